This is an optimization exercise on Yosys and OpenROAD, whose aim is small area and few clock cycles, not a production implementation.
RTL that was checked went through simulation tests only; none was proved equivalent to the original.
Order is by start time. A run may have started before the one above it ended, and the first run may already hold edits.
Some runs may be left out. An edit can pass the tests and still lose a function that they never use.
Function not checked in runs 3 to 5, 13 and 14: the RTL went through the layout flow alone.
Power figures rest on the tool's default switching activity, not on a simulated workload.

--- flow/run.sh ---
#!/bin/bash
# synth_recipe.tcl (not shown) runs the flow's synth.tcl, then flattens the netlist and writes it again
# the make line also repeats each setting of config.mk as NAME=value (left out here)
make -C /OpenROAD-flow-scripts/flow DESIGN_CONFIG=/design/flow/config.mk WORK_HOME=/design/flow/orfs CLKGATE_MAP_FILE= SYNTH_SCRIPT=/design/flow/synth_recipe.tcl finish
--- flow/config.mk ---
export PLATFORM = sky130hd
export DESIGN_NAME = multi_button_debounce_press_latch
export DESIGN_NICKNAME = multi_button_debounce_press_latch
export VERILOG_FILES = /design/flow/design.v
export SDC_FILE = /design/flow/constraint.sdc
export NUM_CORES = 4
export LEC_CHECK = 0
export CAP_MARGIN = 20
export CORE_MARGIN = 2
export CORE_UTILIZATION = 40
export SLEW_MARGIN = 20
--- flow/constraint.sdc ---
create_clock -name core_clock -period 6.5 [get_ports {clk}]
set_input_delay 1.3000 -clock core_clock [delete_from_list [all_inputs] [get_ports {clk}]]
set_output_delay 1.3000 -clock core_clock [all_outputs]
set_load 0.01 [all_outputs]
--- flow/design.v ---
`default_nettype none
package mbdpl_pkg;
    typedef enum logic
    {
        KIND_SAMPLE = 1'b0,
        KIND_FETCH  = 1'b1
    } kind_t;
    localparam int RAW_WIDTH      = 5;
    localparam int TIME_WIDTH     = 32;
    localparam int INTERVAL_WIDTH = 16;
    localparam int ACTION_WIDTH   = 3;
    localparam int DOWN_INDEX     = 3;
    localparam logic [INTERVAL_WIDTH-1:0] INTERVAL_RESET = 16'd50;
    localparam int            ADDR_WIDTH             = 3;
    localparam logic [2:0]    ADDR_DEBOUNCE_INTERVAL = 3'd0;
    localparam int            APB_DATA_WIDTH         = 32;
    localparam int IN_TDATA_WIDTH  = 40;
    localparam int OUT_TDATA_WIDTH = 8;
    typedef struct packed
    {
        logic [TIME_WIDTH-1:0] now_ms;
        logic [RAW_WIDTH-1:0]  raw_levels;
        kind_t                 kind;
    } item_t;
endpackage
`default_nettype wire
`default_nettype none
module mbdpl_button_bank #(
    parameter int BUTTON_COUNT = 5
) (
    input  wire logic                                   clk,
    input  wire logic                                   rst_n,
    input  wire logic                                   fire,
    input  wire mbdpl_pkg::item_t                       item,
    input  wire logic [mbdpl_pkg::INTERVAL_WIDTH-1:0]   interval,
    output logic      [mbdpl_pkg::ACTION_WIDTH-1:0]     action_code,
    output logic                                        down_held
);
    logic [BUTTON_COUNT-1:0]               prev_reg;
    logic [BUTTON_COUNT-1:0]               prev_next;
    logic [BUTTON_COUNT-1:0]               stable_reg;
    logic [BUTTON_COUNT-1:0]               stable_next;
    logic [BUTTON_COUNT-1:0]               press_reg;
    logic [BUTTON_COUNT-1:0]               press_next;
    logic [mbdpl_pkg::TIME_WIDTH-1:0]      change_time_reg [BUTTON_COUNT];
    logic [mbdpl_pkg::TIME_WIDTH-1:0]      change_time_next [BUTTON_COUNT];
    logic [BUTTON_COUNT-1:0]               raw_ext;
    logic [BUTTON_COUNT-1:0]               first_press;
    assign raw_ext = BUTTON_COUNT'(item.raw_levels);
    always_comb
    begin
        logic [mbdpl_pkg::TIME_WIDTH-1:0] elapsed;
        logic                             settled;
        elapsed     = '0;
        settled     = 1'b0;
        prev_next   = prev_reg;
        stable_next = stable_reg;
        press_next  = press_reg;
        action_code = '0;
        first_press = '0;
        for (int i = 0; i < BUTTON_COUNT; i++)
        begin
            change_time_next[i] = change_time_reg[i];
        end
        if (item.kind == mbdpl_pkg::KIND_SAMPLE)
        begin
            prev_next = raw_ext;
            for (int i = 0; i < BUTTON_COUNT; i++)
            begin
                if (raw_ext[i] != prev_reg[i])
                begin
                    change_time_next[i] = item.now_ms;
                end
                elapsed = item.now_ms - change_time_next[i];
                settled = elapsed >= mbdpl_pkg::TIME_WIDTH'(interval);
                if (settled && (raw_ext[i] != stable_reg[i]))
                begin
                    stable_next[i] = raw_ext[i];
                    if (!raw_ext[i])
                    begin
                        press_next[i] = 1'b1;
                    end
                end
            end
        end
        else
        begin
            for (int i = BUTTON_COUNT - 1; i >= 0; i--)
            begin
                if (press_reg[i])
                begin
                    first_press = '0;
                    first_press[i] = 1'b1;
                    action_code = mbdpl_pkg::ACTION_WIDTH'(i + 1);
                end
            end
            press_next = press_reg & ~first_press;
        end
    end
    generate
        if (BUTTON_COUNT > mbdpl_pkg::DOWN_INDEX)
        begin : g_down
            assign down_held = ~stable_next[mbdpl_pkg::DOWN_INDEX];
        end
        else
        begin : g_no_down
            assign down_held = 1'b0;
        end
    endgenerate
    always_ff @(posedge clk or negedge rst_n)
    begin
        if (!rst_n)
        begin
            prev_reg   <= '1;
            stable_reg <= '1;
            press_reg  <= '0;
            for (int i = 0; i < BUTTON_COUNT; i++)
            begin
                change_time_reg[i] <= '0;
            end
        end
        else if (fire)
        begin
            prev_reg   <= prev_next;
            stable_reg <= stable_next;
            press_reg  <= press_next;
            for (int i = 0; i < BUTTON_COUNT; i++)
            begin
                change_time_reg[i] <= change_time_next[i];
            end
        end
    end
endmodule
`default_nettype wire
`default_nettype none
module multi_button_debounce_press_latch #(
    parameter int BUTTON_COUNT = 5
) (
    input  wire logic                                   clk,
    input  wire logic                                   rst_n,
    input  wire logic [mbdpl_pkg::IN_TDATA_WIDTH-1:0]   s_tdata,
    input  wire logic                                   s_tuser,
    input  wire logic                                   s_tvalid,
    output logic                                        s_tready,
    output logic      [mbdpl_pkg::OUT_TDATA_WIDTH-1:0]  m_tdata,
    output logic                                        m_tvalid,
    input  wire logic                                   m_tready,
    input  wire logic                                   psel,
    input  wire logic                                   penable,
    input  wire logic                                   pwrite,
    input  wire logic [mbdpl_pkg::ADDR_WIDTH-1:0]       paddr,
    input  wire logic [mbdpl_pkg::APB_DATA_WIDTH-1:0]   pwdata,
    output logic      [mbdpl_pkg::APB_DATA_WIDTH-1:0]   prdata,
    output logic                                        pready
);
    logic                                       stage_valid_reg;
    mbdpl_pkg::item_t                           stage_item_reg;
    logic                                       out_valid_reg;
    logic [mbdpl_pkg::ACTION_WIDTH-1:0]         out_action_reg;
    logic                                       out_down_reg;
    logic [mbdpl_pkg::INTERVAL_WIDTH-1:0]       interval_reg;
    logic                                       advance;
    logic                                       in_xfer;
    logic                                       cfg_write;
    logic [mbdpl_pkg::ACTION_WIDTH-1:0]         action_code;
    logic                                       down_held;
    mbdpl_pkg::item_t                           in_item;
    assign in_item.kind       = mbdpl_pkg::kind_t'(s_tuser);
    assign in_item.raw_levels = s_tdata[mbdpl_pkg::RAW_WIDTH-1:0];
    assign in_item.now_ms     =
        s_tdata[mbdpl_pkg::RAW_WIDTH +: mbdpl_pkg::TIME_WIDTH];
    assign advance  = stage_valid_reg && (!out_valid_reg || m_tready);
    assign s_tready = !stage_valid_reg || advance;
    assign in_xfer  = s_tvalid && s_tready;
    assign m_tvalid = out_valid_reg;
    assign m_tdata  = {
        (mbdpl_pkg::OUT_TDATA_WIDTH - mbdpl_pkg::ACTION_WIDTH - 1)'(0),
        out_down_reg, out_action_reg};
    assign pready    = 1'b1;
    assign cfg_write = psel && penable && pwrite && pready
                       && (paddr == mbdpl_pkg::ADDR_DEBOUNCE_INTERVAL);
    assign prdata    = (paddr == mbdpl_pkg::ADDR_DEBOUNCE_INTERVAL)
                       ? mbdpl_pkg::APB_DATA_WIDTH'(interval_reg) : '0;
    mbdpl_button_bank #(
        .BUTTON_COUNT (BUTTON_COUNT)
    ) u_bank (
        .clk         (clk),
        .rst_n       (rst_n),
        .fire        (advance),
        .item        (stage_item_reg),
        .interval    (interval_reg),
        .action_code (action_code),
        .down_held   (down_held)
    );
    always_ff @(posedge clk or negedge rst_n)
    begin
        if (!rst_n)
        begin
            stage_valid_reg <= 1'b0;
            out_valid_reg   <= 1'b0;
            interval_reg    <= mbdpl_pkg::INTERVAL_RESET;
        end
        else
        begin
            if (in_xfer)
            begin
                stage_valid_reg <= 1'b1;
            end
            else if (advance)
            begin
                stage_valid_reg <= 1'b0;
            end
            if (advance)
            begin
                out_valid_reg <= 1'b1;
            end
            else if (m_tready)
            begin
                out_valid_reg <= 1'b0;
            end
            if (cfg_write)
            begin
                interval_reg <= pwdata[mbdpl_pkg::INTERVAL_WIDTH-1:0];
            end
        end
    end
    always_ff @(posedge clk)
    begin
        if (in_xfer)
        begin
            stage_item_reg <= in_item;
        end
        if (advance)
        begin
            out_action_reg <= action_code;
            out_down_reg   <= down_held;
        end
    end
endmodule
`default_nettype wire
==> impl_metrics.prom, run 1 <==
# TYPE chip_impl_metric gauge
chip_impl_metric{name="inserted_clock_buffers",unit=""} 31
chip_impl_metric{name="number_of_global_route_vias_before_repair",unit=""} 20000
chip_impl_metric{name="count_of_nets_left_with_antenna_violations_after_detail_routing",unit=""} 0
chip_impl_metric{name="cts.hold.buffers_added",unit=""} 0
chip_impl_metric{name="final.setup.tns",unit="ns"} 0
chip_impl_metric{name="number_of_antenna_violations_at_the_first_check_in_global_routing",unit=""} 0
chip_impl_metric{name="post_synthesis_mean_instance_area",unit="µm²"} 8.21
chip_impl_info{name="dominantRegCellSynth",value="dfrtp_1"} 1
chip_impl_metric{name="placement.io_buffers",unit=""} 85
chip_impl_metric{name="fp-row-count",unit=""} 86
chip_impl_metric{name="worst_skew_pair.late_latency",unit="ns"} 0.60
chip_impl_metric{name="grt_first_pass_wirelength",unit="µm"} 112000
chip_impl_info{name="synth_largest_area_cell",value="dfrtp_1"} 1
chip_impl_metric{name="power_leakage",unit="µW"} 0.0106
chip_impl_metric{name="report.power.total",unit="µW"} 10500
chip_impl_metric{name="remaining_drc_errors",unit=""} 0
chip_impl_metric{name="grt-ovfl-total",unit=""} 0
chip_impl_metric{name="dpl.hpwl",unit="µm"} 53100
chip_impl_metric{name="maximum_clock_frequency",unit="MHz"} 164
chip_impl_metric{name="rr_worst_depth",unit=""} 23
chip_impl_metric{name="drt_first_iter_violations",unit=""} 1325
chip_impl_metric{name="yosys_synthesis_warning_count",unit=""} 4
chip_impl_metric{name="htreeDepth",unit=""} 1
chip_impl_info{name="worstPathCellList",value="xnor2_2 -> nand2_1 -> o21ai_0 -> ha_1 -> inv_1 -> ha_1 -> o21ba_2 -> o22ai_1 -> a2111oi_2 -> o31ai_1 -> xor2_1 -> ha_1 -> nor2b_1 -> o21ai_0 -> and3_1 -> o2111ai_1 -> or4_1 -> nor4_1 -> o311ai_0 -> nor4_1 -> nand3_1 -> o31ai_1 -> mux2_2"} 1
chip_impl_info{name="yosysMostFrequentCell",value="nand2_1"} 1
chip_impl_metric{name="cpPeakStageDelay",unit="ns"} 0.55
chip_impl_metric{name="dr.pass1.iters",unit=""} 5
chip_impl_metric{name="worst_hold_path.num_cells",unit=""} 2
chip_impl_metric{name="clock_sinks",unit=""} 235
chip_impl_metric{name="layout-area-overhead-vs-synth",unit="%"} 11.9
chip_impl_info{name="critPathLaunchType",value="register"} 1
chip_impl_info{name="cts_tree",value="built"} 1
chip_impl_metric{name="synth_edf_count",unit=""} 42
chip_impl_metric{name="p_per_area",unit="nW/µm²"} 419
chip_impl_info{name="worstSetupEndpointType",value="register"} 1
chip_impl_info{name="synth_top_cells_by_area",value="dfrtp_1 20%, ha_1 10%, o21ai_0 6.1%"} 1
chip_impl_metric{name="post-route-period-util",unit=""} 0.936
chip_impl_metric{name="drive_gt1_frac",unit=""} 0.0711
chip_impl_metric{name="period_minus_slack",unit="ns"} 6.08
chip_impl_metric{name="design.die.area",unit="µm²"} 57800
chip_impl_metric{name="fin_hold_ws",unit="ns"} 0.479
chip_impl_metric{name="cts.path.max_buffers",unit=""} 3
chip_impl_metric{name="avgRoutedWirePerCell",unit="µm"} 20.4
chip_impl_metric{name="final_nets",unit=""} 3012
chip_impl_info{name="timing.critical_path.max_delay_family",value="compound AO/OA/AOI/OAI gates"} 1
chip_impl_metric{name="post_cts.repair.setup_buffers",unit=""} 0
chip_impl_metric{name="start_util",unit=""} 0.405
chip_impl_metric{name="fp.dieW",unit="µm"} 240
chip_impl_metric{name="critical_path_arrival",unit="ns"} 6.61
chip_impl_metric{name="slew_headroom",unit=""} 0.310
chip_impl_metric{name="report.final.hold_viol_count",unit=""} 0
chip_impl_metric{name="worst-slew-pin-transition",unit="ns"} 1.02
chip_impl_info{name="worst_path_most_repeated_cell",value="ha_1"} 1
chip_impl_metric{name="required",unit="ns"} 7.03
chip_impl_metric{name="yosysUniqueCellTypes",unit=""} 90
chip_impl_metric{name="dr_vias_cell",unit=""} 5.83
chip_impl_info{name="root_buffer",value="clkbuf_16"} 1
chip_impl_metric{name="num_vias",unit=""} 20500
chip_impl_metric{name="grt.total_usage",unit=""} 0.248
chip_impl_metric{name="clkTransAtPathRegs",unit="ns"} 0.06
chip_impl_metric{name="wirelength",unit="µm"} 71800
chip_impl_metric{name="number_of_slew_limit_violations_in_the_final_report",unit=""} 0
chip_impl_metric{name="critical_path_buf_inv_count",unit=""} 1
chip_impl_metric{name="vdd_drop_max",unit="mV"} 0.243
chip_impl_metric{name="synthesis.instances",unit=""} 2722
chip_impl_metric{name="fin_skew",unit="ns"} 0.0170
chip_impl_metric{name="final_util",unit=""} 0.453
chip_impl_metric{name="timing.max_cap.violations",unit=""} 0
chip_impl_info{name="path_class",value="register to register"} 1
chip_impl_metric{name="die_span_in_y",unit="µm"} 240
chip_impl_metric{name="largest_register_ffs",unit=""} 160
chip_impl_info{name="slowest_stage",value="edfxtp_1"} 1
chip_impl_metric{name="pin_count_of_the_biggest_net_entering_global_routing",unit=""} 150
chip_impl_info{name="hold_class",value="register to register"} 1
chip_impl_metric{name="core_area",unit="µm²"} 55200
chip_impl_metric{name="synth_top_cell_area_share",unit=""} 0.202
chip_impl_info{name="rsz_0062_raised_after_global_routing",value="false"} 1
chip_impl_info{name="status",value="finished clean"} 1
chip_impl_info{name="synth_cell_count_leaders",value="303 x nand2_1, 273 x o21ai_0, 197 x a21oi_1"} 1
chip_impl_metric{name="critical_path_cell_count",unit=""} 23
chip_impl_metric{name="crit_fanout",unit=""} 5
chip_impl_metric{name="synth_seq_cells",unit=""} 235
chip_impl_metric{name="synthesis.area",unit="µm²"} 22300
chip_impl_metric{name="yosysSeqAreaShare",unit=""} 0.273
chip_impl_metric{name="setup_violations",unit=""} 0
chip_impl_metric{name="top_level_ports",unit=""} 126
chip_impl_metric{name="antenna_cells_inserted",unit=""} 0
chip_impl_metric{name="routabilityCongestion",unit=""} 0.947
chip_impl_metric{name="synthArstFlopShare",unit=""} 0.821
## power breakdown
part	switching [µW]	leakage, µW	internal [µW]
registers	441	0.00276	1970
clock network	698	0.000505	1080
logic	3680	0.00734	2600
## final timing paths
path,startpoint,end,slack (ns)
max in group asynchronous,rst_n,u_bank.change_time_reg[0][4],4.35
min in group asynchronous,rst_n,u_bank.change_time_reg[2][8],0.76
max reg2reg,stage_item_reg[5],u_bank.stable_reg[4],0.42
max,stage_item_reg[5],u_bank.stable_reg[4],0.42
min,u_bank.change_time_reg[1][16],u_bank.change_time_reg[1][16],0.48
min reg2reg,u_bank.change_time_reg[1][16],u_bank.change_time_reg[1][16],0.48
## worst min-delay path: stages, from the launching register on
cell     delay, ns
dfrtp_1       0.34
nand2_1       0.04
o21ai_0       0.06
## final cells by class
cell class | instances | area (µm²)
clock buffers | 39 | 816
multi-input cells | 2248 | 15300
well taps | 748 | 936
fillers | 5471 | 30200
flip-flops and latches | 235 | 6110
inverters | 98 | 368
repair buffers | 130 | 1220
clock inverters | 19 | 231
## cells in the final DEF, fill, tap and decap left out, types with 18 or more instances in the layout
cell and n:
a211oi_1 23, a21o_1 72, a21oi_1 197, a31oi_1 28, and2_1 28, buf_4 42
clkbuf_16 31, clkdlybuf4s50_1 84, conb_1 21, dfrtp_1 180, edfxtp_1 42, ha_1 185
inv_1 91, maj3_1 47, mux2_2 49, mux2i_1 101, nand2_1 303, nand2b_1 70
nand3_1 44, nand4_1 38, nor2_1 164, nor2b_1 51, nor3_1 44, nor4_1 18
o211ai_1 25, o21a_1 27, o21ai_0 273, o21bai_1 19, o31ai_1 21, xnor2_1 80
xor2_1 67
## cells by family after synthesis
| group | after synthesis | synth area share |
|---|---|---|
| other | 2 | 0.000336 |
| muxes | 152 | 0.0709 |
| DFF | 235 | 0.273 |
| adders and majority gates | 232 | 0.125 |
| and+or+nand+nor | 837 | 0.180 |
| buffers and inverters | 258 | 0.0484 |
| AOI/OAI and AO/OA | 851 | 0.241 |
| xor gates and xnor gates | 155 | 0.0611 |
## per-stage QoR
step | setup WS [ns] | instance area [µm²] | instances
after floorplan | 0.799 | 22400 | 2741
after global placement | 0.418 | 23900 | 3458
after detailed placement | 0.348 | 23900 | 3458
after CTS | 0.274 | 25000 | 3516
after global routing | 0.0173 | 25000 | 3517
final | 0.419 | 25000 | 3517
## repair_timing
item                                    4_1_cts  5_1_grt
hold endpoints to repair                      0        0
gates resized for setup                       0        2
endpoints found under the setup margin        0        2
## layer usage
metal,wire [µm],global-route usage,share of wire
met1,32000,0.325,0.45
met2,34600,0.435,0.48
met3,3260,0.0248,0.045
met4,1980,0.0666,0.028
met5,0,0,0
Testbench counts, summed over its fixed seeds: cycles 12,016.
==> run 2, diff against run 1 <==
==> flow/design.v (replaced) <==
`default_nettype none
package mbdpl_pkg;
    typedef enum logic
    {
        KIND_SAMPLE = 1'b0,
        KIND_FETCH  = 1'b1
    } kind_t;
    localparam int RAW_WIDTH      = 5;
    localparam int TIME_WIDTH     = 32;
    localparam int INTERVAL_WIDTH = 16;
    localparam int ACTION_WIDTH   = 3;
    localparam int DOWN_INDEX     = 3;
    localparam logic [INTERVAL_WIDTH-1:0] INTERVAL_RESET = 16'd50;
    localparam int            ADDR_WIDTH             = 3;
    localparam logic [2:0]    ADDR_DEBOUNCE_INTERVAL = 3'd0;
    localparam int            APB_DATA_WIDTH         = 32;
    localparam int IN_TDATA_WIDTH  = 40;
    localparam int OUT_TDATA_WIDTH = 8;
    typedef struct packed
    {
        logic [TIME_WIDTH-1:0] now_ms;
        logic [RAW_WIDTH-1:0]  raw_levels;
        kind_t                 kind;
    } item_t;
endpackage
`default_nettype wire
`default_nettype none
module mbdpl_button_bank #(
    parameter int BUTTON_COUNT = 5
) (
    input  wire logic                                   clk,
    input  wire logic                                   rst_n,
    input  wire logic                                   fire,
    input  wire mbdpl_pkg::item_t                       item,
    input  wire logic [mbdpl_pkg::INTERVAL_WIDTH-1:0]   interval,
    output logic      [mbdpl_pkg::ACTION_WIDTH-1:0]     action_code,
    output logic                                        down_held
);
    localparam int TW = mbdpl_pkg::TIME_WIDTH;
    logic [BUTTON_COUNT-1:0] prev_reg;
    logic [BUTTON_COUNT-1:0] stable_reg;
    logic [BUTTON_COUNT-1:0] press_reg;
    logic                    fetch_reg;      
    logic [TW-1:0]           change_time_reg [BUTTON_COUNT];
    logic [BUTTON_COUNT-1:0] raw;
    logic [BUTTON_COUNT-1:0] changed;
    logic [BUTTON_COUNT-1:0] settled;
    logic [BUTTON_COUNT-1:0] pick;           
    logic [BUTTON_COUNT-1:0] press_eff;      
    logic [BUTTON_COUNT-1:0] stable_next;
    logic [BUTTON_COUNT-1:0] press_next;
    logic                    sample;
    logic                    interval_zero;
    assign raw           = BUTTON_COUNT'(item.raw_levels);
    assign sample        = (item.kind == mbdpl_pkg::KIND_SAMPLE);
    assign changed       = raw ^ prev_reg;
    assign interval_zero = (interval == '0);
    localparam int HW = TW / 2;
    logic [HW-1:0] now_lo;
    logic [HW-1:0] now_hi;
    logic [HW-1:0] now_hi_m1;
    logic [HW-1:0] win_lo;       
    logic          win_wrap;     
    assign now_lo    = item.now_ms[HW-1:0];
    assign now_hi    = item.now_ms[TW-1:HW];
    assign now_hi_m1 = now_hi - 1'b1;
    assign {win_wrap, win_lo} = {1'b0, now_lo} - {1'b0, interval};
    always_comb
    begin
        logic [HW-1:0] ct_lo;
        logic [HW-1:0] ct_hi;
        logic          br_now;     
        logic          br_win;     
        logic          in_lo;
        logic          hi_near;
        for (int i = 0; i < BUTTON_COUNT; i++)
        begin
            ct_lo  = change_time_reg[i][HW-1:0];
            ct_hi  = change_time_reg[i][TW-1:HW];
            br_now = 1'b0;
            br_win = 1'b0;
            for (int b = 0; b < HW; b++)
            begin
                br_now = (~now_lo[b] & ct_lo[b]) | (~now_lo[b] & br_now) | (ct_lo[b] & br_now);
                br_win = (~win_lo[b] & ct_lo[b]) | (~win_lo[b] & br_win) | (ct_lo[b] & br_win);
            end
            in_lo   = win_wrap ? (br_win | ~br_now) : (br_win & ~br_now);
            hi_near = br_now ? (ct_hi == now_hi_m1) : (ct_hi == now_hi);
            settled[i] = changed[i] ? interval_zero : ~(in_lo & hi_near);
        end
    end
    assign pick      = press_reg & ~(press_reg - 1'b1);
    assign press_eff = fetch_reg ? (press_reg & ~pick) : press_reg;
    always_comb
    begin
        action_code = '0;
        for (int i = BUTTON_COUNT - 1; i >= 0; i--)
        begin
            if (pick[i])
            begin
                action_code = mbdpl_pkg::ACTION_WIDTH'(i + 1);
            end
        end
        if (!fetch_reg)
        begin
            action_code = '0;
        end
    end
    assign stable_next = sample ? ((settled & raw) | (~settled & stable_reg)) : stable_reg;
    assign press_next  = sample ? (press_eff | (settled & ~raw & stable_reg)) : press_eff;
    assign down_held = ~stable_reg[mbdpl_pkg::DOWN_INDEX];
    always_ff @(posedge clk or negedge rst_n)
    begin
        if (!rst_n)
        begin
            prev_reg   <= '1;
            stable_reg <= '1;
            press_reg  <= '0;
            fetch_reg  <= 1'b0;
        end
        else if (fire)
        begin
            if (sample)
            begin
                prev_reg <= raw;
            end
            stable_reg <= stable_next;
            press_reg  <= press_next;
            fetch_reg  <= !sample;
        end
    end
    always_ff @(posedge clk)
    begin
        for (int i = 0; i < BUTTON_COUNT; i++)
        begin
            if (fire && sample && changed[i])
            begin
                change_time_reg[i] <= item.now_ms;
            end
        end
    end
endmodule
`default_nettype wire
`default_nettype none
module multi_button_debounce_press_latch #(
    parameter int BUTTON_COUNT = 5
) (
    input  wire logic                                   clk,
    input  wire logic                                   rst_n,
    input  wire logic [mbdpl_pkg::IN_TDATA_WIDTH-1:0]   s_tdata,
    input  wire logic                                   s_tuser,
    input  wire logic                                   s_tvalid,
    output logic                                        s_tready,
    output logic      [mbdpl_pkg::OUT_TDATA_WIDTH-1:0]  m_tdata,
    output logic                                        m_tvalid,
    input  wire logic                                   m_tready,
    input  wire logic                                   psel,
    input  wire logic                                   penable,
    input  wire logic                                   pwrite,
    input  wire logic [mbdpl_pkg::ADDR_WIDTH-1:0]       paddr,
    input  wire logic [mbdpl_pkg::APB_DATA_WIDTH-1:0]   pwdata,
    output logic      [mbdpl_pkg::APB_DATA_WIDTH-1:0]   prdata,
    output logic                                        pready
);
    logic                                       out_valid_reg;
    logic [mbdpl_pkg::INTERVAL_WIDTH-1:0]       interval_reg;
    logic                                       in_xfer;
    logic                                       cfg_write;
    logic [mbdpl_pkg::ACTION_WIDTH-1:0]         action_code;
    logic                                       down_held;
    mbdpl_pkg::item_t                           in_item;
    assign in_item.kind       = mbdpl_pkg::kind_t'(s_tuser);
    assign in_item.raw_levels = s_tdata[mbdpl_pkg::RAW_WIDTH-1:0];
    assign in_item.now_ms     =
        s_tdata[mbdpl_pkg::RAW_WIDTH +: mbdpl_pkg::TIME_WIDTH];
    assign s_tready = !out_valid_reg || m_tready;
    assign in_xfer  = s_tvalid && s_tready;
    assign m_tvalid = out_valid_reg;
    assign m_tdata  = {
        (mbdpl_pkg::OUT_TDATA_WIDTH - mbdpl_pkg::ACTION_WIDTH - 1)'(0),
        down_held, action_code};
    assign pready    = 1'b1;
    assign cfg_write = psel && penable && pwrite
                       && (paddr == mbdpl_pkg::ADDR_DEBOUNCE_INTERVAL);
    assign prdata    = (paddr == mbdpl_pkg::ADDR_DEBOUNCE_INTERVAL)
                       ? mbdpl_pkg::APB_DATA_WIDTH'(interval_reg) : '0;
    mbdpl_button_bank #(
        .BUTTON_COUNT (BUTTON_COUNT)
    ) u_bank (
        .clk         (clk),
        .rst_n       (rst_n),
        .fire        (in_xfer),
        .item        (in_item),
        .interval    (interval_reg),
        .action_code (action_code),
        .down_held   (down_held)
    );
    always_ff @(posedge clk or negedge rst_n)
    begin
        if (!rst_n)
        begin
            out_valid_reg <= 1'b0;
            interval_reg  <= mbdpl_pkg::INTERVAL_RESET;
        end
        else
        begin
            if (in_xfer)
            begin
                out_valid_reg <= 1'b1;
            end
            else if (m_tready)
            begin
                out_valid_reg <= 1'b0;
            end
            if (cfg_write)
            begin
                interval_reg <= pwdata[mbdpl_pkg::INTERVAL_WIDTH-1:0];
            end
        end
    end
endmodule
`default_nettype wire
==> run 2 against run 1 <==
  * Maximum frequency grew 10%
  * Worst hold slack lost 0.0015 ns
  * Area after synthesis shrank 41%
  * Utilization grew 2.2 points
==> impl_metrics.prom, run 2 <==
# TYPE chip_impl_metric gauge
chip_impl_info{name="status",value="finished clean"} 1
chip_impl_metric{name="grt.total_usage",unit=""} 0.229
chip_impl_metric{name="fin_ws",unit="ns"} 0.988
chip_impl_metric{name="routabilityCongestion",unit=""} 0.876
chip_impl_metric{name="crit_fanout",unit=""} 12
chip_impl_metric{name="preCtsSetupSlack",unit="ns"} 0.520
chip_impl_metric{name="number_of_antenna_violations_at_the_first_check_in_global_routing",unit=""} 0
chip_impl_metric{name="synthArstFlopShare",unit=""} 0.171
chip_impl_info{name="most_common_cell_after_layout_fill_and_taps_aside",value="edfxtp_1"} 1
chip_impl_metric{name="maximum_clock_frequency",unit="MHz"} 181
chip_impl_info{name="critPathLaunchType",value="primary input"} 1
chip_impl_metric{name="pin_count_of_the_biggest_net_entering_global_routing",unit=""} 34
chip_impl_info{name="cts_tree",value="built"} 1
chip_impl_info{name="rr_startpoint",value="interval_reg[4]"} 1
chip_impl_metric{name="top_level_ports",unit=""} 126
chip_impl_metric{name="dr_vias_cell",unit=""} 5.84
chip_impl_metric{name="vdd_drop_max",unit="mV"} 0.195
chip_impl_info{name="slowest_stage",value="clkdlybuf4s50_1"} 1
chip_impl_metric{name="fp-row-count",unit=""} 66
chip_impl_metric{name="post_synthesis_mean_instance_area",unit="µm²"} 9.68
chip_impl_info{name="hold_class",value="register to register"} 1
chip_impl_metric{name="synth_edf_count",unit=""} 160
chip_impl_metric{name="synthesis.area",unit="µm²"} 13100
chip_impl_metric{name="layout-area-overhead-vs-synth",unit="%"} 17.5
chip_impl_metric{name="largest_register_ffs",unit=""} 160
chip_impl_metric{name="clock_sinks",unit=""} 193
chip_impl_metric{name="n_fill_cell",unit=""} 3063
chip_impl_metric{name="reg2reg_slack",unit="ns"} 1.98
chip_impl_metric{name="post_cts.repair.setup_buffers",unit=""} 0
chip_impl_metric{name="power_leakage",unit="µW"} 0.00544
chip_impl_metric{name="synth_top_cell_area_share",unit=""} 0.367
chip_impl_info{name="synth_top_cells_by_area",value="edfxtp_1 37%, xnor2_1 5.7%, dfrtp_1 3.8%"} 1
chip_impl_metric{name="yosysUniqueCellTypes",unit=""} 93
chip_impl_metric{name="drive_gt1_frac",unit=""} 0.103
chip_impl_metric{name="timing.max_cap.violations",unit=""} 0
chip_impl_metric{name="regArea",unit="µm²"} 5650
chip_impl_info{name="synth_cell_count_leaders",value="160 x edfxtp_1, 105 x nand2_1, 85 x xnor2_1"} 1
chip_impl_info{name="dominantRegCellSynth",value="edfxtp_1"} 1
chip_impl_metric{name="critical_path_arrival",unit="ns"} 5.90
chip_impl_metric{name="cts_resized",unit=""} 0
chip_impl_info{name="worstPathCellList",value="clkdlybuf4s50_1 -> nor4_4 -> nand4_2 -> xor2_1 -> o31ai_1 -> o2111ai_1 -> nor4_1 -> o211ai_1 -> a2111oi_0 -> a21oi_1 -> a21oi_1 -> mux2_2"} 1
chip_impl_metric{name="grt-ovfl-total",unit=""} 0
chip_impl_metric{name="core_area",unit="µm²"} 32400
chip_impl_metric{name="yosysSeqAreaShare",unit=""} 0.431
chip_impl_metric{name="die_span_in_y",unit="µm"} 185
chip_impl_metric{name="number_of_slew_limit_violations_in_the_final_report",unit=""} 0
chip_impl_metric{name="fp.dieW",unit="µm"} 185
chip_impl_metric{name="grt_first_pass_wirelength",unit="µm"} 59700
chip_impl_info{name="path_class",value="primary input to register"} 1
chip_impl_metric{name="start_util",unit=""} 0.404
chip_impl_info{name="crit_startpoint",value="s_tdata[23]"} 1
chip_impl_metric{name="final_nets",unit=""} 1560
chip_impl_metric{name="rr_worst_depth",unit=""} 13
chip_impl_metric{name="cts.path.max_buffers",unit=""} 2
chip_impl_metric{name="design.die.area",unit="µm²"} 34200
chip_impl_metric{name="avgRoutedWirePerCell",unit="µm"} 20.3
chip_impl_metric{name="synthesis.instances",unit=""} 1352
chip_impl_metric{name="setup_violations",unit=""} 0
chip_impl_info{name="rsz_0062_raised_after_global_routing",value="false"} 1
chip_impl_metric{name="cts.hold.buffers_added",unit=""} 0
chip_impl_metric{name="clkTransAtPathRegs",unit="ns"} 0.08
chip_impl_metric{name="period_minus_slack",unit="ns"} 5.51
chip_impl_metric{name="slew_headroom",unit=""} 0.376
chip_impl_info{name="root_buffer",value="clkbuf_16"} 1
chip_impl_metric{name="htreeDepth",unit=""} 4
chip_impl_metric{name="num_vias",unit=""} 11200
chip_impl_metric{name="count_of_nets_left_with_antenna_violations_after_detail_routing",unit=""} 0
chip_impl_info{name="regToRegEndpoint",value="u_bank.press_reg[0]"} 1
chip_impl_metric{name="required",unit="ns"} 6.88
chip_impl_metric{name="dr.pass1.iters",unit=""} 5
chip_impl_metric{name="wirelength",unit="µm"} 38800
chip_impl_metric{name="synth_seq_cells",unit=""} 193
chip_impl_metric{name="drt_first_iter_violations",unit=""} 1120
chip_impl_metric{name="dpl.hpwl",unit="µm"} 28600
chip_impl_metric{name="number_of_global_route_vias_before_repair",unit=""} 10300
chip_impl_metric{name="worst-slew-pin-transition",unit="ns"} 0.933
chip_impl_info{name="yosysMostFrequentCell",value="edfxtp_1"} 1
chip_impl_metric{name="antenna_cells_inserted",unit=""} 0
chip_impl_metric{name="inserted_clock_buffers",unit=""} 17
chip_impl_metric{name="final.setup.tns",unit="ns"} 0
chip_impl_info{name="top_library_cells_by_usage_in_the_layout_fill_and_taps_aside",value="160 x edfxtp_1, 105 x nand2_1, 84 x xnor2_1, 84 x clkdlybuf4s50_1, 78 x o21ai_0"} 1
chip_impl_metric{name="placement.io_buffers",unit=""} 85
chip_impl_info{name="worstSetupEndpointType",value="register"} 1
chip_impl_info{name="worst_path_most_repeated_cell",value="a21oi_1"} 1
chip_impl_metric{name="yosys_synthesis_warning_count",unit=""} 3
chip_impl_metric{name="worst_skew_pair.late_latency",unit="ns"} 0.45
chip_impl_metric{name="remaining_drc_errors",unit=""} 0
chip_impl_info{name="synth_largest_area_cell",value="edfxtp_1"} 1
chip_impl_metric{name="p_per_area",unit="nW/µm²"} 269
chip_impl_metric{name="multi_input_area",unit="µm²"} 6880
chip_impl_metric{name="report.final.hold_viol_count",unit=""} 0
chip_impl_metric{name="post-route-period-util",unit=""} 0.848
chip_impl_metric{name="fin_skew",unit="ns"} 0.0118
chip_impl_metric{name="cpPeakStageDelay",unit="ns"} 0.74
[run 2: cell types whose count changed after synthesis, moves of 97 or more]
cell      before  now
a21oi_1      197   59
dfrtp_1      180   20
edfxtp_1      42  160
ha_1         185   17
mux2i_1      101    4
nand2_1      303  105
o21ai_0      273   78
[run 2: report_power, final]
part           switching (µW)  total, µW  internal, µW
clock                     538       1130           589
sequential               77.0       1540          1460
combinational             883       1470           584
total                    1500       4130          2630
[run 2: worst min path at each step]
stage	from	endpoint	slack, ns	cells after the start
after floorplan	u_bank.prev_reg[4]	u_bank.prev_reg[4]	0.45	2
after global routing	u_bank.prev_reg[4]	u_bank.prev_reg[4]	0.50	2
final	u_bank.prev_reg[4]	u_bank.prev_reg[4]	0.48	2
after global placement	u_bank.prev_reg[4]	u_bank.prev_reg[4]	0.46	2
after detailed placement	u_bank.prev_reg[4]	u_bank.prev_reg[4]	0.47	2
after CTS	u_bank.prev_reg[4]	u_bank.prev_reg[4]	0.48	2
[run 2: logic make-up (layout without fill, tap and decap cells)]
kind of cell    Yosys count  count (layout)  synth area share
fa+ha+maj                39              39            0.0341
xor+xnor                117             117            0.0783
compound gates          412             412             0.225
simple gates            430             430             0.172
flops                   193             193             0.431
buf+inv                 151             252            0.0516
mux                       8               8           0.00650
other cells               2              21          0.000574
[run 2: area by class of cell]
cell class / instances / share of cell area
Multi-Input combinational cell: 1027 / 0.448
Sequential cell: 193 / 0.367
Timing Repair Buffer: 146 / 0.0908
Tap cell: 442 / 0.0360
Clock buffer: 17 / 0.0277
Inverter: 74 / 0.0181
Clock inverter: 15 / 0.0125
[run 2: layer usage]
metal	GRT usage	part of all wire	vias up
met5	0	0	-
met4	0.0511	0.012	0
met3	0.0387	0.068	29
met2	0.343	0.44	388
met1	0.343	0.48	5456
li1	-	-	5307
[run 2: stage by stage]
| stage | area, µm² | total power [µW] | hold slack (ns) | utilization | instances |
|---|---|---|---|---|---|
| after floorplan | 13200 | 2520 | 0.446 | - | 1371 |
| after global placement | 14600 | 2970 | 0.456 | 0.452 | 1877 |
| after detailed placement | 14600 | 3000 | 0.467 | 0.452 | 1878 |
| after CTS | 15300 | 4130 | 0.480 | 0.472 | 1910 |
| after global routing | 15400 | 4350 | 0.500 | 0.475 | 1914 |
| final | 15400 | 4130 | 0.478 | 0.475 | 1914 |
[run 2: worst max-delay path: cells and delay by family]
kind	cells	cell delay, ns
and+or+nand+nor	3	1.42
buffers and inverters	1	0.74
muxes	1	0.37
xor gates and xnor gates	1	0.26
AOI/OAI and AO/OA	6	1.79
Testbench counts for the RTL of run 2, summed over its fixed seeds: cycles 12,008.
==> run 3, diff against run 2 <==
--- a/flow/design.v
+++ b/flow/design.v
@@ -27,2 +27,55 @@
 `default_nettype none
+module mbdpl_maj (
+    input  wire logic a,
+    input  wire logic b,
+    input  wire logic c,
+    output logic      y
+);
+    assign y = (a & b) | (a & c) | (b & c);
+endmodule
+module mbdpl_gt8 (
+    input  wire logic [7:0] nx,
+    input  wire logic [7:0] y,
+    output logic            gt
+);
+    logic [8:1] br;
+    assign br[1] = nx[0] & y[0];
+    for (genvar b = 1; b < 8; b++)
+    begin : g_bit
+        mbdpl_maj u_maj (.a(nx[b]), .b(y[b]), .c(br[b]), .y(br[b+1]));
+    end
+    assign gt = br[8];
+endmodule
+module mbdpl_gt16 (
+    input  wire logic [15:0] nx,
+    input  wire logic [15:0] y,
+    output logic             gt
+);
+    logic gt_lo;
+    logic gt_hi;
+    mbdpl_gt8 u_lo (.nx(nx[7:0]),  .y(y[7:0]),  .gt(gt_lo));
+    mbdpl_gt8 u_hi (.nx(nx[15:8]), .y(y[15:8]), .gt(gt_hi));
+    assign gt = gt_hi | (gt_lo & ((nx[15:8] ^ y[15:8]) == '1));
+endmodule
+module mbdpl_window (
+    input  wire logic [31:0] ct,
+    input  wire logic [15:0] nnow_lo,     
+    input  wire logic [15:0] nwin_lo,     
+    input  wire logic        win_wrap,    
+    input  wire logic [15:0] now_hi,      
+    input  wire logic [15:0] now_hi_m1,   
+    output logic             in_window
+);
+    logic br_now;    
+    logic br_win;    
+    logic in_lo;
+    logic hi_eq;
+    logic hi_eq_m1;
+    mbdpl_gt16 u_now (.nx(nnow_lo), .y(ct[15:0]), .gt(br_now));
+    mbdpl_gt16 u_win (.nx(nwin_lo), .y(ct[15:0]), .gt(br_win));
+    assign hi_eq    = (ct[31:16] == now_hi);
+    assign hi_eq_m1 = (ct[31:16] == now_hi_m1);
+    assign in_lo    = win_wrap ? (br_win | ~br_now) : (br_win & ~br_now);
+    assign in_window   = in_lo & (br_now ? hi_eq_m1 : hi_eq);
+endmodule
 module mbdpl_button_bank #(
@@ -33,2 +86,3 @@
     input  wire logic                                   fire,
+    input  wire logic                                   commit,
     input  wire mbdpl_pkg::item_t                       item,
@@ -39,2 +93,3 @@
     localparam int TW = mbdpl_pkg::TIME_WIDTH;
+    localparam int HW = TW / 2;
     logic [BUTTON_COUNT-1:0] prev_reg;
@@ -44,4 +99,7 @@
     logic [TW-1:0]           change_time_reg [BUTTON_COUNT];
+    logic [BUTTON_COUNT-1:0] settled_reg;    
+    logic                    sample_reg;     
     logic [BUTTON_COUNT-1:0] raw;
     logic [BUTTON_COUNT-1:0] changed;
+    logic [BUTTON_COUNT-1:0] in_window;
     logic [BUTTON_COUNT-1:0] settled;
@@ -49,6 +107,9 @@
     logic [BUTTON_COUNT-1:0] press_eff;      
-    logic [BUTTON_COUNT-1:0] stable_next;
-    logic [BUTTON_COUNT-1:0] press_next;
     logic                    sample;
     logic                    interval_zero;
+    logic [HW-1:0]           now_lo;
+    logic [HW-1:0]           now_hi;
+    logic [HW-1:0]           now_hi_m1;
+    logic [HW-1:0]           nwin_lo;
+    logic                    win_wrap;
     assign raw           = BUTTON_COUNT'(item.raw_levels);
@@ -57,8 +118,2 @@
     assign interval_zero = (interval == '0);
-    localparam int HW = TW / 2;
-    logic [HW-1:0] now_lo;
-    logic [HW-1:0] now_hi;
-    logic [HW-1:0] now_hi_m1;
-    logic [HW-1:0] win_lo;       
-    logic          win_wrap;     
     assign now_lo    = item.now_ms[HW-1:0];
@@ -66,26 +121,15 @@
     assign now_hi_m1 = now_hi - 1'b1;
-    assign {win_wrap, win_lo} = {1'b0, now_lo} - {1'b0, interval};
-    always_comb
-    begin
-        logic [HW-1:0] ct_lo;
-        logic [HW-1:0] ct_hi;
-        logic          br_now;     
-        logic          br_win;     
-        logic          in_lo;
-        logic          hi_near;
-        for (int i = 0; i < BUTTON_COUNT; i++)
-        begin
-            ct_lo  = change_time_reg[i][HW-1:0];
-            ct_hi  = change_time_reg[i][TW-1:HW];
-            br_now = 1'b0;
-            br_win = 1'b0;
-            for (int b = 0; b < HW; b++)
-            begin
-                br_now = (~now_lo[b] & ct_lo[b]) | (~now_lo[b] & br_now) | (ct_lo[b] & br_now);
-                br_win = (~win_lo[b] & ct_lo[b]) | (~win_lo[b] & br_win) | (ct_lo[b] & br_win);
-            end
-            in_lo   = win_wrap ? (br_win | ~br_now) : (br_win & ~br_now);
-            hi_near = br_now ? (ct_hi == now_hi_m1) : (ct_hi == now_hi);
-            settled[i] = changed[i] ? interval_zero : ~(in_lo & hi_near);
-        end
+    assign {win_wrap, nwin_lo} = {1'b0, interval} + {1'b0, ~now_lo};
+    for (genvar i = 0; i < BUTTON_COUNT; i++)
+    begin : g_button
+        mbdpl_window u_window (
+            .ct        (change_time_reg[i]),
+            .nnow_lo   (~now_lo),
+            .nwin_lo   (nwin_lo),
+            .win_wrap  (win_wrap),
+            .now_hi    (now_hi),
+            .now_hi_m1 (now_hi_m1),
+            .in_window    (in_window[i])
+        );
+        assign settled[i] = changed[i] ? interval_zero : ~in_window[i];
     end
@@ -108,4 +152,2 @@
     end
-    assign stable_next = sample ? ((settled & raw) | (~settled & stable_reg)) : stable_reg;
-    assign press_next  = sample ? (press_eff | (settled & ~raw & stable_reg)) : press_eff;
     assign down_held = ~stable_reg[mbdpl_pkg::DOWN_INDEX];
@@ -120,5 +162,5 @@
         end
-        else if (fire)
-        begin
-            if (sample)
+        else
+        begin
+            if (fire && sample)
             begin
@@ -126,5 +168,15 @@
             end
-            stable_reg <= stable_next;
-            press_reg  <= press_next;
-            fetch_reg  <= !sample;
+            if (commit)
+            begin
+                if (sample_reg)
+                begin
+                    stable_reg <= (settled_reg & prev_reg) | (~settled_reg & stable_reg);
+                    press_reg  <= press_eff | (settled_reg & ~prev_reg & stable_reg);
+                end
+                else
+                begin
+                    press_reg  <= press_eff;
+                end
+                fetch_reg <= !sample_reg;
+            end
         end
@@ -139,2 +191,7 @@
             end
+        end
+        if (fire)
+        begin
+            settled_reg <= settled;
+            sample_reg  <= sample;
         end
@@ -164,4 +221,6 @@
 );
+    logic                                       stage_valid_reg;
     logic                                       out_valid_reg;
     logic [mbdpl_pkg::INTERVAL_WIDTH-1:0]       interval_reg;
+    logic                                       commit;
     logic                                       in_xfer;
@@ -175,3 +234,4 @@
         s_tdata[mbdpl_pkg::RAW_WIDTH +: mbdpl_pkg::TIME_WIDTH];
-    assign s_tready = !out_valid_reg || m_tready;
+    assign commit   = stage_valid_reg && (!out_valid_reg || m_tready);
+    assign s_tready = !stage_valid_reg || commit;
     assign in_xfer  = s_tvalid && s_tready;
@@ -192,2 +252,3 @@
         .fire        (in_xfer),
+        .commit      (commit),
         .item        (in_item),
@@ -201,4 +262,5 @@
         begin
-            out_valid_reg <= 1'b0;
-            interval_reg  <= mbdpl_pkg::INTERVAL_RESET;
+            stage_valid_reg <= 1'b0;
+            out_valid_reg   <= 1'b0;
+            interval_reg    <= mbdpl_pkg::INTERVAL_RESET;
         end
@@ -208,2 +270,10 @@
             begin
+                stage_valid_reg <= 1'b1;
+            end
+            else if (commit)
+            begin
+                stage_valid_reg <= 1'b0;
+            end
+            if (commit)
+            begin
                 out_valid_reg <= 1'b1;
--- a/flow/config.mk
+++ b/flow/config.mk
@@ -11 +11,2 @@
 export SLEW_MARGIN = 20
+export SYNTH_HIERARCHICAL = 1
==> run 3 against run 2 <==
  * First-iteration DRC count down 62%
  * Die area decreased by 4.2%
  * Critical path depth grew 13
  * Clock power down 4%
  * Sequential share of layout area increased by 2.6 points
  * Count of clock-buffer cells in the layout did not move
  * Still clean on timing, DRC and antenna
  * Global-route usage fell by 4.7 points
  * Sequential power grew 5%
  * Worst hold slack better by 0.014 ns
  * Final cell count down 17%
  * Combinational power down 4%
  * Area after synthesis decreased by 4.3%
==> impl_metrics.prom, run 3 <==
# TYPE chip_impl_metric gauge
chip_impl_info{name="status",value="finished clean"} 1
chip_impl_metric{name="timing.max_cap.violations",unit=""} 0
chip_impl_metric{name="start_util",unit=""} 0.407
chip_impl_metric{name="largest_register_ffs",unit=""} 160
chip_impl_info{name="most_common_cell_after_layout_fill_and_taps_aside",value="edfxtp_1"} 1
chip_impl_metric{name="power_leakage",unit="µW"} 0.00553
chip_impl_metric{name="htreeDepth",unit=""} 4
chip_impl_metric{name="report.final.hold_viol_count",unit=""} 0
chip_impl_metric{name="synthArstFlopShare",unit=""} 0.170
chip_impl_metric{name="worst_skew_pair.late_latency",unit="ns"} 0.43
chip_impl_metric{name="num_vias",unit=""} 8247
chip_impl_metric{name="final_util",unit=""} 0.484
chip_impl_metric{name="final_nets",unit=""} 1274
chip_impl_metric{name="dpl.hpwl",unit="µm"} 21600
chip_impl_metric{name="post-route-period-util",unit=""} 0.951
chip_impl_metric{name="worst-slew-pin-transition",unit="ns"} 0.858
chip_impl_metric{name="critical_path_arrival",unit="ns"} 6.44
chip_impl_metric{name="top_level_ports",unit=""} 126
chip_impl_info{name="worstSetupEndpointType",value="register"} 1
chip_impl_metric{name="crit_fanout",unit=""} 7
chip_impl_metric{name="post_synthesis_mean_instance_area",unit="µm²"} 12.3
chip_impl_info{name="top_library_cells_by_usage_in_the_layout_fill_and_taps_aside",value="166 x edfxtp_1, 140 x maj3_2, 107 x xnor2_1"} 1
chip_impl_info{name="synth_cell_count_leaders",value="166 x edfxtp_1, 140 x maj3_2, 107 x xnor2_1"} 1
chip_impl_metric{name="instances_no_fill",unit=""} 1582
chip_impl_metric{name="maximum_clock_frequency",unit="MHz"} 162
chip_impl_metric{name="setup_violations",unit=""} 0
chip_impl_info{name="critPathLaunchType",value="primary input"} 1
chip_impl_metric{name="yosysSeqAreaShare",unit=""} 0.467
chip_impl_info{name="cts_tree",value="built"} 1
chip_impl_info{name="hold_class",value="register to register"} 1
chip_impl_metric{name="required",unit="ns"} 6.76
chip_impl_metric{name="clkTransAtPathRegs",unit="ns"} 0.08
chip_impl_metric{name="vdd_drop_max",unit="mV"} 0.160
chip_impl_metric{name="drt_first_iter_violations",unit=""} 424
chip_impl_metric{name="design.die.area",unit="µm²"} 32700
chip_impl_metric{name="drive_gt1_frac",unit=""} 0.239
chip_impl_metric{name="fin_skew",unit="ns"} 0.0132
chip_impl_info{name="dominantRegCellSynth",value="edfxtp_1"} 1
chip_impl_info{name="synth_top_cells_by_area",value="edfxtp_1 40%, maj3_2 13%, xnor2_1 7.5%"} 1
chip_impl_metric{name="slew_headroom",unit=""} 0.428
chip_impl_metric{name="synth_edf_count",unit=""} 166
chip_impl_metric{name="core_area",unit="µm²"} 30700
chip_impl_metric{name="grt_first_pass_wirelength",unit="µm"} 46100
chip_impl_metric{name="pin_count_of_the_biggest_net_entering_global_routing",unit=""} 35
chip_impl_metric{name="synth_seq_cells",unit=""} 200
chip_impl_metric{name="fp.dieW",unit="µm"} 181
chip_impl_metric{name="wirelength",unit="µm"} 29700
chip_impl_metric{name="routabilityCongestion",unit=""} 0.848
chip_impl_metric{name="period_minus_slack",unit="ns"} 6.18
chip_impl_metric{name="number_of_slew_limit_violations_in_the_final_report",unit=""} 0
chip_impl_metric{name="number_of_global_route_vias_before_repair",unit=""} 8255
chip_impl_metric{name="die_span_in_y",unit="µm"} 181
chip_impl_metric{name="n_fill_cell",unit=""} 2800
chip_impl_metric{name="yosys_synthesis_warning_count",unit=""} 10
chip_impl_metric{name="placement.io_buffers",unit=""} 85
chip_impl_metric{name="synth_top_cell_area_share",unit=""} 0.398
chip_impl_metric{name="grt-ovfl-total",unit=""} 0
chip_impl_metric{name="synthesis.area",unit="µm²"} 12500
chip_impl_metric{name="post-place-cells",unit=""} 1547
chip_impl_metric{name="dr_vias_cell",unit=""} 5.21
chip_impl_metric{name="remaining_drc_errors",unit=""} 0
chip_impl_info{name="root_buffer",value="clkbuf_16"} 1
chip_impl_info{name="synth_largest_area_cell",value="edfxtp_1"} 1
chip_impl_metric{name="fp-row-count",unit=""} 64
chip_impl_metric{name="antenna_cells_inserted",unit=""} 0
chip_impl_metric{name="p_per_area",unit="nW/µm²"} 276
chip_impl_metric{name="clock_sinks",unit=""} 200
chip_impl_metric{name="number_of_antenna_violations_at_the_first_check_in_global_routing",unit=""} 1
chip_impl_metric{name="count_of_nets_left_with_antenna_violations_after_detail_routing",unit=""} 0
chip_impl_metric{name="layout-area-overhead-vs-synth",unit="%"} 18.7
chip_impl_metric{name="yosysUniqueCellTypes",unit=""} 53
chip_impl_metric{name="cts.path.max_buffers",unit=""} 2
chip_impl_metric{name="grt.total_usage",unit=""} 0.182
chip_impl_metric{name="inserted_clock_buffers",unit=""} 17
chip_impl_info{name="yosysMostFrequentCell",value="edfxtp_1"} 1
chip_impl_info{name="path_class",value="primary input to register"} 1
chip_impl_metric{name="avgRoutedWirePerCell",unit="µm"} 18.8
chip_impl_info{name="rsz_0062_raised_after_global_routing",value="false"} 1
chip_impl_metric{name="synthesis.instances",unit=""} 1022
chip_impl_metric{name="dr.pass1.iters",unit=""} 5
run 3: metal layers:
layer  part of all wire  routed length, µm  track usage  up-vias
met5            0.00044                 13            0        -
met4              0.012                369       0.0459        2
met3              0.040               1180       0.0286       27
met2               0.48              14200        0.308      152
met1               0.47              13900        0.243     4047
li1                   -                  -            -     4019
run 3: worst paths after layout:
| kind | startpoint | depth (start not counted) | to | slack [ns] |
|---|---|---|---|---|
| worst max register to register | interval_reg[5] | 20 | u_bank.settled_reg[1] | 1.30 |
| worst min-delay path | stage_valid_reg | 1 | out_valid_reg | 0.49 |
| worst max-delay path | s_tdata[5] | 25 | u_bank.settled_reg[1] | 0.32 |
| min in group asynchronous | rst_n | 1 | interval_reg[2] | 0.95 |
| max in group asynchronous | rst_n | 1 | out_valid_reg | 4.99 |
| worst min register to register | stage_valid_reg | 1 | out_valid_reg | 0.49 |
run 3: repair_timing:
| action | CTS | global route |
|---|---|---|
| hold buffers | 0 | 0 |
| gates resized for setup | 0 | 2 |
| endpoints found under the setup margin | 0 | 2 |
| setup buffers | 0 | 0 |
run 3: critical path, cell delays in order:
cell             delay, ns
clkdlybuf4s50_1       0.48
inv_1                 0.09
ha_1                  0.22
inv_1                 0.07
fa_1                  0.20
nor2b_2               0.06
o21ba_2               0.21
o21a_1                0.20
o211ai_1              0.16
o311ai_1              0.12
buf_4                 0.18
and2_1                0.17
maj3_2                0.31
maj3_2                0.31
maj3_2                0.32
maj3_2                0.32
maj3_2                0.31
maj3_2                0.31
maj3_2                0.30
a41o_1                0.24
a21oi_1               0.13
a21oi_1               0.07
nand4_1               0.12
nor4_2                0.06
mux2i_1               0.17
run 3: per-module statistics from Yosys, one instance, submodules excluded, a selection:
module                             flip-flops and latches  area (µm²)  cells inside
mbdpl_maj                                               0        11.3             1
mbdpl_gt8                                               0        6.26             1
mbdpl_window                                            0         389            49
multi_button_debounce_press_latch                      18         997            85
mbdpl_gt16                                              0        91.3            11
run 3: where the power goes:
part           switching, µW  total [µW]  internal (µW)
registers               85.1        1610           1530
logic                    707        1410            698
clock network            556        1080            524
total                   1350        4100           2750
run 3: metrics by stage:
step	area (µm²)	TNS [ns]	setup slack (ns)	hold slack (ns)	total power (µW)
floorplan	12600	0	0.427	0.449	2590
global placement	14200	-0.263	-0.0684	0.461	3020
detailed placement	14200	-0.611	-0.185	0.472	3040
global route	14900	0	0.00750	0.538	4330
CTS	14800	0	0.271	0.496	4130
finish	14900	0	0.321	0.491	4100
run 3: kinds of logic (layout without fill, tap and decap cells):
logic type,Yosys count,in the layout,share of synthesized area
buffers and inverters,86,231,0.0371
XOR/XNOR,177,177,0.124
adder cells (fa/ha/maj),158,158,0.144
AND/OR/NAND/NOR,197,197,0.0896
AO/OA/AOI/OAI,96,96,0.0501
other,2,21,0.000600
flip-flops,200,200,0.467
multiplexers,106,106,0.0873
run 3: cell type report:
| cell class | instances | area (µm²) | share of cell area |
|---|---|---|---|
| Sequential cell | 200 | 5850 | 0.394 |
| Clock inverter | 15 | 169 | 0.0114 |
| Tap cell | 396 | 495 | 0.0333 |
| Clock buffer | 17 | 425 | 0.0286 |
| Multi-Input combinational cell | 755 | 6320 | 0.425 |
| Timing Repair Buffer | 150 | 1420 | 0.0956 |
| Inverter | 49 | 184 | 0.0124 |
==> run 4, diff against run 3 <==
--- a/flow/config.mk
+++ b/flow/config.mk
@@ -7,2 +7,3 @@
 export LEC_CHECK = 0
+export ABC_AREA = 1
 export CAP_MARGIN = 20
@@ -10,2 +11,4 @@
 export CORE_UTILIZATION = 40
+export CTS_BUF_LIST = sky130_fd_sc_hd__clkbuf_8
+export GPL_TIMING_DRIVEN = 0
 export SLEW_MARGIN = 20
==> run 4 against run 3 <==
  * Area after synthesis up 26%
  * Worst hold slack worse by 0.024 ns
  * Sequential power about the same
  * Clock power decreased by 27%
  * Utilization decreased by 2.2 points
  * First-iteration DRC count up 120%
  * Synthesized cell count increased by 120%
  * Flip-flop and latch count did not move
  * Wire length increased by 43%
  * Setup slack gained 0.28 ns
  * Global-route usage up 2.7 points
  * Critical endpoint is now u_bank.settled_reg[2]
  * Largest cell class unchanged
==> impl_metrics.prom, run 4 <==
# TYPE chip_impl_metric gauge
chip_impl_info{name="most_common_cell_after_layout_fill_and_taps_aside",value="nand2_1"} 1
chip_impl_metric{name="synth_fa_ha_area_frac",unit=""} 0.0148
chip_impl_info{name="root_buffer",value="clkbuf_8"} 1
chip_impl_metric{name="top_level_ports",unit=""} 126
chip_impl_metric{name="number_of_antenna_violations_at_the_first_check_in_global_routing",unit=""} 0
chip_impl_metric{name="timing.max_cap.violations",unit=""} 0
chip_impl_metric{name="avgRoutedWirePerCell",unit="µm"} 14.4
chip_impl_info{name="synth_cell_count_leaders",value="1021 x nand2_1, 297 x inv_1, 214 x nor2_1"} 1
chip_impl_metric{name="muxShareOfSynthArea",unit=""} 0.00460
chip_impl_info{name="status",value="finished clean"} 1
chip_impl_info{name="synth_top_cells_by_area",value="edfxtp_1 32%, nand2_1 24%, nand3_2 9.0%"} 1
chip_impl_info{name="slowest_stage",value="xnor2_2"} 1
chip_impl_metric{name="worst-slew-pin-transition",unit="ns"} 0.890
chip_impl_metric{name="num_vias",unit=""} 14200
chip_impl_metric{name="dpl.hpwl",unit="µm"} 32500
chip_impl_info{name="crit_path_end",value="u_bank.settled_reg[2]"} 1
chip_impl_metric{name="htreeDepth",unit=""} 4
chip_impl_metric{name="inserted_clock_buffers",unit=""} 17
chip_impl_metric{name="report.final.hold_viol_count",unit=""} 0
chip_impl_info{name="hold_class",value="register to register"} 1
chip_impl_metric{name="yosysSeqAreaShare",unit=""} 0.371
chip_impl_metric{name="slew_headroom",unit=""} 0.406
chip_impl_metric{name="core_area",unit="µm²"} 38700
chip_impl_metric{name="cpPeakStageDelay",unit="ns"} 0.63
chip_impl_metric{name="dr_vias_cell",unit=""} 4.84
chip_impl_metric{name="reg2reg_slack",unit="ns"} 1.68
chip_impl_metric{name="remaining_drc_errors",unit=""} 0
chip_impl_metric{name="grt.total_usage",unit=""} 0.209
chip_impl_metric{name="final_util",unit=""} 0.462
chip_impl_metric{name="final_nets",unit=""} 2510
chip_impl_info{name="rsz_0062_raised_after_global_routing",value="false"} 1
chip_impl_metric{name="final.setup.tns",unit="ns"} 0
chip_impl_metric{name="yosys.area_share.simple",unit=""} 0.451
chip_impl_metric{name="power_leakage",unit="µW"} 0.00914
chip_impl_metric{name="routabilityCongestion",unit=""} 0.861
chip_impl_metric{name="dr.pass1.iters",unit=""} 5
chip_impl_metric{name="post-route-period-util",unit=""} 0.907
chip_impl_info{name="worst_path_most_repeated_cell",value="nand2_1"} 1
chip_impl_metric{name="post-place-cells",unit=""} 2908
chip_impl_metric{name="synthArstFlopShare",unit=""} 0.170
chip_impl_info{name="synth_largest_area_cell",value="edfxtp_1"} 1
chip_impl_metric{name="yosys_synthesis_warning_count",unit=""} 10
chip_impl_metric{name="required",unit="ns"} 6.76
chip_impl_info{name="dominantRegCellSynth",value="edfxtp_1"} 1
chip_impl_info{name="cts_tree",value="built"} 1
chip_impl_metric{name="cts.hold.buffers_added",unit=""} 0
chip_impl_metric{name="yosysUniqueCellTypes",unit=""} 45
chip_impl_metric{name="wirelength",unit="µm"} 42500
chip_impl_metric{name="pin_count_of_the_biggest_net_entering_global_routing",unit=""} 27
chip_impl_metric{name="synthesis.area",unit="µm²"} 15800
chip_impl_metric{name="rr_worst_depth",unit=""} 32
chip_impl_info{name="regToRegEndpoint",value="u_bank.settled_reg[2]"} 1
chip_impl_metric{name="start_util",unit=""} 0.407
chip_impl_info{name="path_class",value="primary input to register"} 1
chip_impl_metric{name="grt-ovfl-total",unit=""} 0
chip_impl_metric{name="largest_register_ffs",unit=""} 160
chip_impl_metric{name="post_synthesis_mean_instance_area",unit="µm²"} 6.91
chip_impl_metric{name="synth_edf_count",unit=""} 166
chip_impl_metric{name="number_of_global_route_vias_before_repair",unit=""} 12900
chip_impl_metric{name="drt_first_iter_violations",unit=""} 952
chip_impl_metric{name="synth_top_cell_area_share",unit=""} 0.316
chip_impl_metric{name="cts.path.max_buffers",unit=""} 2
chip_impl_metric{name="post_cts.repair.setup_buffers",unit=""} 0
chip_impl_metric{name="fin_area",unit="µm²"} 17900
chip_impl_metric{name="period_minus_slack",unit="ns"} 5.89
chip_impl_metric{name="design.die.area",unit="µm²"} 41000
chip_impl_metric{name="synthesis.instances",unit=""} 2280
chip_impl_info{name="synth_comb_area_leader",value="simple AND/OR/NAND/NOR gates"} 1
chip_impl_metric{name="instances_no_fill",unit=""} 2940
chip_impl_metric{name="number_of_slew_limit_violations_in_the_final_report",unit=""} 0
chip_impl_metric{name="clock_sinks",unit=""} 200
chip_impl_metric{name="vdd_drop_max",unit="mV"} 0.153
chip_impl_metric{name="count_of_nets_left_with_antenna_violations_after_detail_routing",unit=""} 0
chip_impl_info{name="worstSetupEndpointType",value="register"} 1
chip_impl_metric{name="grt_first_pass_wirelength",unit="µm"} 67400
chip_impl_metric{name="critical_path_arrival",unit="ns"} 6.16
chip_impl_metric{name="cts_resized",unit=""} 0
chip_impl_metric{name="layout-area-overhead-vs-synth",unit="%"} 13.4
chip_impl_metric{name="area_fraction_in_compound_gates_after_synthesis",unit=""} 0.0408
chip_impl_info{name="crit_startpoint",value="s_tdata[5]"} 1
chip_impl_metric{name="synth_seq_cells",unit=""} 200
chip_impl_metric{name="report.power.total",unit="µW"} 4360
chip_impl_metric{name="fp-row-count",unit=""} 72
chip_impl_metric{name="setup_violations",unit=""} 0
chip_impl_metric{name="crit_fanout",unit=""} 15
chip_impl_info{name="yosysMostFrequentCell",value="nand2_1"} 1
chip_impl_metric{name="worst_skew_pair.late_latency",unit="ns"} 0.53
chip_impl_metric{name="fin_skew",unit="ns"} 0.0150
chip_impl_metric{name="clkTransAtPathRegs",unit="ns"} 0.09
chip_impl_metric{name="p_per_area",unit="nW/µm²"} 244
chip_impl_info{name="rr_startpoint",value="interval_reg[1]"} 1
chip_impl_metric{name="yosys.area_share.xor_xnor",unit=""} 0.0206
chip_impl_metric{name="placement.io_buffers",unit=""} 85
chip_impl_metric{name="fp.dieW",unit="µm"} 203
chip_impl_info{name="top_library_cells_by_usage_in_the_layout_fill_and_taps_aside",value="1021 x nand2_1, 302 x inv_1, 209 x nor2_1"} 1
chip_impl_metric{name="antenna_cells_inserted",unit=""} 0
chip_impl_metric{name="die_span_in_y",unit="µm"} 203
chip_impl_metric{name="drive_gt1_frac",unit=""} 0.109
chip_impl_metric{name="dpl-instance-area",unit="µm²"} 17500
chip_impl_metric{name="maximum_clock_frequency",unit="MHz"} 170
chip_impl_info{name="critPathLaunchType",value="primary input"} 1
[run 4: cell types whose count changed after synthesis, sizes merged, moves of 42 or more]
cell | previous run | this run
inv | 49 | 305
maj3 | 140 | 0
nor2 | 29 | 219
nand3 | 6 | 271
mux2i | 80 | 5
xnor2 | 107 | 9
xor2 | 70 | 28
nand2 | 30 | 1024
[run 4: where the power goes]
part / internal (µW) / total [µW] / leakage [µW] / switching [µW]
combinational: 688 / 1930 / 0.00703 / 1250
clock: 326 / 785 / 0.000207 / 459
sequential: 1540 / 1640 / 0.00191 / 102
total: 2550 / 4360 / 0.00914 / 1810
[run 4: how the worst min path moves through the flow]
stage / end / cells after the start / slack [ns] / start
4_1_cts: register / 2 / 0.47 / register
3_5_place_dp: register / 2 / 0.46 / register
5_1_grt: register / 2 / 0.50 / register
3_3_place_gp: register / 2 / 0.45 / register
6_report: register / 2 / 0.47 / register
2_1_floorplan: register / 2 / 0.44 / register
[run 4: cells by family after synthesis]
family | count (synthesis)
other | 2
buffers and inverters | 349
XOR/XNOR | 37
AO/OA/AOI/OAI | 104
AND/OR/NAND/NOR | 1563
flip-flops | 200
multiplexers | 7
adder cells (fa/ha/maj) | 18
[run 4: cell type report]
cell class                      instances  area (µm²)
Tap cell                              518         648
Inverter                              305        1150
Fill cell                            3867       20900
Timing Repair Buffer                   91         988
Multi-Input combinational cell       1750        8500
Buffer                                 44         382
Clock buffer                           20         275
Clock inverter                         12        86.3
Sequential cell                       200        5850
[run 4: routing by layer]
layer / vias up / GRT usage / wire length [µm]
li1: 7385 / - / -
met1: 6527 / 0.288 / 20500
met2: 291 / 0.345 / 19400
met3: 41 / 0.0292 / 1870
met4: 0 / 0.0527 / 708
met5: - / 0 / 0
[run 4: modules after synthesis (local to each module, per instance), excerpt]
module,cell area [µm²],cells,flops+latches
mbdpl_gt16,139,33,0
mbdpl_gt8,7.51,2,0
mbdpl_maj,21.3,4,0
mbdpl_window,568,133,0
multi_button_debounce_press_latch,1180,145,18
[run 4: worst max-delay path, delay by kind of cell]
family | cells | cell delay (ns)
buffers and inverters | 7 | 1.07
XOR/XNOR | 1 | 0.63
AO/OA/AOI/OAI | 3 | 0.37
multiplexers | 1 | 0.11
AND/OR/NAND/NOR | 21 | 2.03
adder cells (fa/ha/maj) | 2 | 0.62
[run 4: per-stage QoR]
step / hold WS, ns / setup WS [ns]
after floorplan: 0.441 / 1.52
after global placement: 0.448 / -0.139
after detailed placement: 0.456 / 0.148
after CTS: 0.469 / 0.668
after global routing: 0.496 / 0.170
final: 0.467 / 0.606
==> run 5, diff against run 4 <==
--- a/flow/config.mk
+++ b/flow/config.mk
@@ -7,3 +7,2 @@
 export LEC_CHECK = 0
-export ABC_AREA = 1
 export CAP_MARGIN = 20
==> run 5 against run 4 <==
  * Combinational power decreased by 29%
  * Die area fell by 20%
  * Worst hold slack improved by 0.033 ns
  * Register-to-register slack got worse by 0.61 ns
  * Count of clock-buffer cells in the layout fell by 3
  * Flip-flop and latch count is the same
  * Maximum frequency is 5.2% lower
  * Sequential share of layout area grew 6.9 points
  * Critical path depth fell by 13
  * Area after synthesis down 21%
  * Largest power group is now sequential cells
==> impl_metrics.prom, run 5 <==
# TYPE chip_impl_metric gauge
chip_impl_metric{name="synthArstFlopShare",unit=""} 0.170
chip_impl_metric{name="design.die.area",unit="µm²"} 32700
chip_impl_metric{name="dr_vias_cell",unit=""} 5.20
chip_impl_metric{name="share_seq_of_total_power",unit=""} 0.413
chip_impl_metric{name="cpPeakStageDelay",unit="ns"} 0.57
chip_impl_metric{name="count_of_nets_left_with_antenna_violations_after_detail_routing",unit=""} 0
chip_impl_metric{name="setup_violations",unit=""} 0
chip_impl_info{name="cts_tree",value="built"} 1
chip_impl_metric{name="number_of_antenna_violations_at_the_first_check_in_global_routing",unit=""} 1
chip_impl_metric{name="final.setup.tns",unit="ns"} 0
chip_impl_metric{name="maximum_clock_frequency",unit="MHz"} 161
chip_impl_metric{name="instances_no_fill",unit=""} 1568
chip_impl_metric{name="synthesis.instances",unit=""} 1022
chip_impl_metric{name="grt_first_pass_wirelength",unit="µm"} 46500
chip_impl_metric{name="avgRoutedWirePerCell",unit="µm"} 18.7
chip_impl_metric{name="drive_gt1_frac",unit=""} 0.237
chip_impl_metric{name="period_minus_slack",unit="ns"} 6.22
chip_impl_info{name="slowest_stage",value="clkdlybuf4s50_1"} 1
chip_impl_metric{name="worst-slew-pin-transition",unit="ns"} 0.904
chip_impl_metric{name="pin_count_of_the_biggest_net_entering_global_routing",unit=""} 27
chip_impl_metric{name="clkTransAtPathRegs",unit="ns"} 0.12
chip_impl_metric{name="htreeDepth",unit=""} 4
chip_impl_metric{name="fin_hold_ws",unit="ns"} 0.501
chip_impl_info{name="status",value="finished clean"} 1
chip_impl_metric{name="remaining_drc_errors",unit=""} 0
chip_impl_info{name="critPathLaunchType",value="primary input"} 1
chip_impl_metric{name="fp-row-count",unit=""} 64
chip_impl_metric{name="top_level_ports",unit=""} 126
chip_impl_metric{name="drt_first_iter_violations",unit=""} 537
chip_impl_metric{name="synth_top_cell_area_share",unit=""} 0.398
chip_impl_metric{name="antenna_cells_inserted",unit=""} 0
chip_impl_info{name="worstSetupEndpointType",value="register"} 1
chip_impl_metric{name="fin_skew",unit="ns"} 0.0213
chip_impl_info{name="timing.critical_path.max_delay_family",value="adder cells"} 1
chip_impl_metric{name="slew_headroom",unit=""} 0.394
chip_impl_metric{name="p_sw_frac",unit=""} 0.336
chip_impl_info{name="hold_class",value="register to register"} 1
chip_impl_metric{name="required",unit="ns"} 6.82
chip_impl_metric{name="critical_path_arrival",unit="ns"} 6.54
chip_impl_metric{name="fp.dieW",unit="µm"} 181
chip_impl_metric{name="p_per_area",unit="nW/µm²"} 264
chip_impl_metric{name="grt.total_usage",unit=""} 0.183
chip_impl_metric{name="dpl-instance-area",unit="µm²"} 14200
chip_impl_info{name="synth_largest_area_cell",value="edfxtp_1"} 1
chip_impl_metric{name="critical_path_buf_inv_count",unit=""} 4
chip_impl_metric{name="synth_edf_count",unit=""} 166
chip_impl_info{name="root_buffer",value="clkbuf_8"} 1
chip_impl_metric{name="dpl.hpwl",unit="µm"} 21900
chip_impl_info{name="rsz_0062_raised_after_global_routing",value="false"} 1
chip_impl_info{name="most_common_cell_after_layout_fill_and_taps_aside",value="edfxtp_1"} 1
chip_impl_info{name="synth_cell_count_leaders",value="166 x edfxtp_1, 140 x maj3_2, 107 x xnor2_1"} 1
chip_impl_info{name="worstPathCellList",value="clkdlybuf4s50_1 -> inv_1 -> ha_1 -> clkbuf_1 -> inv_1 -> nor2_1 -> a221oi_2 -> o21ai_1 -> xor2_2 -> maj3_2 -> maj3_2 -> maj3_2 -> maj3_2 -> maj3_2 -> maj3_2 -> maj3_2 -> a41o_1 -> a21oi_1 -> a21oi_1 -> nand4_1 -> nor4_2 -> mux2i_1"} 1
chip_impl_metric{name="clock_power_share",unit=""} 0.236
chip_impl_metric{name="grt-ovfl-total",unit=""} 0
chip_impl_metric{name="timing.max_cap.violations",unit=""} 0
chip_impl_metric{name="layout-area-overhead-vs-synth",unit="%"} 17.8
chip_impl_metric{name="core_area",unit="µm²"} 30700
chip_impl_metric{name="vdd_drop_max",unit="mV"} 0.134
chip_impl_metric{name="worst_skew_pair.late_latency",unit="ns"} 0.48
chip_impl_metric{name="yosys_synthesis_warning_count",unit=""} 10
chip_impl_metric{name="combPwrFrac",unit=""} 0.351
chip_impl_metric{name="crit_fanout",unit=""} 10
chip_impl_metric{name="post_synthesis_mean_instance_area",unit="µm²"} 12.3
chip_impl_metric{name="post-place-cells",unit=""} 1532
chip_impl_metric{name="start_util",unit=""} 0.407
chip_impl_info{name="dominantRegCellSynth",value="edfxtp_1"} 1
chip_impl_metric{name="power_leakage",unit="µW"} 0.00549
chip_impl_metric{name="wirelength",unit="µm"} 29300
chip_impl_metric{name="yosysSeqAreaShare",unit=""} 0.467
chip_impl_metric{name="synthesis.area",unit="µm²"} 12500
chip_impl_metric{name="post-route-period-util",unit=""} 0.957
chip_impl_metric{name="placement.io_buffers",unit=""} 85
chip_impl_metric{name="synth_seq_cells",unit=""} 200
chip_impl_info{name="synth_top_cells_by_area",value="edfxtp_1 40%, maj3_2 13%, xnor2_1 7.5%"} 1
chip_impl_metric{name="largest_register_ffs",unit=""} 160
chip_impl_metric{name="clock_sinks",unit=""} 200
chip_impl_metric{name="number_of_slew_limit_violations_in_the_final_report",unit=""} 0
chip_impl_metric{name="final_nets",unit=""} 1260
chip_impl_metric{name="inserted_clock_buffers",unit=""} 17
chip_impl_metric{name="dr.pass1.iters",unit=""} 5
chip_impl_metric{name="cts.path.max_buffers",unit=""} 2
chip_impl_info{name="top_library_cells_by_usage_in_the_layout_fill_and_taps_aside",value="166 x edfxtp_1, 140 x maj3_2, 106 x xnor2_1"} 1
chip_impl_info{name="worst_path_most_repeated_cell",value="maj3_2"} 1
chip_impl_metric{name="number_of_global_route_vias_before_repair",unit=""} 8196
chip_impl_metric{name="num_vias",unit=""} 8149
chip_impl_metric{name="report.final.hold_viol_count",unit=""} 0
chip_impl_metric{name="p_switching",unit="µW"} 1310
chip_impl_metric{name="routabilityCongestion",unit=""} 0.821
chip_impl_metric{name="die_span_in_y",unit="µm"} 181
chip_impl_info{name="path_class",value="primary input to register"} 1
chip_impl_metric{name="fin_area",unit="µm²"} 14800
chip_impl_info{name="yosysMostFrequentCell",value="edfxtp_1"} 1
chip_impl_metric{name="yosysUniqueCellTypes",unit=""} 53
chip_impl_metric{name="intPower",unit="µW"} 2590
-- run 5: power groups by stage --
stage	combinational (µW)	sequential, µW	clock, µW
after floorplan	971	1620	0
after global placement	1290	1650	0
after detailed placement	1350	1640	0
after CTS	1360	1610	945
after global routing	1500	1630	994
final	1370	1610	921
-- run 5: Yosys stat by module (local to each module, per instance), excerpt --
module | area [µm²] | cells inside
mbdpl_maj | 11.3 | 1
mbdpl_gt16 | 91.3 | 11
mbdpl_gt8 | 6.26 | 1
mbdpl_window | 389 | 49
multi_button_debounce_press_latch | 997 | 85
-- run 5: what timing repair did --
| action | 4_1_cts | 5_1_grt |
|---|---|---|
| resized for setup | 4 | 14 |
| hold buffers | 0 | 0 |
| endpoints found under the setup margin | 5 | 5 |
| setup buffers | 1 | 3 |
| pin swaps | 0 | 3 |
-- run 5: cell type report --
| type | instances | area, µm² |
|---|---|---|
| tap | 396 | 495 |
| timing repair buffer | 99 | 1090 |
| inverter | 49 | 188 |
| sequential | 200 | 5850 |
| multi-input combinational | 755 | 6380 |
| fill | 2773 | 16000 |
| buffer | 37 | 280 |
| clock inverter | 15 | 233 |
| clock buffer | 17 | 234 |
-- run 5: per-stage QoR --
step           utilization  total power (µW)  worst slack (ns)
2_1_floorplan            -              2590             0.427
3_3_place_gp         0.453              2940             -1.78
3_5_place_dp         0.461              2990            -0.647
4_1_cts              0.478              3920           0.00590
5_1_grt              0.480              4120            0.0288
6_report             0.480              3900             0.282
-- run 5: routing by layer --
layer	global-route usage	vias to the layer above	wire length (µm)	part of all wire
met3	0.0284	36	1130	0.039
met4	0.0533	2	571	0.020
met2	0.302	178	13700	0.47
met5	0	-	13	0.00044
met1	0.250	3945	13800	0.47
li1	-	3988	-	-
-- run 5: kinds of logic (layout without fill, tap and decap cells) --
kind of cell / count (synthesis) / after routing / synth area share
flip-flops: 200 / 200 / 0.467
AND/OR/NAND/NOR: 197 / 197 / 0.0896
XOR/XNOR: 177 / 177 / 0.124
adder cells (fa/ha/maj): 158 / 158 / 0.144
multiplexers: 106 / 106 / 0.0873
AO/OA/AOI/OAI: 96 / 96 / 0.0501
buffers and inverters: 86 / 217 / 0.0371
other: 2 / 21 / 0.000600
-- run 5: worst paths after layout --
| kind | startpoint | slack (ns) | to | cells past startpoint |
|---|---|---|---|---|
| setup / recovery | s_tdata[11] | 0.28 | u_bank.settled_reg[2] | 22 |
| hold / removal | stage_valid_reg | 0.50 | out_valid_reg | 1 |
| setup reg to reg | interval_reg[5] | 1.07 | u_bank.settled_reg[2] | 21 |
| hold reg to reg | stage_valid_reg | 0.50 | out_valid_reg | 1 |
| max in group asynchronous | rst_n | 5.34 | u_bank.prev_reg[3] | 2 |
| min in group asynchronous | rst_n | 0.65 | interval_reg[0] | 1 |
==> run 6, diff against run 5 <==
--- a/flow/design.v
+++ b/flow/design.v
@@ -27,22 +27,20 @@
 `default_nettype none
-module mbdpl_maj (
-    input  wire logic a,
-    input  wire logic b,
-    input  wire logic c,
-    output logic      y
-);
-    assign y = (a & b) | (a & c) | (b & c);
-endmodule
-module mbdpl_gt8 (
-    input  wire logic [7:0] nx,
-    input  wire logic [7:0] y,
+module mbdpl_gt2 (
+    input  wire logic [1:0] nx,
+    input  wire logic [1:0] y,
+    input  wire logic       c,
     output logic            gt
 );
-    logic [8:1] br;
-    assign br[1] = nx[0] & y[0];
-    for (genvar b = 1; b < 8; b++)
-    begin : g_bit
-        mbdpl_maj u_maj (.a(nx[b]), .b(y[b]), .c(br[b]), .y(br[b+1]));
-    end
-    assign gt = br[8];
+    logic br;
+    assign br = (nx[0] & y[0]) | (nx[0] & c) | (y[0] & c);
+    assign gt = (nx[1] & y[1]) | (nx[1] & br) | (y[1] & br);
+endmodule
+module mbdpl_gt2_first (
+    input  wire logic [1:0] nx,
+    input  wire logic [1:0] y,
+    output logic            gt
+);
+    logic br;
+    assign br = nx[0] & y[0];
+    assign gt = (nx[1] & y[1]) | (nx[1] & br) | (y[1] & br);
 endmodule
@@ -53,7 +51,21 @@
 );
-    logic gt_lo;
-    logic gt_hi;
-    mbdpl_gt8 u_lo (.nx(nx[7:0]),  .y(y[7:0]),  .gt(gt_lo));
-    mbdpl_gt8 u_hi (.nx(nx[15:8]), .y(y[15:8]), .gt(gt_hi));
-    assign gt = gt_hi | (gt_lo & ((nx[15:8] ^ y[15:8]) == '1));
+    logic [8:1] br;
+    mbdpl_gt2_first u_first (.nx(nx[1:0]), .y(y[1:0]), .gt(br[1]));
+    for (genvar s = 1; s < 8; s++)
+    begin : g_step
+        mbdpl_gt2 u_step (
+            .nx (nx[2*s +: 2]),
+            .y  (y[2*s +: 2]),
+            .c  (br[s]),
+            .gt (br[s+1])
+        );
+    end
+    assign gt = br[8];
+endmodule
+module mbdpl_eq16 (
+    input  wire logic [15:0] a,
+    input  wire logic [15:0] b,
+    output logic             eq
+);
+    assign eq = (a == b);
 endmodule
@@ -75,4 +87,4 @@
     mbdpl_gt16 u_win (.nx(nwin_lo), .y(ct[15:0]), .gt(br_win));
-    assign hi_eq    = (ct[31:16] == now_hi);
-    assign hi_eq_m1 = (ct[31:16] == now_hi_m1);
+    mbdpl_eq16 u_hi_eq    (.a(ct[31:16]), .b(now_hi),    .eq(hi_eq));
+    mbdpl_eq16 u_hi_eq_m1 (.a(ct[31:16]), .b(now_hi_m1), .eq(hi_eq_m1));
     assign in_lo    = win_wrap ? (br_win | ~br_now) : (br_win & ~br_now);
--- a/flow/config.mk
+++ b/flow/config.mk
@@ -10,3 +10,2 @@
 export CORE_UTILIZATION = 40
-export CTS_BUF_LIST = sky130_fd_sc_hd__clkbuf_8
 export GPL_TIMING_DRIVEN = 0
==> run 6 against run 5 <==
  * Critical endpoint is now u_bank.settled_reg[1]
  * Count of clock-buffer cells in the layout grew 1
  * Still clean
  * Utilization grew 0.74 points
  * Wire length shrank 4.3%
  * Critical path type unchanged
  * First-iteration DRC count grew 28%
  * Largest power group unchanged
==> impl_metrics.prom, run 6 <==
# TYPE chip_impl_metric gauge
chip_impl_info{name="status",value="finished clean"} 1
chip_impl_info{name="worstSetupEndpointType",value="register"} 1
chip_impl_metric{name="slew_headroom",unit=""} 0.340
chip_impl_metric{name="layout-area-overhead-vs-synth",unit="%"} 19.4
chip_impl_metric{name="grt.total_usage",unit=""} 0.190
chip_impl_info{name="path_class",value="primary input to register"} 1
chip_impl_metric{name="post-route-period-util",unit=""} 0.934
chip_impl_info{name="synth_largest_area_cell",value="edfxtp_1"} 1
chip_impl_metric{name="remaining_drc_errors",unit=""} 0
chip_impl_metric{name="clkTransAtPathRegs",unit="ns"} 0.08
chip_impl_metric{name="rr_worst_depth",unit=""} 23
chip_impl_info{name="slowest_stage",value="clkdlybuf4s50_1"} 1
chip_impl_metric{name="num_vias",unit=""} 8576
chip_impl_metric{name="synthArstFlopShare",unit=""} 0.170
chip_impl_metric{name="critical_path_buf_inv_count",unit=""} 2
chip_impl_metric{name="number_of_antenna_violations_at_the_first_check_in_global_routing",unit=""} 0
chip_impl_info{name="worst_path_most_repeated_cell",value="o21ai_1"} 1
chip_impl_metric{name="die_span_in_y",unit="µm"} 173
chip_impl_metric{name="fp-row-count",unit=""} 61
chip_impl_metric{name="placement.io_buffers",unit=""} 85
chip_impl_info{name="startpoint_of_the_lowest_slack_hold_path",value="stage_valid_reg"} 1
chip_impl_info{name="rr_startpoint",value="interval_reg[0]"} 1
chip_impl_metric{name="vdd_drop_max",unit="mV"} 0.175
chip_impl_info{name="critPathLaunchType",value="primary input"} 1
chip_impl_metric{name="yosys_synthesis_warning_count",unit=""} 10
chip_impl_info{name="cts_tree",value="built"} 1
chip_impl_metric{name="final.setup.tns",unit="ns"} 0
chip_impl_metric{name="final_nets",unit=""} 1278
chip_impl_metric{name="post-place-cells",unit=""} 1536
chip_impl_info{name="dominantRegCellSynth",value="edfxtp_1"} 1
chip_impl_metric{name="p_per_area",unit="nW/µm²"} 278
chip_impl_info{name="synth_cell_count_leaders",value="172 x xnor2_1, 166 x edfxtp_1, 100 x nand2_1"} 1
chip_impl_metric{name="design.die.area",unit="µm²"} 29900
chip_impl_metric{name="routabilityCongestion",unit=""} 0.833
chip_impl_metric{name="cts_resized",unit=""} 0
chip_impl_info{name="yosysMostFrequentCell",value="xnor2_1"} 1
chip_impl_metric{name="wirelength",unit="µm"} 28000
chip_impl_metric{name="worst_skew_pair.late_latency",unit="ns"} 0.44
chip_impl_metric{name="count_of_nets_left_with_antenna_violations_after_detail_routing",unit=""} 0
chip_impl_metric{name="cpPeakStageDelay",unit="ns"} 0.59
chip_impl_metric{name="timing.max_cap.violations",unit=""} 0
chip_impl_metric{name="synth_edf_count",unit=""} 166
chip_impl_info{name="whs_endpoint",value="out_valid_reg"} 1
chip_impl_info{name="regToRegEndpoint",value="u_bank.settled_reg[4]"} 1
chip_impl_metric{name="critical_path_arrival",unit="ns"} 6.24
chip_impl_info{name="most_common_cell_after_layout_fill_and_taps_aside",value="xnor2_1"} 1
chip_impl_metric{name="report.final.hold_viol_count",unit=""} 0
chip_impl_metric{name="instances_no_fill",unit=""} 1568
chip_impl_metric{name="grt-ovfl-total",unit=""} 0
chip_impl_metric{name="inserted_clock_buffers",unit=""} 17
chip_impl_metric{name="dr.pass1.iters",unit=""} 5
chip_impl_metric{name="synthesis.instances",unit=""} 1047
chip_impl_info{name="root_buffer",value="clkbuf_16"} 1
chip_impl_info{name="synth_top_cells_by_area",value="edfxtp_1 44%, xnor2_1 13%, dfrtp_1 4.6%"} 1
chip_impl_metric{name="period_minus_slack",unit="ns"} 6.07
chip_impl_info{name="timing.critical_path.max_delay_family",value="compound AO/OA/AOI/OAI gates"} 1
chip_impl_metric{name="synthesis.area",unit="µm²"} 11400
chip_impl_metric{name="reg2reg_slack",unit="ns"} 1.66
chip_impl_metric{name="post_cts.repair.setup_buffers",unit=""} 0
chip_impl_info{name="top_library_cells_by_usage_in_the_layout_fill_and_taps_aside",value="169 x xnor2_1, 166 x edfxtp_1, 100 x nand2_1"} 1
chip_impl_metric{name="number_of_slew_limit_violations_in_the_final_report",unit=""} 0
chip_impl_metric{name="pin_count_of_the_biggest_net_entering_global_routing",unit=""} 28
chip_impl_metric{name="synth_top_cell_area_share",unit=""} 0.437
chip_impl_info{name="worstPathCellList",value="clkdlybuf4s50_1 -> inv_1 -> ha_1 -> a21oi_1 -> nand2_1 -> xor2_2 -> o22ai_1 -> o21ai_1 -> o22ai_1 -> o21ai_1 -> o22ai_1 -> o21ai_1 -> o22ai_1 -> o21ai_1 -> o22ai_1 -> o21ai_1 -> o22ai_1 -> o21ai_1 -> o22ai_1 -> o21ai_1 -> nand4_1 -> o21ai_1 -> mux2i_1"} 1
chip_impl_metric{name="power_leakage",unit="µW"} 0.00463
chip_impl_metric{name="dr_vias_cell",unit=""} 5.47
chip_impl_metric{name="top_level_ports",unit=""} 126
chip_impl_metric{name="fin_skew",unit="ns"} 0.0171
chip_impl_metric{name="avgRoutedWirePerCell",unit="µm"} 17.9
chip_impl_metric{name="cts.path.max_buffers",unit=""} 2
chip_impl_metric{name="crit_fanout",unit=""} 11
chip_impl_info{name="rsz_0062_raised_after_global_routing",value="false"} 1
chip_impl_info{name="hold_class",value="register to register"} 1
chip_impl_metric{name="fp.dieW",unit="µm"} 173
chip_impl_metric{name="drive_gt1_frac",unit=""} 0.101
chip_impl_metric{name="htreeDepth",unit=""} 4
chip_impl_metric{name="setup_violations",unit=""} 0
chip_impl_metric{name="dpl.hpwl",unit="µm"} 20400
chip_impl_metric{name="worst-slew-pin-transition",unit="ns"} 0.983
chip_impl_metric{name="yosysSeqAreaShare",unit=""} 0.513
chip_impl_metric{name="largest_register_ffs",unit=""} 160
chip_impl_metric{name="maximum_clock_frequency",unit="MHz"} 165
chip_impl_metric{name="grt_first_pass_wirelength",unit="µm"} 44800
chip_impl_metric{name="worst_hold_path.num_cells",unit=""} 1
chip_impl_metric{name="required",unit="ns"} 6.67
chip_impl_metric{name="core_area",unit="µm²"} 27900
chip_impl_metric{name="clock_sinks",unit=""} 200
chip_impl_metric{name="yosysUniqueCellTypes",unit=""} 50
chip_impl_metric{name="number_of_global_route_vias_before_repair",unit=""} 8096
chip_impl_metric{name="post_synthesis_mean_instance_area",unit="µm²"} 10.9
chip_impl_metric{name="drt_first_iter_violations",unit=""} 685
chip_impl_metric{name="cts.hold.buffers_added",unit=""} 0
chip_impl_metric{name="start_util",unit=""} 0.408
chip_impl_metric{name="synth_seq_cells",unit=""} 200
chip_impl_metric{name="antenna_cells_inserted",unit=""} 0
-- run 6: routing by layer --
layer / vias to the layer above / track usage / share of wire
li1: 4145 / - / -
met1: 4192 / 0.272 / 0.48
met2: 211 / 0.302 / 0.47
met3: 28 / 0.0215 / 0.036
met4: 0 / 0.0583 / 0.015
met5: - / 0 / 0
-- run 6: final cells by class --
type	instances	area, µm²
well taps	378	473
multi-input cells	810	5400
clock inverters	14	153
clock buffers	18	429
inverters	29	109
fillers	2548	14300
repair buffers	92	1000
plain buffers	27	199
flip-flops and latches	200	5850
-- run 6: cell families after synthesis --
| kind of cell | synth area share |
|---|---|
| adder cells (fa/ha/maj) | 0.0204 |
| other | 0.000659 |
| multiplexers | 0.0301 |
| buffers and inverters | 0.0270 |
| XOR/XNOR | 0.144 |
| AO/OA/AOI/OAI | 0.141 |
| flip-flops | 0.513 |
| AND/OR/NAND/NOR | 0.124 |
-- run 6: per-module statistics from Yosys (local to each module, per instance), a selection --
module	area, µm²	copies in the design	cells	flops+latches
mbdpl_eq16	178	10	21	0
mbdpl_gt2	20.0	70	4	0
mbdpl_gt2_first	15.0	10	3	0
mbdpl_window	21.3	5	4	0
multi_button_debounce_press_latch	997	1	85	18
-- run 6: stage by stage --
stage / area, µm² / hold slack (ns) / util / worst slack, ns / power [µW]
floorplan: 11500 / 0.449 / - / 1.49 / 2370
global placement: 12800 / 0.467 / 0.458 / -0.190 / 2680
detailed placement: 13000 / 0.472 / 0.465 / -0.175 / 2730
CTS: 13600 / 0.492 / 0.486 / 0.220 / 3780
global route: 13600 / 0.538 / 0.487 / 0.0362 / 3990
finish: 13600 / 0.484 / 0.487 / 0.427 / 3780
-- run 6: worst reg2reg max path: cells and delay by family, from the launching register on --
kind                     cells  cell delay, ns
flip-flops                   1            0.42
buffers and inverters        2            0.32
adder cells (fa/ha/maj)      2            0.62
AO/OA/AOI/OAI               16            2.80
AND/OR/NAND/NOR              2            0.33
multiplexers                 1            0.08
-- run 6: how the worst max path moves through the flow --
stage / startpoint / end / slack [ns] / cells past startpoint
finish: s_tdata[7] / u_bank.settled_reg[1] / 0.43 / 23
floorplan: s_tdata[5] / u_bank.settled_reg[0] / 1.49 / 23
detailed placement: s_tdata[5] / u_bank.settled_reg[1] / -0.17 / 23
global route: s_tdata[10] / u_bank.settled_reg[4] / 0.04 / 20
global placement: s_tdata[5] / u_bank.settled_reg[2] / -0.19 / 20
CTS: s_tdata[5] / u_bank.settled_reg[4] / 0.22 / 23
-- run 6: where the power goes --
part | internal, µW | total (µW) | switching, µW
Combinational | 453 | 1120 | 668
Clock | 518 | 1050 | 529
Sequential | 1530 | 1610 | 85.8
Testbench counts for the RTL of run 6, summed over its fixed seeds: cycles 12,016.
==> run 7, diff against run 6 <==
==> flow/flow/run.sh (new file) <==
#!/bin/bash
# Layout flow: the standard flow (standard synthesis unchanged), with
# synthesis buffers removed at floorplan (repair re-buffers where needed),
# single-strength buffers on the ports and a clock tree of clkbuf_8 in small
# clusters without dummy loads. make's whole output goes to flow_make.log
# here; each ORFS step also keeps its own log under orfs/logs/.
set -euo pipefail
bash standard.sh \
    "REMOVE_ABC_BUFFERS=1" \
    "BUFFER_PORTS_ARGS=-buffer_cell sky130_fd_sc_hd__buf_1" \
    "CTS_ARGS=-sink_clustering_enable -repair_clock_nets -buf_list sky130_fd_sc_hd__clkbuf_8 -sink_clustering_size 10 -dont_use_dummy_load" \
    finish > flow_make.log 2>&1
==> flow/standard.sh (new file) <==
#!/bin/bash
# synth_recipe.tcl (not shown) runs the flow's synth.tcl, then flattens the netlist and writes it again
# the make line also repeats each setting of config.mk as NAME=value (left out here)
make -C /OpenROAD-flow-scripts/flow DESIGN_CONFIG=/design/flow/config.mk WORK_HOME=/design/flow/orfs CLKGATE_MAP_FILE= SYNTH_SCRIPT=/design/flow/synth_recipe.tcl "${@:-finish}"
removed: flow/run.sh
==> run 7 against run 6 <==
  * Maximum frequency increased by 2.3%
  * Setup slack better by 0.14 ns
  * Global-route usage shrank 1.1 points
  * Via count decreased by 2.9%
  * Sequential share of layout area rose by 3.8 points
  * Utilization shrank 4.0 points
  * Final cell count down 2.7%
  * Clock skew rose by 0.032 ns
  * Die area unchanged
  * Worst hold slack better by 0.0087 ns
  * Register-to-register slack worse by 0.18 ns
  * Largest power group unchanged
==> impl_metrics.prom, run 7 <==
# TYPE chip_impl_metric gauge
chip_impl_metric{name="post_synthesis_mean_instance_area",unit="µm²"} 10.9
chip_impl_info{name="rsz_0062_raised_after_global_routing",value="false"} 1
chip_impl_metric{name="antenna_cells_inserted",unit=""} 0
chip_impl_metric{name="num_vias",unit=""} 8326
chip_impl_metric{name="yosysSeqAreaShare",unit=""} 0.513
chip_impl_metric{name="setup_violations",unit=""} 0
chip_impl_metric{name="final_util",unit=""} 0.447
chip_impl_metric{name="design.die.area",unit="µm²"} 29900
chip_impl_info{name="yosysMostFrequentCell",value="xnor2_1"} 1
chip_impl_metric{name="critical_path_buf_inv_count",unit=""} 3
chip_impl_metric{name="post_cts.repair.setup_buffers",unit=""} 0
chip_impl_metric{name="clkTransAtPathRegs",unit="ns"} 0.11
chip_impl_metric{name="combPwrFrac",unit=""} 0.320
chip_impl_metric{name="largest_register_ffs",unit=""} 160
chip_impl_metric{name="fin_hold_ws",unit="ns"} 0.493
chip_impl_metric{name="yosys_synthesis_warning_count",unit=""} 10
chip_impl_metric{name="dr.pass1.iters",unit=""} 5
chip_impl_metric{name="drt_first_iter_violations",unit=""} 691
chip_impl_metric{name="rr_worst_depth",unit=""} 20
chip_impl_metric{name="share_seq_of_total_power",unit=""} 0.493
chip_impl_metric{name="worst_hold_path.num_cells",unit=""} 1
chip_impl_info{name="root_buffer",value="clkbuf_8"} 1
chip_impl_info{name="dominantRegCellSynth",value="edfxtp_1"} 1
chip_impl_metric{name="clock_sinks",unit=""} 200
chip_impl_metric{name="crit_fanout",unit=""} 11
chip_impl_info{name="worst_path_most_repeated_cell",value="o21ai_1"} 1
chip_impl_metric{name="inserted_clock_buffers",unit=""} 17
chip_impl_metric{name="clock_power_share",unit=""} 0.188
chip_impl_metric{name="dpl.hpwl",unit="µm"} 20000
chip_impl_metric{name="intPower",unit="µW"} 2150
chip_impl_metric{name="report.power.total",unit="µW"} 3270
chip_impl_info{name="worstPathCellList",value="buf_1 -> inv_1 -> ha_1 -> inv_1 -> fa_1 -> xnor2_1 -> a21oi_1 -> o21ai_1 -> o22ai_1 -> o21ai_1 -> o22ai_1 -> o21ai_1 -> o22ai_1 -> o21ai_1 -> o22ai_1 -> o21ai_1 -> o22ai_1 -> o21ai_1 -> o22ai_1 -> o21ai_1 -> nor2_1 -> o21ai_1 -> mux2i_1"} 1
chip_impl_metric{name="p_per_area",unit="nW/µm²"} 262
chip_impl_metric{name="cts.hold.buffers_added",unit=""} 0
chip_impl_metric{name="instances_no_fill",unit=""} 1526
chip_impl_metric{name="vdd_drop_max",unit="mV"} 0.113
chip_impl_metric{name="grt_first_pass_wirelength",unit="µm"} 42100
chip_impl_metric{name="fp.dieW",unit="µm"} 173
chip_impl_metric{name="top_level_ports",unit=""} 126
chip_impl_metric{name="timing.max_cap.violations",unit=""} 0
chip_impl_info{name="status",value="finished clean"} 1
chip_impl_metric{name="avgRoutedWirePerCell",unit="µm"} 17.8
chip_impl_metric{name="die_span_in_y",unit="µm"} 173
chip_impl_metric{name="final.setup.tns",unit="ns"} 0
chip_impl_metric{name="worst-slew-pin-transition",unit="ns"} 1.06
chip_impl_info{name="cts_tree",value="built"} 1
chip_impl_metric{name="synth_edf_count",unit=""} 166
chip_impl_metric{name="number_of_global_route_vias_before_repair",unit=""} 7869
chip_impl_metric{name="grt.total_usage",unit=""} 0.179
chip_impl_metric{name="routabilityCongestion",unit=""} 0.833
chip_impl_metric{name="post-place-cells",unit=""} 1509
chip_impl_metric{name="p_switching",unit="µW"} 1120
chip_impl_metric{name="period_minus_slack",unit="ns"} 5.94
chip_impl_metric{name="cts.path.max_buffers",unit=""} 2
chip_impl_metric{name="n_fill_cell",unit=""} 2613
chip_impl_metric{name="synth_top_cell_area_share",unit=""} 0.437
chip_impl_metric{name="post-route-period-util",unit=""} 0.914
chip_impl_info{name="synth_top_cells_by_area",value="edfxtp_1 44%, xnor2_1 13%, dfrtp_1 4.6%"} 1
chip_impl_metric{name="grt-ovfl-total",unit=""} 0
chip_impl_metric{name="wirelength",unit="µm"} 27200
chip_impl_info{name="critPathLaunchType",value="primary input"} 1
chip_impl_metric{name="maximum_clock_frequency",unit="MHz"} 168
chip_impl_info{name="path_class",value="primary input to register"} 1
chip_impl_info{name="slowest_stage",value="xnor2_1"} 1
chip_impl_metric{name="critical_path_arrival",unit="ns"} 6.14
chip_impl_metric{name="fp-row-count",unit=""} 61
chip_impl_info{name="timing.critical_path.max_delay_family",value="compound AO/OA/AOI/OAI gates"} 1
chip_impl_metric{name="synth_seq_cells",unit=""} 200
chip_impl_metric{name="dr_vias_cell",unit=""} 5.46
chip_impl_metric{name="critical_path_cell_count",unit=""} 23
chip_impl_metric{name="final_nets",unit=""} 1251
chip_impl_metric{name="start_util",unit=""} 0.408
chip_impl_metric{name="placement.io_buffers",unit=""} 85
chip_impl_info{name="hold_class",value="register to register"} 1
chip_impl_metric{name="synthesis.area",unit="µm²"} 11400
chip_impl_metric{name="synthesis.instances",unit=""} 1047
chip_impl_metric{name="p_sw_frac",unit=""} 0.343
chip_impl_info{name="synth_cell_count_leaders",value="172 x xnor2_1, 166 x edfxtp_1, 100 x nand2_1"} 1
chip_impl_metric{name="cpPeakStageDelay",unit="ns"} 0.74
chip_impl_metric{name="cts_resized",unit=""} 0
chip_impl_metric{name="count_of_nets_left_with_antenna_violations_after_detail_routing",unit=""} 0
chip_impl_metric{name="htreeDepth",unit=""} 4
chip_impl_metric{name="fin_skew",unit="ns"} 0.0490
chip_impl_info{name="synth_largest_area_cell",value="edfxtp_1"} 1
chip_impl_metric{name="drive_gt1_frac",unit=""} 0.0662
chip_impl_metric{name="number_of_slew_limit_violations_in_the_final_report",unit=""} 0
chip_impl_metric{name="core_area",unit="µm²"} 27900
chip_impl_metric{name="power_leakage",unit="µW"} 0.00409
chip_impl_metric{name="number_of_antenna_violations_at_the_first_check_in_global_routing",unit=""} 0
chip_impl_info{name="worstSetupEndpointType",value="register"} 1
chip_impl_metric{name="yosysUniqueCellTypes",unit=""} 50
chip_impl_metric{name="remaining_drc_errors",unit=""} 0
chip_impl_info{name="top_library_cells_by_usage_in_the_layout_fill_and_taps_aside",value="172 x xnor2_1, 166 x edfxtp_1, 100 x nand2_1"} 1
chip_impl_metric{name="synthArstFlopShare",unit=""} 0.170
chip_impl_metric{name="required",unit="ns"} 6.71
chip_impl_metric{name="pin_count_of_the_biggest_net_entering_global_routing",unit=""} 25
chip_impl_metric{name="worst_skew_pair.late_latency",unit="ns"} 0.47
chip_impl_info{name="most_common_cell_after_layout_fill_and_taps_aside",value="xnor2_1"} 1
chip_impl_metric{name="layout-area-overhead-vs-synth",unit="%"} 9.62
chip_impl_metric{name="slew_headroom",unit=""} 0.290
chip_impl_metric{name="report.final.hold_viol_count",unit=""} 0
==> run 7: cell counts after synthesis <==
No cell type changed its count.
==> run 7: path summary, 6_finish.rpt <==
kind	start	to	slack (ns)
max in group asynchronous	rst_n	u_bank.prev_reg[2]	5.25
min in group asynchronous	rst_n	interval_reg[0]	0.72
worst max-delay path	s_tdata[5]	u_bank.settled_reg[1]	0.56
worst max register to register	interval_reg[1]	u_bank.settled_reg[1]	1.48
worst min-delay path	stage_valid_reg	out_valid_reg	0.49
worst min register to register	stage_valid_reg	out_valid_reg	0.49
==> run 7: per-stage QoR <==
stage,setup WS [ns],area [µm²]
final,0.562,12500
after global routing,0.120,12500
after CTS,0.670,12500
after detailed placement,0.149,12300
after global placement,0.134,12100
after floorplan,1.49,11300
==> run 7: logic make-up after synthesis <==
| kind of cell | share of synthesized area |
|---|---|
| fa+ha+maj | 0.0204 |
| xor+xnor | 0.144 |
| other cells | 0.000659 |
| buf+inv | 0.0270 |
| mux | 0.0301 |
| flops | 0.513 |
| compound gates | 0.141 |
| simple gates | 0.124 |
==> run 7: final cells by class <==
| type | count | area [µm²] | share of cell area |
|---|---|---|---|
| Tap cell | 378 | 473 | 0.0378 |
| Clock buffer | 17 | 234 | 0.0187 |
| Inverter | 29 | 109 | 0.00871 |
| Timing Repair Buffer | 92 | 475 | 0.0380 |
| Multi-Input combinational cell | 810 | 5360 | 0.428 |
| Sequential cell | 200 | 5850 | 0.468 |
==> run 7: power by group through the flow <==
| stage | sequential, µW | clock, µW | combinational [µW] |
|---|---|---|---|
| 3_3_place_gp | 1640 | 0 | 975 |
| 6_report | 1610 | 615 | 1050 |
| 3_5_place_dp | 1640 | 0 | 1030 |
| 5_1_grt | 1630 | 684 | 1150 |
| 4_1_cts | 1610 | 637 | 1040 |
| 2_1_floorplan | 1620 | 0 | 738 |
==> run 7: routing by layer <==
layer,track usage,vias to the layer above,wire [µm]
met1,0.244,4033,13000
li1,-,4056,-
met4,0.0667,0,711
met3,0.0332,34,1150
met5,0,-,0
met2,0.285,203,12400
==> run 7: per-module statistics from Yosys, one instance, submodules excluded, a selection <==
| module | cells | flops+latches | times used | area, µm² |
|---|---|---|---|---|
| mbdpl_gt2_first | 3 | 0 | 10 | 15.0 |
| mbdpl_window | 4 | 0 | 5 | 21.3 |
| multi_button_debounce_press_latch | 85 | 18 | 1 | 997 |
| mbdpl_eq16 | 21 | 0 | 10 | 178 |
| mbdpl_gt2 | 4 | 0 | 70 | 20.0 |
==> run 8, diff against run 7 <==
==> flow/flow/run.sh (replaced) <==
#!/bin/bash
# Layout flow: the standard flow (standard synthesis unchanged), with
# synthesis buffers removed at floorplan (repair re-buffers where needed),
# single-strength buffers on the ports and a clock tree of clkbuf_16 without
# dummy loads. make's whole output goes to flow_make.log
# here; each ORFS step also keeps its own log under orfs/logs/.
set -euo pipefail
bash standard.sh \
    "REMOVE_ABC_BUFFERS=1" \
    "BUFFER_PORTS_ARGS=-buffer_cell sky130_fd_sc_hd__buf_1" \
    "CTS_ARGS=-sink_clustering_enable -repair_clock_nets -buf_list sky130_fd_sc_hd__clkbuf_16 -dont_use_dummy_load" \
    finish > flow_make.log 2>&1
==> run 8 against run 7 <==
  * Still clean on timing, DRC and antenna
  * Via count up 0.19%
  * Synthesized cell count is the same
  * Final cell count unchanged
  * Setup slack got worse by 0.026 ns
  * Register-to-register slack hardly changed
  * Sequential share of layout area decreased by 0.71 points
  * Die area did not move
  * Largest cell class unchanged
  * Largest power group unchanged
==> impl_metrics.prom, run 8 <==
# TYPE chip_impl_metric gauge
chip_impl_metric{name="synthArstFlopShare",unit=""} 0.170
chip_impl_metric{name="fp-row-count",unit=""} 61
chip_impl_metric{name="num_vias",unit=""} 8342
chip_impl_metric{name="setup_violations",unit=""} 0
chip_impl_metric{name="crit_fanout",unit=""} 11
chip_impl_metric{name="dpl.hpwl",unit="µm"} 20000
chip_impl_metric{name="cts.hold.buffers_added",unit=""} 0
chip_impl_metric{name="avgRoutedWirePerCell",unit="µm"} 17.8
chip_impl_metric{name="wirelength",unit="µm"} 27100
chip_impl_metric{name="p_per_area",unit="nW/µm²"} 278
chip_impl_metric{name="yosysUniqueCellTypes",unit=""} 50
chip_impl_metric{name="worst_skew_pair.late_latency",unit="ns"} 0.44
chip_impl_metric{name="synth_top_cell_area_share",unit=""} 0.437
chip_impl_metric{name="slew_headroom",unit=""} 0.293
chip_impl_info{name="critPathLaunchType",value="primary input"} 1
chip_impl_info{name="root_buffer",value="clkbuf_16"} 1
chip_impl_metric{name="critical_path_arrival",unit="ns"} 6.13
chip_impl_metric{name="drt_first_iter_violations",unit=""} 586
chip_impl_metric{name="fin_skew",unit="ns"} 0.0360
chip_impl_info{name="cts_tree",value="built"} 1
chip_impl_metric{name="p_switching",unit="µW"} 1150
chip_impl_metric{name="combPwrFrac",unit=""} 0.296
chip_impl_metric{name="post_cts.repair.setup_buffers",unit=""} 0
chip_impl_metric{name="dr_vias_cell",unit=""} 5.47
chip_impl_metric{name="post_synthesis_mean_instance_area",unit="µm²"} 10.9
chip_impl_metric{name="grt_first_pass_wirelength",unit="µm"} 42000
chip_impl_metric{name="power_leakage",unit="µW"} 0.00418
chip_impl_metric{name="report.power.total",unit="µW"} 3530
chip_impl_metric{name="synthesis.instances",unit=""} 1047
chip_impl_metric{name="number_of_antenna_violations_at_the_first_check_in_global_routing",unit=""} 0
chip_impl_metric{name="core_area",unit="µm²"} 27900
chip_impl_metric{name="period_minus_slack",unit="ns"} 5.96
chip_impl_metric{name="drive_gt1_frac",unit=""} 0.0662
chip_impl_metric{name="cts.path.max_buffers",unit=""} 2
chip_impl_info{name="top_library_cells_by_usage_in_the_layout_fill_and_taps_aside",value="172 x xnor2_1, 166 x edfxtp_1, 100 x nand2_1"} 1
chip_impl_metric{name="timing.max_cap.violations",unit=""} 0
chip_impl_info{name="status",value="finished clean"} 1
chip_impl_metric{name="yosysSeqAreaShare",unit=""} 0.513
chip_impl_metric{name="clock_sinks",unit=""} 200
chip_impl_metric{name="clkTransAtPathRegs",unit="ns"} 0.08
chip_impl_metric{name="top_level_ports",unit=""} 126
chip_impl_metric{name="count_of_nets_left_with_antenna_violations_after_detail_routing",unit=""} 0
chip_impl_metric{name="fin_area",unit="µm²"} 12700
chip_impl_metric{name="fin_ws",unit="ns"} 0.536
chip_impl_metric{name="pin_count_of_the_biggest_net_entering_global_routing",unit=""} 25
chip_impl_metric{name="fp.dieW",unit="µm"} 173
chip_impl_metric{name="placement.io_buffers",unit=""} 85
chip_impl_metric{name="layout-area-overhead-vs-synth",unit="%"} 11.3
chip_impl_metric{name="remaining_drc_errors",unit=""} 0
chip_impl_metric{name="grt.total_usage",unit=""} 0.179
chip_impl_metric{name="die_span_in_y",unit="µm"} 173
chip_impl_info{name="worstSetupEndpointType",value="register"} 1
chip_impl_metric{name="number_of_slew_limit_violations_in_the_final_report",unit=""} 0
chip_impl_info{name="yosysMostFrequentCell",value="xnor2_1"} 1
chip_impl_metric{name="antenna_cells_inserted",unit=""} 0
chip_impl_metric{name="worst-slew-pin-transition",unit="ns"} 1.05
chip_impl_metric{name="htreeDepth",unit=""} 4
chip_impl_info{name="dominantRegCellSynth",value="edfxtp_1"} 1
chip_impl_metric{name="maximum_clock_frequency",unit="MHz"} 168
chip_impl_metric{name="grt-ovfl-total",unit=""} 0
chip_impl_metric{name="number_of_global_route_vias_before_repair",unit=""} 7916
chip_impl_metric{name="synth_seq_cells",unit=""} 200
chip_impl_info{name="most_common_cell_after_layout_fill_and_taps_aside",value="xnor2_1"} 1
chip_impl_info{name="synth_top_cells_by_area",value="edfxtp_1 44%, xnor2_1 13%, dfrtp_1 4.6%"} 1
chip_impl_metric{name="inserted_clock_buffers",unit=""} 17
chip_impl_metric{name="routabilityCongestion",unit=""} 0.833
chip_impl_metric{name="dr.pass1.iters",unit=""} 5
chip_impl_metric{name="synth_edf_count",unit=""} 166
chip_impl_info{name="synth_cell_count_leaders",value="172 x xnor2_1, 166 x edfxtp_1, 100 x nand2_1"} 1
chip_impl_metric{name="intPower",unit="µW"} 2380
chip_impl_metric{name="yosys_synthesis_warning_count",unit=""} 10
chip_impl_metric{name="clock_power_share",unit=""} 0.246
chip_impl_metric{name="design.die.area",unit="µm²"} 29900
chip_impl_metric{name="final.setup.tns",unit="ns"} 0
chip_impl_metric{name="start_util",unit=""} 0.408
chip_impl_info{name="rsz_0062_raised_after_global_routing",value="false"} 1
chip_impl_info{name="hold_class",value="register to register"} 1
chip_impl_metric{name="preCtsSetupSlack",unit="ns"} 0.149
chip_impl_metric{name="cts_resized",unit=""} 0
chip_impl_metric{name="p_sw_frac",unit=""} 0.326
chip_impl_metric{name="post-route-period-util",unit=""} 0.918
chip_impl_metric{name="report.final.hold_viol_count",unit=""} 0
chip_impl_metric{name="fin_hold_ws",unit="ns"} 0.485
chip_impl_metric{name="share_seq_of_total_power",unit=""} 0.458
chip_impl_metric{name="dpl-instance-area",unit="µm²"} 12300
chip_impl_info{name="synth_largest_area_cell",value="edfxtp_1"} 1
chip_impl_metric{name="largest_register_ffs",unit=""} 160
chip_impl_metric{name="required",unit="ns"} 6.67
chip_impl_metric{name="final_nets",unit=""} 1251
chip_impl_info{name="path_class",value="primary input to register"} 1
chip_impl_metric{name="vdd_drop_max",unit="mV"} 0.180
chip_impl_metric{name="synthesis.area",unit="µm²"} 11400
run 8: cell counts after synthesis:
No cell type changed its count.
run 8: through the flow:
| stage | instances | util |
|---|---|---|
| after floorplan | 1039 | - |
| after CTS | 1526 | 0.454 |
| final | 1526 | 0.454 |
| after global routing | 1526 | 0.454 |
| after detailed placement | 1509 | 0.439 |
| after global placement | 1502 | 0.432 |
run 8: layout make-up:
class / instances / area (µm²)
inverters: 29 / 109
repair buffers: 92 / 475
well taps: 378 / 473
multi-input cells: 810 / 5360
flip-flops and latches: 200 / 5850
clock buffers: 17 / 425
fillers: 2595 / 15200
run 8: worst paths after layout:
kind	from	end	slack, ns	depth (start not counted)
worst max-delay path	s_tdata[5]	u_bank.settled_reg[1]	0.54	24
worst min-delay path	stage_valid_reg	out_valid_reg	0.48	1
worst max register to register	interval_reg[1]	u_bank.settled_reg[1]	1.49	21
worst min register to register	stage_valid_reg	out_valid_reg	0.48	1
max in group asynchronous	rst_n	u_bank.prev_reg[2]	5.23	2
min in group asynchronous	rst_n	interval_reg[0]	0.76	1
run 8: power by group through the flow:
stage          logic, µW  clock network (µW)  registers, µW
6_report            1040                 869           1610
2_1_floorplan        738                   0           1620
3_3_place_gp         975                   0           1640
3_5_place_dp        1030                   0           1640
4_1_cts             1040                 897           1620
5_1_grt             1150                 938           1630
run 8: per-layer routing:
metal | routed length [µm] | track usage
met5 | 0 | 0
met4 | 666 | 0.0639
met3 | 1180 | 0.0334
met2 | 12500 | 0.286
met1 | 12800 | 0.243
run 8: kinds of logic after synthesis:
kind of cell	share of synthesized area
other	0.000659
AND/OR/NAND/NOR	0.124
XOR/XNOR	0.144
flip-flops	0.513
AO/OA/AOI/OAI	0.141
multiplexers	0.0301
buffers and inverters	0.0270
adder cells (fa/ha/maj)	0.0204
run 8: modules after synthesis, one instance, submodules excluded, excerpt:
| module | cells inside | copies in the design |
|---|---|---|
| multi_button_debounce_press_latch | 85 | 1 |
| mbdpl_gt2_first | 3 | 10 |
| mbdpl_eq16 | 21 | 10 |
| mbdpl_gt2 | 4 | 70 |
| mbdpl_window | 4 | 5 |
run 8: critical path: stages:
cell and delay (ns):
buf_1 0.15, inv_1 0.29, ha_1 0.23, inv_1 0.05, fa_1 0.39, nor2b_1 0.18
o21a_1 0.13, nor2_1 0.04, xnor2_1 0.71, a21oi_1 0.16, o21ai_1 0.32, o22ai_1 0.14
o21ai_1 0.22, o22ai_1 0.12, o21ai_1 0.28, o22ai_1 0.13, o21ai_1 0.22, o22ai_1 0.12
o21ai_1 0.23, o22ai_1 0.12, o21ai_1 0.26, nor2_1 0.09, o21ai_1 0.15, mux2i_1 0.09
==> run 9, diff against run 8 <==
--- a/flow/design.v
+++ b/flow/design.v
@@ -27,3 +27,3 @@
 `default_nettype none
-module mbdpl_gt2 (
+module mbdpl_maj2 (
     input  wire logic [1:0] nx,
@@ -37,3 +37,3 @@
 endmodule
-module mbdpl_gt2_first (
+module mbdpl_maj2_first (
     input  wire logic [1:0] nx,
@@ -52,6 +52,6 @@
     logic [8:1] br;
-    mbdpl_gt2_first u_first (.nx(nx[1:0]), .y(y[1:0]), .gt(br[1]));
+    mbdpl_maj2_first u_first (.nx(nx[1:0]), .y(y[1:0]), .gt(br[1]));
     for (genvar s = 1; s < 8; s++)
     begin : g_step
-        mbdpl_gt2 u_step (
+        mbdpl_maj2 u_step (
             .nx (nx[2*s +: 2]),
@@ -64,11 +64,116 @@
 endmodule
-module mbdpl_eq16 (
+module mbdpl_fa (
+    input  wire logic a,
+    input  wire logic b,
+    input  wire logic c,
+    output logic      s,
+    output logic      co
+);
+    assign s  = a ^ b ^ c;
+    assign co = (a & b) | (a & c) | (b & c);
+endmodule
+module mbdpl_add16 (
     input  wire logic [15:0] a,
     input  wire logic [15:0] b,
-    output logic             eq
+    output logic [16:0]      s
 );
-    assign eq = (a == b);
+    logic [16:0] c;
+    assign c[0] = 1'b0;
+    assign s[0] = a[0] ^ b[0];
+    assign c[1] = a[0] & b[0];
+    mbdpl_maj2_first u_first (.nx(a[1:0]), .y(b[1:0]), .gt(c[2]));
+    mbdpl_fa u_sum_1 (.a(a[1]), .b(b[1]), .c(c[1]), .s(s[1]), .co());
+    for (genvar k = 1; k < 8; k++)
+    begin : g_step
+        mbdpl_maj2 u_carry (
+            .nx (a[2*k +: 2]),
+            .y  (b[2*k +: 2]),
+            .c  (c[2*k]),
+            .gt (c[2*k+2])
+        );
+        mbdpl_fa u_fa (
+            .a  (a[2*k]),
+            .b  (b[2*k]),
+            .c  (c[2*k]),
+            .s  (s[2*k]),
+            .co (c[2*k+1])
+        );
+        mbdpl_fa u_sum (.a(a[2*k+1]), .b(b[2*k+1]), .c(c[2*k+1]), .s(s[2*k+1]), .co());
+    end
+    assign s[16] = c[16];
+endmodule
+module mbdpl_gray16 (
+    input  wire logic [15:0] x,
+    output logic [15:0]      g
+);
+    assign g = x ^ (x >> 1);
+endmodule
+module mbdpl_low_step2 (
+    input  wire logic       z,
+    input  wire logic [1:0] x,
+    output logic [1:0]      m,
+    output logic            zo
+);
+    assign m[0] = z & x[0];
+    assign m[1] = z & ~x[0] & x[1];
+    assign zo   = z & ~x[0] & ~x[1];
+endmodule
+module mbdpl_gray_step16 (
+    input  wire logic [15:0] x,
+    output logic [15:0]      m
+);
+    logic [8:0]  z;      
+    logic [15:0] low;    
+    assign z[0] = 1'b1;
+    for (genvar k = 0; k < 8; k++)
+    begin : g_step
+        mbdpl_low_step2 u_step (
+            .z  (z[k]),
+            .x  (x[2*k +: 2]),
+            .m  (low[2*k +: 2]),
+            .zo (z[k+1])
+        );
+    end
+    assign m = {low[15] | z[8], low[14:0]};
+endmodule
+module mbdpl_gray_slice2 (
+    input  wire logic [1:0] g,
+    input  wire logic [1:0] gx,
+    input  wire logic [1:0] m,
+    output logic            ne,
+    output logic            na
+);
+    logic [1:0] e;
+    assign e  = ~(g ^ gx);
+    assign ne = ~(e[0] & e[1]);
+    assign na = ~((e[0] | m[0]) & (e[1] | m[1]));
+endmodule
+module mbdpl_gray_near16 (
+    input  wire logic [15:0] g,
+    input  wire logic [15:0] gx,
+    input  wire logic [15:0] m,
+    input  wire logic        b,
+    output logic             near
+);
+    logic [7:0] ne;
+    logic [7:0] na;
+    logic       all_eq;
+    logic       rest_eq;
+    for (genvar k = 0; k < 8; k++)
+    begin : g_slice
+        mbdpl_gray_slice2 u_slice (
+            .g  (g[2*k +: 2]),
+            .gx (gx[2*k +: 2]),
+            .m  (m[2*k +: 2]),
+            .ne (ne[k]),
+            .na (na[k])
+        );
+    end
+    assign all_eq  = ~(|ne);
+    assign rest_eq = ~(|na);
+    assign near    = b ? (rest_eq & ~all_eq) : all_eq;
 endmodule
 module mbdpl_window (
-    input  wire logic [31:0] ct,
+    input  wire logic [15:0] ct_lo,
+    input  wire logic [15:0] ct_hi_gray,
     input  wire logic [15:0] nnow_lo,     
@@ -76,4 +181,4 @@
     input  wire logic        win_wrap,    
-    input  wire logic [15:0] now_hi,      
-    input  wire logic [15:0] now_hi_m1,   
+    input  wire logic [15:0] now_hi_gray,
+    input  wire logic [15:0] step,        
     output logic             in_window
@@ -83,10 +188,14 @@
     logic in_lo;
-    logic hi_eq;
-    logic hi_eq_m1;
-    mbdpl_gt16 u_now (.nx(nnow_lo), .y(ct[15:0]), .gt(br_now));
-    mbdpl_gt16 u_win (.nx(nwin_lo), .y(ct[15:0]), .gt(br_win));
-    mbdpl_eq16 u_hi_eq    (.a(ct[31:16]), .b(now_hi),    .eq(hi_eq));
-    mbdpl_eq16 u_hi_eq_m1 (.a(ct[31:16]), .b(now_hi_m1), .eq(hi_eq_m1));
-    assign in_lo    = win_wrap ? (br_win | ~br_now) : (br_win & ~br_now);
-    assign in_window   = in_lo & (br_now ? hi_eq_m1 : hi_eq);
+    logic hi_near;
+    mbdpl_gt16 u_now (.nx(nnow_lo), .y(ct_lo), .gt(br_now));
+    mbdpl_gt16 u_win (.nx(nwin_lo), .y(ct_lo), .gt(br_win));
+    mbdpl_gray_near16 u_hi (
+        .g    (ct_hi_gray),
+        .gx   (now_hi_gray),
+        .m    (step),
+        .b    (br_now),
+        .near (hi_near)
+    );
+    assign in_lo     = win_wrap ? (br_win | ~br_now) : (br_win & ~br_now);
+    assign in_window = in_lo & hi_near;
 endmodule
@@ -123,3 +232,4 @@
     logic [HW-1:0]           now_hi;
-    logic [HW-1:0]           now_hi_m1;
+    logic [HW-1:0]           now_hi_gray;
+    logic [HW-1:0]           step;
     logic [HW-1:0]           nwin_lo;
@@ -132,4 +242,5 @@
     assign now_hi    = item.now_ms[TW-1:HW];
-    assign now_hi_m1 = now_hi - 1'b1;
-    assign {win_wrap, nwin_lo} = {1'b0, interval} + {1'b0, ~now_lo};
+    mbdpl_gray16      u_now_hi_gray (.x(now_hi), .g(now_hi_gray));
+    mbdpl_gray_step16 u_step        (.x(now_hi), .m(step));
+    mbdpl_add16 u_win (.a(interval), .b(~now_lo), .s({win_wrap, nwin_lo}));
     for (genvar i = 0; i < BUTTON_COUNT; i++)
@@ -137,8 +248,9 @@
         mbdpl_window u_window (
-            .ct        (change_time_reg[i]),
-            .nnow_lo   (~now_lo),
-            .nwin_lo   (nwin_lo),
-            .win_wrap  (win_wrap),
-            .now_hi    (now_hi),
-            .now_hi_m1 (now_hi_m1),
+            .ct_lo       (change_time_reg[i][HW-1:0]),
+            .ct_hi_gray  (change_time_reg[i][TW-1:HW]),
+            .nnow_lo     (~now_lo),
+            .nwin_lo     (nwin_lo),
+            .win_wrap    (win_wrap),
+            .now_hi_gray (now_hi_gray),
+            .step        (step),
             .in_window    (in_window[i])
@@ -201,3 +313,3 @@
             begin
-                change_time_reg[i] <= item.now_ms;
+                change_time_reg[i] <= {now_hi_gray, now_lo};
             end
==> run 9 against run 8 <==
  * Clock skew is 0.011 ns lower
  * Critical path type unchanged
  * Flip-flop and latch count unchanged
  * Final area decreased by 5.7%
  * Final cell count down 8.1%
  * Largest power group unchanged
  * Combinational power shrank 6%
  * Setup slack improved by 0.019 ns
  * Critical endpoint is now u_bank.settled_reg[0]
  * Global-route usage shrank 0.34 points
  * Sequential power about the same
==> impl_metrics.prom, run 9 <==
# TYPE chip_impl_metric gauge
chip_impl_metric{name="antenna_cells_inserted",unit=""} 0
chip_impl_metric{name="clock_power_share",unit=""} 0.247
chip_impl_metric{name="drt_first_iter_violations",unit=""} 558
chip_impl_metric{name="share_seq_of_total_power",unit=""} 0.470
chip_impl_metric{name="instances_no_fill",unit=""} 1402
chip_impl_metric{name="yosys.area_share.simple",unit=""} 0.116
chip_impl_metric{name="synth_fa_ha_area_frac",unit=""} 0.0291
chip_impl_metric{name="required",unit="ns"} 6.77
chip_impl_metric{name="die_span_in_y",unit="µm"} 168
chip_impl_metric{name="p_switching",unit="µW"} 1100
chip_impl_metric{name="number_of_slew_limit_violations_in_the_final_report",unit=""} 0
chip_impl_metric{name="muxShareOfSynthArea",unit=""} 0.0383
chip_impl_metric{name="combPwrFrac",unit=""} 0.282
chip_impl_metric{name="synthesis.area",unit="µm²"} 10800
chip_impl_metric{name="yosys_synthesis_warning_count",unit=""} 10
chip_impl_metric{name="fin_skew",unit="ns"} 0.0251
chip_impl_metric{name="clkTransAtPathRegs",unit="ns"} 0.08
chip_impl_info{name="most_common_cell_after_layout_fill_and_taps_aside",value="edfxtp_1"} 1
chip_impl_metric{name="number_of_global_route_vias_before_repair",unit=""} 6969
chip_impl_metric{name="setup_violations",unit=""} 0
chip_impl_info{name="worstSetupEndpointType",value="register"} 1
chip_impl_metric{name="cts.hold.buffers_added",unit=""} 0
chip_impl_metric{name="fp-row-count",unit=""} 60
chip_impl_metric{name="post-place-cells",unit=""} 1385
chip_impl_metric{name="crit_fanout",unit=""} 12
chip_impl_metric{name="number_of_antenna_violations_at_the_first_check_in_global_routing",unit=""} 4
chip_impl_metric{name="post_cts.repair.setup_buffers",unit=""} 0
chip_impl_metric{name="final.setup.tns",unit="ns"} 0
chip_impl_metric{name="worst_skew_pair.late_latency",unit="ns"} 0.43
chip_impl_metric{name="pin_count_of_the_biggest_net_entering_global_routing",unit=""} 28
chip_impl_metric{name="start_util",unit=""} 0.404
chip_impl_metric{name="remaining_drc_errors",unit=""} 0
chip_impl_metric{name="wirelength",unit="µm"} 24600
chip_impl_metric{name="maximum_clock_frequency",unit="MHz"} 168
chip_impl_metric{name="yosys.area_share.xor_xnor",unit=""} 0.0814
chip_impl_metric{name="worst-slew-pin-transition",unit="ns"} 0.971
chip_impl_metric{name="largest_register_ffs",unit=""} 160
chip_impl_metric{name="power_leakage",unit="µW"} 0.00403
chip_impl_metric{name="dr.pass1.iters",unit=""} 5
chip_impl_info{name="synth_comb_area_leader",value="compound AO/OA/AOI/OAI gates"} 1
chip_impl_metric{name="intPower",unit="µW"} 2370
chip_impl_info{name="hold_class",value="register to register"} 1
chip_impl_metric{name="drive_gt1_frac",unit=""} 0.0716
chip_impl_info{name="critPathLaunchType",value="primary input"} 1
chip_impl_metric{name="grt_first_pass_wirelength",unit="µm"} 38500
chip_impl_metric{name="timing.max_cap.violations",unit=""} 0
chip_impl_metric{name="yosysSeqAreaShare",unit=""} 0.544
chip_impl_metric{name="n_fill_cell",unit=""} 2408
chip_impl_metric{name="dr_vias_cell",unit=""} 5.46
chip_impl_metric{name="cts.path.max_buffers",unit=""} 2
chip_impl_metric{name="report.final.hold_viol_count",unit=""} 0
chip_impl_metric{name="p_sw_frac",unit=""} 0.317
chip_impl_metric{name="grt-ovfl-total",unit=""} 0
chip_impl_info{name="synth_largest_area_cell",value="edfxtp_1"} 1
chip_impl_metric{name="num_vias",unit=""} 7661
chip_impl_metric{name="period_minus_slack",unit="ns"} 5.94
chip_impl_info{name="dominantRegCellSynth",value="edfxtp_1"} 1
chip_impl_metric{name="fp.dieW",unit="µm"} 168
chip_impl_metric{name="synth_edf_count",unit=""} 166
chip_impl_metric{name="area_fraction_in_compound_gates_after_synthesis",unit=""} 0.164
chip_impl_info{name="status",value="finished clean"} 1
chip_impl_metric{name="vdd_drop_max",unit="mV"} 0.174
chip_impl_metric{name="synthesis.instances",unit=""} 960
chip_impl_info{name="synth_top_cells_by_area",value="edfxtp_1 46%, xnor2_1 6.9%, o22ai_1 6.8%"} 1
chip_impl_metric{name="yosysUniqueCellTypes",unit=""} 42
chip_impl_metric{name="inserted_clock_buffers",unit=""} 17
chip_impl_info{name="synth_cell_count_leaders",value="166 x edfxtp_1, 134 x nand2_1, 117 x o22ai_1"} 1
chip_impl_info{name="cts_tree",value="built"} 1
chip_impl_metric{name="p_per_area",unit="nW/µm²"} 291
chip_impl_metric{name="grt.total_usage",unit=""} 0.175
chip_impl_metric{name="layout-area-overhead-vs-synth",unit="%"} 11.2
chip_impl_info{name="root_buffer",value="clkbuf_16"} 1
chip_impl_metric{name="synth_top_cell_area_share",unit=""} 0.463
chip_impl_metric{name="routabilityCongestion",unit=""} 0.839
chip_impl_metric{name="post_synthesis_mean_instance_area",unit="µm²"} 11.2
chip_impl_info{name="yosysMostFrequentCell",value="edfxtp_1"} 1
chip_impl_info{name="top_library_cells_by_usage_in_the_layout_fill_and_taps_aside",value="166 x edfxtp_1, 134 x nand2_1, 117 x o22ai_1"} 1
chip_impl_metric{name="design.die.area",unit="µm²"} 28200
chip_impl_metric{name="count_of_nets_left_with_antenna_violations_after_detail_routing",unit=""} 0
chip_impl_metric{name="final_nets",unit=""} 1162
chip_impl_metric{name="htreeDepth",unit=""} 4
chip_impl_metric{name="avgRoutedWirePerCell",unit="µm"} 17.6
chip_impl_metric{name="top_level_ports",unit=""} 126
chip_impl_metric{name="placement.io_buffers",unit=""} 85
chip_impl_metric{name="fin_hold_ws",unit="ns"} 0.490
chip_impl_metric{name="dpl.hpwl",unit="µm"} 18200
chip_impl_metric{name="synthArstFlopShare",unit=""} 0.170
chip_impl_metric{name="critical_path_arrival",unit="ns"} 6.22
chip_impl_info{name="path_class",value="primary input to register"} 1
chip_impl_info{name="rsz_0062_raised_after_global_routing",value="false"} 1
chip_impl_metric{name="clock_sinks",unit=""} 200
chip_impl_metric{name="synth_seq_cells",unit=""} 200
chip_impl_metric{name="core_area",unit="µm²"} 26700
chip_impl_metric{name="slew_headroom",unit=""} 0.350
chip_impl_metric{name="post-route-period-util",unit=""} 0.915
## run 9: worst paths after layout
check	end	startpoint	slack, ns	depth (start not counted)
hold reg to reg	out_valid_reg	stage_valid_reg	0.49	1
min in group asynchronous	interval_reg[2]	rst_n	0.73	1
hold / removal	out_valid_reg	stage_valid_reg	0.49	1
setup reg to reg	u_bank.settled_reg[0]	interval_reg[1]	1.29	21
max in group asynchronous	u_bank.prev_reg[1]	rst_n	5.26	2
setup / recovery	u_bank.settled_reg[0]	s_tdata[6]	0.56	23
## run 9: Yosys stat by module (local to each module, per instance), excerpt
| module | times used | flops+latches | cell area, µm² | cells |
|---|---|---|---|---|
| mbdpl_gray_slice2 | 40 | 0 | 27.5 | 4 |
| mbdpl_maj2_first | 11 | 0 | 15.0 | 3 |
| mbdpl_gray_near16 | 5 | 0 | 46.3 | 7 |
| mbdpl_gray16 | 1 | 0 | 139 | 16 |
| mbdpl_window | 5 | 0 | 18.8 | 3 |
| mbdpl_fa | 15 | 0 | 20.0 | 1 |
| mbdpl_maj2 | 77 | 0 | 20.0 | 4 |
| mbdpl_gray_step16 | 1 | 0 | 10.0 | 2 |
| mbdpl_add16 | 1 | 0 | 20.0 | 2 |
| mbdpl_low_step2 | 8 | 0 | 28.8 | 3 |
| multi_button_debounce_press_latch | 1 | 18 | 997 | 85 |
## run 9: layout make-up
| cell class | count | area, µm² | area share |
|---|---|---|---|
| Clock buffer | 17 | 425 | 0.0356 |
| Inverter | 19 | 71.3 | 0.00596 |
| Multi-Input combinational cell | 734 | 4740 | 0.396 |
| Sequential cell | 200 | 5850 | 0.489 |
| Tap cell | 341 | 427 | 0.0357 |
| Timing Repair Buffer | 91 | 448 | 0.0375 |
## run 9: metal layers
| layer | up-vias | routed length (µm) | GRT usage | part of all wire |
|---|---|---|---|---|
| met5 | - | 57 | 0 | 0.0023 |
| met4 | 8 | 537 | 0.0567 | 0.022 |
| met3 | 34 | 1370 | 0.0376 | 0.056 |
| met2 | 213 | 11300 | 0.277 | 0.46 |
| met1 | 3649 | 11400 | 0.242 | 0.46 |
| li1 | 3757 | - | - | - |
## run 9: kinds of logic (layout without fill, tap and decap cells)
kind of cell	Yosys count	count (layout)
multiplexers	36	36
AND/OR/NAND/NOR	245	245
AO/OA/AOI/OAI	313	313
other	3	24
flip-flops	200	200
XOR/XNOR	100	100
adder cells (fa/ha/maj)	16	16
buffers and inverters	47	127
## run 9: power by group through the flow
| stage | Sequential (µW) | Clock, µW | Combinational [µW] |
|---|---|---|---|
| floorplan | 1640 | 0 | 714 |
| global placement | 1660 | 0 | 932 |
| finish | 1630 | 859 | 981 |
| CTS | 1640 | 880 | 979 |
| detailed placement | 1660 | 0 | 978 |
| global route | 1650 | 926 | 1090 |
## run 9: critical path, stage by stage
cell and delay (ns):
buf_1 0.15, inv_1 0.32, a31oi_1 0.07, nor2_1 0.23, o22ai_1 0.13, o21ai_1 0.30
o22ai_1 0.15, o21ai_1 0.28, o22ai_1 0.13, o21ai_1 0.30, o22ai_1 0.13, o21ai_1 0.29
o22ai_1 0.14, o21ai_1 0.29, o22ai_1 0.13, o21ai_1 0.29, fa_1 0.26, fa_1 0.59
o22ai_1 0.25, o21ai_1 0.10, o21bai_1 0.14, a21boi_1 0.10, mux2i_1 0.14
## run 9: repair_timing
item / 4_1_cts / 5_1_grt
hold endpoints to repair: 0 / 0
endpoints found under the setup margin: 0 / 1
resized for setup: 0 / 1
## run 9: through the flow
stage	utilization	power (µW)	worst slack [ns]	area, µm²
detailed placement	0.433	2640	0.109	11500
floorplan	-	2350	1.32	10600
global placement	0.427	2600	0.299	11400
global route	0.449	3670	0.0485	12000
CTS	0.449	3490	0.553	12000
finish	0.449	3480	0.555	12000
Testbench counts for the RTL of run 9, summed over its fixed seeds: cycles 12,016.
==> run 10, diff against run 9 <==
==> flow/flow/run.sh (replaced) <==
#!/bin/bash
# Layout flow: the standard flow (standard synthesis unchanged), with
# synthesis buffers removed at floorplan (repair re-buffers where needed),
# one tie cell per constant level rather than one per load, single-strength
# buffers on the ports and a clock tree of clkbuf_8 in small clusters without
# dummy loads. make's whole output goes to flow_make.log here; each ORFS step
# also keeps its own log under orfs/logs/.
set -euo pipefail
bash standard.sh \
    "REMOVE_ABC_BUFFERS=1" \
    "SKIP_REPAIR_TIE_FANOUT=1" \
    "BUFFER_PORTS_ARGS=-buffer_cell sky130_fd_sc_hd__buf_1" \
    "CTS_ARGS=-sink_clustering_enable -repair_clock_nets -buf_list sky130_fd_sc_hd__clkbuf_8 -sink_clustering_size 8 -dont_use_dummy_load" \
    finish > flow_make.log 2>&1
--- a/flow/config.mk
+++ b/flow/config.mk
@@ -9,3 +9,3 @@
 export CORE_MARGIN = 2
-export CORE_UTILIZATION = 40
+export CORE_UTILIZATION = 55
 export GPL_TIMING_DRIVEN = 0
==> run 10 against run 9 <==
  * Final cell count shrank 6.9%
  * Final area shrank 2.9%
  * Maximum frequency grew 0.17%
  * Critical endpoint unchanged
  * Combinational power decreased by 1%
  * Clock skew about the same
  * Flip-flop and latch count is the same
  * Highest routed layer is now met4
  * Critical path type unchanged
  * Synthesized cell count stayed put
  * Clock power fell by 31%
==> impl_metrics.prom, run 10 <==
# TYPE chip_impl_metric gauge
chip_impl_info{name="cts_tree",value="built"} 1
chip_impl_metric{name="maximum_clock_frequency",unit="MHz"} 168
chip_impl_metric{name="p_per_area",unit="nW/µm²"} 275
chip_impl_metric{name="grt-ovfl-total",unit=""} 0
chip_impl_metric{name="fin_area",unit="µm²"} 11600
chip_impl_info{name="path_class",value="primary input to register"} 1
chip_impl_metric{name="synth_top_cell_area_share",unit=""} 0.463
chip_impl_info{name="rsz_0062_raised_after_global_routing",value="false"} 1
chip_impl_metric{name="count_of_nets_left_with_antenna_violations_after_detail_routing",unit=""} 0
chip_impl_metric{name="number_of_slew_limit_violations_in_the_final_report",unit=""} 0
chip_impl_metric{name="crit_fanout",unit=""} 13
chip_impl_metric{name="synth_seq_cells",unit=""} 200
chip_impl_info{name="synth_cell_count_leaders",value="166 x edfxtp_1, 134 x nand2_1, 117 x o22ai_1"} 1
chip_impl_metric{name="yosys_synthesis_warning_count",unit=""} 10
chip_impl_metric{name="required",unit="ns"} 6.79
chip_impl_info{name="startpoint_of_the_lowest_slack_hold_path",value="stage_valid_reg"} 1
chip_impl_metric{name="yosysUniqueCellTypes",unit=""} 42
chip_impl_metric{name="report.final.hold_viol_count",unit=""} 0
chip_impl_info{name="rr_startpoint",value="interval_reg[1]"} 1
chip_impl_metric{name="worst_hold_path.num_cells",unit=""} 1
chip_impl_metric{name="post-place-cells",unit=""} 1288
chip_impl_metric{name="reg2reg_slack",unit="ns"} 1.29
chip_impl_metric{name="cts.path.max_buffers",unit=""} 2
chip_impl_metric{name="period_minus_slack",unit="ns"} 5.93
chip_impl_metric{name="grt_first_pass_wirelength",unit="µm"} 36300
chip_impl_metric{name="start_util",unit=""} 0.556
chip_impl_metric{name="yosys.area_share.xor_xnor",unit=""} 0.0814
chip_impl_metric{name="dpl-instance-area",unit="µm²"} 11400
chip_impl_metric{name="timing.max_cap.violations",unit=""} 0
chip_impl_metric{name="largest_register_ffs",unit=""} 160
chip_impl_metric{name="final_nets",unit=""} 1141
chip_impl_metric{name="placement.io_buffers",unit=""} 85
chip_impl_metric{name="clkTransAtPathRegs",unit="ns"} 0.09
chip_impl_info{name="root_buffer",value="clkbuf_8"} 1
chip_impl_metric{name="critical_path_arrival",unit="ns"} 6.23
chip_impl_info{name="synth_comb_area_leader",value="compound AO/OA/AOI/OAI gates"} 1
chip_impl_metric{name="instances_no_fill",unit=""} 1305
chip_impl_metric{name="wirelength",unit="µm"} 23300
chip_impl_info{name="hold_class",value="register to register"} 1
chip_impl_metric{name="inserted_clock_buffers",unit=""} 17
chip_impl_metric{name="worst_skew_pair.late_latency",unit="ns"} 0.46
chip_impl_metric{name="final.setup.tns",unit="ns"} 0
chip_impl_metric{name="synth_edf_count",unit=""} 166
chip_impl_metric{name="core_area",unit="µm²"} 19300
chip_impl_info{name="regToRegEndpoint",value="u_bank.settled_reg[0]"} 1
chip_impl_info{name="status",value="finished clean"} 1
chip_impl_metric{name="number_of_antenna_violations_at_the_first_check_in_global_routing",unit=""} 0
chip_impl_metric{name="cts.hold.buffers_added",unit=""} 0
chip_impl_metric{name="design.die.area",unit="µm²"} 20700
chip_impl_metric{name="dr.pass1.iters",unit=""} 5
chip_impl_info{name="synth_top_cells_by_area",value="edfxtp_1 46%, xnor2_1 6.9%, o22ai_1 6.8%"} 1
chip_impl_metric{name="fp.dieW",unit="µm"} 144
chip_impl_metric{name="post-route-period-util",unit=""} 0.913
chip_impl_metric{name="remaining_drc_errors",unit=""} 0
chip_impl_metric{name="antenna_cells_inserted",unit=""} 0
chip_impl_metric{name="routabilityCongestion",unit=""} 0.820
chip_impl_metric{name="yosys.area_share.simple",unit=""} 0.116
chip_impl_metric{name="dpl.hpwl",unit="µm"} 17200
chip_impl_metric{name="drt_first_iter_violations",unit=""} 479
chip_impl_metric{name="vdd_drop_max",unit="mV"} 0.137
chip_impl_metric{name="die_span_in_y",unit="µm"} 144
chip_impl_metric{name="yosysSeqAreaShare",unit=""} 0.544
chip_impl_metric{name="drive_gt1_frac",unit=""} 0.0721
chip_impl_metric{name="fp-row-count",unit=""} 51
chip_impl_metric{name="area_fraction_in_compound_gates_after_synthesis",unit=""} 0.164
chip_impl_metric{name="slew_headroom",unit=""} 0.355
chip_impl_metric{name="dr_vias_cell",unit=""} 5.78
chip_impl_metric{name="top_level_ports",unit=""} 126
chip_impl_metric{name="avgRoutedWirePerCell",unit="µm"} 17.8
chip_impl_metric{name="setup_violations",unit=""} 0
chip_impl_info{name="dominantRegCellSynth",value="edfxtp_1"} 1
chip_impl_metric{name="synth_fa_ha_area_frac",unit=""} 0.0291
chip_impl_metric{name="synthesis.area",unit="µm²"} 10800
chip_impl_metric{name="num_vias",unit=""} 7538
chip_impl_metric{name="clock_sinks",unit=""} 200
chip_impl_info{name="top_library_cells_by_usage_in_the_layout_fill_and_taps_aside",value="166 x edfxtp_1, 134 x nand2_1, 117 x o22ai_1"} 1
chip_impl_info{name="whs_endpoint",value="out_valid_reg"} 1
chip_impl_metric{name="layout-area-overhead-vs-synth",unit="%"} 7.99
chip_impl_metric{name="rr_worst_depth",unit=""} 21
chip_impl_metric{name="n_fill_cell",unit=""} 1619
chip_impl_metric{name="fin_skew",unit="ns"} 0.0252
chip_impl_metric{name="number_of_global_route_vias_before_repair",unit=""} 6666
chip_impl_info{name="most_common_cell_after_layout_fill_and_taps_aside",value="edfxtp_1"} 1
chip_impl_info{name="worstSetupEndpointType",value="register"} 1
chip_impl_metric{name="cts_resized",unit=""} 0
chip_impl_metric{name="post_cts.repair.setup_buffers",unit=""} 0
chip_impl_metric{name="grt.total_usage",unit=""} 0.232
chip_impl_metric{name="synthArstFlopShare",unit=""} 0.170
chip_impl_info{name="critPathLaunchType",value="primary input"} 1
chip_impl_metric{name="multi_input_area",unit="µm²"} 4660
chip_impl_info{name="yosysMostFrequentCell",value="edfxtp_1"} 1
chip_impl_metric{name="post_synthesis_mean_instance_area",unit="µm²"} 11.2
chip_impl_metric{name="pin_count_of_the_biggest_net_entering_global_routing",unit=""} 24
chip_impl_metric{name="muxShareOfSynthArea",unit=""} 0.0383
chip_impl_metric{name="regArea",unit="µm²"} 5850
chip_impl_metric{name="worst-slew-pin-transition",unit="ns"} 0.965
chip_impl_metric{name="power_leakage",unit="µW"} 0.00389
chip_impl_metric{name="synthesis.instances",unit=""} 960
chip_impl_info{name="synth_largest_area_cell",value="edfxtp_1"} 1
chip_impl_metric{name="htreeDepth",unit=""} 4
-- run 10: worst max-delay path, cell delays in order --
cell and delay [ns]:
buf_1 0.12, inv_1 0.32, a31oi_1 0.14, nor2_1 0.21, o22ai_1 0.12, o21ai_1 0.29, o22ai_1 0.14, o21ai_1 0.30
o22ai_1 0.14, o21ai_1 0.31, o22ai_1 0.15, o21ai_1 0.28, o22ai_1 0.13, o21ai_1 0.30, o22ai_1 0.14, o21ai_1 0.28
fa_1 0.25, fa_1 0.57, o22ai_1 0.25, o21ai_1 0.11, o21bai_1 0.14, a21boi_1 0.09, mux2i_1 0.15
-- run 10: kinds of logic after synthesis --
| group | after synthesis |
|---|---|
| AO/OA/AOI/OAI | 313 |
| XOR/XNOR | 100 |
| adder cells (fa/ha/maj) | 16 |
| buffers and inverters | 47 |
| flip-flops | 200 |
| multiplexers | 36 |
| other | 3 |
| AND/OR/NAND/NOR | 245 |
-- run 10: metrics by stage --
stage,total power [µW],hold WS (ns),utilization,worst slack [ns]
2_1_floorplan,2350,0.449,-,1.32
6_report,3200,0.489,0.601,0.565
5_1_grt,3390,0.502,0.601,0.108
3_3_place_gp,2590,0.471,0.579,0.342
3_5_place_dp,2630,0.478,0.589,0.109
4_1_cts,3220,0.494,0.601,0.610
-- run 10: area by class of cell --
type | instances | share of cell area
multi-input combinational | 713 | 0.401
tap | 265 | 0.0285
clock buffer | 17 | 0.0201
timing repair buffer | 91 | 0.0405
sequential | 200 | 0.504
inverter | 19 | 0.00614
-- run 10: modules after synthesis, one instance, submodules excluded, a selection --
module | cell area [µm²] | flip-flops and latches | copies in the design
mbdpl_add16 | 20.0 | 0 | 1
mbdpl_fa | 20.0 | 0 | 15
mbdpl_gray16 | 139 | 0 | 1
mbdpl_gray_near16 | 46.3 | 0 | 5
mbdpl_gray_slice2 | 27.5 | 0 | 40
mbdpl_gray_step16 | 10.0 | 0 | 1
mbdpl_low_step2 | 28.8 | 0 | 8
mbdpl_maj2 | 20.0 | 0 | 77
mbdpl_maj2_first | 15.0 | 0 | 11
mbdpl_window | 18.8 | 0 | 5
multi_button_debounce_press_latch | 997 | 18 | 1
-- run 10: routing by layer --
layer,track usage,share of wire,up-vias
li1,-,-,3734
met1,0.350,0.48,3607
met5,0,0,-
met4,0.0583,0.0090,0
met2,0.349,0.46,187
met3,0.0443,0.050,10
-- run 10: worst max path at each step --
stage	start	to	slack [ns]	cells after the start
finish	s_tdata[5]	u_bank.settled_reg[0]	0.57	23
global route	s_tdata[5]	u_bank.settled_reg[0]	0.11	23
CTS	s_tdata[5]	u_bank.settled_reg[0]	0.61	23
detailed placement	s_tdata[5]	u_bank.settled_reg[0]	0.11	23
global placement	s_tdata[5]	u_bank.settled_reg[1]	0.34	23
floorplan	s_tdata[5]	u_bank.settled_reg[0]	1.32	22
-- run 10: power breakdown --
part	total, µW	leakage, µW	internal (µW)	switching [µW]
registers	1630	0.00192	1540	93.1
clock network	597	0.000122	232	365
logic	970	0.00185	380	591
total	3200	0.00389	2150	1050
==> run 11, diff against run 10 <==
--- a/flow/config.mk
+++ b/flow/config.mk
@@ -9,3 +9,3 @@
 export CORE_MARGIN = 2
-export CORE_UTILIZATION = 55
+export CORE_UTILIZATION = 70
 export GPL_TIMING_DRIVEN = 0
==> run 11 against run 10 <==
  * Largest cell class unchanged
  * Sequential share of layout area rose by 0.45 points
  * Clock skew grew 0.0088 ns
  * First-iteration DRC count up 46%
  * Power about the same
  * Die area is 21% lower
  * Synthesized cell count unchanged
  * Flip-flop and latch count unchanged
==> impl_metrics.prom, run 11 <==
# TYPE chip_impl_metric gauge
chip_impl_metric{name="fp-row-count",unit=""} 45
chip_impl_metric{name="core_area",unit="µm²"} 15100
chip_impl_metric{name="preCtsSetupSlack",unit="ns"} 0.178
chip_impl_metric{name="setup_violations",unit=""} 0
chip_impl_metric{name="synthesis.area",unit="µm²"} 10800
chip_impl_metric{name="critical_path_arrival",unit="ns"} 6.28
chip_impl_metric{name="timing.max_cap.violations",unit=""} 0
chip_impl_info{name="worstPathCellList",value="buf_1 -> inv_1 -> a31oi_1 -> nor2_1 -> o22ai_1 -> o21ai_1 -> o22ai_1 -> o21ai_1 -> a21oi_1 -> o21ai_1 -> o22ai_1 -> o21ai_1 -> o22ai_1 -> o21ai_1 -> o22ai_1 -> o21ai_1 -> fa_1 -> fa_1 -> o22ai_1 -> o21ai_1 -> o21bai_1 -> a21boi_1 -> mux2i_1"} 1
chip_impl_metric{name="top_level_ports",unit=""} 126
chip_impl_info{name="status",value="finished clean"} 1
chip_impl_metric{name="pin_count_of_the_biggest_net_entering_global_routing",unit=""} 24
chip_impl_info{name="worstSetupEndpointType",value="register"} 1
chip_impl_metric{name="dr_vias_cell",unit=""} 6.39
chip_impl_metric{name="synth_top_cell_area_share",unit=""} 0.463
chip_impl_metric{name="p_per_area",unit="nW/µm²"} 278
chip_impl_metric{name="instances_no_fill",unit=""} 1228
chip_impl_metric{name="num_vias",unit=""} 7845
chip_impl_metric{name="htreeDepth",unit=""} 4
chip_impl_info{name="root_buffer",value="clkbuf_8"} 1
chip_impl_info{name="regToRegEndpoint",value="u_bank.settled_reg[1]"} 1
chip_impl_metric{name="layout-area-overhead-vs-synth",unit="%"} 7.02
chip_impl_metric{name="global_route_met3_utilization",unit=""} 0.0538
chip_impl_metric{name="synth_edf_count",unit=""} 166
chip_impl_metric{name="post-route-period-util",unit=""} 0.921
chip_impl_metric{name="number_of_global_route_vias_before_repair",unit=""} 7325
chip_impl_metric{name="critical_path_buf_inv_count",unit=""} 2
chip_impl_metric{name="yosysUniqueCellTypes",unit=""} 42
chip_impl_metric{name="number_of_antenna_violations_at_the_first_check_in_global_routing",unit=""} 0
chip_impl_metric{name="drive_gt1_frac",unit=""} 0.0721
chip_impl_info{name="rsz_0062_raised_after_global_routing",value="false"} 1
chip_impl_info{name="crit_startpoint",value="s_tdata[5]"} 1
chip_impl_metric{name="use_met1",unit=""} 0.411
chip_impl_metric{name="post_synthesis_mean_instance_area",unit="µm²"} 11.2
chip_impl_info{name="globalRoute.busiestLayer",value="met2"} 1
chip_impl_info{name="yosysMostFrequentCell",value="edfxtp_1"} 1
chip_impl_metric{name="clkTransAtPathRegs",unit="ns"} 0.07
chip_impl_metric{name="number_of_slew_limit_violations_in_the_final_report",unit=""} 0
chip_impl_metric{name="vdd_drop_max",unit="mV"} 0.177
chip_impl_metric{name="intPower",unit="µW"} 2150
chip_impl_metric{name="inserted_clock_buffers",unit=""} 17
chip_impl_metric{name="drt_first_iter_violations",unit=""} 701
chip_impl_metric{name="rr_worst_depth",unit=""} 21
chip_impl_metric{name="slew_headroom",unit=""} 0.352
chip_impl_metric{name="largest_register_ffs",unit=""} 160
chip_impl_metric{name="worst-slew-pin-transition",unit="ns"} 0.969
chip_impl_metric{name="dpl.hpwl",unit="µm"} 17200
chip_impl_metric{name="worst_skew_pair.late_latency",unit="ns"} 0.47
chip_impl_metric{name="wirelength",unit="µm"} 23200
chip_impl_metric{name="final_nets",unit=""} 1141
chip_impl_info{name="crit_path_end",value="u_bank.settled_reg[1]"} 1
chip_impl_metric{name="cts.hold.buffers_added",unit=""} 0
chip_impl_metric{name="cts.path.max_buffers",unit=""} 2
chip_impl_metric{name="synth_seq_cells",unit=""} 200
chip_impl_metric{name="required",unit="ns"} 6.79
chip_impl_info{name="top_library_cells_by_usage_in_the_layout_fill_and_taps_aside",value="166 x edfxtp_1, 134 x nand2_1, 117 x o22ai_1"} 1
chip_impl_metric{name="grt.total_usage",unit=""} 0.293
chip_impl_metric{name="power_leakage",unit="µW"} 0.00389
chip_impl_info{name="synth_cell_count_leaders",value="166 x edfxtp_1, 134 x nand2_1, 117 x o22ai_1"} 1
chip_impl_metric{name="crit_fanout",unit=""} 13
chip_impl_metric{name="regArea",unit="µm²"} 5850
chip_impl_metric{name="period_minus_slack",unit="ns"} 5.99
chip_impl_info{name="most_common_cell_after_layout_fill_and_taps_aside",value="edfxtp_1"} 1
chip_impl_metric{name="count_of_nets_left_with_antenna_violations_after_detail_routing",unit=""} 0
chip_impl_metric{name="multi_input_area",unit="µm²"} 4660
chip_impl_info{name="synth_top_cells_by_area",value="edfxtp_1 46%, xnor2_1 6.9%, o22ai_1 6.8%"} 1
chip_impl_metric{name="design.die.area",unit="µm²"} 16400
chip_impl_info{name="hold_class",value="register to register"} 1
chip_impl_metric{name="remaining_drc_errors",unit=""} 0
chip_impl_metric{name="clock_sinks",unit=""} 200
chip_impl_metric{name="post_cts.repair.setup_buffers",unit=""} 0
chip_impl_metric{name="routabilityCongestion",unit=""} 0.903
chip_impl_metric{name="cts_resized",unit=""} 0
chip_impl_metric{name="report.final.hold_viol_count",unit=""} 0
chip_impl_metric{name="antenna_cells_inserted",unit=""} 0
chip_impl_metric{name="synthesis.instances",unit=""} 960
chip_impl_info{name="timing.critical_path.max_delay_family",value="compound AO/OA/AOI/OAI gates"} 1
chip_impl_info{name="cts_tree",value="built"} 1
chip_impl_info{name="synth_largest_area_cell",value="edfxtp_1"} 1
chip_impl_metric{name="p_sw_frac",unit=""} 0.329
chip_impl_metric{name="critical_path_cell_count",unit=""} 23
chip_impl_metric{name="fin_skew",unit="ns"} 0.0340
chip_impl_metric{name="p_switching",unit="µW"} 1050
chip_impl_metric{name="placement.io_buffers",unit=""} 85
chip_impl_metric{name="cpPeakStageDelay",unit="ns"} 0.56
chip_impl_metric{name="maximum_clock_frequency",unit="MHz"} 167
chip_impl_metric{name="post-place-cells",unit=""} 1211
chip_impl_metric{name="share_seq_of_total_power",unit=""} 0.511
chip_impl_metric{name="grt_first_pass_wirelength",unit="µm"} 36700
chip_impl_metric{name="die_span_in_y",unit="µm"} 128
chip_impl_metric{name="final.setup.tns",unit="ns"} 0
chip_impl_info{name="critPathLaunchType",value="primary input"} 1
chip_impl_metric{name="yosys_synthesis_warning_count",unit=""} 10
chip_impl_metric{name="synthArstFlopShare",unit=""} 0.170
chip_impl_metric{name="fp.dieW",unit="µm"} 128
chip_impl_metric{name="combPwrFrac",unit=""} 0.304
chip_impl_metric{name="fin_ws",unit="ns"} 0.512
chip_impl_info{name="worst_path_most_repeated_cell",value="o21ai_1"} 1
chip_impl_metric{name="n_fill_cell",unit=""} 1042
chip_impl_metric{name="yosysSeqAreaShare",unit=""} 0.544
chip_impl_metric{name="reg2reg_slack",unit="ns"} 1.29
chip_impl_metric{name="grt-ovfl-total",unit=""} 0
chip_impl_info{name="rr_startpoint",value="interval_reg[1]"} 1
chip_impl_metric{name="start_util",unit=""} 0.713
chip_impl_metric{name="clock_power_share",unit=""} 0.185
chip_impl_metric{name="dr.pass1.iters",unit=""} 5
chip_impl_metric{name="grt_use_met2",unit=""} 0.483
chip_impl_info{name="slowest_stage",value="fa_1"} 1
chip_impl_info{name="dominantRegCellSynth",value="edfxtp_1"} 1
chip_impl_info{name="path_class",value="primary input to register"} 1
chip_impl_metric{name="avgRoutedWirePerCell",unit="µm"} 18.9
-- run 11: cell types whose count changed in the layout (fill, tap and decap cells not counted) --
cell | before | now
buf_12 | 2 | 3
buf_16 | 4 | 3
-- run 11: cells by family after synthesis --
family,share of synthesized area
other cells,0.00105
mux,0.0383
flops,0.544
fa+ha+maj,0.0291
compound gates,0.164
xor+xnor,0.0814
buf+inv,0.0265
simple gates,0.116
-- run 11: layout make-up --
cell class                      instances  area share
Clock buffer                           17      0.0203
Inverter                               19     0.00619
Timing Repair Buffer                   91      0.0402
Tap cell                              188      0.0204
Sequential cell                       200       0.508
Multi-Input combinational cell        713       0.405
-- run 11: per-layer routing --
metal | wire length (µm) | vias up
li1 | - | 3738
met1 | 10100 | 3767
met5 | 0 | -
met4 | 302 | 0
met3 | 1750 | 22
met2 | 11100 | 318
-- run 11: power by group through the flow --
stage	logic, µW	clock network [µW]	registers, µW
finish	974	592	1630
CTS	963	596	1630
global route	1070	643	1650
detailed placement	958	0	1660
global placement	903	0	1660
floorplan	714	0	1640
-- run 11: per-module statistics from Yosys, one instance, submodules excluded, excerpt --
module                             flops+latches  cells
multi_button_debounce_press_latch             18     85
mbdpl_maj2_first                               0      3
mbdpl_window                                   0      3
mbdpl_add16                                    0      2
mbdpl_gray_step16                              0      2
mbdpl_maj2                                     0      4
mbdpl_low_step2                                0      3
mbdpl_gray16                                   0     16
mbdpl_gray_near16                              0      7
mbdpl_fa                                       0      1
mbdpl_gray_slice2                              0      4
-- run 11: worst min path at each step --
stage	from	end	cells past startpoint
final	stage_valid_reg	out_valid_reg	1
after floorplan	stage_valid_reg	out_valid_reg	1
after global placement	stage_valid_reg	out_valid_reg	1
after CTS	stage_valid_reg	out_valid_reg	1
after detailed placement	stage_valid_reg	out_valid_reg	1
after global routing	stage_valid_reg	out_valid_reg	1
-- run 11: stage by stage --
stage	hold WS (ns)	utilization	power, µW	instance area (µm²)
CTS	0.502	0.763	3190	11500
floorplan	0.449	-	2350	10500
global placement	0.472	0.735	2560	11100
global route	0.520	0.763	3370	11500
detailed placement	0.478	0.748	2620	11300
finish	0.492	0.763	3200	11500
==> run 12, diff against run 11 <==
--- a/flow/design.v
+++ b/flow/design.v
@@ -110,3 +110,5 @@
 endmodule
-module mbdpl_low_step2 (
+module mbdpl_low_step2 #(
+    parameter bit ONE = 1'b1
+) (
     input  wire logic       z,
@@ -116,7 +118,11 @@
 );
-    assign m[0] = z & x[0];
-    assign m[1] = z & ~x[0] & x[1];
-    assign zo   = z & ~x[0] & ~x[1];
+    logic [1:0] hit;
+    assign hit  = ONE ? x : ~x;
+    assign m[0] = z & hit[0];
+    assign m[1] = z & ~hit[0] & hit[1];
+    assign zo   = z & ~hit[0] & ~hit[1];
 endmodule
-module mbdpl_gray_step16 (
+module mbdpl_gray_step16 #(
+    parameter bit UP = 1'b0
+) (
     input  wire logic [15:0] x,
@@ -129,3 +135,5 @@
     begin : g_step
-        mbdpl_low_step2 u_step (
+        mbdpl_low_step2 #(
+            .ONE (!UP)
+        ) u_step (
             .z  (z[k]),
@@ -141,10 +149,13 @@
     input  wire logic [1:0] gx,
-    input  wire logic [1:0] m,
+    input  wire logic [1:0] m_dn,
+    input  wire logic [1:0] m_up,
     output logic            ne,
-    output logic            na
+    output logic            na_dn,
+    output logic            na_up
 );
     logic [1:0] e;
-    assign e  = ~(g ^ gx);
-    assign ne = ~(e[0] & e[1]);
-    assign na = ~((e[0] | m[0]) & (e[1] | m[1]));
+    assign e     = ~(g ^ gx);
+    assign ne    = ~(e[0] & e[1]);
+    assign na_dn = ~((e[0] | m_dn[0]) & (e[1] | m_dn[1]));
+    assign na_up = ~((e[0] | m_up[0]) & (e[1] | m_up[1]));
 endmodule
@@ -153,10 +164,11 @@
     input  wire logic [15:0] gx,
-    input  wire logic [15:0] m,
-    input  wire logic        b,
-    output logic             near
+    input  wire logic [15:0] m_dn,
+    input  wire logic [15:0] m_up,
+    output logic             same,
+    output logic             one_above,    
+    output logic             one_below     
 );
     logic [7:0] ne;
-    logic [7:0] na;
-    logic       all_eq;
-    logic       rest_eq;
+    logic [7:0] na_dn;
+    logic [7:0] na_up;
     for (genvar k = 0; k < 8; k++)
@@ -164,12 +176,14 @@
         mbdpl_gray_slice2 u_slice (
-            .g  (g[2*k +: 2]),
-            .gx (gx[2*k +: 2]),
-            .m  (m[2*k +: 2]),
-            .ne (ne[k]),
-            .na (na[k])
+            .g     (g[2*k +: 2]),
+            .gx    (gx[2*k +: 2]),
+            .m_dn  (m_dn[2*k +: 2]),
+            .m_up  (m_up[2*k +: 2]),
+            .ne    (ne[k]),
+            .na_dn (na_dn[k]),
+            .na_up (na_up[k])
         );
     end
-    assign all_eq  = ~(|ne);
-    assign rest_eq = ~(|na);
-    assign near    = b ? (rest_eq & ~all_eq) : all_eq;
+    assign same      = ~(|ne);
+    assign one_above = ~(|na_dn) & ~same;
+    assign one_below = ~(|na_up) & ~same;
 endmodule
@@ -177,3 +191,3 @@
     input  wire logic [15:0] ct_lo,
-    input  wire logic [15:0] ct_hi_gray,
+    input  wire logic        ct_wrap,     
     input  wire logic [15:0] nnow_lo,     
@@ -181,21 +195,16 @@
     input  wire logic        win_wrap,    
-    input  wire logic [15:0] now_hi_gray,
-    input  wire logic [15:0] step,        
+    input  wire logic        hi_same,     
+    input  wire logic        hi_above,    
+    input  wire logic        hi_below,    
+    output logic             br_now,      
     output logic             in_window
 );
-    logic br_now;    
     logic br_win;    
     logic in_lo;
-    logic hi_near;
+    logic hi_ok;     
     mbdpl_gt16 u_now (.nx(nnow_lo), .y(ct_lo), .gt(br_now));
     mbdpl_gt16 u_win (.nx(nwin_lo), .y(ct_lo), .gt(br_win));
-    mbdpl_gray_near16 u_hi (
-        .g    (ct_hi_gray),
-        .gx   (now_hi_gray),
-        .m    (step),
-        .b    (br_now),
-        .near (hi_near)
-    );
     assign in_lo     = win_wrap ? (br_win | ~br_now) : (br_win & ~br_now);
-    assign in_window = in_lo & hi_near;
+    assign hi_ok     = (br_now == ct_wrap) ? hi_same : (br_now ? hi_above : hi_below);
+    assign in_window = in_lo & hi_ok;
 endmodule
@@ -219,3 +228,5 @@
     logic                    fetch_reg;      
-    logic [TW-1:0]           change_time_reg [BUTTON_COUNT];
+    logic [HW-1:0]           change_time_reg [BUTTON_COUNT];   
+    logic [BUTTON_COUNT-1:0] ct_wrap_reg;    
+    logic [HW-1:0]           last_hi_gray_reg;                 
     logic [BUTTON_COUNT-1:0] settled_reg;    
@@ -225,2 +236,3 @@
     logic [BUTTON_COUNT-1:0] in_window;
+    logic [BUTTON_COUNT-1:0] br_now;
     logic [BUTTON_COUNT-1:0] settled;
@@ -229,2 +241,3 @@
     logic                    sample;
+    logic                    load;
     logic                    interval_zero;
@@ -233,3 +246,7 @@
     logic [HW-1:0]           now_hi_gray;
-    logic [HW-1:0]           step;
+    logic [HW-1:0]           step_dn;
+    logic [HW-1:0]           step_up;
+    logic                    hi_same;
+    logic                    hi_above;
+    logic                    hi_below;
     logic [HW-1:0]           nwin_lo;
@@ -238,9 +255,20 @@
     assign sample        = (item.kind == mbdpl_pkg::KIND_SAMPLE);
+    assign load          = fire && sample;
     assign changed       = raw ^ prev_reg;
     assign interval_zero = (interval == '0);
-    assign now_lo    = item.now_ms[HW-1:0];
-    assign now_hi    = item.now_ms[TW-1:HW];
-    mbdpl_gray16      u_now_hi_gray (.x(now_hi), .g(now_hi_gray));
-    mbdpl_gray_step16 u_step        (.x(now_hi), .m(step));
+    assign now_lo = item.now_ms[HW-1:0];
+    assign now_hi = item.now_ms[TW-1:HW];
     mbdpl_add16 u_win (.a(interval), .b(~now_lo), .s({win_wrap, nwin_lo}));
+    mbdpl_gray16 u_now_hi_gray (.x(now_hi), .g(now_hi_gray));
+    mbdpl_gray_step16 #(.UP(1'b0)) u_step_dn (.x(now_hi), .m(step_dn));
+    mbdpl_gray_step16 #(.UP(1'b1)) u_step_up (.x(now_hi), .m(step_up));
+    mbdpl_gray_near16 u_hi (
+        .g         (last_hi_gray_reg),
+        .gx        (now_hi_gray),
+        .m_dn      (step_dn),
+        .m_up      (step_up),
+        .same      (hi_same),
+        .one_above (hi_above),
+        .one_below (hi_below)
+    );
     for (genvar i = 0; i < BUTTON_COUNT; i++)
@@ -248,10 +276,12 @@
         mbdpl_window u_window (
-            .ct_lo       (change_time_reg[i][HW-1:0]),
-            .ct_hi_gray  (change_time_reg[i][TW-1:HW]),
-            .nnow_lo     (~now_lo),
-            .nwin_lo     (nwin_lo),
-            .win_wrap    (win_wrap),
-            .now_hi_gray (now_hi_gray),
-            .step        (step),
-            .in_window    (in_window[i])
+            .ct_lo     (change_time_reg[i]),
+            .ct_wrap   (ct_wrap_reg[i]),
+            .nnow_lo   (~now_lo),
+            .nwin_lo   (nwin_lo),
+            .win_wrap  (win_wrap),
+            .hi_same   (hi_same),
+            .hi_above  (hi_above),
+            .hi_below  (hi_below),
+            .br_now    (br_now[i]),
+            .in_window (in_window[i])
         );
@@ -288,3 +318,3 @@
         begin
-            if (fire && sample)
+            if (load)
             begin
@@ -309,8 +339,13 @@
     begin
-        for (int i = 0; i < BUTTON_COUNT; i++)
+        if (load)
         begin
-            if (fire && sample && changed[i])
+            for (int i = 0; i < BUTTON_COUNT; i++)
             begin
-                change_time_reg[i] <= {now_hi_gray, now_lo};
+                if (changed[i])
+                begin
+                    change_time_reg[i] <= now_lo;
+                end
             end
+            ct_wrap_reg      <= br_now & ~changed;
+            last_hi_gray_reg <= now_hi_gray;
         end
--- a/flow/config.mk
+++ b/flow/config.mk
@@ -9,3 +9,3 @@
 export CORE_MARGIN = 2
-export CORE_UTILIZATION = 70
+export CORE_UTILIZATION = 55
 export GPL_TIMING_DRIVEN = 0
==> run 12 against run 11 <==
  * Critical endpoint is now u_bank.settled_reg[4]
  * Synthesized cell count is 16% lower
  * Largest power group unchanged
  * Combinational power fell by 8.6%
  * Wire length decreased by 13%
==> impl_metrics.prom, run 12 <==
# TYPE chip_impl_metric gauge
chip_impl_info{name="rr_startpoint",value="interval_reg[1]"} 1
chip_impl_metric{name="number_of_antenna_violations_at_the_first_check_in_global_routing",unit=""} 0
chip_impl_metric{name="htreeDepth",unit=""} 4
chip_impl_metric{name="clkTransAtPathRegs",unit="ns"} 0.08
chip_impl_metric{name="grt-ovfl-total",unit=""} 0
chip_impl_metric{name="cts.hold.buffers_added",unit=""} 0
chip_impl_metric{name="slew_headroom",unit=""} 0.410
chip_impl_metric{name="yosysSeqAreaShare",unit=""} 0.485
chip_impl_metric{name="clock_sinks",unit=""} 141
chip_impl_metric{name="rr_worst_depth",unit=""} 22
chip_impl_info{name="crit_startpoint",value="s_tdata[6]"} 1
chip_impl_metric{name="die_span_in_y",unit="µm"} 128
chip_impl_metric{name="routabilityCongestion",unit=""} 0.830
chip_impl_metric{name="synth_edf_count",unit=""} 107
chip_impl_metric{name="dpl.hpwl",unit="µm"} 14900
chip_impl_metric{name="worst_hold_path.num_cells",unit=""} 2
chip_impl_info{name="cts_tree",value="built"} 1
chip_impl_info{name="slowest_stage",value="fa_1"} 1
chip_impl_metric{name="num_vias",unit=""} 6601
chip_impl_metric{name="fp.dieW",unit="µm"} 128
chip_impl_metric{name="avgRoutedWirePerCell",unit="µm"} 18.8
chip_impl_metric{name="multi_input_area",unit="µm²"} 4060
chip_impl_metric{name="remaining_drc_errors",unit=""} 0
chip_impl_metric{name="synthesis.instances",unit=""} 803
chip_impl_metric{name="critical_path_cell_count",unit=""} 24
chip_impl_metric{name="grt_first_pass_wirelength",unit="µm"} 32000
chip_impl_metric{name="largest_register_ffs",unit=""} 80
chip_impl_metric{name="yosysUniqueCellTypes",unit=""} 45
chip_impl_metric{name="timing.max_cap.violations",unit=""} 0
chip_impl_metric{name="preCtsSetupSlack",unit="ns"} 0.0600
chip_impl_info{name="hold_class",value="register to register"} 1
chip_impl_info{name="most_common_cell_after_layout_fill_and_taps_aside",value="edfxtp_1"} 1
chip_impl_metric{name="number_of_slew_limit_violations_in_the_final_report",unit=""} 0
chip_impl_metric{name="post_cts.repair.setup_buffers",unit=""} 0
chip_impl_metric{name="dr.pass1.iters",unit=""} 6
chip_impl_info{name="worst_path_most_repeated_cell",value="o21ai_1"} 1
chip_impl_metric{name="dpl-instance-area",unit="µm²"} 8850
chip_impl_info{name="synth_largest_area_cell",value="edfxtp_1"} 1
chip_impl_metric{name="crit_fanout",unit=""} 12
chip_impl_metric{name="placement.io_buffers",unit=""} 85
chip_impl_metric{name="setup_violations",unit=""} 0
chip_impl_metric{name="fin_ws",unit="ns"} 0.505
chip_impl_metric{name="count_of_nets_left_with_antenna_violations_after_detail_routing",unit=""} 0
chip_impl_metric{name="critical_path_buf_inv_count",unit=""} 2
chip_impl_info{name="synth_cell_count_leaders",value="107 x edfxtp_1, 98 x nand2_1, 93 x o22ai_1"} 1
chip_impl_metric{name="fin_hold_ws",unit="ns"} 0.510
chip_impl_info{name="worstPathCellList",value="buf_1 -> inv_1 -> a31oi_1 -> nor2_1 -> a21oi_1 -> o21ai_1 -> fa_1 -> fa_1 -> o22ai_1 -> o21ai_1 -> o22ai_1 -> o21ai_1 -> o22ai_1 -> o21ai_1 -> o22ai_1 -> o21ai_1 -> o22ai_1 -> o21ai_1 -> o22ai_1 -> o21ai_1 -> nand2_1 -> o22ai_2 -> o21a_1 -> mux2i_1"} 1
chip_impl_metric{name="period_minus_slack",unit="ns"} 6.00
chip_impl_metric{name="p_per_area",unit="nW/µm²"} 285
chip_impl_metric{name="report.power.total",unit="µW"} 2590
chip_impl_metric{name="drive_gt1_frac",unit=""} 0.125
chip_impl_metric{name="yosys_synthesis_warning_count",unit=""} 10
chip_impl_metric{name="power_leakage",unit="µW"} 0.00330
chip_impl_metric{name="cts.path.max_buffers",unit=""} 2
chip_impl_metric{name="final_nets",unit=""} 983
chip_impl_info{name="path_class",value="primary input to register"} 1
chip_impl_metric{name="fp-row-count",unit=""} 45
chip_impl_metric{name="maximum_clock_frequency",unit="MHz"} 167
chip_impl_metric{name="drt_first_iter_violations",unit=""} 418
chip_impl_metric{name="post_synthesis_mean_instance_area",unit="µm²"} 10.5
chip_impl_info{name="rsz_0062_raised_after_global_routing",value="false"} 1
chip_impl_metric{name="post-route-period-util",unit=""} 0.922
chip_impl_metric{name="worst_skew_pair.late_latency",unit="ns"} 0.45
chip_impl_metric{name="synth_seq_cells",unit=""} 141
chip_impl_metric{name="number_of_global_route_vias_before_repair",unit=""} 6332
chip_impl_metric{name="wirelength",unit="µm"} 20200
chip_impl_metric{name="vdd_drop_max",unit="mV"} 0.200
chip_impl_metric{name="fin_area",unit="µm²"} 9090
chip_impl_metric{name="critical_path_arrival",unit="ns"} 6.19
chip_impl_metric{name="antenna_cells_inserted",unit=""} 0
chip_impl_metric{name="pin_count_of_the_biggest_net_entering_global_routing",unit=""} 30
chip_impl_info{name="synth_top_cells_by_area",value="edfxtp_1 38%, o22ai_1 6.9%, dfrtp_1 6.2%"} 1
chip_impl_info{name="top_library_cells_by_usage_in_the_layout_fill_and_taps_aside",value="107 x edfxtp_1, 98 x nand2_1, 93 x o22ai_1"} 1
chip_impl_metric{name="synth_top_cell_area_share",unit=""} 0.382
chip_impl_info{name="yosysMostFrequentCell",value="edfxtp_1"} 1
chip_impl_metric{name="design.die.area",unit="µm²"} 16300
chip_impl_info{name="critPathLaunchType",value="primary input"} 1
chip_impl_metric{name="grt.total_usage",unit=""} 0.255
chip_impl_metric{name="start_util",unit=""} 0.558
chip_impl_metric{name="final.setup.tns",unit="ns"} 0
chip_impl_metric{name="n_fill_cell",unit=""} 1259
chip_impl_metric{name="worst-slew-pin-transition",unit="ns"} 0.884
chip_impl_metric{name="core_area",unit="µm²"} 15100
chip_impl_metric{name="regArea",unit="µm²"} 4080
chip_impl_metric{name="cpPeakStageDelay",unit="ns"} 0.72
chip_impl_metric{name="synthArstFlopShare",unit=""} 0.241
chip_impl_metric{name="report.final.hold_viol_count",unit=""} 0
chip_impl_info{name="dominantRegCellSynth",value="edfxtp_1"} 1
chip_impl_info{name="timing.critical_path.max_delay_family",value="compound AO/OA/AOI/OAI gates"} 1
chip_impl_metric{name="fin_skew",unit="ns"} 0.0306
chip_impl_metric{name="layout-area-overhead-vs-synth",unit="%"} 8.00
chip_impl_info{name="root_buffer",value="clkbuf_8"} 1
chip_impl_metric{name="inserted_clock_buffers",unit=""} 17
chip_impl_info{name="worstSetupEndpointType",value="register"} 1
chip_impl_metric{name="required",unit="ns"} 6.70
chip_impl_metric{name="dr_vias_cell",unit=""} 6.17
chip_impl_metric{name="synthesis.area",unit="µm²"} 8410
chip_impl_metric{name="top_level_ports",unit=""} 126
chip_impl_info{name="status",value="finished clean"} 1
==> run 12: changes by cell type in the layout (fill, tap and decap cells not counted), moves of 13 or more <==
cell and delta:
nand2_1 -36, o22ai_1 -24, xnor2_1 -64, nor4_1 -13
edfxtp_1 -59
==> run 12: routing by layer <==
metal,vias up,part of all wire,GRT usage
met4,0,0.031,0.118
met5,-,0,0
met2,221,0.50,0.444
met3,40,0.044,0.0351
met1,3200,0.42,0.317
li1,3140,-,-
==> run 12: tightest hold or removal path: cells and delay by family (launching register included) <==
kind | cells | cell delay [ns]
AOI/OAI and AO/OA | 1 | 0.06
and+or+nand+nor | 1 | 0.05
DFF | 1 | 0.37
==> run 12: where the power goes <==
| part | internal, µW | switching [µW] |
|---|---|---|
| clock network | 230 | 284 |
| registers | 1090 | 91.9 |
| logic | 344 | 546 |
==> run 12: final timing paths <==
path	endpoint	slack (ns)
setup / recovery	u_bank.settled_reg[4]	0.50
min in group asynchronous	u_bank.press_reg[1]	0.66
hold reg to reg	u_bank.press_reg[4]	0.51
setup reg to reg	u_bank.settled_reg[4]	1.23
max in group asynchronous	interval_reg[4]	5.34
hold / removal	u_bank.press_reg[4]	0.51
==> run 12: repair_timing <==
action	4_1_cts	5_1_grt
gates resized for setup	0	2
endpoints found under the setup margin	0	2
endpoints found under the hold margin	0	0
==> run 12: metrics by stage <==
stage / instances / utilization
after floorplan: 774 / -
after global placement: 1047 / 0.580
after detailed placement: 1053 / 0.587
after CTS: 1070 / 0.602
after global routing: 1070 / 0.602
final: 1070 / 0.602
==> run 12: cell families after synthesis <==
logic type / Yosys count / share of synthesized area
DFF: 141 / 0.485
xor gates and xnor gates: 36 / 0.0375
buffers and inverters: 49 / 0.0349
other: 4 / 0.00178
adders and majority gates: 16 / 0.0372
and+or+nand+nor: 225 / 0.149
muxes: 41 / 0.0578
AOI/OAI and AO/OA: 291 / 0.196
==> run 12: layout make-up <==
class | instances | share of cell area
Clock buffer | 17 | 0.0257
Inverter | 20 | 0.00826
Multi-Input combinational cell | 613 | 0.446
Sequential cell | 141 | 0.449
Tap cell | 188 | 0.0259
Timing Repair Buffer | 91 | 0.0449
==> run 12: Yosys stat by module, one instance, submodules excluded, a selection <==
module,flip-flops and latches,times used,cells inside
multi_button_debounce_press_latch,18,1,85
mbdpl_gray_near16,0,1,9
mbdpl_gray_slice2,0,8,5
mbdpl_window,0,5,6
mbdpl_add16,0,1,2
mbdpl_maj2,0,77,4
mbdpl_maj2_first,0,11,3
Testbench counts for the RTL of run 12, summed over its fixed seeds: cycles 12,016.
==> run 13, diff against run 12 <==
--- a/flow/design.v
+++ b/flow/design.v
@@ -110,5 +110,3 @@
 endmodule
-module mbdpl_low_step2 #(
-    parameter bit ONE = 1'b1
-) (
+module mbdpl_low_step2 (
     input  wire logic       z,
@@ -118,11 +116,7 @@
 );
-    logic [1:0] hit;
-    assign hit  = ONE ? x : ~x;
-    assign m[0] = z & hit[0];
-    assign m[1] = z & ~hit[0] & hit[1];
-    assign zo   = z & ~hit[0] & ~hit[1];
+    assign m[0] = z & x[0];
+    assign m[1] = z & ~x[0] & x[1];
+    assign zo   = z & ~x[0] & ~x[1];
 endmodule
-module mbdpl_gray_step16 #(
-    parameter bit UP = 1'b0
-) (
+module mbdpl_low16 (
     input  wire logic [15:0] x,
@@ -131,3 +125,3 @@
     logic [8:0]  z;      
-    logic [15:0] low;    
+    logic [15:0] low;
     assign z[0] = 1'b1;
@@ -135,5 +129,3 @@
     begin : g_step
-        mbdpl_low_step2 #(
-            .ONE (!UP)
-        ) u_step (
+        mbdpl_low_step2 u_step (
             .z  (z[k]),
@@ -149,13 +141,24 @@
     input  wire logic [1:0] gx,
-    input  wire logic [1:0] m_dn,
-    input  wire logic [1:0] m_up,
+    input  wire logic [1:0] q,
+    output logic            ne,
+    output logic            na
+);
+    logic [1:0] e;
+    assign e  = ~(g ^ gx);
+    assign ne = ~(e[0] & e[1]);
+    assign na = ~((e[0] | q[0]) & (e[1] | q[1]));
+endmodule
+module mbdpl_gray_slice2_first (
+    input  wire logic [1:0] g,
+    input  wire logic [1:0] gx,
+    input  wire logic       q1,
     output logic            ne,
-    output logic            na_dn,
-    output logic            na_up
+    output logic            na,
+    output logic            f0
 );
     logic [1:0] e;
-    assign e     = ~(g ^ gx);
-    assign ne    = ~(e[0] & e[1]);
-    assign na_dn = ~((e[0] | m_dn[0]) & (e[1] | m_dn[1]));
-    assign na_up = ~((e[0] | m_up[0]) & (e[1] | m_up[1]));
+    assign e  = ~(g ^ gx);
+    assign ne = ~(e[0] & e[1]);
+    assign na = ~(e[0] & (e[1] | q1));
+    assign f0 = e[1] & ~e[0];
 endmodule
@@ -163,5 +166,4 @@
     input  wire logic [15:0] g,
+    input  wire logic        y0,
     input  wire logic [15:0] gx,
-    input  wire logic [15:0] m_dn,
-    input  wire logic [15:0] m_up,
     output logic             same,
@@ -170,15 +172,27 @@
 );
-    logic [7:0] ne;
-    logic [7:0] na_dn;
-    logic [7:0] na_up;
-    for (genvar k = 0; k < 8; k++)
+    logic [15:0] low;      
+    logic [15:0] q;        
+    logic [7:0]  ne;
+    logic [7:0]  na;
+    logic        f0;
+    logic        flip0;    
+    logic        flipq;    
+    mbdpl_low16 u_low (.x(g), .m(low));
+    assign q = {low[15] | low[14], low[13:0], 1'b0};
+    mbdpl_gray_slice2_first u_slice_0 (
+        .g  (g[1:0]),
+        .gx (gx[1:0]),
+        .q1 (q[1]),
+        .ne (ne[0]),
+        .na (na[0]),
+        .f0 (f0)
+    );
+    for (genvar k = 1; k < 8; k++)
     begin : g_slice
         mbdpl_gray_slice2 u_slice (
-            .g     (g[2*k +: 2]),
-            .gx    (gx[2*k +: 2]),
-            .m_dn  (m_dn[2*k +: 2]),
-            .m_up  (m_up[2*k +: 2]),
-            .ne    (ne[k]),
-            .na_dn (na_dn[k]),
-            .na_up (na_up[k])
+            .g  (g[2*k +: 2]),
+            .gx (gx[2*k +: 2]),
+            .q  (q[2*k +: 2]),
+            .ne (ne[k]),
+            .na (na[k])
         );
@@ -186,4 +200,6 @@
     assign same      = ~(|ne);
-    assign one_above = ~(|na_dn) & ~same;
-    assign one_below = ~(|na_up) & ~same;
+    assign flip0     = ~(|ne[7:1]) & f0;
+    assign flipq     = ~(|na) & ~same;
+    assign one_above = y0 ? flipq : flip0;
+    assign one_below = y0 ? flip0 : flipq;
 endmodule
@@ -231,2 +247,3 @@
     logic [HW-1:0]           last_hi_gray_reg;                 
+    logic                    last_hi_lsb_reg;                  
     logic [BUTTON_COUNT-1:0] settled_reg;    
@@ -246,4 +263,2 @@
     logic [HW-1:0]           now_hi_gray;
-    logic [HW-1:0]           step_dn;
-    logic [HW-1:0]           step_up;
     logic                    hi_same;
@@ -262,9 +277,6 @@
     mbdpl_gray16 u_now_hi_gray (.x(now_hi), .g(now_hi_gray));
-    mbdpl_gray_step16 #(.UP(1'b0)) u_step_dn (.x(now_hi), .m(step_dn));
-    mbdpl_gray_step16 #(.UP(1'b1)) u_step_up (.x(now_hi), .m(step_up));
     mbdpl_gray_near16 u_hi (
         .g         (last_hi_gray_reg),
+        .y0        (last_hi_lsb_reg),
         .gx        (now_hi_gray),
-        .m_dn      (step_dn),
-        .m_up      (step_up),
         .same      (hi_same),
@@ -350,2 +362,3 @@
             last_hi_gray_reg <= now_hi_gray;
+            last_hi_lsb_reg  <= now_hi[0];
         end
==> run 13 against run 12 <==
  * Still clean
  * First-iteration DRC count up 1.9%
  * Power rose by 0.12%
  * Clock power grew 2%
  * Synthesized cell count decreased by 3.5%
  * Sequential power about the same
  * Setup slack lost 0.13 ns
  * Largest cell class unchanged
==> impl_metrics.prom, run 13 <==
# TYPE chip_impl_metric gauge
chip_impl_metric{name="design.die.area",unit="µm²"} 15900
chip_impl_metric{name="final.setup.tns",unit="ns"} 0
chip_impl_info{name="path_class",value="primary input to register"} 1
chip_impl_metric{name="fin_skew",unit="ns"} 0.0214
chip_impl_metric{name="clock_power_share",unit=""} 0.201
chip_impl_metric{name="avgRoutedWirePerCell",unit="µm"} 19.1
chip_impl_info{name="regToRegEndpoint",value="u_bank.settled_reg[1]"} 1
chip_impl_metric{name="post-route-period-util",unit=""} 0.942
chip_impl_metric{name="p_switching",unit="µW"} 922
chip_impl_metric{name="cts.path.max_buffers",unit=""} 2
chip_impl_metric{name="number_of_slew_limit_violations_in_the_final_report",unit=""} 0
chip_impl_metric{name="p_per_area",unit="nW/µm²"} 292
chip_impl_metric{name="dpl.hpwl",unit="µm"} 14600
chip_impl_info{name="cts_tree",value="built"} 1
chip_impl_info{name="critPathLaunchType",value="primary input"} 1
chip_impl_metric{name="clkTransAtPathRegs",unit="ns"} 0.08
chip_impl_info{name="root_buffer",value="clkbuf_8"} 1
chip_impl_metric{name="global_route_met3_utilization",unit=""} 0.0523
chip_impl_metric{name="antenna_cells_inserted",unit=""} 0
chip_impl_metric{name="rr_worst_depth",unit=""} 22
chip_impl_metric{name="final_nets",unit=""} 955
chip_impl_metric{name="largest_register_ffs",unit=""} 80
chip_impl_metric{name="vdd_drop_max",unit="mV"} 0.217
chip_impl_metric{name="synthesis.area",unit="µm²"} 8210
chip_impl_metric{name="worst_skew_pair.late_latency",unit="ns"} 0.44
chip_impl_metric{name="yosys_synthesis_warning_count",unit=""} 10
chip_impl_metric{name="fin_area",unit="µm²"} 8880
chip_impl_metric{name="use_met1",unit=""} 0.318
chip_impl_info{name="synth_largest_area_cell",value="edfxtp_1"} 1
chip_impl_metric{name="post_synthesis_mean_instance_area",unit="µm²"} 10.6
chip_impl_metric{name="synth_edf_count",unit=""} 108
chip_impl_metric{name="dr.pass1.iters",unit=""} 5
chip_impl_metric{name="cts_resized",unit=""} 0
chip_impl_metric{name="slew_headroom",unit=""} 0.402
chip_impl_metric{name="fp.dieW",unit="µm"} 126
chip_impl_metric{name="count_of_nets_left_with_antenna_violations_after_detail_routing",unit=""} 0
chip_impl_metric{name="maximum_clock_frequency",unit="MHz"} 163
chip_impl_metric{name="fin_ws",unit="ns"} 0.374
chip_impl_metric{name="cts.hold.buffers_added",unit=""} 0
chip_impl_metric{name="p_sw_frac",unit=""} 0.356
chip_impl_info{name="rr_startpoint",value="interval_reg[1]"} 1
chip_impl_metric{name="wirelength",unit="µm"} 19800
chip_impl_metric{name="remaining_drc_errors",unit=""} 0
chip_impl_info{name="crit_path_end",value="u_bank.settled_reg[1]"} 1
chip_impl_info{name="globalRoute.busiestLayer",value="met2"} 1
chip_impl_metric{name="setup_violations",unit=""} 0
chip_impl_metric{name="synthesis.instances",unit=""} 775
chip_impl_metric{name="core_area",unit="µm²"} 14500
chip_impl_metric{name="grt_use_met2",unit=""} 0.437
chip_impl_metric{name="num_vias",unit=""} 6405
chip_impl_info{name="top_library_cells_by_usage_in_the_layout_fill_and_taps_aside",value="108 x edfxtp_1, 99 x nand2_1, 89 x a21oi_1"} 1
chip_impl_metric{name="number_of_global_route_vias_before_repair",unit=""} 6245
chip_impl_metric{name="period_minus_slack",unit="ns"} 6.13
chip_impl_info{name="worstSetupEndpointType",value="register"} 1
chip_impl_metric{name="fin_hold_ws",unit="ns"} 0.491
chip_impl_metric{name="grt_first_pass_wirelength",unit="µm"} 31700
chip_impl_info{name="status",value="finished clean"} 1
chip_impl_metric{name="htreeDepth",unit=""} 4
chip_impl_metric{name="intPower",unit="µW"} 1670
chip_impl_metric{name="pin_count_of_the_biggest_net_entering_global_routing",unit=""} 30
chip_impl_info{name="synth_cell_count_leaders",value="108 x edfxtp_1, 99 x nand2_1, 89 x a21oi_1"} 1
chip_impl_metric{name="drt_first_iter_violations",unit=""} 426
chip_impl_metric{name="share_seq_of_total_power",unit=""} 0.463
chip_impl_metric{name="routabilityCongestion",unit=""} 0.802
chip_impl_info{name="dominantRegCellSynth",value="edfxtp_1"} 1
chip_impl_metric{name="synth_seq_cells",unit=""} 142
chip_impl_metric{name="drive_gt1_frac",unit=""} 0.102
chip_impl_metric{name="power_leakage",unit="µW"} 0.00317
chip_impl_info{name="crit_startpoint",value="s_tdata[5]"} 1
chip_impl_info{name="rsz_0062_raised_after_global_routing",value="false"} 1
chip_impl_metric{name="grt.total_usage",unit=""} 0.255
chip_impl_metric{name="number_of_antenna_violations_at_the_first_check_in_global_routing",unit=""} 0
chip_impl_metric{name="worst-slew-pin-transition",unit="ns"} 0.897
chip_impl_metric{name="placement.io_buffers",unit=""} 85
chip_impl_metric{name="reg2reg_slack",unit="ns"} 1.31
chip_impl_metric{name="die_span_in_y",unit="µm"} 126
chip_impl_metric{name="preCtsSetupSlack",unit="ns"} 0.0149
chip_impl_info{name="most_common_cell_after_layout_fill_and_taps_aside",value="edfxtp_1"} 1
chip_impl_metric{name="post_cts.repair.setup_buffers",unit=""} 0
chip_impl_metric{name="synthArstFlopShare",unit=""} 0.239
chip_impl_metric{name="layout-area-overhead-vs-synth",unit="%"} 8.11
chip_impl_metric{name="dr_vias_cell",unit=""} 6.17
chip_impl_info{name="hold_class",value="register to register"} 1
chip_impl_metric{name="combPwrFrac",unit=""} 0.336
chip_impl_info{name="yosysMostFrequentCell",value="edfxtp_1"} 1
chip_impl_metric{name="timing.max_cap.violations",unit=""} 0
chip_impl_metric{name="crit_fanout",unit=""} 13
chip_impl_metric{name="final_util",unit=""} 0.611
chip_impl_metric{name="report.final.hold_viol_count",unit=""} 0
chip_impl_metric{name="top_level_ports",unit=""} 126
chip_impl_metric{name="yosysSeqAreaShare",unit=""} 0.501
chip_impl_metric{name="dpl-instance-area",unit="µm²"} 8640
chip_impl_metric{name="grt-ovfl-total",unit=""} 0
chip_impl_metric{name="yosysUniqueCellTypes",unit=""} 46
chip_impl_metric{name="inserted_clock_buffers",unit=""} 17
chip_impl_metric{name="clock_sinks",unit=""} 142
chip_impl_metric{name="start_util",unit=""} 0.565
chip_impl_info{name="synth_top_cells_by_area",value="edfxtp_1 39%, dfrtp_1 6.4%, o22ai_1 6.4%"} 1
chip_impl_metric{name="synth_top_cell_area_share",unit=""} 0.395
chip_impl_metric{name="fp-row-count",unit=""} 44
chip_impl_metric{name="required",unit="ns"} 6.67
chip_impl_metric{name="critical_path_arrival",unit="ns"} 6.30
## run 13: area by class of cell
class	count	area, µm²
Sequential cell	142	4110
Inverter	21	78.8
Multi-Input combinational cell	583	3820
Clock buffer	17	234
Fill cell	1238	5660
Tap cell	184	230
Timing Repair Buffer	91	408
## run 13: per-stage QoR
stage / std cells / power (µW)
detailed placement: 1021 / 2070
finish: 1038 / 2590
global placement: 1015 / 2030
global route: 1038 / 2730
floorplan: 746 / 1820
CTS: 1038 / 2590
## run 13: power by group through the flow
stage          logic, µW  registers, µW  clock network [µW]
4_1_cts              859           1200                 530
6_report             870           1200                 521
3_5_place_dp         856           1220                   0
5_1_grt              952           1210                 564
3_3_place_gp         815           1210                   0
2_1_floorplan        631           1190                   0
## run 13: worst max-delay path, stage by stage
cell and delay, ns:
buf_1 0.23, inv_1 0.26, a31oi_1 0.23, nor2_1 0.11, fa_1 0.38, fa_1 0.74
o22ai_1 0.13, o21ai_1 0.27, a21oi_1 0.12, o21ai_1 0.23, o22ai_1 0.12, o21ai_1 0.25
o22ai_1 0.14, o21ai_1 0.22, o22ai_1 0.12, o21ai_1 0.25, o22ai_1 0.13, o21ai_1 0.26
o22ai_1 0.13, o21ai_1 0.17, nand2_1 0.08, o22ai_2 0.18, o21a_1 0.15, mux2i_1 0.09
## run 13: how the worst min path moves through the flow
stage               slack [ns]            start             to  depth (start not counted)
global placement          0.46  stage_valid_reg  out_valid_reg                          1
CTS                       0.50  stage_valid_reg  out_valid_reg                          1
floorplan                 0.45  stage_valid_reg  out_valid_reg                          1
detailed placement        0.49  stage_valid_reg  out_valid_reg                          1
finish                    0.49  stage_valid_reg  out_valid_reg                          1
global route              0.51  stage_valid_reg  out_valid_reg                          1
## run 13: cells by family (layout without fill, tap and decap cells)
group | count (synthesis) | count (layout) | share of synthesized area
compound gates | 283 | 283 | 0.195
simple gates | 204 | 204 | 0.131
flops | 142 | 142 | 0.501
buf+inv | 50 | 129 | 0.0363
mux | 41 | 41 | 0.0593
xor+xnor | 36 | 36 | 0.0384
fa+ha+maj | 16 | 16 | 0.0381
other cells | 3 | 3 | 0.00137
## run 13: Yosys stat by module, one instance, submodules excluded, excerpt
module / flip-flops and latches / area [µm²] / times used
mbdpl_low_step2: 0 / 28.8 / 8
mbdpl_gray_slice2: 0 / 27.5 / 7
mbdpl_maj2_first: 0 / 15.0 / 11
mbdpl_low16: 0 / 10.0 / 1
mbdpl_gray16: 0 / 139 / 1
mbdpl_window: 0 / 52.6 / 5
mbdpl_gray_near16: 0 / 96.3 / 1
multi_button_debounce_press_latch: 18 / 997 / 1
## run 13: metal layers
layer	up-vias	wire [µm]
li1	3033	-
met1	3105	8200
met2	230	10100
met3	37	940
met4	0	591
met5	-	0
==> run 14, diff against run 13 <==
--- a/flow/config.mk
+++ b/flow/config.mk
@@ -7,3 +7,3 @@
 export LEC_CHECK = 0
-export CAP_MARGIN = 20
+export CAP_MARGIN = 0
 export CORE_MARGIN = 2
@@ -11,3 +11,3 @@
 export GPL_TIMING_DRIVEN = 0
-export SLEW_MARGIN = 20
+export SLEW_MARGIN = 0
 export SYNTH_HIERARCHICAL = 1
==> run 14 against run 13 <==
  * Still clean on timing, DRC and antenna
  * Sequential share of layout area is essentially flat
  * Count of clock-buffer cells in the layout is the same
  * Sequential power is essentially flat
  * Final area is essentially flat
  * Die area is the same
  * Non-clock buffer count shrank 1
  * Combinational power is essentially flat
  * Worst hold slack gained 0.014 ns
  * Flip-flop and latch count is the same
  * Largest cell class unchanged
  * Highest routed layer unchanged
==> impl_metrics.prom, run 14 <==
# TYPE chip_impl_metric gauge
chip_impl_metric{name="layout-area-overhead-vs-synth",unit="%"} 8.06
chip_impl_info{name="worstSetupEndpointType",value="register"} 1
chip_impl_metric{name="post-route-period-util",unit=""} 0.943
chip_impl_metric{name="cts.path.max_buffers",unit=""} 2
chip_impl_info{name="path_class",value="primary input to register"} 1
chip_impl_metric{name="grt-ovfl-total",unit=""} 0
chip_impl_metric{name="core_area",unit="µm²"} 14500
chip_impl_metric{name="die_span_in_y",unit="µm"} 126
chip_impl_metric{name="worst_hold_path.num_cells",unit=""} 1
chip_impl_metric{name="final_nets",unit=""} 954
chip_impl_metric{name="post_cts.repair.setup_buffers",unit=""} 0
chip_impl_metric{name="routabilityCongestion",unit=""} 0.802
chip_impl_metric{name="number_of_antenna_violations_at_the_first_check_in_global_routing",unit=""} 0
chip_impl_metric{name="design.die.area",unit="µm²"} 15900
chip_impl_metric{name="grt_use_met2",unit=""} 0.443
chip_impl_metric{name="top_level_ports",unit=""} 126
chip_impl_metric{name="critical_path_arrival",unit="ns"} 6.32
chip_impl_metric{name="drive_gt1_frac",unit=""} 0.101
chip_impl_metric{name="grt.total_usage",unit=""} 0.254
chip_impl_metric{name="fp-row-count",unit=""} 44
chip_impl_metric{name="synth_seq_cells",unit=""} 142
chip_impl_metric{name="maximum_clock_frequency",unit="MHz"} 163
chip_impl_metric{name="cts.hold.buffers_added",unit=""} 0
chip_impl_metric{name="clock_sinks",unit=""} 142
chip_impl_metric{name="num_vias",unit=""} 6401
chip_impl_metric{name="dr.pass1.iters",unit=""} 8
chip_impl_metric{name="htreeDepth",unit=""} 4
chip_impl_metric{name="number_of_slew_limit_violations_in_the_final_report",unit=""} 0
chip_impl_metric{name="wirelength",unit="µm"} 19900
chip_impl_metric{name="yosys_synthesis_warning_count",unit=""} 10
chip_impl_metric{name="worst_skew_pair.late_latency",unit="ns"} 0.45
chip_impl_metric{name="remaining_drc_errors",unit=""} 0
chip_impl_metric{name="global_route_met3_utilization",unit=""} 0.0429
chip_impl_metric{name="slew_headroom",unit=""} 0.401
chip_impl_metric{name="grt_first_pass_wirelength",unit="µm"} 31500
chip_impl_metric{name="cts_resized",unit=""} 0
chip_impl_metric{name="drt_first_iter_violations",unit=""} 457
chip_impl_info{name="status",value="finished clean"} 1
chip_impl_metric{name="power_leakage",unit="µW"} 0.00317
chip_impl_metric{name="report.final.hold_viol_count",unit=""} 0
chip_impl_metric{name="fin_skew",unit="ns"} 0.0162
chip_impl_metric{name="inserted_clock_buffers",unit=""} 17
chip_impl_metric{name="post_synthesis_mean_instance_area",unit="µm²"} 10.6
chip_impl_metric{name="largest_register_ffs",unit=""} 80
chip_impl_info{name="synth_cell_count_leaders",value="108 x edfxtp_1, 99 x nand2_1, 89 x a21oi_1"} 1
chip_impl_metric{name="use_met1",unit=""} 0.320
chip_impl_metric{name="synthesis.instances",unit=""} 775
chip_impl_metric{name="setup_violations",unit=""} 0
chip_impl_metric{name="vdd_drop_max",unit="mV"} 0.215
chip_impl_metric{name="timing.max_cap.violations",unit=""} 0
chip_impl_metric{name="period_minus_slack",unit="ns"} 6.13
chip_impl_metric{name="reg2reg_slack",unit="ns"} 1.22
chip_impl_metric{name="synth_top_cell_area_share",unit=""} 0.395
chip_impl_metric{name="dpl.hpwl",unit="µm"} 14700
chip_impl_info{name="root_buffer",value="clkbuf_8"} 1
chip_impl_metric{name="worst-slew-pin-transition",unit="ns"} 0.897
chip_impl_metric{name="n_fill_cell",unit=""} 1214
chip_impl_info{name="dominantRegCellSynth",value="edfxtp_1"} 1
chip_impl_metric{name="crit_fanout",unit=""} 13
chip_impl_info{name="yosysMostFrequentCell",value="edfxtp_1"} 1
chip_impl_info{name="globalRoute.busiestLayer",value="met2"} 1
chip_impl_metric{name="yosysUniqueCellTypes",unit=""} 46
chip_impl_metric{name="synth_edf_count",unit=""} 108
chip_impl_metric{name="final_util",unit=""} 0.611
chip_impl_info{name="most_common_cell_after_layout_fill_and_taps_aside",value="edfxtp_1"} 1
chip_impl_metric{name="fp.dieW",unit="µm"} 126
chip_impl_metric{name="cpPeakStageDelay",unit="ns"} 0.74
chip_impl_info{name="cts_tree",value="built"} 1
chip_impl_metric{name="synthArstFlopShare",unit=""} 0.239
chip_impl_info{name="slowest_stage",value="fa_1"} 1
chip_impl_metric{name="count_of_nets_left_with_antenna_violations_after_detail_routing",unit=""} 0
chip_impl_info{name="top_library_cells_by_usage_in_the_layout_fill_and_taps_aside",value="108 x edfxtp_1, 99 x nand2_1, 89 x a21oi_1"} 1
chip_impl_metric{name="avgRoutedWirePerCell",unit="µm"} 19.2
chip_impl_metric{name="regArea",unit="µm²"} 4110
chip_impl_metric{name="yosysSeqAreaShare",unit=""} 0.501
chip_impl_info{name="hold_class",value="register to register"} 1
chip_impl_metric{name="required",unit="ns"} 6.68
chip_impl_metric{name="pin_count_of_the_biggest_net_entering_global_routing",unit=""} 35
chip_impl_metric{name="placement.io_buffers",unit=""} 85
chip_impl_info{name="synth_largest_area_cell",value="edfxtp_1"} 1
chip_impl_info{name="critPathLaunchType",value="primary input"} 1
chip_impl_info{name="synth_top_cells_by_area",value="edfxtp_1 39%, dfrtp_1 6.4%, o22ai_1 6.4%"} 1
chip_impl_metric{name="rr_worst_depth",unit=""} 22
chip_impl_metric{name="antenna_cells_inserted",unit=""} 0
chip_impl_metric{name="start_util",unit=""} 0.565
chip_impl_metric{name="final.setup.tns",unit="ns"} 0
chip_impl_metric{name="multi_input_area",unit="µm²"} 3820
chip_impl_metric{name="clkTransAtPathRegs",unit="ns"} 0.08
chip_impl_metric{name="p_per_area",unit="nW/µm²"} 292
chip_impl_metric{name="number_of_global_route_vias_before_repair",unit=""} 6205
chip_impl_info{name="worstPathCellList",value="buf_1 -> inv_1 -> a31oi_1 -> nor2_1 -> fa_1 -> fa_1 -> o22ai_1 -> o21ai_1 -> o22ai_1 -> o21ai_1 -> o22ai_1 -> o21ai_1 -> o22ai_1 -> o21ai_1 -> o22ai_1 -> o21ai_1 -> o22ai_1 -> o21ai_1 -> o22ai_1 -> o21ai_1 -> nand2_1 -> o22ai_2 -> o21a_1 -> mux2i_1"} 1
chip_impl_info{name="rsz_0062_raised_after_global_routing",value="false"} 1
chip_impl_metric{name="post-place-cells",unit=""} 1020
chip_impl_metric{name="synthesis.area",unit="µm²"} 8210
chip_impl_metric{name="dr_vias_cell",unit=""} 6.17
chip_impl_metric{name="instances_no_fill",unit=""} 1037
run 14: where the power goes:
| part | internal [µW] | switching, µW |
|---|---|---|
| logic | 338 | 534 |
| clock network | 230 | 293 |
| registers | 1100 | 98.2 |
| total | 1670 | 925 |
run 14: final cells by class:
type / instances / area share
inverters: 21 / 0.00888
well taps: 184 / 0.0259
multi-input cells: 583 / 0.430
flip-flops and latches: 142 / 0.463
repair buffers: 90 / 0.0455
clock buffers: 17 / 0.0264
run 14: final timing paths:
kind                                              end       startpoint
worst min-delay path                    out_valid_reg  stage_valid_reg
min in group asynchronous         u_bank.press_reg[1]            rst_n
max in group asynchronous            interval_reg[12]            rst_n
worst min register to register          out_valid_reg  stage_valid_reg
worst max register to register  u_bank.settled_reg[1]  interval_reg[1]
worst max-delay path            u_bank.settled_reg[3]       s_tdata[5]
run 14: cell families (layout without fill, tap and decap cells):
logic type | Yosys count | count (layout) | share of synthesized area
buffers and inverters | 50 | 128 | 0.0363
AND/OR/NAND/NOR | 204 | 204 | 0.131
XOR/XNOR | 36 | 36 | 0.0384
other | 3 | 3 | 0.00137
AO/OA/AOI/OAI | 283 | 283 | 0.195
multiplexers | 41 | 41 | 0.0593
flip-flops | 142 | 142 | 0.501
adder cells (fa/ha/maj) | 16 | 16 | 0.0381
run 14: through the flow:
step	cell area [µm²]	worst slack [ns]	hold WS, ns	power [µW]
2_1_floorplan	7990	1.22	0.449	1820
3_3_place_gp	8540	0.152	0.461	2030
3_5_place_dp	8640	0.0101	0.493	2080
4_1_cts	8870	0.488	0.513	2590
5_1_grt	8870	0.136	0.525	2730
6_report	8870	0.367	0.505	2590
run 14: per-module statistics from Yosys, one instance, submodules excluded, a selection:
module | times used | flip-flops and latches | cell area [µm²] | cells inside
multi_button_debounce_press_latch | 1 | 18 | 997 | 85
mbdpl_low_step2 | 8 | 0 | 28.8 | 3
mbdpl_gray_slice2 | 7 | 0 | 27.5 | 4
mbdpl_window | 5 | 0 | 52.6 | 6
mbdpl_fa | 15 | 0 | 20.0 | 1
mbdpl_maj2_first | 11 | 0 | 15.0 | 3
mbdpl_add16 | 1 | 0 | 20.0 | 2
mbdpl_maj2 | 77 | 0 | 20.0 | 4
mbdpl_gray_slice2_first | 1 | 0 | 32.5 | 5
mbdpl_low16 | 1 | 0 | 10.0 | 2
run 14: worst max-delay path, delay by kind of cell:
| family | cells | cell delay, ns |
|---|---|---|
| AO/OA/AOI/OAI | 17 | 3.13 |
| adder cells (fa/ha/maj) | 2 | 1.13 |
| buffers and inverters | 2 | 0.45 |
| multiplexers | 1 | 0.07 |
| AND/OR/NAND/NOR | 2 | 0.20 |
run 14: routing by layer:
layer	wire, µm	vias up
met5	0	-
met4	461	0
met3	850	28
met2	10200	200
met1	8390	3146
li1	-	3027
==> run 15, diff against run 14 <==
--- a/flow/design.v
+++ b/flow/design.v
@@ -338,3 +338,6 @@
                 begin
-                    stable_reg <= (settled_reg & prev_reg) | (~settled_reg & stable_reg);
+                    for (int i = 0; i < BUTTON_COUNT; i++)
+                    begin
+                        stable_reg[i] <= settled_reg[i] ? prev_reg[i] : stable_reg[i];
+                    end
                     press_reg  <= press_eff | (settled_reg & ~prev_reg & stable_reg);
--- a/flow/config.mk
+++ b/flow/config.mk
@@ -7,3 +7,3 @@
 export LEC_CHECK = 0
-export CAP_MARGIN = 0
+export CAP_MARGIN = 20
 export CORE_MARGIN = 2
@@ -11,3 +11,3 @@
 export GPL_TIMING_DRIVEN = 0
-export SLEW_MARGIN = 0
+export SLEW_MARGIN = 20
 export SYNTH_HIERARCHICAL = 1
==> run 15 against run 14 <==
  * Still clean
  * Register-to-register slack gained 0.02 ns
  * First-iteration DRC count shrank 3.3%
  * Die area is the same
  * Combinational power is essentially flat
  * Area after synthesis is the same
  * Setup slack gained 0.033 ns
==> impl_metrics.prom, run 15 <==
# TYPE chip_impl_metric gauge
chip_impl_info{name="status",value="finished clean"} 1
chip_impl_metric{name="fin_hold_ws",unit="ns"} 0.487
chip_impl_metric{name="number_of_slew_limit_violations_in_the_final_report",unit=""} 0
chip_impl_metric{name="largest_register_ffs",unit=""} 80
chip_impl_metric{name="slew_headroom",unit=""} 0.382
chip_impl_metric{name="p_per_area",unit="nW/µm²"} 291
chip_impl_metric{name="yosysSeqAreaShare",unit=""} 0.501
chip_impl_info{name="dominantRegCellSynth",value="edfxtp_1"} 1
chip_impl_info{name="critPathLaunchType",value="primary input"} 1
chip_impl_metric{name="n_fill_cell",unit=""} 1173
chip_impl_info{name="yosysMostFrequentCell",value="edfxtp_1"} 1
chip_impl_metric{name="synthesis.area",unit="µm²"} 8210
chip_impl_metric{name="p_switching",unit="µW"} 911
chip_impl_info{name="worstSetupEndpointType",value="register"} 1
chip_impl_metric{name="setup_violations",unit=""} 0
chip_impl_metric{name="antenna_cells_inserted",unit=""} 0
chip_impl_metric{name="post_cts.repair.setup_buffers",unit=""} 0
chip_impl_info{name="most_common_cell_after_layout_fill_and_taps_aside",value="edfxtp_1"} 1
chip_impl_metric{name="timing.max_cap.violations",unit=""} 0
chip_impl_info{name="synth_largest_area_cell",value="edfxtp_1"} 1
chip_impl_metric{name="cts.path.max_buffers",unit=""} 2
chip_impl_metric{name="top_level_ports",unit=""} 126
chip_impl_metric{name="cts_resized",unit=""} 0
chip_impl_metric{name="yosys_synthesis_warning_count",unit=""} 10
chip_impl_metric{name="post_synthesis_mean_instance_area",unit="µm²"} 10.6
chip_impl_metric{name="die_span_in_y",unit="µm"} 126
chip_impl_metric{name="dr_vias_cell",unit=""} 6.10
chip_impl_metric{name="reg2reg_slack",unit="ns"} 1.24
chip_impl_metric{name="critical_path_arrival",unit="ns"} 6.28
chip_impl_metric{name="design.die.area",unit="µm²"} 15900
chip_impl_metric{name="m1WireLength",unit="µm"} 8260
chip_impl_metric{name="preCtsSetupSlack",unit="ns"} -0.0773
chip_impl_metric{name="start_util",unit=""} 0.565
chip_impl_metric{name="clkTransAtPathRegs",unit="ns"} 0.08
chip_impl_metric{name="wirelength",unit="µm"} 19700
chip_impl_metric{name="required",unit="ns"} 6.68
chip_impl_metric{name="synthArstFlopShare",unit=""} 0.239
chip_impl_metric{name="met2RoutedLength",unit="µm"} 10100
chip_impl_metric{name="synthesis.instances",unit=""} 775
chip_impl_metric{name="critical_path_buf_inv_count",unit=""} 2
chip_impl_metric{name="share_seq_of_total_power",unit=""} 0.464
chip_impl_metric{name="final_nets",unit=""} 955
chip_impl_info{name="maxUsedRoutingLayer",value="met4"} 1
chip_impl_info{name="hold_class",value="register to register"} 1
chip_impl_metric{name="intPower",unit="µW"} 1670
chip_impl_metric{name="layout-area-overhead-vs-synth",unit="%"} 8.15
chip_impl_metric{name="report.final.hold_viol_count",unit=""} 0
chip_impl_metric{name="avgRoutedWirePerCell",unit="µm"} 19.0
chip_impl_info{name="timing.critical_path.max_delay_family",value="compound AO/OA/AOI/OAI gates"} 1
chip_impl_metric{name="post-place-cells",unit=""} 1021
chip_impl_metric{name="dr.pass1.iters",unit=""} 5
chip_impl_metric{name="dpl.hpwl",unit="µm"} 14600
chip_impl_metric{name="number_of_antenna_violations_at_the_first_check_in_global_routing",unit=""} 0
chip_impl_metric{name="vdd_drop_max",unit="mV"} 0.198
chip_impl_metric{name="synth_top_cell_area_share",unit=""} 0.395
chip_impl_metric{name="core_area",unit="µm²"} 14500
chip_impl_metric{name="post-route-period-util",unit=""} 0.938
chip_impl_info{name="root_buffer",value="clkbuf_8"} 1
chip_impl_metric{name="worst-slew-pin-transition",unit="ns"} 0.926
chip_impl_metric{name="combPwrFrac",unit=""} 0.337
chip_impl_metric{name="fp-row-count",unit=""} 44
chip_impl_metric{name="cts.hold.buffers_added",unit=""} 0
chip_impl_metric{name="count_of_nets_left_with_antenna_violations_after_detail_routing",unit=""} 0
chip_impl_metric{name="worst_skew_pair.late_latency",unit="ns"} 0.44
chip_impl_metric{name="grt-ovfl-total",unit=""} 0
chip_impl_metric{name="grt_first_pass_wirelength",unit="µm"} 31600
chip_impl_metric{name="p_sw_frac",unit=""} 0.353
chip_impl_metric{name="fin_skew",unit="ns"} 0.0194
chip_impl_metric{name="cpPeakStageDelay",unit="ns"} 0.68
chip_impl_metric{name="yosysUniqueCellTypes",unit=""} 46
chip_impl_info{name="slowest_stage",value="fa_2"} 1
chip_impl_metric{name="power_leakage",unit="µW"} 0.00316
chip_impl_metric{name="placement.io_buffers",unit=""} 85
chip_impl_metric{name="clock_power_share",unit=""} 0.199
chip_impl_metric{name="drive_gt1_frac",unit=""} 0.107
chip_impl_metric{name="drt_first_iter_violations",unit=""} 442
chip_impl_info{name="synth_cell_count_leaders",value="108 x edfxtp_1, 99 x nand2_1, 89 x a21oi_1"} 1
chip_impl_metric{name="synth_seq_cells",unit=""} 142
chip_impl_metric{name="num_vias",unit=""} 6334
chip_impl_metric{name="fin_ws",unit="ns"} 0.400
chip_impl_metric{name="met3WireLength",unit="µm"} 1050
chip_impl_metric{name="pin_count_of_the_biggest_net_entering_global_routing",unit=""} 30
chip_impl_metric{name="grt.total_usage",unit=""} 0.253
chip_impl_metric{name="inserted_clock_buffers",unit=""} 17
chip_impl_info{name="cts_tree",value="built"} 1
chip_impl_metric{name="synth_edf_count",unit=""} 108
chip_impl_metric{name="crit_fanout",unit=""} 12
chip_impl_info{name="top_library_cells_by_usage_in_the_layout_fill_and_taps_aside",value="108 x edfxtp_1, 99 x nand2_1, 89 x a21oi_1"} 1
chip_impl_info{name="synth_top_cells_by_area",value="edfxtp_1 39%, dfrtp_1 6.4%, o22ai_1 6.4%"} 1
chip_impl_metric{name="maximum_clock_frequency",unit="MHz"} 164
chip_impl_info{name="worstPathCellList",value="buf_1 -> inv_1 -> a31oi_1 -> nor2_1 -> fa_1 -> fa_2 -> o22ai_1 -> o21ai_1 -> o22ai_1 -> o21ai_1 -> o22ai_1 -> o21ai_1 -> o22ai_1 -> o21ai_1 -> o22ai_1 -> o21ai_1 -> o22ai_1 -> o21ai_1 -> o22ai_1 -> o21ai_1 -> nand2_1 -> o22ai_2 -> o21a_1 -> mux2i_1"} 1
chip_impl_metric{name="remaining_drc_errors",unit=""} 0
chip_impl_metric{name="clock_sinks",unit=""} 142
chip_impl_info{name="path_class",value="primary input to register"} 1
chip_impl_info{name="rsz_0062_raised_after_global_routing",value="false"} 1
chip_impl_metric{name="htreeDepth",unit=""} 4
chip_impl_metric{name="period_minus_slack",unit="ns"} 6.10
chip_impl_metric{name="instances_no_fill",unit=""} 1038
chip_impl_metric{name="routabilityCongestion",unit=""} 0.822
chip_impl_metric{name="fp.dieW",unit="µm"} 126
chip_impl_metric{name="number_of_global_route_vias_before_repair",unit=""} 6322
## run 15: per-layer routing
metal / global-route usage / vias to the layer above
met4: 0.0698 / 0
met2: 0.447 / 219
met1: 0.320 / 3072
met3: 0.0467 / 22
li1: - / 3021
met5: 0 / -
## run 15: final timing paths
check / from / endpoint / cells past startpoint
worst min register to register: stage_valid_reg / out_valid_reg / 1
worst max-delay path: s_tdata[6] / u_bank.settled_reg[3] / 24
worst max register to register: interval_reg[1] / u_bank.settled_reg[3] / 22
worst min-delay path: stage_valid_reg / out_valid_reg / 1
min in group asynchronous: rst_n / u_bank.press_reg[1] / 1
max in group asynchronous: rst_n / interval_reg[4] / 2
## run 15: cell families after synthesis
family	share of synthesized area
compound gates	0.195
xor+xnor	0.0384
fa+ha+maj	0.0381
buf+inv	0.0363
flops	0.501
mux	0.0593
other cells	0.00137
simple gates	0.131
## run 15: cell type report
type | instances | area [µm²] | share of cell area
inverter | 21 | 78.8 | 0.00888
multi-input combinational | 583 | 3820 | 0.431
clock buffer | 17 | 234 | 0.0263
tap | 184 | 230 | 0.0259
timing repair buffer | 91 | 404 | 0.0455
sequential | 142 | 4110 | 0.463
## run 15: Yosys stat by module, one instance, submodules excluded, a selection
module                   times used  cells inside  area (µm²)
mbdpl_window                      5             6        52.6
mbdpl_gray_near16                 1            13        96.3
mbdpl_fa                         15             1        20.0
mbdpl_maj2_first                 11             3        15.0
mbdpl_add16                       1             2        20.0
mbdpl_low_step2                   8             3        28.8
mbdpl_gray_slice2_first           1             5        32.5
mbdpl_gray16                      1            16         139
mbdpl_maj2                       77             4        20.0
mbdpl_gray_slice2                 7             4        27.5
mbdpl_low16                       1             2        10.0
## run 15: worst reg2reg max path: cells and delay by family, from the launching register on
family	cells	cell delay, ns
flops	1	0.59
mux	1	0.07
simple gates	2	0.36
compound gates	17	3.31
fa+ha+maj	2	0.66
## run 15: power groups by stage
| stage | Clock [µW] | Combinational [µW] | Sequential [µW] |
|---|---|---|---|
| after floorplan | 0 | 631 | 1190 |
| after detailed placement | 0 | 853 | 1220 |
| after global placement | 0 | 814 | 1210 |
| after global routing | 567 | 964 | 1210 |
| final | 514 | 870 | 1200 |
| after CTS | 527 | 857 | 1200 |
## run 15: metrics by stage
| stage | util | power, µW | instance area (µm²) | TNS (ns) |
|---|---|---|---|---|
| after detailed placement | 0.594 | 2070 | 8640 | -0.0773 |
| after global placement | 0.588 | 2030 | 8540 | 0 |
| after CTS | 0.611 | 2580 | 8870 | 0 |
| final | 0.611 | 2580 | 8880 | 0 |
| after floorplan | - | 1820 | 7990 | 0 |
| after global routing | 0.611 | 2750 | 8880 | 0 |
Testbench counts for the RTL of run 15, summed over its fixed seeds: cycles 12,016.
==> run 16, diff against run 15 <==
==> flow/flow/run.sh (replaced) <==
#!/bin/bash
# Layout flow: the standard flow (standard synthesis unchanged), with
# synthesis buffers removed at floorplan (repair re-buffers where needed),
# one tie cell per constant level rather than one per load, single-strength
# buffers on the ports and a clock tree of clkbuf_8 in clusters of up to 16 without
# dummy loads. make's whole output goes to flow_make.log here; each ORFS step
# also keeps its own log under orfs/logs/.
set -euo pipefail
bash standard.sh \
    "REMOVE_ABC_BUFFERS=1" \
    "SKIP_REPAIR_TIE_FANOUT=1" \
    "BUFFER_PORTS_ARGS=-buffer_cell sky130_fd_sc_hd__buf_1" \
    "CTS_ARGS=-sink_clustering_enable -repair_clock_nets -buf_list sky130_fd_sc_hd__clkbuf_8 -sink_clustering_size 16 -dont_use_dummy_load" \
    finish > flow_make.log 2>&1
==> run 16 against run 15 <==
  * Global-route usage did not move
  * Critical endpoint unchanged
  * Via count did not move
  * Setup slack did not move
  * Still clean on timing, DRC and antenna
  * Highest routed layer unchanged
==> impl_metrics.prom, run 16 <==
# TYPE chip_impl_metric gauge
chip_impl_info{name="status",value="finished clean"} 1
chip_impl_metric{name="number_of_antenna_violations_at_the_first_check_in_global_routing",unit=""} 0
chip_impl_metric{name="layout-area-overhead-vs-synth",unit="%"} 8.15
chip_impl_metric{name="synth_edf_count",unit=""} 108
chip_impl_metric{name="htreeDepth",unit=""} 4
chip_impl_metric{name="fp-row-count",unit=""} 44
chip_impl_metric{name="start_util",unit=""} 0.565
chip_impl_metric{name="yosysSeqAreaShare",unit=""} 0.501
chip_impl_metric{name="synthesis.instances",unit=""} 775
chip_impl_metric{name="inserted_clock_buffers",unit=""} 17
chip_impl_metric{name="grt-ovfl-total",unit=""} 0
chip_impl_metric{name="design.die.area",unit="µm²"} 15900
chip_impl_metric{name="num_vias",unit=""} 6334
chip_impl_info{name="crit_startpoint",value="s_tdata[6]"} 1
chip_impl_metric{name="p_per_area",unit="nW/µm²"} 291
chip_impl_metric{name="synthesis.area",unit="µm²"} 8210
chip_impl_metric{name="top_level_ports",unit=""} 126
chip_impl_metric{name="fin_ws",unit="ns"} 0.400
chip_impl_metric{name="synth_top_cell_area_share",unit=""} 0.395
chip_impl_metric{name="report.final.hold_viol_count",unit=""} 0
chip_impl_metric{name="post-route-period-util",unit=""} 0.938
chip_impl_info{name="path_class",value="primary input to register"} 1
chip_impl_metric{name="remaining_drc_errors",unit=""} 0
chip_impl_info{name="top_library_cells_by_usage_in_the_layout_fill_and_taps_aside",value="108 x edfxtp_1, 99 x nand2_1, 89 x a21oi_1"} 1
chip_impl_metric{name="maximum_clock_frequency",unit="MHz"} 164
chip_impl_metric{name="clkTransAtPathRegs",unit="ns"} 0.08
chip_impl_metric{name="fin_area",unit="µm²"} 8880
chip_impl_metric{name="dr_vias_cell",unit=""} 6.10
chip_impl_metric{name="grt.total_usage",unit=""} 0.253
chip_impl_info{name="yosysMostFrequentCell",value="edfxtp_1"} 1
chip_impl_info{name="cts_tree",value="built"} 1
chip_impl_metric{name="drive_gt1_frac",unit=""} 0.107
chip_impl_metric{name="rr_worst_depth",unit=""} 22
chip_impl_metric{name="dpl.hpwl",unit="µm"} 14600
chip_impl_metric{name="yosys_synthesis_warning_count",unit=""} 10
chip_impl_metric{name="post-place-cells",unit=""} 1021
chip_impl_metric{name="preCtsSetupSlack",unit="ns"} -0.0773
chip_impl_metric{name="reg2reg_slack",unit="ns"} 1.24
chip_impl_metric{name="period_minus_slack",unit="ns"} 6.10
chip_impl_metric{name="core_area",unit="µm²"} 14500
chip_impl_metric{name="power_leakage",unit="µW"} 0.00316
chip_impl_metric{name="dr.pass1.iters",unit=""} 5
chip_impl_metric{name="cts.hold.buffers_added",unit=""} 0
chip_impl_metric{name="pin_count_of_the_biggest_net_entering_global_routing",unit=""} 30
chip_impl_metric{name="synth_seq_cells",unit=""} 142
chip_impl_info{name="rsz_0062_raised_after_global_routing",value="false"} 1
chip_impl_info{name="root_buffer",value="clkbuf_8"} 1
chip_impl_info{name="crit_path_end",value="u_bank.settled_reg[3]"} 1
chip_impl_metric{name="slew_headroom",unit=""} 0.382
chip_impl_metric{name="count_of_nets_left_with_antenna_violations_after_detail_routing",unit=""} 0
chip_impl_metric{name="grt_first_pass_wirelength",unit="µm"} 31600
chip_impl_metric{name="fin_skew",unit="ns"} 0.0194
chip_impl_metric{name="drt_first_iter_violations",unit=""} 442
chip_impl_metric{name="vdd_drop_max",unit="mV"} 0.198
chip_impl_metric{name="worst_skew_pair.late_latency",unit="ns"} 0.44
chip_impl_metric{name="number_of_global_route_vias_before_repair",unit=""} 6322
chip_impl_info{name="most_common_cell_after_layout_fill_and_taps_aside",value="edfxtp_1"} 1
chip_impl_info{name="dominantRegCellSynth",value="edfxtp_1"} 1
chip_impl_metric{name="yosysUniqueCellTypes",unit=""} 46
chip_impl_metric{name="post_synthesis_mean_instance_area",unit="µm²"} 10.6
chip_impl_metric{name="antenna_cells_inserted",unit=""} 0
chip_impl_info{name="synth_cell_count_leaders",value="108 x edfxtp_1, 99 x nand2_1, 89 x a21oi_1"} 1
chip_impl_metric{name="clock_sinks",unit=""} 142
chip_impl_metric{name="setup_violations",unit=""} 0
chip_impl_metric{name="crit_fanout",unit=""} 12
chip_impl_info{name="worstSetupEndpointType",value="register"} 1
chip_impl_info{name="regToRegEndpoint",value="u_bank.settled_reg[3]"} 1
chip_impl_metric{name="fp.dieW",unit="µm"} 126
chip_impl_metric{name="placement.io_buffers",unit=""} 85
chip_impl_metric{name="die_span_in_y",unit="µm"} 126
chip_impl_metric{name="wirelength",unit="µm"} 19700
chip_impl_metric{name="synthArstFlopShare",unit=""} 0.239
chip_impl_metric{name="required",unit="ns"} 6.68
chip_impl_metric{name="timing.max_cap.violations",unit=""} 0
chip_impl_info{name="critPathLaunchType",value="primary input"} 1
chip_impl_metric{name="dpl-instance-area",unit="µm²"} 8640
chip_impl_info{name="rr_startpoint",value="interval_reg[1]"} 1
chip_impl_metric{name="instances_no_fill",unit=""} 1038
chip_impl_info{name="synth_top_cells_by_area",value="edfxtp_1 39%, dfrtp_1 6.4%, o22ai_1 6.4%"} 1
chip_impl_info{name="hold_class",value="register to register"} 1
chip_impl_metric{name="avgRoutedWirePerCell",unit="µm"} 19.0
chip_impl_info{name="synth_largest_area_cell",value="edfxtp_1"} 1
chip_impl_metric{name="final_nets",unit=""} 955
chip_impl_metric{name="routabilityCongestion",unit=""} 0.822
chip_impl_metric{name="worst-slew-pin-transition",unit="ns"} 0.926
chip_impl_metric{name="critical_path_arrival",unit="ns"} 6.28
chip_impl_metric{name="cts.path.max_buffers",unit=""} 2
chip_impl_metric{name="largest_register_ffs",unit=""} 80
chip_impl_metric{name="number_of_slew_limit_violations_in_the_final_report",unit=""} 0
-- run 16: routing by layer --
layer	GRT usage	up-vias	wire [µm]
met2	0.447	219	10100
met5	0	-	0
li1	-	3021	-
met4	0.0698	0	334
met3	0.0467	22	1050
met1	0.320	3072	8260
-- run 16: final cells by class --
cell class	instances	area [µm²]
fillers	1173	5650
flip-flops and latches	142	4110
multi-input cells	583	3820
repair buffers	91	404
clock buffers	17	234
well taps	184	230
inverters	21	78.8
-- run 16: metrics by stage --
| stage | power, µW | TNS, ns | utilization | hold WS, ns |
|---|---|---|---|---|
| 6_report | 2580 | 0 | 0.611 | 0.487 |
| 5_1_grt | 2750 | 0 | 0.611 | 0.500 |
| 4_1_cts | 2580 | 0 | 0.611 | 0.493 |
| 3_5_place_dp | 2070 | -0.0773 | 0.594 | 0.493 |
| 3_3_place_gp | 2030 | 0 | 0.588 | 0.459 |
| 2_1_floorplan | 1820 | 0 | - | 0.449 |
-- run 16: worst min path at each step --
stage                          from             to  slack [ns]  depth (start not counted)
finish              stage_valid_reg  out_valid_reg        0.49                          1
global route        stage_valid_reg  out_valid_reg        0.50                          1
CTS                 stage_valid_reg  out_valid_reg        0.49                          1
detailed placement  stage_valid_reg  out_valid_reg        0.49                          1
global placement    stage_valid_reg  out_valid_reg        0.46                          1
floorplan           stage_valid_reg  out_valid_reg        0.45                          1
-- run 16: modules after synthesis, one instance, submodules excluded, a selection --
module                             cells  cell area (µm²)  flip-flops and latches
multi_button_debounce_press_latch     85              997                      18
mbdpl_low16                            2             10.0                       0
mbdpl_gray_near16                     13             96.3                       0
mbdpl_maj2                             4             20.0                       0
mbdpl_low_step2                        3             28.8                       0
mbdpl_gray_slice2                      4             27.5                       0
mbdpl_fa                               1             20.0                       0
mbdpl_maj2_first                       3             15.0                       0
mbdpl_gray16                          16              139                       0
mbdpl_window                           6             52.6                       0
-- run 16: cell families (layout without fill, tap and decap cells) --
kind of cell,count (synthesis),in the layout,share of synthesized area
xor+xnor,36,36,0.0384
buf+inv,50,129,0.0363
flops,142,142,0.501
other cells,3,3,0.00137
mux,41,41,0.0593
compound gates,283,283,0.195
simple gates,204,204,0.131
fa+ha+maj,16,16,0.0381
-- run 16: power breakdown --
part           switching, µW  leakage (µW)  total [µW]  internal (µW)
Sequential              97.5       0.00140        1200           1100
Clock                    284      0.000122         514            230
Combinational            529       0.00165         870            341
-- run 16: worst max-delay path, cell delays in order --
cell	delay, ns
buf_1	0.19
inv_1	0.24
a31oi_1	0.20
nor2_1	0.11
fa_1	0.40
fa_2	0.68
o22ai_1	0.11
o21ai_1	0.26
o22ai_1	0.13
o21ai_1	0.20
o22ai_1	0.12
o21ai_1	0.28
o22ai_1	0.14
o21ai_1	0.30
o22ai_1	0.14
o21ai_1	0.21
o22ai_1	0.11
o21ai_1	0.32
o22ai_1	0.14
o21ai_1	0.18
nand2_1	0.09
o22ai_2	0.19
o21a_1	0.16
mux2i_1	0.07
-- run 16: what timing repair did --
| item | CTS | global route |
|---|---|---|
| setup endpoints to repair | 0 | 3 |
| setup buffers | 0 | 0 |
| gates resized for setup | 0 | 4 |
==> run 17, diff against run 16 <==
==> flow/flow/run.sh (replaced) <==
#!/bin/bash
# Layout flow: the standard flow (standard synthesis unchanged), with
# synthesis buffers removed at floorplan (repair re-buffers where needed),
# one tie cell per constant level rather than one per load, single-strength
# buffers on the ports and a clock tree of clkbuf_16 in large clusters without
# dummy loads. make's whole output goes to flow_make.log here; each ORFS step
# also keeps its own log under orfs/logs/.
set -euo pipefail
bash standard.sh \
    "REMOVE_ABC_BUFFERS=1" \
    "SKIP_REPAIR_TIE_FANOUT=1" \
    "BUFFER_PORTS_ARGS=-buffer_cell sky130_fd_sc_hd__buf_1" \
    "CTS_ARGS=-sink_clustering_enable -repair_clock_nets -buf_list sky130_fd_sc_hd__clkbuf_16 -sink_clustering_size 30 -sink_clustering_max_diameter 120 -dont_use_dummy_load" \
    finish > flow_make.log 2>&1
==> run 17 against run 16 <==
  * Combinational power hardly changed
  * Largest cell class unchanged
  * Final cell count stayed put
  * Critical path depth stayed put
  * Area after synthesis stayed put
  * Highest routed layer unchanged
==> impl_metrics.prom, run 17 <==
# TYPE chip_impl_metric gauge
chip_impl_metric{name="placement.io_buffers",unit=""} 85
chip_impl_info{name="dominantRegCellSynth",value="edfxtp_1"} 1
chip_impl_info{name="most_common_cell_after_layout_fill_and_taps_aside",value="edfxtp_1"} 1
chip_impl_metric{name="avgRoutedWirePerCell",unit="µm"} 19.0
chip_impl_metric{name="wirelength",unit="µm"} 19700
chip_impl_metric{name="layout-area-overhead-vs-synth",unit="%"} 10.5
chip_impl_metric{name="yosysSeqAreaShare",unit=""} 0.501
chip_impl_metric{name="fin_skew",unit="ns"} 0.0192
chip_impl_metric{name="start_util",unit=""} 0.565
chip_impl_info{name="root_buffer",value="clkbuf_16"} 1
chip_impl_metric{name="top_level_ports",unit=""} 126
chip_impl_metric{name="synthesis.instances",unit=""} 775
chip_impl_metric{name="post_cts.repair.setup_buffers",unit=""} 0
chip_impl_metric{name="count_of_nets_left_with_antenna_violations_after_detail_routing",unit=""} 0
chip_impl_info{name="synth_top_cells_by_area",value="edfxtp_1 39%, dfrtp_1 6.4%, o22ai_1 6.4%"} 1
chip_impl_metric{name="worst_skew_pair.late_latency",unit="ns"} 0.42
chip_impl_info{name="regToRegEndpoint",value="u_bank.settled_reg[3]"} 1
chip_impl_metric{name="period_minus_slack",unit="ns"} 6.08
chip_impl_metric{name="crit_fanout",unit=""} 13
chip_impl_metric{name="slew_headroom",unit=""} 0.360
chip_impl_info{name="critPathLaunchType",value="primary input"} 1
chip_impl_metric{name="dr.pass1.iters",unit=""} 5
chip_impl_metric{name="largest_register_ffs",unit=""} 80
chip_impl_info{name="startpoint_of_the_lowest_slack_hold_path",value="stage_valid_reg"} 1
chip_impl_metric{name="drt_first_iter_violations",unit=""} 378
chip_impl_metric{name="yosysUniqueCellTypes",unit=""} 46
chip_impl_metric{name="cts.path.max_buffers",unit=""} 2
chip_impl_metric{name="post_synthesis_mean_instance_area",unit="µm²"} 10.6
chip_impl_info{name="status",value="finished clean"} 1
chip_impl_metric{name="die_span_in_y",unit="µm"} 126
chip_impl_info{name="hold_class",value="register to register"} 1
chip_impl_metric{name="timing.max_cap.violations",unit=""} 0
chip_impl_metric{name="drive_gt1_frac",unit=""} 0.107
chip_impl_metric{name="number_of_slew_limit_violations_in_the_final_report",unit=""} 0
chip_impl_metric{name="report.final.hold_viol_count",unit=""} 0
chip_impl_metric{name="p_per_area",unit="nW/µm²"} 313
chip_impl_metric{name="setup_violations",unit=""} 0
chip_impl_metric{name="final_nets",unit=""} 955
chip_impl_metric{name="number_of_antenna_violations_at_the_first_check_in_global_routing",unit=""} 0
chip_impl_metric{name="dr_vias_cell",unit=""} 6.15
chip_impl_metric{name="fp.dieW",unit="µm"} 126
chip_impl_metric{name="clock_sinks",unit=""} 142
chip_impl_metric{name="fin_area",unit="µm²"} 9070
chip_impl_metric{name="num_vias",unit=""} 6388
chip_impl_metric{name="core_area",unit="µm²"} 14500
chip_impl_info{name="rsz_0062_raised_after_global_routing",value="false"} 1
chip_impl_metric{name="worst_hold_path.num_cells",unit=""} 1
chip_impl_info{name="top_library_cells_by_usage_in_the_layout_fill_and_taps_aside",value="108 x edfxtp_1, 99 x nand2_1, 89 x a21oi_1"} 1
chip_impl_info{name="cts_tree",value="built"} 1
chip_impl_metric{name="routabilityCongestion",unit=""} 0.822
chip_impl_metric{name="number_of_global_route_vias_before_repair",unit=""} 6350
chip_impl_metric{name="dpl.hpwl",unit="µm"} 14600
chip_impl_metric{name="synthArstFlopShare",unit=""} 0.239
chip_impl_metric{name="yosys_synthesis_warning_count",unit=""} 10
chip_impl_info{name="synth_cell_count_leaders",value="108 x edfxtp_1, 99 x nand2_1, 89 x a21oi_1"} 1
chip_impl_info{name="synth_largest_area_cell",value="edfxtp_1"} 1
chip_impl_info{name="worstSetupEndpointType",value="register"} 1
chip_impl_metric{name="grt_first_pass_wirelength",unit="µm"} 31600
chip_impl_metric{name="dpl-instance-area",unit="µm²"} 8640
chip_impl_metric{name="synth_seq_cells",unit=""} 142
chip_impl_info{name="whs_endpoint",value="out_valid_reg"} 1
chip_impl_metric{name="reg2reg_slack",unit="ns"} 1.26
chip_impl_metric{name="maximum_clock_frequency",unit="MHz"} 164
chip_impl_metric{name="rr_worst_depth",unit=""} 22
chip_impl_metric{name="grt-ovfl-total",unit=""} 0
chip_impl_metric{name="synth_top_cell_area_share",unit=""} 0.395
chip_impl_metric{name="inserted_clock_buffers",unit=""} 17
chip_impl_info{name="path_class",value="primary input to register"} 1
chip_impl_metric{name="power_leakage",unit="µW"} 0.00325
chip_impl_metric{name="post-route-period-util",unit=""} 0.936
chip_impl_metric{name="clkTransAtPathRegs",unit="ns"} 0.06
chip_impl_metric{name="report.power.total",unit="µW"} 2840
chip_impl_metric{name="worst-slew-pin-transition",unit="ns"} 0.960
chip_impl_info{name="rr_startpoint",value="interval_reg[1]"} 1
chip_impl_info{name="yosysMostFrequentCell",value="edfxtp_1"} 1
chip_impl_metric{name="synth_edf_count",unit=""} 108
chip_impl_metric{name="critical_path_arrival",unit="ns"} 6.24
chip_impl_metric{name="pin_count_of_the_biggest_net_entering_global_routing",unit=""} 30
chip_impl_metric{name="synthesis.area",unit="µm²"} 8210
chip_impl_metric{name="htreeDepth",unit=""} 4
chip_impl_metric{name="required",unit="ns"} 6.66
chip_impl_metric{name="design.die.area",unit="µm²"} 15900
chip_impl_metric{name="remaining_drc_errors",unit=""} 0
chip_impl_metric{name="antenna_cells_inserted",unit=""} 0
chip_impl_metric{name="grt.total_usage",unit=""} 0.255
chip_impl_metric{name="fp-row-count",unit=""} 44
chip_impl_metric{name="vdd_drop_max",unit="mV"} 0.210
-- run 17: cell counts after synthesis --
Identical to the previous run, type by type.
-- run 17: cells by family (layout without fill, tap and decap cells) --
logic type | after synthesis | after routing | synth area share
multiplexers | 41 | 41 | 0.0593
AND/OR/NAND/NOR | 204 | 204 | 0.131
buffers and inverters | 50 | 129 | 0.0363
AO/OA/AOI/OAI | 283 | 283 | 0.195
other | 3 | 3 | 0.00137
flip-flops | 142 | 142 | 0.501
adder cells (fa/ha/maj) | 16 | 16 | 0.0381
XOR/XNOR | 36 | 36 | 0.0384
-- run 17: per-layer routing --
layer  vias to the layer above  part of all wire  track usage
met5                         -                 0            0
li1                       3025                 -            -
met1                      3084              0.42        0.320
met3                        39             0.049       0.0501
met2                       240              0.50        0.437
met4                         0             0.030       0.0976
-- run 17: layout make-up --
class	instances	area [µm²]
flip-flops and latches	142	4110
fillers	1151	5460
well taps	184	230
repair buffers	91	404
clock buffers	17	425
multi-input cells	583	3820
inverters	21	78.8
-- run 17: modules after synthesis (local to each module, per instance), excerpt --
module | flip-flops and latches | cells inside | area, µm² | times used
mbdpl_gray16 | 0 | 16 | 139 | 1
mbdpl_low_step2 | 0 | 3 | 28.8 | 8
mbdpl_maj2 | 0 | 4 | 20.0 | 77
mbdpl_add16 | 0 | 2 | 20.0 | 1
mbdpl_fa | 0 | 1 | 20.0 | 15
mbdpl_maj2_first | 0 | 3 | 15.0 | 11
mbdpl_low16 | 0 | 2 | 10.0 | 1
-- run 17: timing repair --
item,4_1_cts,5_1_grt
hold buffers,0,0
setup endpoints to repair,0,5
hold endpoints to repair,0,0
gates resized for setup,0,4
-- run 17: worst max-delay path, cell delays in order --
cell and delay (ns):
buf_1 0.24, inv_2 0.18, a31oi_1 0.19, nor2_1 0.11
fa_1 0.40, fa_2 0.68, o22ai_1 0.11, o21ai_1 0.28
o22ai_1 0.13, o21ai_1 0.19, o22ai_1 0.11, o21ai_1 0.27
o22ai_1 0.14, o21ai_1 0.31, o22ai_1 0.14, o21ai_1 0.20
o22ai_1 0.11, o21ai_1 0.29, o22ai_1 0.13, o21ai_1 0.17
nand2_1 0.09, o22ai_2 0.19, o21a_1 0.16, mux2i_1 0.08
-- run 17: how the worst max path moves through the flow --
stage	to	slack, ns	depth (start not counted)	startpoint
finish	u_bank.settled_reg[3]	0.42	24	s_tdata[5]
global route	u_bank.settled_reg[3]	0.03	24	s_tdata[6]
CTS	u_bank.settled_reg[3]	0.35	24	s_tdata[5]
detailed placement	u_bank.settled_reg[3]	-0.08	24	s_tdata[5]
global placement	u_bank.settled_reg[3]	0.18	24	s_tdata[5]
floorplan	u_bank.settled_reg[0]	1.22	23	s_tdata[5]
-- run 17: stage by stage --
step                instances  setup WS (ns)   util  hold WS, ns  setup TNS [ns]
global route             1038         0.0284  0.624        0.500               0
floorplan                 746           1.22      -        0.449               0
finish                   1038          0.415  0.624        0.485               0
CTS                      1038          0.351  0.624        0.491               0
global placement         1015          0.178  0.588        0.459               0
detailed placement       1021        -0.0773  0.594        0.493         -0.0773
-- run 17: report_power, final --
group	leakage, µW	switching (µW)	internal, µW	total, µW
logic	0.00165	531	341	872
clock network	0.000209	315	451	767
registers	0.00140	96.9	1100	1200
total	0.00325	943	1900	2840
==> run 18, diff against run 17 <==
==> flow/flow/run.sh (replaced) <==
#!/bin/bash
# Layout flow: the standard flow (standard synthesis unchanged), with
# synthesis buffers removed at floorplan (repair re-buffers where needed),
# one tie cell per constant level rather than one per load, single-strength
# buffers on the ports and a clock tree of clkbuf_8 in larger clusters without
# dummy loads. make's whole output goes to flow_make.log here; each ORFS step
# also keeps its own log under orfs/logs/.
set -euo pipefail
bash standard.sh \
    "REMOVE_ABC_BUFFERS=1" \
    "SKIP_REPAIR_TIE_FANOUT=1" \
    "BUFFER_PORTS_ARGS=-buffer_cell sky130_fd_sc_hd__buf_1" \
    "CTS_ARGS=-sink_clustering_enable -repair_clock_nets -buf_list sky130_fd_sc_hd__clkbuf_8 -sink_clustering_size 20 -sink_clustering_max_diameter 120 -sink_buffer_max_cap_derate 1.0 -dont_use_dummy_load" \
    finish > flow_make.log 2>&1
==> run 18 against run 17 <==
  * First-iteration DRC count grew 17%
  * Wire length hardly changed
  * Die area is the same
  * Highest routed layer unchanged
  * Still clean on timing, DRC and antenna
  * Clock skew about the same
  * Maximum frequency fell by 0.24%
  * Combinational power barely moved
  * Non-clock buffer count unchanged
  * Setup slack got worse by 0.015 ns
  * Sequential power is essentially flat
  * Register-to-register slack worse by 0.02 ns
  * Sequential share of layout area rose by 0.98 points
  * Via count fell by 0.85%
==> impl_metrics.prom, run 18 <==
# TYPE chip_impl_metric gauge
chip_impl_metric{name="synthesis.instances",unit=""} 775
chip_impl_metric{name="yosys_synthesis_warning_count",unit=""} 10
chip_impl_metric{name="dr.pass1.iters",unit=""} 5
chip_impl_metric{name="intPower",unit="µW"} 1670
chip_impl_metric{name="maximum_clock_frequency",unit="MHz"} 164
chip_impl_info{name="startpoint_of_the_lowest_slack_hold_path",value="stage_valid_reg"} 1
chip_impl_metric{name="placement.io_buffers",unit=""} 85
chip_impl_metric{name="clock_power_share",unit=""} 0.199
chip_impl_metric{name="preCtsSetupSlack",unit="ns"} -0.0773
chip_impl_metric{name="critical_path_arrival",unit="ns"} 6.28
chip_impl_metric{name="instances_no_fill",unit=""} 1038
chip_impl_metric{name="post-route-period-util",unit=""} 0.938
chip_impl_metric{name="start_util",unit=""} 0.565
chip_impl_metric{name="final_nets",unit=""} 955
chip_impl_info{name="yosysMostFrequentCell",value="edfxtp_1"} 1
chip_impl_metric{name="use_met1",unit=""} 0.320
chip_impl_metric{name="synthArstFlopShare",unit=""} 0.239
chip_impl_metric{name="grt_first_pass_wirelength",unit="µm"} 31600
chip_impl_metric{name="rr_worst_depth",unit=""} 22
chip_impl_metric{name="die_span_in_y",unit="µm"} 126
chip_impl_metric{name="design.die.area",unit="µm²"} 15900
chip_impl_metric{name="fin_area",unit="µm²"} 8880
chip_impl_metric{name="htreeDepth",unit=""} 4
chip_impl_metric{name="worst_skew_pair.late_latency",unit="ns"} 0.44
chip_impl_info{name="synth_top_cells_by_area",value="edfxtp_1 39%, dfrtp_1 6.4%, o22ai_1 6.4%"} 1
chip_impl_metric{name="setup_violations",unit=""} 0
chip_impl_metric{name="synth_edf_count",unit=""} 108
chip_impl_info{name="rr_startpoint",value="interval_reg[1]"} 1
chip_impl_info{name="globalRoute.busiestLayer",value="met2"} 1
chip_impl_info{name="critPathLaunchType",value="primary input"} 1
chip_impl_metric{name="required",unit="ns"} 6.68
chip_impl_metric{name="period_minus_slack",unit="ns"} 6.10
chip_impl_metric{name="fp-row-count",unit=""} 44
chip_impl_metric{name="number_of_global_route_vias_before_repair",unit=""} 6322
chip_impl_info{name="regToRegEndpoint",value="u_bank.settled_reg[3]"} 1
chip_impl_info{name="synth_largest_area_cell",value="edfxtp_1"} 1
chip_impl_metric{name="clkTransAtPathRegs",unit="ns"} 0.08
chip_impl_metric{name="vdd_drop_max",unit="mV"} 0.198
chip_impl_info{name="cts_tree",value="built"} 1
chip_impl_metric{name="synth_seq_cells",unit=""} 142
chip_impl_metric{name="timing.max_cap.violations",unit=""} 0
chip_impl_metric{name="dpl-instance-area",unit="µm²"} 8640
chip_impl_metric{name="remaining_drc_errors",unit=""} 0
chip_impl_metric{name="pin_count_of_the_biggest_net_entering_global_routing",unit=""} 30
chip_impl_metric{name="n_fill_cell",unit=""} 1173
chip_impl_metric{name="fin_skew",unit="ns"} 0.0194
chip_impl_metric{name="number_of_antenna_violations_at_the_first_check_in_global_routing",unit=""} 0
chip_impl_info{name="worstPathCellList",value="buf_1 -> inv_1 -> a31oi_1 -> nor2_1 -> fa_1 -> fa_2 -> o22ai_1 -> o21ai_1 -> o22ai_1 -> o21ai_1 -> o22ai_1 -> o21ai_1 -> o22ai_1 -> o21ai_1 -> o22ai_1 -> o21ai_1 -> o22ai_1 -> o21ai_1 -> o22ai_1 -> o21ai_1 -> nand2_1 -> o22ai_2 -> o21a_1 -> mux2i_1"} 1
chip_impl_info{name="whs_endpoint",value="out_valid_reg"} 1
chip_impl_info{name="most_common_cell_after_layout_fill_and_taps_aside",value="edfxtp_1"} 1
chip_impl_metric{name="dr_vias_cell",unit=""} 6.10
chip_impl_metric{name="cpPeakStageDelay",unit="ns"} 0.68
chip_impl_metric{name="avgRoutedWirePerCell",unit="µm"} 19.0
chip_impl_metric{name="fp.dieW",unit="µm"} 126
chip_impl_metric{name="grt.total_usage",unit=""} 0.253
chip_impl_metric{name="power_leakage",unit="µW"} 0.00316
chip_impl_metric{name="yosysSeqAreaShare",unit=""} 0.501
chip_impl_metric{name="global_route_met3_utilization",unit=""} 0.0467
chip_impl_metric{name="share_seq_of_total_power",unit=""} 0.464
chip_impl_metric{name="clock_sinks",unit=""} 142
chip_impl_metric{name="drive_gt1_frac",unit=""} 0.107
chip_impl_info{name="worstSetupEndpointType",value="register"} 1
chip_impl_metric{name="reg2reg_slack",unit="ns"} 1.24
chip_impl_metric{name="p_switching",unit="µW"} 911
chip_impl_metric{name="final_util",unit=""} 0.611
chip_impl_info{name="dominantRegCellSynth",value="edfxtp_1"} 1
chip_impl_metric{name="crit_fanout",unit=""} 12
chip_impl_metric{name="antenna_cells_inserted",unit=""} 0
chip_impl_metric{name="layout-area-overhead-vs-synth",unit="%"} 8.15
chip_impl_info{name="root_buffer",value="clkbuf_8"} 1
chip_impl_info{name="path_class",value="primary input to register"} 1
chip_impl_info{name="timing.critical_path.max_delay_family",value="compound AO/OA/AOI/OAI gates"} 1
chip_impl_metric{name="cts.path.max_buffers",unit=""} 2
chip_impl_metric{name="post_synthesis_mean_instance_area",unit="µm²"} 10.6
chip_impl_metric{name="grt-ovfl-total",unit=""} 0
chip_impl_info{name="status",value="finished clean"} 1
chip_impl_metric{name="routabilityCongestion",unit=""} 0.822
chip_impl_metric{name="count_of_nets_left_with_antenna_violations_after_detail_routing",unit=""} 0
chip_impl_metric{name="critical_path_buf_inv_count",unit=""} 2
chip_impl_metric{name="top_level_ports",unit=""} 126
chip_impl_metric{name="drt_first_iter_violations",unit=""} 442
chip_impl_metric{name="core_area",unit="µm²"} 14500
chip_impl_metric{name="worst_hold_path.num_cells",unit=""} 1
chip_impl_metric{name="synthesis.area",unit="µm²"} 8210
chip_impl_metric{name="combPwrFrac",unit=""} 0.337
chip_impl_metric{name="slew_headroom",unit=""} 0.382
chip_impl_metric{name="yosysUniqueCellTypes",unit=""} 46
chip_impl_info{name="hold_class",value="register to register"} 1
chip_impl_info{name="rsz_0062_raised_after_global_routing",value="false"} 1
chip_impl_info{name="top_library_cells_by_usage_in_the_layout_fill_and_taps_aside",value="108 x edfxtp_1, 99 x nand2_1, 89 x a21oi_1"} 1
chip_impl_metric{name="largest_register_ffs",unit=""} 80
chip_impl_metric{name="synth_top_cell_area_share",unit=""} 0.395
chip_impl_info{name="slowest_stage",value="fa_2"} 1
chip_impl_metric{name="dpl.hpwl",unit="µm"} 14600
chip_impl_metric{name="wirelength",unit="µm"} 19700
chip_impl_metric{name="p_sw_frac",unit=""} 0.353
chip_impl_metric{name="p_per_area",unit="nW/µm²"} 291
chip_impl_metric{name="worst-slew-pin-transition",unit="ns"} 0.926
chip_impl_metric{name="report.final.hold_viol_count",unit=""} 0
chip_impl_metric{name="num_vias",unit=""} 6334
chip_impl_metric{name="number_of_slew_limit_violations_in_the_final_report",unit=""} 0
chip_impl_metric{name="inserted_clock_buffers",unit=""} 17
chip_impl_metric{name="fin_ws",unit="ns"} 0.400
chip_impl_info{name="synth_cell_count_leaders",value="108 x edfxtp_1, 99 x nand2_1, 89 x a21oi_1"} 1
chip_impl_metric{name="post-place-cells",unit=""} 1021
chip_impl_metric{name="grt_use_met2",unit=""} 0.447
chip_impl_metric{name="fin_hold_ws",unit="ns"} 0.487
[run 18: cell counts after synthesis]
Identical to the previous run, type by type.
[run 18: cells by family (layout without fill, tap and decap cells)]
logic type,Yosys count,after routing,share of synthesized area
DFF,142,142,0.501
muxes,41,41,0.0593
xor gates and xnor gates,36,36,0.0384
AOI/OAI and AO/OA,283,283,0.195
and+or+nand+nor,204,204,0.131
other,3,3,0.00137
adders and majority gates,16,16,0.0381
buffers and inverters,50,129,0.0363
[run 18: modules after synthesis, one instance, submodules excluded, excerpt]
module	flops+latches	cells inside	area (µm²)	copies in the design
mbdpl_gray_slice2	0	4	27.5	7
mbdpl_window	0	6	52.6	5
mbdpl_maj2_first	0	3	15.0	11
mbdpl_fa	0	1	20.0	15
multi_button_debounce_press_latch	18	85	997	1
mbdpl_low_step2	0	3	28.8	8
mbdpl_gray_slice2_first	0	5	32.5	1
mbdpl_low16	0	2	10.0	1
mbdpl_gray_near16	0	13	96.3	1
mbdpl_maj2	0	4	20.0	77
mbdpl_gray16	0	16	139	1
mbdpl_add16	0	2	20.0	1
[run 18: metrics by stage]
stage | setup TNS (ns) | total power [µW]
4_1_cts | 0 | 2580
6_report | 0 | 2580
2_1_floorplan | 0 | 1820
3_5_place_dp | -0.0773 | 2070
3_3_place_gp | 0 | 2030
5_1_grt | 0 | 2750
[run 18: worst max-delay path by stage]
stage / start / slack (ns) / cells past startpoint / to
after global routing: s_tdata[6] / 0.05 / 24 / u_bank.settled_reg[3]
final: s_tdata[6] / 0.40 / 24 / u_bank.settled_reg[3]
after global placement: s_tdata[5] / 0.18 / 24 / u_bank.settled_reg[3]
after floorplan: s_tdata[5] / 1.22 / 23 / u_bank.settled_reg[0]
after CTS: s_tdata[5] / 0.38 / 24 / u_bank.settled_reg[3]
after detailed placement: s_tdata[5] / -0.08 / 24 / u_bank.settled_reg[3]
[run 18: cell type report]
type / count / area [µm²] / share of cell area
sequential: 142 / 4110 / 0.463
multi-input combinational: 583 / 3820 / 0.431
timing repair buffer: 91 / 404 / 0.0455
clock buffer: 17 / 234 / 0.0263
tap: 184 / 230 / 0.0259
inverter: 21 / 78.8 / 0.00888
[run 18: power groups by stage]
stage	Combinational, µW	Sequential (µW)	Clock (µW)
floorplan	631	1190	0
global placement	814	1210	0
detailed placement	853	1220	0
CTS	857	1200	527
global route	964	1210	567
finish	870	1200	514
[run 18: repair_timing]
action,4_1_cts,5_1_grt
endpoints found under the setup margin,0,3
setup buffers,0,0
resized for setup,0,4
hold buffers,0,0
[run 18: layer usage]
metal / routed length (µm) / vias to the layer above / share of wire
li1: - / 3021 / -
met2: 10100 / 219 / 0.51
met5: 0 / - / 0
met3: 1050 / 22 / 0.053
met4: 334 / 0 / 0.017
met1: 8260 / 3072 / 0.42

-- separate check: timing with driven ports --
How much do the figures lean on ideal ports? The routed layouts below were timed once more, with nothing changed but the port constraints.
Step 1: set_driving_cell puts a clkbuf_16 on clk and a buf_2 on each other input, an assumption about the parent block.
Step 2 also shifts input and output timing later by t, the mid clock arrival at the registers, as if the neighbouring blocks saw the same clock.
a / b / c = no drivers / after step 1 / after step 2; a / b = the first two.
| run | t (ns) | setup slack, ns | worst hold slack (ns) | worst setup path after step 2 |
|---|---|---|---|---|
| run 1 | 0.651 | 0.419 / 0.419 / 0.419 | 0.479 / 0.479 / 0.479 | register to register |
| run 2 | 0.491 | 0.988 / 1.012 / 0.521 | 0.478 / 0.478 / 0.478 | input to register |
| run 3 | 0.479 | 0.321 / 0.348 / -0.131 | 0.491 / 0.491 / 0.491 | input to register |
| run 4 | 0.565 | 0.606 / 0.628 / 0.063 | 0.467 / 0.467 / 0.467 | input to register |
| run 5 | 0.514 | 0.282 / 0.281 / -0.233 | 0.501 / 0.501 / 0.501 | input to register |
| run 6 | 0.478 | 0.427 / 0.451 / -0.026 | 0.484 / 0.484 / 0.484 | input to register |
| run 7 | 0.493 | 0.562 / 0.588 / 0.096 | 0.493 / 0.493 / 0.493 | input to register |
| run 8 | 0.464 | 0.536 / 0.560 / 0.096 | 0.485 / 0.485 / 0.485 | input to register |
| run 9 | 0.466 | 0.555 / 0.582 / 0.117 | 0.490 / 0.490 / 0.490 | input to register |
| run 10 | 0.490 | 0.565 / 0.587 / 0.097 | 0.489 / 0.489 / 0.489 | input to register |
| run 11 | 0.494 | 0.512 / 0.534 / 0.040 | 0.492 / 0.492 / 0.492 | input to register |
| run 12 | 0.474 | 0.505 / 0.522 / 0.049 | 0.510 / 0.510 / 0.510 | input to register |
| run 13 | 0.471 | 0.374 / 0.391 / -0.080 | 0.491 / 0.491 / 0.491 | input to register |
| run 14 | 0.476 | 0.367 / 0.384 / -0.092 | 0.505 / 0.505 / 0.505 | input to register |
| run 15 | 0.473 | 0.400 / 0.402 / -0.071 | 0.487 / 0.487 / 0.487 | input to register |
| run 16 | 0.473 | 0.400 / 0.402 / -0.071 | 0.487 / 0.487 / 0.487 | input to register |
| run 17 | 0.456 | 0.415 / 0.428 / -0.027 | 0.485 / 0.485 / 0.485 | input to register |
| run 18 | 0.473 | 0.400 / 0.402 / -0.071 | 0.487 / 0.487 / 0.487 | input to register |
Met with ideal ports but missed after step 2: setup timing in 9 of these runs. The setup slack of run 4, which loses most, moves by +0.022 ns with the drivers and by -0.543 ns with both steps.
